This design comes from an exercise in tuning for small area on the open sky130 flow, not from production work.
At most, simulation tests tie the RTL to the original design; equivalence was not proved.
Runs are listed by start time; runs that overlapped did not see each other's results, and the first one shown may already differ from the original design.
The series may have gaps, and a smaller design here may also do less where the tests do not look.
No functional check of the RTL was part of runs 1 and 3.

### flow/run.sh
#!/bin/bash
# synth_recipe.tcl (not shown) runs the flow's synth.tcl, then flattens the netlist and writes it again
# the make line also repeats each setting of config.mk as NAME=value (left out here)
make -C /OpenROAD-flow-scripts/flow DESIGN_CONFIG=/design/flow/config.mk WORK_HOME=/design/flow/orfs CLKGATE_MAP_FILE= SYNTH_SCRIPT=/design/flow/synth_recipe.tcl finish
### flow/constraint.sdc
create_clock -name core_clock -period 4.0 [get_ports {clk}]
set_input_delay 0.8000 -clock core_clock [delete_from_list [all_inputs] [get_ports {clk}]]
set_output_delay 0.8000 -clock core_clock [all_outputs]
set_load 0.01 [all_outputs]
### flow/design.v
package decode_pkg;
   typedef enum logic [6:0] {
      OPC_LOAD   = 7'b0000011,
      OPC_IMM    = 7'b0010011,
      OPC_AUIPC  = 7'b0010111,
      OPC_STORE  = 7'b0100011,
      OPC_OP     = 7'b0110011,
      OPC_LUI    = 7'b0110111,
      OPC_BRANCH = 7'b1100011,
      OPC_JALR   = 7'b1100111,
      OPC_JAL    = 7'b1101111
   } opcode_e;
   typedef enum logic [3:0] {
      ALU_ADD, ALU_SUB, ALU_SLL, ALU_SLT, ALU_SLTU,
      ALU_XOR, ALU_SRL, ALU_SRA, ALU_OR, ALU_AND
   } alu_op_e;
   typedef enum logic [1:0] {ALU_RS1, ALU_PC, ALU_ZERO} alu_a_sel_e;
   typedef enum logic {ALU_RS2, ALU_IMM} alu_b_sel_e;
   typedef enum logic [1:0] {WB_ALU_OUT, WB_MEM_LOAD, WB_PC_PLS4} wb_sel_e;
   typedef enum logic [2:0] {
      CMP_BEQ  = 3'b000,
      CMP_BNE  = 3'b001,
      CMP_BLT  = 3'b100,
      CMP_BGE  = 3'b101,
      CMP_BLTU = 3'b110,
      CMP_BGEU = 3'b111
   } branch_op_e;
   typedef enum logic [1:0] {BYTE = 2'd0, HALF = 2'd1, WORD = 2'd2} mem_size_e;
   typedef struct packed {
      logic [6:0] funct7;
      logic [4:0] rs2;
      logic [4:0] rs1;
      logic [2:0] funct3;
      logic [4:0] rd;
      opcode_e    opcode;
   } r_fmt_t;
   typedef struct packed {
      logic [11:0] imm;
      logic [4:0]  rs1;
      logic [2:0]  funct3;
      logic [4:0]  rd;
      opcode_e     opcode;
   } i_fmt_t;
   typedef struct packed {
      logic [6:0] imm_hi;
      logic [4:0] rs2;
      logic [4:0] rs1;
      logic [2:0] funct3;
      logic [4:0] imm_lo;
      opcode_e    opcode;
   } s_fmt_t;
   typedef struct packed {
      logic       imm12;
      logic [5:0] imm10_5;
      logic [4:0] rs2;
      logic [4:0] rs1;
      logic [2:0] funct3;
      logic [3:0] imm4_1;
      logic       imm11;
      opcode_e    opcode;
   } b_fmt_t;
   typedef struct packed {
      logic [19:0] imm;
      logic [4:0]  rd;
      opcode_e     opcode;
   } u_fmt_t;
   typedef struct packed {
      logic       imm20;
      logic [9:0] imm10_1;
      logic       imm11;
      logic [7:0] imm19_12;
      logic [4:0] rd;
      opcode_e    opcode;
   } j_fmt_t;
   typedef union packed {
      r_fmt_t r;
      i_fmt_t i;
      s_fmt_t s;
      b_fmt_t b;
      u_fmt_t u;
      j_fmt_t j;
   } instr_u;
endpackage
`timescale 1ns/1ns
module register_file (
   input  logic                   clk,
   input  logic                   wr_en,    
   input  logic [5-1:0] wr_addr,
   input  logic [32-1:0]       wr_data,
   input  logic [5-1:0] rs1_addr,
   input  logic [5-1:0] rs2_addr,
   output logic [32-1:0]       rs1_data,
   output logic [32-1:0]       rs2_data
);
   logic [32-1:0] regs [32];  
   always_ff @(posedge clk) begin
      if (wr_en && (wr_addr != '0)) begin
         regs[wr_addr] <= wr_data;
      end
   end
   assign rs1_data = (rs1_addr == '0) ? '0 : regs[rs1_addr];
   assign rs2_data = (rs2_addr == '0) ? '0 : regs[rs2_addr];
endmodule
`timescale 1ns/1ns
module imm_gen (
   input  decode_pkg::instr_u             instr,
   output logic [32-1:0]   imm
);
   always_comb begin
      case (instr.r.opcode)
         decode_pkg::OPC_LOAD, decode_pkg::OPC_IMM, decode_pkg::OPC_JALR:  
            imm = {{(32-12){instr.i.imm[11]}}, instr.i.imm};
         decode_pkg::OPC_STORE:                    
            imm = {{(32-12){instr.s.imm_hi[6]}}, instr.s.imm_hi, instr.s.imm_lo};
         decode_pkg::OPC_BRANCH: begin             
            imm = {{(32-12){instr.b.imm12}}, instr.b.imm11,
                   instr.b.imm10_5, instr.b.imm4_1, 1'b0};
         end
         decode_pkg::OPC_LUI, decode_pkg::OPC_AUIPC:           
            imm = {instr.u.imm, 12'b0};
         decode_pkg::OPC_JAL: begin                
            imm = {{(32-20){instr.j.imm20}}, instr.j.imm19_12,
                   instr.j.imm11, instr.j.imm10_1, 1'b0};
         end
         default:
            imm = '0;  
      endcase
   end
endmodule
`timescale 1ns/1ns
module control_decoder (
   input  decode_pkg::instr_u     instr,
   output decode_pkg::alu_op_e    alu_op,
   output decode_pkg::alu_a_sel_e alu_a_sel,
   output decode_pkg::alu_b_sel_e alu_b_sel,
   output decode_pkg::wb_sel_e    wb_sel,
   output logic       reg_write,
   output logic       dmem_req,
   output logic       dmem_write,
   output logic       dmem_unsigned,
   output decode_pkg::mem_size_e  dmem_size,
   output logic       branch_enable,
   output decode_pkg::branch_op_e branch_op,
   output logic       jump_request,
   output logic       pc_stall,
   output logic       jalr_lsb_clear,
   output logic       jump_or_branch  
);
   logic rd_nz;  
   function automatic decode_pkg::alu_op_e alu_from_funct(input logic [2:0] f3, input logic alt);
      case (f3)
         3'b000:  alu_from_funct = alt ? decode_pkg::ALU_SUB : decode_pkg::ALU_ADD;
         3'b001:  alu_from_funct = decode_pkg::ALU_SLL;
         3'b010:  alu_from_funct = decode_pkg::ALU_SLT;
         3'b011:  alu_from_funct = decode_pkg::ALU_SLTU;
         3'b100:  alu_from_funct = decode_pkg::ALU_XOR;
         3'b101:  alu_from_funct = alt ? decode_pkg::ALU_SRA : decode_pkg::ALU_SRL;
         3'b110:  alu_from_funct = decode_pkg::ALU_OR;
         default: alu_from_funct = decode_pkg::ALU_AND;
      endcase
   endfunction
   assign rd_nz = |instr.r.rd;
   always_comb begin
      alu_op         = decode_pkg::ALU_ADD;
      alu_a_sel      = decode_pkg::ALU_RS1;
      alu_b_sel      = decode_pkg::ALU_RS2;
      wb_sel         = decode_pkg::WB_ALU_OUT;
      reg_write      = 1'b0;
      dmem_req       = 1'b0;
      dmem_write     = 1'b0;
      dmem_unsigned  = 1'b0;
      dmem_size      = decode_pkg::WORD;
      branch_enable  = 1'b0;
      branch_op      = decode_pkg::CMP_BEQ;
      jump_request   = 1'b0;
      pc_stall       = 1'b0;
      jalr_lsb_clear = 1'b0;
      jump_or_branch = 1'b0;
      case (instr.r.opcode)
         decode_pkg::OPC_OP: begin
            alu_op    = alu_from_funct(instr.r.funct3, instr.r.funct7[5]);
            reg_write = rd_nz;
         end
         decode_pkg::OPC_IMM: begin
            alu_op    = alu_from_funct(instr.i.funct3,
                                       instr.r.funct7[5] & (instr.i.funct3 == 3'b101));
            alu_b_sel = decode_pkg::ALU_IMM;
            reg_write = rd_nz;
         end
         decode_pkg::OPC_LOAD: begin
            alu_b_sel     = decode_pkg::ALU_IMM;  
            wb_sel        = decode_pkg::WB_MEM_LOAD;
            reg_write     = rd_nz;
            dmem_req      = 1'b1;
            dmem_unsigned = instr.i.funct3[2];  
            case (instr.i.funct3[1:0])
               2'b00:   dmem_size = decode_pkg::BYTE;
               2'b01:   dmem_size = decode_pkg::HALF;
               default: dmem_size = decode_pkg::WORD;
            endcase
         end
         decode_pkg::OPC_STORE: begin
            alu_b_sel  = decode_pkg::ALU_IMM;
            dmem_req   = 1'b1;
            dmem_write = 1'b1;
            case (instr.i.funct3[1:0])
               2'b00:   dmem_size = decode_pkg::BYTE;
               2'b01:   dmem_size = decode_pkg::HALF;
               default: dmem_size = decode_pkg::WORD;
            endcase
         end
         decode_pkg::OPC_LUI: begin
            alu_a_sel = decode_pkg::ALU_ZERO;  
            alu_b_sel = decode_pkg::ALU_IMM;
            reg_write = rd_nz;
         end
         decode_pkg::OPC_AUIPC: begin
            alu_a_sel = decode_pkg::ALU_PC;
            alu_b_sel = decode_pkg::ALU_IMM;
            reg_write = rd_nz;
         end
         decode_pkg::OPC_JAL: begin
            alu_a_sel      = decode_pkg::ALU_PC;  
            alu_b_sel      = decode_pkg::ALU_IMM;
            wb_sel         = decode_pkg::WB_PC_PLS4;
            reg_write      = rd_nz;
            jump_request   = 1'b1;
            jump_or_branch = 1'b1;
         end
         decode_pkg::OPC_JALR: begin
            if (instr.i.funct3 == 3'b000) begin  
               alu_b_sel      = decode_pkg::ALU_IMM;
               wb_sel         = decode_pkg::WB_PC_PLS4;
               reg_write      = rd_nz;
               jump_request   = 1'b1;
               jalr_lsb_clear = 1'b1;  
               jump_or_branch = 1'b1;
            end
         end
         decode_pkg::OPC_BRANCH: begin
            if (instr.r.funct3[2:1] != 2'b01) begin  
               alu_a_sel      = decode_pkg::ALU_PC;
               alu_b_sel      = decode_pkg::ALU_IMM;
               branch_enable  = 1'b1;
               branch_op      = decode_pkg::branch_op_e'(instr.r.funct3);
               pc_stall       = 1'b1;
               jump_or_branch = 1'b1;
            end
         end
         default: ;  
      endcase
   end
endmodule
`timescale 1ns/1ns
module bubble_ctrl (
   input  logic                   clk,
   input  logic                   rstn,
   input  logic                   jump_or_branch,  
   input  decode_pkg::instr_u                 instr_raw,       
   input  logic                   ex_load,         
   input  logic [5-1:0] ex_rd,
   output logic                   insert_nop,
   output logic                   load_hazard_stall
);
   logic [2-1:0] nop_cnt;
   logic [1:0]            src_used;  
   always_ff @(posedge clk or negedge rstn) begin
      if (!rstn) begin
         nop_cnt <= '0;
      end else if (jump_or_branch) begin
         nop_cnt <= 2'(2);
      end else if (nop_cnt != '0) begin
         nop_cnt <= nop_cnt - 1'b1;
      end
   end
   always_comb begin
      case (instr_raw.r.opcode)
         decode_pkg::OPC_OP, decode_pkg::OPC_BRANCH, decode_pkg::OPC_STORE: src_used = 2'b11;
         decode_pkg::OPC_LOAD, decode_pkg::OPC_IMM, decode_pkg::OPC_JALR:   src_used = 2'b01;  
         default:                       src_used = 2'b00;  
      endcase
   end
   assign load_hazard_stall = ex_load &
                              ((src_used[0] & (instr_raw.r.rs1 == ex_rd)) |
                               (src_used[1] & (instr_raw.r.rs2 == ex_rd)));
   assign insert_nop = (nop_cnt != '0) | load_hazard_stall;
endmodule
`timescale 1ns/1ns
module decode_stage (
   input  logic                   clk,
   input  logic                   rstn,
   input  logic [32-1:0]       instruction_in,
   input  logic [32-1:0]       pc_in,
   input  logic [32-1:0]       pc_pls4_in,
   input  logic                   wrb_rd_write,
   input  logic [5-1:0] wrb_rd_addr,
   input  logic [32-1:0]       wrb_rd_data,
   output logic [32-1:0]       pc,
   output logic [32-1:0]       pc_pls4,
   output logic [32-1:0]       rs1_data,
   output logic [32-1:0]       rs2_data,
   output logic [5-1:0] rd_addr,
   output logic [32-1:0]       immediate,
   output decode_pkg::alu_op_e                alu_op,
   output decode_pkg::alu_a_sel_e             alu_a_sel,
   output decode_pkg::alu_b_sel_e             alu_b_sel,
   output decode_pkg::wb_sel_e                wb_sel,
   output logic                   reg_write,
   output logic                   dmem_req,
   output logic                   dmem_write,
   output logic                   dmem_unsigned,
   output decode_pkg::mem_size_e              dmem_size,
   output logic                   branch_enable,
   output decode_pkg::branch_op_e             branch_op,
   output logic                   jump_request,
   output logic                   pc_stall,
   output logic                   jalr_lsb_clear,
   output logic                   load_hazard_stall  
);
   decode_pkg::instr_u           instr_eff;  
   logic             insert_nop;
   logic             jump_or_branch;
   logic [32-1:0] rs1_data_nxt, rs2_data_nxt, imm_nxt;
   decode_pkg::alu_op_e          alu_op_nxt;
   decode_pkg::alu_a_sel_e       alu_a_sel_nxt;
   decode_pkg::alu_b_sel_e       alu_b_sel_nxt;
   decode_pkg::wb_sel_e          wb_sel_nxt;
   decode_pkg::mem_size_e        dmem_size_nxt;
   decode_pkg::branch_op_e       branch_op_nxt;
   logic             reg_write_nxt, dmem_req_nxt, dmem_write_nxt, dmem_unsigned_nxt;
   logic             branch_enable_nxt, jump_request_nxt, pc_stall_nxt, jalr_lsb_clear_nxt;
   assign instr_eff = insert_nop ? 32'h0000_0013 : instruction_in;
   register_file u_rf (
      .clk      (clk),
      .wr_en    (wrb_rd_write),
      .wr_addr  (wrb_rd_addr),
      .wr_data  (wrb_rd_data),
      .rs1_addr (instr_eff.r.rs1),
      .rs2_addr (instr_eff.r.rs2),
      .rs1_data (rs1_data_nxt),
      .rs2_data (rs2_data_nxt)
   );
   imm_gen u_imm (.instr(instr_eff), .imm(imm_nxt));
   control_decoder u_dec (
      .instr          (instr_eff),
      .alu_op         (alu_op_nxt),
      .alu_a_sel      (alu_a_sel_nxt),
      .alu_b_sel      (alu_b_sel_nxt),
      .wb_sel         (wb_sel_nxt),
      .reg_write      (reg_write_nxt),
      .dmem_req       (dmem_req_nxt),
      .dmem_write     (dmem_write_nxt),
      .dmem_unsigned  (dmem_unsigned_nxt),
      .dmem_size      (dmem_size_nxt),
      .branch_enable  (branch_enable_nxt),
      .branch_op      (branch_op_nxt),
      .jump_request   (jump_request_nxt),
      .pc_stall       (pc_stall_nxt),
      .jalr_lsb_clear (jalr_lsb_clear_nxt),
      .jump_or_branch (jump_or_branch)
   );
   bubble_ctrl u_bub (
      .clk               (clk),
      .rstn              (rstn),
      .jump_or_branch    (jump_or_branch),
      .instr_raw         (instruction_in),  
      .ex_load           (dmem_req & ~dmem_write),
      .ex_rd             (rd_addr),
      .insert_nop        (insert_nop),
      .load_hazard_stall (load_hazard_stall)
   );
   always_ff @(posedge clk or negedge rstn) begin
      if (!rstn) begin
         alu_op         <= decode_pkg::ALU_ADD;
         alu_a_sel      <= decode_pkg::ALU_RS1;
         alu_b_sel      <= decode_pkg::ALU_RS2;
         wb_sel         <= decode_pkg::WB_ALU_OUT;
         reg_write      <= 1'b0;
         dmem_req       <= 1'b0;
         dmem_write     <= 1'b0;
         dmem_unsigned  <= 1'b0;
         dmem_size      <= decode_pkg::WORD;
         branch_enable  <= 1'b0;
         branch_op      <= decode_pkg::CMP_BEQ;
         jump_request   <= 1'b0;
         pc_stall       <= 1'b0;
         jalr_lsb_clear <= 1'b0;
      end else begin
         alu_op         <= alu_op_nxt;
         alu_a_sel      <= alu_a_sel_nxt;
         alu_b_sel      <= alu_b_sel_nxt;
         wb_sel         <= wb_sel_nxt;
         reg_write      <= reg_write_nxt;
         dmem_req       <= dmem_req_nxt;
         dmem_write     <= dmem_write_nxt;
         dmem_unsigned  <= dmem_unsigned_nxt;
         dmem_size      <= dmem_size_nxt;
         branch_enable  <= branch_enable_nxt;
         branch_op      <= branch_op_nxt;
         jump_request   <= jump_request_nxt;
         pc_stall       <= pc_stall_nxt;
         jalr_lsb_clear <= jalr_lsb_clear_nxt;
      end
   end
   always_ff @(posedge clk) begin
      pc        <= pc_in;
      pc_pls4   <= pc_pls4_in;
      rs1_data  <= rs1_data_nxt;
      rs2_data  <= rs2_data_nxt;
      rd_addr   <= instr_eff.r.rd;
      immediate <= imm_nxt;
   end
endmodule
### flow/config.mk
export PLATFORM = sky130hd
export DESIGN_NAME = decode_stage
export DESIGN_NICKNAME = decode_stage
export VERILOG_FILES = /design/flow/design.v
export SDC_FILE = /design/flow/constraint.sdc
export NUM_CORES = 4
export LEC_CHECK = 0
export CAP_MARGIN = 20
export CORE_MARGIN = 2
export CORE_UTILIZATION = 30
export PLACE_DENSITY = 0.45
export SLEW_MARGIN = 20
==> results of run 1 <==
## state kept, by name, summed over array words and instances (netlist names), 3 cells and up
name / count
u_rf.regs: 1022
rs2_data: 32
alu_op: 4
pc: 32
rs1_data: 32
immediate: 32
pc_pls4: 32
rd_addr: 5
branch_op: 3
## stage by stage
step | instance area (µm²) | instances
floorplan | 53170 | 4161
global placement | 64670 | 7114
detailed placement | 64650 | 7114
CTS | 69500 | 7380
global route | 69460 | 7383
finish | 69480 | 7391
## layout make-up
type | instances | area, µm² | share of cell area, %
Clock buffer | 207 | 4141 | 5.961
Antenna cell | 10 | 25.02 | 0.03602
Timing Repair Buffer | 939 | 9559 | 13.76
Inverter | 25 | 93.84 | 0.1351
Multi-Input combinational cell | 2601 | 17450 | 25.12
Clock inverter | 59 | 710.7 | 1.023
Sequential cell | 1210 | 34570 | 49.76
Tap cell | 2340 | 2928 | 4.214
## kinds of logic after synthesis
family,count (synthesis),share of synthesized area [%]
xor gates and xnor gates,11,0.1816
and+or+nand+nor,1071,9.338
AOI/OAI and AO/OA,1119,14.62
muxes,369,7.605
adders and majority gates,1,0.02358
other,1,0.007068
DFF,1210,65.15
buffers and inverters,350,3.073
## synthesized netlist by cell type (28+ instances only)
master	instances	area, µm²
o22ai_1	59	369.1
mux2i_1	267	2673
nand4_1	32	200.2
a22oi_1	99	743.2
a221o_1	54	540.5
a31oi_1	56	350.3
o221ai_1	54	473.0
buf_2	105	525.5
nand3_1	144	720.7
buf_1	42	157.7
nand2b_1	40	250.2
o211ai_1	79	593.1
dfxtp_1	165	3303
mux2_2	83	934.7
a221oi_1	67	586.8
a211oi_1	39	292.8
o21ai_0	195	975.9
nor3_1	36	180.2
nand2_1	456	1712
a21oi_1	235	1176
clkbuf_1	140	525.5
edfxtp_1	1022	30690
and3_1	28	175.2
nor2_1	208	780.8
## repair_timing
| action | CTS | global route |
|---|---|---|
| endpoints found under the hold margin | 0 | 1 |
| hold buffers | 0 | 1 |
| gates resized for setup | 0 | 0 |
## worst min path at each step
stage,startpoint,endpoint,slack (ns),cells past startpoint
6_report,instruction_in[20],immediate[11],0.41,3
2_1_floorplan,rstn,alu_a_sel[0],0.50,0
3_5_place_dp,u_bub.nop_cnt[1],u_bub.nop_cnt[1],0.58,3
5_1_grt,pc_pls4_in[14],pc_pls4[14],0.41,1
3_3_place_gp,u_bub.nop_cnt[1],u_bub.nop_cnt[1],0.56,3
4_1_cts,instruction_in[20],immediate[11],0.36,3
## per-layer routing
| layer | GRT usage, % | wire length, µm | vias up | part of all wire (%) |
|---|---|---|---|---|
| met2 | 43.88 | 117000 | 2701 | 45 |
| met3 | 5.773 | 23760 | 533 | 9.2 |
| li1 | - | - | 17800 | - |
| met4 | 13.00 | 12670 | 2 | 4.9 |
| met1 | 37.83 | 106200 | 22190 | 41 |
| met5 | 0 | 13 | - | 0.0050 |
## worst register-to-register path: cells and delay by family, from the launching register on
kind / cells / cell delay (ns)
flops: 1 / 0.41
simple gates: 1 / 0.55
xor+xnor: 1 / 0.25
buf+inv: 2 / 0.42
compound gates: 6 / 1.86
==> results by group, run 1 <==
Status
  • Status: no timing/DRC/antenna violations

Drt
  • Total Routed Length: 259.7 mm
  • Via count: 43230
  • Post-DRT Antenna Nets: 0
  • DR WL/cell: between 30 and 40 µm
  • DR pass1 iterations: 9
  • DRC errors left: 0
  • Initial DRC count: 5953
  • Vias/cell: ~5.8

Synth
  • Yosys reg bits: 1210
  • Post-Syn Area per Cell: 12.84 µm²
  • EDFF count, synth: a little over 1000
  • Gate Count Post-Synth: 4132
  • Unique cell type count in the Yosys netlist: 88
  • Top_reg_cell synth: edfxtp_1
  • Netlist Area Pre-Place: 53060 µm²
  • Sequential cell area fraction in the yosys report: 65.15%
  • Total number of yosys warnings: 5
  • Asr flop ratio synth: 1.901%

STA
  • Final worst slack: about 0.13 ns
  • Min Hold Slack: ~0.41 ns
  • Setup-failing EPs final: 0
  • Final Hold Viols: 0
  • RSZ-0062 raised after global routing: no
  • Final Max Tran Viols: 0
  • Max Clock Skew: around 0.031 ns
  • Setup TNS: 0 ns
  • Period utilization: about 97%
  • Max transition margin: 24.98%
  • Min Tclk post-route: approximately 3.9 ns
  • Worst slew pin tran: ~1.1 ns
  • Peak Freq: between 200 and 300 MHz

Critical path
  • Data arrival, critical path: 3.07 ns
  • Worst path max stage delay: 0.63 ns
  • RR Endpoint: rs1_data[14]
  • Crit start category: primary input
  • Reg2Reg Depth: 10
  • Critical Path Fanout Max: 2
  • Cell Chain, Critical Path: clkdlybuf4s50_1 -> xor2_1 -> nor4_2 -> buf_4 -> a22oi_1 -> nor2_1 -> clkdlybuf4s50_1
  • Reg-to-Reg Start: rd_addr[3]
  • R2R setup slack: roughly 0.34 ns
  • Max stage delay cell, worst path: clkdlybuf4s50_1
  • Critical Path End: load_hazard_stall
  • Worst setup path class: in2out
  • Buf/Inv on CP: 3
  • CP Launch Point: instruction_in[19]
  • Stages on worst setup path: 7
  • CP top delay family: buffers and inverters
  • Worst setup EP type: output port
  • Worst path most repeated cell: clkdlybuf4s50_1
  • Critical path required time: roughly 3.2 ns

Clock network
  • Htree depth: 4
  • Worst-path clk slew: 0.06 ns
  • Worst-skew pair later-pin latency: 0.82 ns
  • Root Driver: clkbuf_16
  • CTS tree: done
  • Total CTS buffers: 145
  • Post-CTS Setup Inserts: 0
  • Clock tree buffer depth: 3
  • CTS sink cnt: roughly 1200

Hold path
  • Worst min path class: in2reg

Floorplan
  • Initial Util: 30.16%
  • Die Wd: 424.6 µm
  • Chip Height: 424.6 µm
  • Die area: approximately 180000 µm²
  • Core ar.: 175900 µm²
  • Standard-cell rows: 154
  • # IOs: 324

GRT
  • Number of global-route vias before repair: between 40000 and 50000
  • Largest net degree at the start of global routing: 94
  • Total GRT Usage: 28.24%
  • Total gr overflow: 0
  • Initial antenna violation count: 16
  • First-pass GRT wire length: 353.4 mm

Place
  • Dpl ws: -0.6076 ns
  • DP HPWL: 172.2 mm
  • # port buffers: 323
  • Routability Congestion: 0.9269

Layout
  • Finished Core Util: 39.49%
  • Syn-to-layout area delta: 30.94%
  • Most frequent cells in the layout: 1022 x edfxtp_1, 474 x buf_4, 454 x nand2_1
  • Final net count: 5059
  • Commonest non-fill, non-tap cell in the layout: edfxtp_1
  • Share of layout cells above drive strength 1: roughly a fifth
  • Fill count: between 15000 and 20000

Run
  • Max Cap Viol: 0
Power of run 1 is not shown: the default activity estimate is doubtful for this run.
==> run 2, diff against run 1 <==
==> flow/design.v (replaced) <==
package decode_pkg;
   typedef enum logic [6:0] {
      OPC_LOAD   = 7'b0000011,
      OPC_IMM    = 7'b0010011,
      OPC_AUIPC  = 7'b0010111,
      OPC_STORE  = 7'b0100011,
      OPC_OP     = 7'b0110011,
      OPC_LUI    = 7'b0110111,
      OPC_BRANCH = 7'b1100011,
      OPC_JALR   = 7'b1100111,
      OPC_JAL    = 7'b1101111
   } opcode_e;
   typedef enum logic [3:0] {
      ALU_ADD, ALU_SUB, ALU_SLL, ALU_SLT, ALU_SLTU,
      ALU_XOR, ALU_SRL, ALU_SRA, ALU_OR, ALU_AND
   } alu_op_e;
   typedef enum logic [1:0] {ALU_RS1, ALU_PC, ALU_ZERO} alu_a_sel_e;
   typedef enum logic {ALU_RS2, ALU_IMM} alu_b_sel_e;
   typedef enum logic [1:0] {WB_ALU_OUT, WB_MEM_LOAD, WB_PC_PLS4} wb_sel_e;
   typedef enum logic [2:0] {
      CMP_BEQ  = 3'b000,
      CMP_BNE  = 3'b001,
      CMP_BLT  = 3'b100,
      CMP_BGE  = 3'b101,
      CMP_BLTU = 3'b110,
      CMP_BGEU = 3'b111
   } branch_op_e;
   typedef enum logic [1:0] {BYTE = 2'd0, HALF = 2'd1, WORD = 2'd2} mem_size_e;
   typedef enum logic [3:0] {
      CLS_OP     = 4'd0,
      CLS_UNK    = 4'd1,   
      CLS_LOAD   = 4'd2,
      CLS_IMM    = 4'd3,
      CLS_JALR   = 4'd4,
      CLS_STORE  = 4'd5,
      CLS_BRANCH = 4'd6,
      CLS_LUI    = 4'd7,
      CLS_AUIPC  = 4'd8,
      CLS_JAL    = 4'd9
   } cls_e;
   typedef struct packed {
      logic [6:0] funct7;
      logic [4:0] rs2;
      logic [4:0] rs1;
      logic [2:0] funct3;
      logic [4:0] rd;
      opcode_e    opcode;
   } r_fmt_t;
   typedef struct packed {
      logic [11:0] imm;
      logic [4:0]  rs1;
      logic [2:0]  funct3;
      logic [4:0]  rd;
      opcode_e     opcode;
   } i_fmt_t;
   typedef struct packed {
      logic [6:0] imm_hi;
      logic [4:0] rs2;
      logic [4:0] rs1;
      logic [2:0] funct3;
      logic [4:0] imm_lo;
      opcode_e    opcode;
   } s_fmt_t;
   typedef struct packed {
      logic       imm12;
      logic [5:0] imm10_5;
      logic [4:0] rs2;
      logic [4:0] rs1;
      logic [2:0] funct3;
      logic [3:0] imm4_1;
      logic       imm11;
      opcode_e    opcode;
   } b_fmt_t;
   typedef struct packed {
      logic [19:0] imm;
      logic [4:0]  rd;
      opcode_e     opcode;
   } u_fmt_t;
   typedef struct packed {
      logic       imm20;
      logic [9:0] imm10_1;
      logic       imm11;
      logic [7:0] imm19_12;
      logic [4:0] rd;
      opcode_e    opcode;
   } j_fmt_t;
   typedef union packed {
      r_fmt_t r;
      i_fmt_t i;
      s_fmt_t s;
      b_fmt_t b;
      u_fmt_t u;
      j_fmt_t j;
   } instr_u;
endpackage
`timescale 1ns/1ns
module register_file (
   input  logic                   clk,
   input  logic                   wr_en,    
   input  logic [5-1:0] wr_addr,
   input  logic [32-1:0]       wr_data,
   input  logic [5-1:0] rs1_addr,  
   input  logic [5-1:0] rs2_addr,  
   output logic [32-1:0]       rs1_data,
   output logic [32-1:0]       rs2_data
);
   logic                   pw_en;    
   logic [5-1:0] pw_addr;
   logic [32-1:0]       pw_data;
   logic [32-1:0] regs [1:32-1];  
   always_ff @(posedge clk) begin
      pw_en   <= wr_en;
      pw_addr <= wr_addr;
      pw_data <= wr_data;
   end
   for (genvar i = 1; i < 32; i++) begin : g_row
      always_ff @(posedge clk) begin
         if (pw_en && (pw_addr == i)) begin
            regs[i] <= pw_data;
         end
      end
   end
   always_comb begin
      rs1_data = '0;
      rs2_data = '0;
      for (int k = 1; k < 32; k++) begin
         rs1_data = rs1_data | ({32{rs1_addr == k}} & regs[k]);
         rs2_data = rs2_data | ({32{rs2_addr == k}} & regs[k]);
      end
   end
endmodule
`timescale 1ns/1ns
module imm_gen (
   input  decode_pkg::cls_e cls,
   input  logic [31:7]      ir,    
   output logic [32-1:0] imm
);
   always_comb begin
      case (cls)
         decode_pkg::CLS_LOAD, decode_pkg::CLS_IMM, decode_pkg::CLS_JALR:  
            imm = {{(32-12){ir[31]}}, ir[31:20]};
         decode_pkg::CLS_STORE:                                            
            imm = {{(32-12){ir[31]}}, ir[31:25], ir[11:7]};
         decode_pkg::CLS_BRANCH:                                           
            imm = {{(32-12){ir[31]}}, ir[7], ir[30:25], ir[11:8], 1'b0};
         decode_pkg::CLS_LUI, decode_pkg::CLS_AUIPC:                       
            imm = {ir[31:12], 12'b0};
         decode_pkg::CLS_JAL:                                              
            imm = {{(32-20){ir[31]}}, ir[19:12], ir[20], ir[30:21], 1'b0};
         default:
            imm = '0;  
      endcase
   end
endmodule
`timescale 1ns/1ns
module control_decoder (
   input  logic                   vld,
   input  decode_pkg::cls_e       cls,
   input  logic [2:0]             funct3,
   input  logic                   alt,     
   input  logic                   rd_nz,   
   output decode_pkg::alu_op_e    alu_op,
   output decode_pkg::alu_a_sel_e alu_a_sel,
   output decode_pkg::alu_b_sel_e alu_b_sel,
   output decode_pkg::wb_sel_e    wb_sel,
   output logic       reg_write,
   output logic       dmem_req,
   output logic       dmem_write,
   output logic       dmem_unsigned,
   output decode_pkg::mem_size_e  dmem_size,
   output logic       branch_enable,
   output decode_pkg::branch_op_e branch_op,
   output logic       jump_request,
   output logic       pc_stall,
   output logic       jalr_lsb_clear,
   output logic       jump_or_branch,  
   output logic       ex_load          
);
   function automatic decode_pkg::alu_op_e alu_from_funct(input logic [2:0] f3, input logic alt);
      case (f3)
         3'b000:  alu_from_funct = alt ? decode_pkg::ALU_SUB : decode_pkg::ALU_ADD;
         3'b001:  alu_from_funct = decode_pkg::ALU_SLL;
         3'b010:  alu_from_funct = decode_pkg::ALU_SLT;
         3'b011:  alu_from_funct = decode_pkg::ALU_SLTU;
         3'b100:  alu_from_funct = decode_pkg::ALU_XOR;
         3'b101:  alu_from_funct = alt ? decode_pkg::ALU_SRA : decode_pkg::ALU_SRL;
         3'b110:  alu_from_funct = decode_pkg::ALU_OR;
         default: alu_from_funct = decode_pkg::ALU_AND;
      endcase
   endfunction
   always_comb begin
      alu_op         = decode_pkg::ALU_ADD;
      alu_a_sel      = decode_pkg::ALU_RS1;
      alu_b_sel      = decode_pkg::ALU_RS2;
      wb_sel         = decode_pkg::WB_ALU_OUT;
      reg_write      = 1'b0;
      dmem_req       = 1'b0;
      dmem_write     = 1'b0;
      dmem_unsigned  = 1'b0;
      dmem_size      = decode_pkg::WORD;
      branch_enable  = 1'b0;
      branch_op      = decode_pkg::CMP_BEQ;
      jump_request   = 1'b0;
      pc_stall       = 1'b0;
      jalr_lsb_clear = 1'b0;
      jump_or_branch = 1'b0;
      ex_load        = 1'b0;
      if (vld) begin
         case (cls)
            decode_pkg::CLS_OP: begin
               alu_op    = alu_from_funct(funct3, alt);
               reg_write = rd_nz;
            end
            decode_pkg::CLS_IMM: begin
               alu_op    = alu_from_funct(funct3, alt & (funct3 == 3'b101));
               alu_b_sel = decode_pkg::ALU_IMM;
               reg_write = rd_nz;
            end
            decode_pkg::CLS_LOAD: begin
               alu_b_sel     = decode_pkg::ALU_IMM;
               wb_sel        = decode_pkg::WB_MEM_LOAD;
               reg_write     = rd_nz;
               dmem_req      = 1'b1;
               dmem_unsigned = funct3[2];
               ex_load       = 1'b1;
               case (funct3[1:0])
                  2'b00:   dmem_size = decode_pkg::BYTE;
                  2'b01:   dmem_size = decode_pkg::HALF;
                  default: dmem_size = decode_pkg::WORD;
               endcase
            end
            decode_pkg::CLS_STORE: begin
               alu_b_sel  = decode_pkg::ALU_IMM;
               dmem_req   = 1'b1;
               dmem_write = 1'b1;
               case (funct3[1:0])
                  2'b00:   dmem_size = decode_pkg::BYTE;
                  2'b01:   dmem_size = decode_pkg::HALF;
                  default: dmem_size = decode_pkg::WORD;
               endcase
            end
            decode_pkg::CLS_LUI: begin
               alu_a_sel = decode_pkg::ALU_ZERO;
               alu_b_sel = decode_pkg::ALU_IMM;
               reg_write = rd_nz;
            end
            decode_pkg::CLS_AUIPC: begin
               alu_a_sel = decode_pkg::ALU_PC;
               alu_b_sel = decode_pkg::ALU_IMM;
               reg_write = rd_nz;
            end
            decode_pkg::CLS_JAL: begin
               alu_a_sel      = decode_pkg::ALU_PC;
               alu_b_sel      = decode_pkg::ALU_IMM;
               wb_sel         = decode_pkg::WB_PC_PLS4;
               reg_write      = rd_nz;
               jump_request   = 1'b1;
               jump_or_branch = 1'b1;
            end
            decode_pkg::CLS_JALR: begin
               if (funct3 == 3'b000) begin  
                  alu_b_sel      = decode_pkg::ALU_IMM;
                  wb_sel         = decode_pkg::WB_PC_PLS4;
                  reg_write      = rd_nz;
                  jump_request   = 1'b1;
                  jalr_lsb_clear = 1'b1;
                  jump_or_branch = 1'b1;
               end
            end
            decode_pkg::CLS_BRANCH: begin
               if (funct3[2:1] != 2'b01) begin  
                  alu_a_sel      = decode_pkg::ALU_PC;
                  alu_b_sel      = decode_pkg::ALU_IMM;
                  branch_enable  = 1'b1;
                  branch_op      = decode_pkg::branch_op_e'(funct3);
                  pc_stall       = 1'b1;
                  jump_or_branch = 1'b1;
               end
            end
            default: ;  
         endcase
      end
   end
endmodule
`timescale 1ns/1ns
module bubble_ctrl (
   input  logic                   clk,
   input  logic                   rstn,
   input  logic                   jump_or_branch,  
   input  decode_pkg::instr_u     instr_raw,       
   input  logic                   ex_load,         
   input  logic [5-1:0] ex_rd,
   output logic                   insert_nop,
   output logic                   load_hazard_stall
);
   logic       bubble2;  
   logic [1:0] src_used;  
   always_ff @(posedge clk or negedge rstn) begin
      if (!rstn) begin
         bubble2 <= 1'b0;
      end else begin
         bubble2 <= jump_or_branch;
      end
   end
   always_comb begin
      case (instr_raw.r.opcode)
         decode_pkg::OPC_OP, decode_pkg::OPC_BRANCH, decode_pkg::OPC_STORE: src_used = 2'b11;
         decode_pkg::OPC_LOAD, decode_pkg::OPC_IMM, decode_pkg::OPC_JALR:   src_used = 2'b01;  
         default:                       src_used = 2'b00;  
      endcase
   end
   assign load_hazard_stall = ex_load &
                              ((src_used[0] & (instr_raw.r.rs1 == ex_rd)) |
                               (src_used[1] & (instr_raw.r.rs2 == ex_rd)));
   assign insert_nop = jump_or_branch | bubble2 | load_hazard_stall;
endmodule
`timescale 1ns/1ns
module decode_stage (
   input  logic                   clk,
   input  logic                   rstn,
   input  logic [32-1:0]       instruction_in,
   input  logic [32-1:0]       pc_in,
   input  logic [32-1:0]       pc_pls4_in,
   input  logic                   wrb_rd_write,
   input  logic [5-1:0] wrb_rd_addr,
   input  logic [32-1:0]       wrb_rd_data,
   output logic [32-1:0]       pc,
   output logic [32-1:0]       pc_pls4,
   output logic [32-1:0]       rs1_data,
   output logic [32-1:0]       rs2_data,
   output logic [5-1:0] rd_addr,
   output logic [32-1:0]       immediate,
   output decode_pkg::alu_op_e                alu_op,
   output decode_pkg::alu_a_sel_e             alu_a_sel,
   output decode_pkg::alu_b_sel_e             alu_b_sel,
   output decode_pkg::wb_sel_e                wb_sel,
   output logic                   reg_write,
   output logic                   dmem_req,
   output logic                   dmem_write,
   output logic                   dmem_unsigned,
   output decode_pkg::mem_size_e              dmem_size,
   output logic                   branch_enable,
   output decode_pkg::branch_op_e             branch_op,
   output logic                   jump_request,
   output logic                   pc_stall,
   output logic                   jalr_lsb_clear,
   output logic                   load_hazard_stall  
);
   decode_pkg::instr_u instr_eff;  
   logic               insert_nop;
   logic               jump_or_branch;
   logic               ex_load;
   decode_pkg::cls_e   cls_nxt;
   logic [31:7]        ir;
   decode_pkg::cls_e   cls;
   logic               vld;
   assign instr_eff = insert_nop ? 32'h0000_0013 : instruction_in;
   always_comb begin
      case (instr_eff.r.opcode)
         decode_pkg::OPC_LOAD:   cls_nxt = decode_pkg::CLS_LOAD;
         decode_pkg::OPC_IMM:    cls_nxt = decode_pkg::CLS_IMM;
         decode_pkg::OPC_AUIPC:  cls_nxt = decode_pkg::CLS_AUIPC;
         decode_pkg::OPC_STORE:  cls_nxt = decode_pkg::CLS_STORE;
         decode_pkg::OPC_OP:     cls_nxt = decode_pkg::CLS_OP;
         decode_pkg::OPC_LUI:    cls_nxt = decode_pkg::CLS_LUI;
         decode_pkg::OPC_BRANCH: cls_nxt = decode_pkg::CLS_BRANCH;
         decode_pkg::OPC_JALR:   cls_nxt = decode_pkg::CLS_JALR;
         decode_pkg::OPC_JAL:    cls_nxt = decode_pkg::CLS_JAL;
         default:                cls_nxt = decode_pkg::CLS_UNK;
      endcase
   end
   always_ff @(posedge clk or negedge rstn) begin
      if (!rstn) begin
         vld <= 1'b0;
      end else begin
         vld <= 1'b1;
      end
   end
   always_ff @(posedge clk) begin
      pc      <= pc_in;
      pc_pls4 <= pc_pls4_in;
      ir      <= instr_eff[31:7];
      cls     <= cls_nxt;
   end
   assign rd_addr = ir[11:7];
   register_file u_rf (
      .clk      (clk),
      .wr_en    (wrb_rd_write),
      .wr_addr  (wrb_rd_addr),
      .wr_data  (wrb_rd_data),
      .rs1_addr (ir[19:15]),
      .rs2_addr (ir[24:20]),
      .rs1_data (rs1_data),
      .rs2_data (rs2_data)
   );
   imm_gen u_imm (.cls(cls), .ir(ir), .imm(immediate));
   control_decoder u_dec (
      .vld            (vld),
      .cls            (cls),
      .funct3         (ir[14:12]),
      .alt            (ir[30]),
      .rd_nz          (|ir[11:7]),
      .alu_op         (alu_op),
      .alu_a_sel      (alu_a_sel),
      .alu_b_sel      (alu_b_sel),
      .wb_sel         (wb_sel),
      .reg_write      (reg_write),
      .dmem_req       (dmem_req),
      .dmem_write     (dmem_write),
      .dmem_unsigned  (dmem_unsigned),
      .dmem_size      (dmem_size),
      .branch_enable  (branch_enable),
      .branch_op      (branch_op),
      .jump_request   (jump_request),
      .pc_stall       (pc_stall),
      .jalr_lsb_clear (jalr_lsb_clear),
      .jump_or_branch (jump_or_branch),
      .ex_load        (ex_load)
   );
   bubble_ctrl u_bub (
      .clk               (clk),
      .rstn              (rstn),
      .jump_or_branch    (jump_or_branch),
      .instr_raw         (instruction_in),  
      .ex_load           (ex_load),
      .ex_rd             (rd_addr),
      .insert_nop        (insert_nop),
      .load_hazard_stall (load_hazard_stall)
   );
endmodule
==> run 2 against run 1 <==
Net effect: now fails the layout checks on setup timing; die area fell by 9.2%; clock skew rose by 0.014 ns; wire length rose by 21%; design area fell by 2.0%; critical path type is now reg2out; critical path depth fell by 1; worst hold slack got worse by 0.26 ns; utilization rose by 3.1 points; highest routed layer unchanged; non-clock buffer count rose by 92; sequential share of layout area fell by 2.0 points; setup slack got worse by 0.21 ns.
==> results by group, run 2 <==
Drt
  • Post-DRT Antenna Nets: 0
  • DR pass1 iterations: 7
  • DRC errors left: 0
  • Total Routed Length: 313.7 mm
  • DR WL/cell: 47.62 µm
  • Vias/cell: roughly 6.8
  • Initial DRC count: between 8000 and 9000
  • Via count: approximately 45000

Clock network
  • Hold Buf Count CTS: 0
  • Htree depth: 4
  • CTS sink cnt: 1125
  • Total CTS buffers: approximately 140
  • CTS tree: done
  • Worst-skew pair later-pin latency: 0.83 ns
  • Worst-path clk slew: approximately 0.060 ns
  • Clock tree buffer depth: 3
  • Root Driver: clkbuf_16

Synth
  • Commonest cells in the netlist: 992 x edfxtp_1, 549 x a22oi_1, 156 x and3_1, 143 x nand4_1, 140 x clkbuf_1
  • Sequential cell area fraction in the yosys report: 67.40%
  • Yosys reg bits: 1125
  • Netlist Area Pre-Place: 48160 µm²
  • Unique cell type count in the Yosys netlist: 79
  • Synth top area cells: edfxtp_1 62%, a22oi_1 8.6%, dfxtp_1 5.4%, and3_1 2.0%, mux2i_1 2.0%
  • Total number of yosys warnings: 6
  • Top_reg_cell synth: edfxtp_1
  • Top cell type's share of synthesized area: 61.85%
  • Asr flop ratio synth: less than 1%
  • EDFF count, synth: 992
  • Dominant cell type by area after synthesis: edfxtp_1
  • Gate Count Post-Synth: 3462
  • Most common cell in the netlist: edfxtp_1
  • Post-Syn Area per Cell: 13.91 µm²

Critical path
  • Critical Path Fanout Max: 8
  • Worst setup path class: reg2out
  • Critical path required time: 3.20 ns
  • Crit start category: register
  • Data arrival, critical path: 3.29 ns
  • Worst setup EP type: output port
  • Reg-to-Reg Start: u_rf.pw_addr[3]
  • Reg2Reg Depth: 4
  • R2R setup slack: 1.41 ns
  • RR Endpoint: u_rf.regs[27][7]

Floorplan
  • Core ar.: 160000 µm²
  • Die Wd: 404.7 µm
  • Die area: 163800 µm²
  • Initial Util: 30.10%
  • # IOs: 324
  • Chip Height: 404.7 µm
  • Standard-cell rows: 147

GRT
  • Total gr overflow: 0
  • First-pass GRT wire length: 402.0 mm
  • Largest net degree at the start of global routing: 33
  • Initial antenna violation count: 28
  • Number of global-route vias before repair: 41410
  • Total GRT Usage: 37.23%

Layout
  • Syn-to-layout area delta: 41.38%
  • Final net count: 4502
  • Share of layout cells above drive strength 1: 32.66%
  • Fill count: 14750
  • Final non-filler cell total: 6586
  • Largest register FFs: roughly 990
  • Most frequent cells in the layout: 992 x edfxtp_1, 481 x a22oi_1, 412 x buf_4
  • Commonest non-fill, non-tap cell in the layout: edfxtp_1
  • Largest Register: u_rf.regs

Place
  • DP HPWL: 199.7 mm
  • # port buffers: about 320
  • Routability Congestion: 0.9994
  • Dpl cells: 6073

Status
  • Status: failed layout checks
  • Layout violations: setup timing

Run
  • Max Cap Viol: 0

STA
  • Min Tclk post-route: approximately 4.1 ns
  • Worst slew pin tran: 1.238 ns
  • Final Max Tran Viols: 0
  • Setup-failing EPs final: 27
  • Final worst slack: -0.08637 ns
  • Period utilization: 102.2%
  • Peak Freq: 244.7 MHz
  • Max Clock Skew: between 0.04 and 0.05 ns
  • RSZ-0062 raised after global routing: yes
  • Max transition margin: 17.35%
  • Final Hold Viols: 0

Hold path
  • Worst min path class: in2async
run 2: worst max-delay path by stage:
stage           start      endpoint  slack, ns  cells past startpoint
6_report       ir[21]  rs2_data[17]      -0.09                      6
5_1_grt        ir[19]  rs1_data[26]      -0.07                     11
4_1_cts        ir[15]  rs1_data[24]      -0.17                     11
3_5_place_dp   ir[18]  rs1_data[13]      -0.51                      7
3_3_place_gp   ir[16]  rs1_data[11]      -0.70                      8
2_1_floorplan  ir[18]   rs1_data[7]       1.12                      7
run 2: area by class of cell:
class	instances	area, µm²	area share [%]
flip-flops and latches	1125	32510	47.75
multi-input cells	2056	17160	25.21
repair buffers	1031	11110	16.31
clock buffers	178	3749	5.506
well taps	2086	2610	3.833
clock inverters	75	842.1	1.237
inverters	15	56.30	0.08269
diodes	20	50.05	0.07351
run 2: layer usage:
| metal | vias to the layer above | part of all wire [%] | GRT usage [%] |
|---|---|---|---|
| li1 | 16170 | - | - |
| met1 | 22690 | 37 | 47.83 |
| met3 | 1230 | 14 | 12.61 |
| met5 | - | 0.057 | 0.5650 |
| met2 | 4726 | 41 | 52.42 |
| met4 | 10 | 8.2 | 25.80 |
run 2: repair_timing:
item                                    4_1_cts  5_1_grt
pin swaps                                   125      109
cloned                                        7        3
resized for setup                           771      197
endpoints found under the setup margin       82       65
setup buffers                               189       48
hold endpoints to repair                      0        0
run 2: logic make-up (layout without fill, tap and decap cells):
family | Yosys count | in the layout | synth area share, %
AOI/OAI and AO/OA | 938 | 938 | 15.02
xor gates and xnor gates | 11 | 11 | 0.2000
muxes | 151 | 151 | 3.331
buffers and inverters | 282 | 1299 | 2.762
DFF | 1125 | 1125 | 67.40
other | 1 | 21 | 0.007787
and+or+nand+nor | 954 | 955 | 11.28
run 2: critical path, cell delays in order (launching register included):
cell and delay, ns:
dfxtp_4 0.40, buf_4 0.21, inv_1 0.64, o32ai_1 0.24
a221oi_2 0.32, or4b_4 0.50, buf_2 0.15
run 2: through the flow:
step	setup TNS [ns]	cell area, µm²	worst slack (ns)	hold WS (ns)	utilization [%]
6_report	-0.7043	68090	-0.08637	0.1529	42.55
5_1_grt	-0.7395	68050	-0.06673	0.1551	42.52
4_1_cts	-0.8505	66650	-0.1741	0.1160	41.65
3_5_place_dp	-0.5906	58070	-0.5135	0.5623	36.29
3_3_place_gp	-4.788	57980	-0.6960	0.5605	36.23
2_1_floorplan	0	48160	1.117	0.5044	-
Power of run 2 is not shown: the default activity estimate is doubtful for this run.
==> run 3, diff against run 2 <==
--- a/flow/design.v
+++ b/flow/design.v
@@ -95,38 +95,51 @@
 endpackage
 `timescale 1ns/1ns
-module register_file (
-   input  logic                   clk,
-   input  logic                   wr_en,    
-   input  logic [5-1:0] wr_addr,
-   input  logic [32-1:0]       wr_data,
-   input  logic [5-1:0] rs1_addr,  
-   input  logic [5-1:0] rs2_addr,  
-   output logic [32-1:0]       rs1_data,
-   output logic [32-1:0]       rs2_data
+module rf_hold_bit (
+   input  logic q,
+   input  logic d,
+   input  logic en,
+   input  logic en_n,
+   output logic nxt
 );
-   logic                   pw_en;    
-   logic [5-1:0] pw_addr;
-   logic [32-1:0]       pw_data;
-   logic [32-1:0] regs [1:32-1];  
-   always_ff @(posedge clk) begin
-      pw_en   <= wr_en;
-      pw_addr <= wr_addr;
-      pw_data <= wr_data;
-   end
-   for (genvar i = 1; i < 32; i++) begin : g_row
-      always_ff @(posedge clk) begin
-         if (pw_en && (pw_addr == i)) begin
-            regs[i] <= pw_data;
-         end
-      end
-   end
-   always_comb begin
-      rs1_data = '0;
-      rs2_data = '0;
-      for (int k = 1; k < 32; k++) begin
-         rs1_data = rs1_data | ({32{rs1_addr == k}} & regs[k]);
-         rs2_data = rs2_data | ({32{rs2_addr == k}} & regs[k]);
-      end
+   assign nxt = (q | en) & (d | en_n);
+endmodule
+module rf_aoi222 (
+   input  logic a1, a2, b1, b2, c1, c2,
+   output logic y
+);
+   assign y = ~((a1 & a2) | (b1 & b2) | (c1 & c2));
+endmodule
+module rf_nand2 (input logic a, b, output logic y);
+   assign y = ~(a & b);
+endmodule
+module rf_nand3 (input logic a, b, c, output logic y);
+   assign y = ~(a & b & c);
+endmodule
+module rf_nand4 (input logic a, b, c, d, output logic y);
+   assign y = ~(a & b & c & d);
+endmodule
+module rf_or3 (input logic a, b, c, output logic y);
+   assign y = a | b | c;
+endmodule
+module rf_read_bit (
+   input  logic [32-1:1] sel,
+   input  logic [32-1:1] d,
+   output logic                 q
+);
+   logic [10:0] t;  
+   logic [2:0]  h;  
+   for (genvar g = 0; g < 10; g++) begin : g_aoi
+      rf_aoi222 u (
+         .a1(sel[3*g+1]), .a2(d[3*g+1]),
+         .b1(sel[3*g+2]), .b2(d[3*g+2]),
+         .c1(sel[3*g+3]), .c2(d[3*g+3]),
+         .y (t[g])
+      );
    end
+   rf_nand2 u_last (.a(sel[31]), .b(d[31]), .y(t[10]));
+   rf_nand4 u_h0 (.a(t[0]), .b(t[1]), .c(t[2]),  .d(t[3]), .y(h[0]));
+   rf_nand4 u_h1 (.a(t[4]), .b(t[5]), .c(t[6]),  .d(t[7]), .y(h[1]));
+   rf_nand3 u_h2 (.a(t[8]), .b(t[9]), .c(t[10]),           .y(h[2]));
+   rf_or3   u_q  (.a(h[0]), .b(h[1]), .c(h[2]), .y(q));
 endmodule
 `timescale 1ns/1ns
@@ -285,6 +298,5 @@
 `timescale 1ns/1ns
 module bubble_ctrl (
-   input  logic                   clk,
-   input  logic                   rstn,
+   input  logic                   bubble2,         
    input  logic                   jump_or_branch,  
    input  decode_pkg::instr_u     instr_raw,       
@@ -294,13 +306,5 @@
    output logic                   load_hazard_stall
 );
-   logic       bubble2;  
    logic [1:0] src_used;  
-   always_ff @(posedge clk or negedge rstn) begin
-      if (!rstn) begin
-         bubble2 <= 1'b0;
-      end else begin
-         bubble2 <= jump_or_branch;
-      end
-   end
    always_comb begin
       case (instr_raw.r.opcode)
@@ -355,4 +359,9 @@
    decode_pkg::cls_e   cls;
    logic               vld;
+   logic               bubble2;
+   logic                   pw_en;
+   logic [5-1:0] pw_addr;
+   logic [32-1:0]       pw_data;
+   logic [32-1:1]   sel1, sel2;  
    assign instr_eff = insert_nop ? 32'h0000_0013 : instruction_in;
    always_comb begin
@@ -372,7 +381,9 @@
    always_ff @(posedge clk or negedge rstn) begin
       if (!rstn) begin
-         vld <= 1'b0;
+         vld     <= 1'b0;
+         bubble2 <= 1'b0;
       end else begin
-         vld <= 1'b1;
+         vld     <= 1'b1;
+         bubble2 <= jump_or_branch;
       end
    end
@@ -382,16 +393,34 @@
       ir      <= instr_eff[31:7];
       cls     <= cls_nxt;
+      pw_en   <= wrb_rd_write;
+      pw_addr <= wrb_rd_addr;
+      pw_data <= wrb_rd_data;
    end
    assign rd_addr = ir[11:7];
-   register_file u_rf (
-      .clk      (clk),
-      .wr_en    (wrb_rd_write),
-      .wr_addr  (wrb_rd_addr),
-      .wr_data  (wrb_rd_data),
-      .rs1_addr (ir[19:15]),
-      .rs2_addr (ir[24:20]),
-      .rs1_data (rs1_data),
-      .rs2_data (rs2_data)
-   );
+   for (genvar i = 1; i < 32; i++) begin : g_row
+      logic [32-1:0] r;    
+      logic             we, we_n;
+      logic [32-1:0] nxt;
+      assign we   = pw_en & (pw_addr == i);
+      assign we_n = ~we;
+      for (genvar b = 0; b < 32; b++) begin : g_hold
+         rf_hold_bit u_hold (
+            .q(r[b]), .d(pw_data[b]), .en(we), .en_n(we_n), .nxt(nxt[b])
+         );
+      end
+      always_ff @(posedge clk) begin
+         r <= nxt;
+      end
+      assign sel1[i] = (ir[19:15] == i);
+      assign sel2[i] = (ir[24:20] == i);
+   end
+   for (genvar b = 0; b < 32; b++) begin : g_bit
+      logic [32-1:1] col;
+      for (genvar i = 1; i < 32; i++) begin : g_col
+         assign col[i] = g_row[i].r[b];
+      end
+      rf_read_bit u_rd1 (.sel(sel1), .d(col), .q(rs1_data[b]));
+      rf_read_bit u_rd2 (.sel(sel2), .d(col), .q(rs2_data[b]));
+   end
    imm_gen u_imm (.cls(cls), .ir(ir), .imm(immediate));
    control_decoder u_dec (
@@ -419,6 +448,5 @@
    );
    bubble_ctrl u_bub (
-      .clk               (clk),
-      .rstn              (rstn),
+      .bubble2           (bubble2),
       .jump_or_branch    (jump_or_branch),
       .instr_raw         (instruction_in),  
--- a/flow/config.mk
+++ b/flow/config.mk
@@ -11,2 +11,3 @@
 export PLACE_DENSITY = 0.45
 export SLEW_MARGIN = 20
+export SYNTH_HIERARCHICAL = 1
==> run 3 against run 2 <==
Net effect: critical path depth increased by 3; clock skew down 0.020 ns; sequential share of layout area is 9.5 points lower; utilization rose by 0.28 points; design area down 13%; wire length down 25%; highest routed layer unchanged; synthesized area fell by 13%; final cell count decreased by 2.5%; still fails the layout checks on setup timing; first-iteration DRC count fell by 1.5%; worst hold slack gained 0.029 ns; setup slack got worse by 0.12 ns; via count is 1.4% lower.
==> results by group, run 3 <==
Clock network
  • Worst-skew pair later-pin latency: 0.78 ns
  • Hold Buf Count CTS: 0
  • Worst-path clk slew: 0.06 ns
  • Total CTS buffers: 135
  • Root Driver: clkbuf_16
  • Htree depth: 4
  • Clock tree buffer depth: 3
  • CTS sink cnt: 1125
  • CTS tree: done

Place
  • # port buffers: ~320
  • DP HPWL: 131.7 mm
  • Routability Congestion: 0.8617
  • Post-DP Area: around 50000 µm²
  • Dpl ws: -0.08187 ns

STA
  • Max transition margin: 30.01%
  • Final Hold Viols: 0
  • Final worst slack: -0.2035 ns
  • Min Tclk post-route: 4.204 ns
  • Setup-failing EPs final: 36
  • Worst slew pin tran: between 1 and 1.5 ns
  • RSZ-0062 raised after global routing: yes
  • Period utilization: 105.1%
  • Final Max Tran Viols: 0
  • Peak Freq: 237.9 MHz
  • Max Clock Skew: ~0.025 ns

Synth
  • Largest family of logic cells by synthesized area: compound AO/OA/AOI/OAI gates
  • Commonest cells in the netlist: 1123 x dfxtp_1, 992 x o22a_1, 640 x a222oi_1, 132 x nand4_1, 120 x nand2_1
  • Simple-gate share of the synthesized area: 7.557%
  • Yosys reg bits: 1125
  • Top cell type's share of synthesized area: approximately 54%
  • Sequential cell area fraction in the yosys report: 53.94%
  • Multiplexer share of the synthesized area: 0.1468%
  • Synth top area cells: dfxtp_1 54%, o22a_1 21%, a222oi_1 15%, nand4_1 2.0%, nand2_1 1.1%
  • Xor and xnor fraction of the mapped netlist area: 0.2696%
  • Total number of yosys warnings: 10
  • Dominant cell type by area after synthesis: dfxtp_1
  • Adder-cell share of the synthesized area: 0%
  • Unique cell type count in the Yosys netlist: 67
  • Gate Count Post-Synth: roughly 3500
  • EDFF count, synth: 0
  • Most common cell in the netlist: dfxtp_1
  • Netlist Area Pre-Place: 41770 µm²
  • Asr flop ratio synth: less than 1%
  • Top_reg_cell synth: dfxtp_1
  • Compound-Gate Fraction of Synth Area: 37.24%
  • Post-Syn Area per Cell: between 10 and 15 µm²

Floorplan
  • # IOs: 324
  • Core ar.: 137800 µm²
  • Die Wd: 377.2 µm
  • Chip Height: ~380 µm
  • Initial Util: a little under a third
  • Standard-cell rows: 136
  • Die area: about 140000 µm²

Layout
  • Syn-to-layout area delta: 41.33%
  • Finished Core Util: 42.83%
  • Largest register FFs: 992
  • Largest Register: g_row.r
  • Commonest non-fill, non-tap cell in the layout: dfxtp_1
  • Fill count: 13100
  • Finished Cell Area: 59040 µm²
  • Most frequent cells in the layout: 1111 x dfxtp_1, 992 x o22a_1, 640 x a222oi_1
  • Final net count: between 4000 and 5000
  • Share of layout cells above drive strength 1: 23.21%

Drt
  • Via count: 44180
  • Post-DRT Antenna Nets: 0
  • Total Routed Length: 236.8 mm
  • DR WL/cell: 36.87 µm
  • DR pass1 iterations: 14
  • DRC errors left: 0
  • Vias/cell: 6.880
  • Initial DRC count: 8753

GRT
  • Number of global-route vias before repair: roughly 41000
  • Total GRT Usage: 31.77%
  • First-pass GRT wire length: between 300 and 400 mm
  • Largest net degree at the start of global routing: 34
  • Initial antenna violation count: 6
  • Total gr overflow: 0

Critical path
  • Worst setup EP type: output port
  • Worst path most repeated cell: buf_12
  • Critical Path Fanout Max: 32
  • Worst setup path class: reg2out
  • Max stage delay cell, worst path: nand4_1
  • Data arrival, critical path: 3.40 ns
  • Crit start category: register
  • Critical path required time: 3.20 ns
  • CP top delay family: simple AND/OR/NAND/NOR gates
  • Cell Chain, Critical Path: buf_6 -> nand2b_4 -> buf_12 -> nor3_2 -> buf_12 -> a222oi_1 -> nand4_1 -> or3_4 -> buf_2
  • Worst path max stage delay: 0.53 ns
  • Buf/Inv on CP: 4

Run
  • Max Cap Viol: 0

Status
  • Layout violations: setup timing
  • Status: failed layout checks

Hold path
  • Worst min path class: in2async
run 3: changes by cell type in the layout (fill, tap and decap cells not counted), moves of 54 or more:
cell      change
a222oi_1    +617
a22o_1       -70
a22oi_1     -477
a22oi_2      -68
and3_1      -130
dfxtp_1     +999
edfxtp_1    -992
mux2i_1      -79
nand3_1      -54
o22a_1      +989
run 3: per-module statistics from Yosys, one instance, submodules excluded, excerpt:
module / cells inside / flip-flops and latches
decode_stage: 1372 / 1125
imm_gen: 75 / 0
bubble_ctrl: 32 / 0
rf_nand3: 1 / 0
rf_nand4: 1 / 0
rf_hold_bit: 1 / 0
rf_aoi222: 1 / 0
rf_nand2: 1 / 0
rf_or3: 1 / 0
control_decoder: 64 / 0
run 3: stage by stage:
step	hold WS, ns	cells	TNS (ns)
6_report	0.1818	6422	-2.192
5_1_grt	0.1626	6418	-3.849
4_1_cts	0.1429	6371	-2.453
3_5_place_dp	0.4829	5908	-0.1698
3_3_place_gp	0.4734	5906	-0.2120
2_1_floorplan	0.4673	3495	0
run 3: cells by family (layout without fill, tap and decap cells):
kind of cell | count (synthesis) | after routing
DFF | 1125 | 1125
AOI/OAI and AO/OA | 1694 | 1694
muxes | 6 | 6
and+or+nand+nor | 584 | 625
xor gates and xnor gates | 12 | 12
buffers and inverters | 73 | 1161
other | 1 | 5
run 3: final cells by class:
type	instances	area, µm²	share of cell area (%)
timing repair buffer	882	9256	15.68
clock inverter	42	508.0	0.8605
sequential	1125	22570	38.23
tap	1794	2245	3.802
clock buffer	197	3948	6.687
antenna	4	10.01	0.01695
multi-input combinational	2338	20350	34.47
inverter	40	150.1	0.2543
run 3: metal layers:
metal	vias to the layer above	track usage, %	part of all wire [%]
met5	-	0	0.062
met4	8	17.18	5.9
met3	647	8.738	12
met2	3133	46.83	42
met1	22440	41.91	40
li1	17960	-	-
run 3: path summary, 6_finish.rpt:
| check | startpoint | endpoint | slack [ns] | cells after the start |
|---|---|---|---|---|
| max in group asynchronous | rstn | bubble2 | 3.70 | 1 |
| min in group core_clock | pc_pls4_in[17] | pc_pls4[17] | 0.46 | 1 |
| hold / removal | rstn | vld | 0.18 | 1 |
| setup reg to reg | pw_addr[4] | g_row[1].r[20] | 1.10 | 7 |
| hold reg to reg | g_row[26].r[9] | g_row[26].r[9] | 0.50 | 1 |
| setup / recovery | ir[17] | rs1_data[5] | -0.20 | 9 |
run 3: what timing repair did:
action | CTS | global route
setup buffers | 182 | 44
pin swaps | 336 | 188
setup endpoints to repair | 64 | 66
resized for setup | 480 | 104
cloned | 45 | 10
Power of run 3 is not shown: the default activity estimate is doubtful for this run.
==> run 4, diff against run 3 <==
--- a/flow/design.v
+++ b/flow/design.v
@@ -119,10 +119,11 @@
    assign y = ~(a & b & c & d);
 endmodule
-module rf_or3 (input logic a, b, c, output logic y);
-   assign y = a | b | c;
+module rf_o31a (input logic a, b, c, k, output logic y);
+   assign y = (a | b | c) & k;
 endmodule
 module rf_read_bit (
    input  logic [32-1:1] sel,
    input  logic [32-1:1] d,
+   input  logic                 keep,
    output logic                 q
 );
@@ -141,5 +142,5 @@
    rf_nand4 u_h1 (.a(t[4]), .b(t[5]), .c(t[6]),  .d(t[7]), .y(h[1]));
    rf_nand3 u_h2 (.a(t[8]), .b(t[9]), .c(t[10]),           .y(h[2]));
-   rf_or3   u_q  (.a(h[0]), .b(h[1]), .c(h[2]), .y(q));
+   rf_o31a  u_q  (.a(h[0]), .b(h[1]), .c(h[2]), .k(keep), .y(q));
 endmodule
 `timescale 1ns/1ns
@@ -360,8 +361,6 @@
    logic               vld;
    logic               bubble2;
-   logic                   pw_en;
-   logic [5-1:0] pw_addr;
-   logic [32-1:0]       pw_data;
-   logic [32-1:1]   sel1, sel2;  
+   logic [32-1:1]   sel1, sel2;
+   logic [32-1:0]       rs1_nxt, rs2_nxt;
    assign instr_eff = insert_nop ? 32'h0000_0013 : instruction_in;
    always_comb begin
@@ -393,7 +392,6 @@
       ir      <= instr_eff[31:7];
       cls     <= cls_nxt;
-      pw_en   <= wrb_rd_write;
-      pw_addr <= wrb_rd_addr;
-      pw_data <= wrb_rd_data;
+      rs1_data <= rs1_nxt;
+      rs2_data <= rs2_nxt;
    end
    assign rd_addr = ir[11:7];
@@ -402,9 +400,9 @@
       logic             we, we_n;
       logic [32-1:0] nxt;
-      assign we   = pw_en & (pw_addr == i);
+      assign we   = wrb_rd_write & (wrb_rd_addr == i);
       assign we_n = ~we;
       for (genvar b = 0; b < 32; b++) begin : g_hold
          rf_hold_bit u_hold (
-            .q(r[b]), .d(pw_data[b]), .en(we), .en_n(we_n), .nxt(nxt[b])
+            .q(r[b]), .d(wrb_rd_data[b]), .en(we), .en_n(we_n), .nxt(nxt[b])
          );
       end
@@ -412,6 +410,6 @@
          r <= nxt;
       end
-      assign sel1[i] = (ir[19:15] == i);
-      assign sel2[i] = (ir[24:20] == i);
+      assign sel1[i] = (instruction_in[19:15] == i);
+      assign sel2[i] = (instruction_in[24:20] == i);
    end
    for (genvar b = 0; b < 32; b++) begin : g_bit
@@ -420,6 +418,6 @@
          assign col[i] = g_row[i].r[b];
       end
-      rf_read_bit u_rd1 (.sel(sel1), .d(col), .q(rs1_data[b]));
-      rf_read_bit u_rd2 (.sel(sel2), .d(col), .q(rs2_data[b]));
+      rf_read_bit u_rd1 (.sel(sel1), .d(col), .keep(~insert_nop), .q(rs1_nxt[b]));
+      rf_read_bit u_rd2 (.sel(sel2), .d(col), .keep(~insert_nop), .q(rs2_nxt[b]));
    end
    imm_gen u_imm (.cls(cls), .ir(ir), .imm(immediate));
--- a/flow/config.mk
+++ b/flow/config.mk
@@ -9,4 +9,6 @@
 export CORE_MARGIN = 2
 export CORE_UTILIZATION = 30
+export CTS_CLUSTER_DIAMETER = 80
+export CTS_CLUSTER_SIZE = 30
 export PLACE_DENSITY = 0.45
 export SLEW_MARGIN = 20
==> run 4 against run 3 <==
Net effect: now clean on timing, DRC and antenna; wire length shrank 11%; non-clock buffer count shrank 279; synthesized area grew 1.8%; final cell count shrank 4.7%; utilization shrank 4.7 points; sequential share of layout area grew 4.6 points; via count shrank 6.8%; count of clock-buffer cells in the layout shrank 119; die area grew 1.8%; global-route usage shrank 4.2 points.
==> results by group, run 4 <==
Floorplan
  • Die Wd: 380.6 µm
  • Die area: 144800 µm²
  • # IOs: 324
  • Core ar.: between 100000 and 150000 µm²
  • Standard-cell rows: 138
  • Initial Util: a little under a third
  • Chip Height: 380.6 µm

GRT
  • GR Util met3: about 4.4%
  • Largest net degree at the start of global routing: 65
  • First-pass GRT wire length: ~290 mm
  • Total gr overflow: 0
  • Initial antenna violation count: 0
  • Met2 Track Usage GR: a little over two fifths
  • Total GRT Usage: 27.53%
  • Met1 Use GR: 36.53%
  • Number of global-route vias before repair: roughly 39000
  • Global route hottest layer: met2

Drt
  • Total Routed Length: approximately 210 mm
  • DR WL/cell: 34.27 µm
  • DR pass1 iterations: 11
  • Via count: 41180
  • Vias/cell: roughly 6.7
  • DRC errors left: 0
  • Initial DRC count: 7030
  • Post-DRT Antenna Nets: 0

Critical path
  • Cell Chain, Critical Path: or3b_4 -> o22ai_2 -> a21o_1 -> clkdlybuf4s50_1
  • Worst path max stage delay: about 0.67 ns
  • Crit start category: register
  • Worst setup EP type: output port
  • Data arrival, critical path: 3.12 ns
  • Worst setup path class: reg2out
  • Critical Path Fanout Max: 12
  • Max stage delay cell, worst path: dfxtp_1
  • Critical path required time: 3.20 ns
  • R2R setup slack: 0.94 ns

Clock network
  • Htree depth: 3
  • Worst-skew pair later-pin latency: ~0.74 ns
  • Clock tree buffer depth: 3
  • Post-CTS Setup Inserts: 0
  • CTS sink cnt: about 1200
  • Total CTS buffers: 73
  • CTS tree: done
  • Root Driver: clkbuf_16
  • Worst-path clk slew: 0.08 ns

Synth
  • Gate Count Post-Synth: 3533
  • Yosys reg bits: 1151
  • Asr flop ratio synth: less than 1%
  • Unique cell type count in the Yosys netlist: 66
  • Synth top area cells: dfxtp_1 54%, o22a_1 20%, a222oi_1 15%, nand4_1 2.0%, o31a_1 1.4%
  • Commonest cells in the netlist: 1149 x dfxtp_1, 992 x o22a_1, 640 x a222oi_1, 133 x nand4_1, 120 x nand2_1
  • EDFF count, synth: 0
  • Top cell type's share of synthesized area: 54.08%
  • Sequential cell area fraction in the yosys report: 54.19%
  • Most common cell in the netlist: dfxtp_1
  • Dominant cell type by area after synthesis: dfxtp_1
  • Netlist Area Pre-Place: 42540 µm²
  • Total number of yosys warnings: 10
  • Post-Syn Area per Cell: approximately 12 µm²
  • Top_reg_cell synth: dfxtp_1

STA
  • Min Tclk post-route: around 3.9 ns
  • Peak Freq: 255.3 MHz
  • Period utilization: 97.91%
  • Final Max Tran Viols: 0
  • Setup TNS: 0 ns
  • Setup-failing EPs final: 0
  • Max Clock Skew: 0.06327 ns
  • Worst slew pin tran: 1.152 ns
  • RSZ-0062 raised after global routing: no
  • Max transition margin: 23.01%
  • Final Hold Viols: 0

Layout
  • Largest Register: g_row.r
  • Final net count: around 4300
  • Largest register FFs: between 900 and 1000
  • N_diodes: 0
  • Syn-to-layout area delta: 26.60%
  • Most frequent cells in the layout: 1149 x dfxtp_1, 992 x o22a_1, 640 x a222oi_1
  • Fill count: 13920
  • Share of layout cells above drive strength 1: between 10% and 20%
  • Commonest non-fill, non-tap cell in the layout: dfxtp_1

Place
  • # port buffers: 323
  • DP HPWL: 133.4 mm
  • Routability Congestion: 0.8474

Status
  • Status: no timing/DRC/antenna violations

Hold path
  • Worst min path class: in2async

Run
  • Max Cap Viol: 0
run 4: cell count changes in the layout (fill, tap and decap cells not counted), sizes merged, moves of 4 or more:
cell / delta
buf: -330
clkbuf: -129
o31a: +65
clkdlybuf4s50: +64
or3: -64
nor2: -39
inv: +30
dfxtp: +26
bufinv: -7
clkinv: -6
diode: -4
run 4: logic make-up after synthesis:
logic type	after synthesis	share of synthesized area, %
AND/OR/NAND/NOR	522	6.445
multiplexers	5	0.1206
XOR/XNOR	13	0.2853
buffers and inverters	78	0.9059
flip-flops	1151	54.19
AO/OA/AOI/OAI	1763	38.04
other	1	0.008816
run 4: stage by stage:
step	util, %	area (µm²)	setup WS, ns	hold WS (ns)	instances
finish	38.17	53850	0.08357	0.2518	6123
global placement	36.15	50990	0.03050	0.4743	5985
detailed placement	36.15	50990	0.03502	0.4820	5985
floorplan	-	42540	0.4891	0.4673	3533
CTS	38.14	53800	0.07007	0.2085	6121
global route	38.17	53850	0.004690	0.2292	6123
run 4: metal layers:
metal / share of wire, % / vias to the layer above
li1: - / 17230
met1: 41 / 21060
met2: 44 / 2476
met3: 9.0 / 409
met4: 6.1 / 0
met5: 0 / -
run 4: area by class of cell:
type,count,area (µm²),area share [%]
Sequential cell,1151,23050,42.81
Tap cell,1890,2365,4.391
Multi-Input combinational cell,2304,19620,36.43
Clock inverter,58,897.1,1.666
Clock buffer,78,1898,3.525
Inverter,39,146.4,0.2718
Timing Repair Buffer,603,5876,10.91
run 4: path summary, 6_finish.rpt:
check / startpoint / to / cells after the start
max: cls[3] / immediate[26] / 4
min: rstn / bubble2 / 1
max reg2reg: cls[1] / cls[0] / 9
min reg2reg: g_row[26].r[24] / g_row[26].r[24] / 1
max in group asynchronous: rstn / vld / 1
min in group core_clock: pc_in[19] / pc[19] / 1
run 4: repair_timing:
item                                   4_1_cts  5_1_grt
hold buffers                                 0        0
resized for setup                            1        0
endpoints found under the hold margin        0        0
setup endpoints to repair                    1        0
run 4: modules after synthesis, one instance, submodules excluded, excerpt:
module           copies in the design  flip-flops and latches  cell area, µm²
imm_gen                             1                       0           564.3
rf_nand2                           64                       0           3.754
control_decoder                     1                       0           415.4
rf_o31a                            64                       0           8.758
rf_nand3                           64                       0           5.005
decode_stage                        1                    1151           24310
rf_aoi222                         640                       0           10.01
bubble_ctrl                         1                       0           231.5
rf_nand4                          128                       0           6.256
rf_hold_bit                       992                       0           8.758
run 4: worst max-delay path: cells and delay by family, from the launching register on:
family                 cells  cell delay, ns
AOI/OAI and AO/OA          2            0.70
DFF                        1            0.67
buffers and inverters      1            0.57
and+or+nand+nor            1            0.47
Power of run 4 is not shown: the default activity estimate is doubtful for this run.
==> run 5, diff against run 4 <==
==> flow/flow/run.sh (new file) <==
#!/bin/bash
# Layout flow: the standard ORFS flow (standard.sh) with two changes to how
# the layout is made:
#  - the port buffers that global placement inserts are buf_1 cells, and
#  - clock tree synthesis uses larger sink clusters and no dummy loads.
# Every tool's output goes to its own log in this folder (ORFS keeps its
# per-step logs under orfs/logs).
set -euo pipefail
export BUFFER_PORTS_ARGS="-buffer_cell sky130_fd_sc_hd__buf_1"
export CTS_ARGS="-sink_clustering_enable -repair_clock_nets -dont_use_dummy_load -sink_clustering_size 30 -sink_clustering_max_diameter 80"
bash standard.sh synth > flow_synth.log 2>&1
bash standard.sh finish > flow_finish.log 2>&1
==> flow/standard.sh (new file) <==
#!/bin/bash
# synth_recipe.tcl (not shown) runs the flow's synth.tcl, then flattens the netlist and writes it again
# the make line also repeats each setting of config.mk as NAME=value (left out here)
make -C /OpenROAD-flow-scripts/flow DESIGN_CONFIG=/design/flow/config.mk WORK_HOME=/design/flow/orfs CLKGATE_MAP_FILE= SYNTH_SCRIPT=/design/flow/synth_recipe.tcl "${@:-finish}"
--- a/flow/config.mk
+++ b/flow/config.mk
@@ -8,8 +8,6 @@
 export CAP_MARGIN = 20
 export CORE_MARGIN = 2
-export CORE_UTILIZATION = 30
-export CTS_CLUSTER_DIAMETER = 80
-export CTS_CLUSTER_SIZE = 30
-export PLACE_DENSITY = 0.45
+export CORE_UTILIZATION = 50
+export PLACE_DENSITY = 0.62
 export SLEW_MARGIN = 20
 export SYNTH_HIERARCHICAL = 1
removed: flow/run.sh
==> run 5 against run 4 <==
Net effect: still clean; final cell count decreased by 15%; design area decreased by 11%; critical endpoint is now rs1_data[24]; flip-flop and latch count unchanged; critical path type is now in2reg; setup slack improved by 0.46 ns.
==> results by group, run 5 <==
Critical path
  • Crit start category: primary input
  • Worst path max stage delay: 1.04 ns
  • Reg2Reg Depth: 9
  • Worst setup path class: in2reg
  • Reg-to-Reg Start: cls[2]
  • R2R setup slack: 0.62 ns
  • CP top delay family: simple AND/OR/NAND/NOR gates
  • Max stage delay cell, worst path: nor2_4
  • RR Endpoint: rs2_data[8]
  • Cell Chain, Critical Path: buf_1 -> nand2_1 -> nor2_4 -> a222oi_1 -> nand4_1 -> o31a_1
  • Data arrival, critical path: 4.05 ns
  • Worst setup EP type: register
  • Critical Path Fanout Max: 32
  • Critical path required time: 4.60 ns
  • Buf/Inv on CP: 1

STA
  • Setup-failing EPs final: 0
  • Period utilization: between 80% and 90%
  • RSZ-0062 raised after global routing: no
  • Max transition margin: 19.77%
  • Min Tclk post-route: 3.454 ns
  • Final Max Tran Viols: 0
  • Peak Freq: 289.5 MHz
  • Setup TNS: 0 ns
  • Max Clock Skew: between 0.08 and 0.09 ns
  • Worst slew pin tran: 1.201 ns
  • Final Hold Viols: 0

Synth
  • Top cell type's share of synthesized area: 54.08%
  • Top_reg_cell synth: dfxtp_1
  • Yosys reg bits: between 1000 and 1500
  • EDFF count, synth: 0
  • Synth top area cells: dfxtp_1 54%, o22a_1 20%, a222oi_1 15%, nand4_1 2.0%, o31a_1 1.4%
  • Dominant cell type by area after synthesis: dfxtp_1
  • Sequential cell area fraction in the yosys report: 54.19%
  • Most common cell in the netlist: dfxtp_1
  • Total number of yosys warnings: 10
  • Commonest cells in the netlist: 1149 x dfxtp_1, 992 x o22a_1, 640 x a222oi_1, 133 x nand4_1, 120 x nand2_1
  • Unique cell type count in the Yosys netlist: 66
  • Gate Count Post-Synth: 3533
  • Post-Syn Area per Cell: 12.04 µm²
  • Asr flop ratio synth: 0.1738%
  • Netlist Area Pre-Place: 42540 µm²

GRT
  • Total gr overflow: 0
  • Largest net degree at the start of global routing: 42
  • First-pass GRT wire length: ~280 mm
  • Global route hottest layer: met2
  • Met1 Use GR: 54.21%
  • Number of global-route vias before repair: 39560
  • Met2 Track Usage GR: between 60% and 70%
  • Total GRT Usage: ~44%
  • Initial antenna violation count: 15
  • GR Util met3: between 10% and 20%

Clock network
  • CTS tree: done
  • Clock tree buffer depth: 3
  • CTS sink cnt: 1151
  • Root Driver: clkbuf_16
  • Worst-skew pair later-pin latency: between 0.6 and 0.7 ns
  • Total CTS buffers: slightly above 50
  • Htree depth: 2
  • Worst-path clk slew: 0.11 ns

Floorplan
  • Die area: 87420 µm²
  • Chip Height: around 300 µm
  • # IOs: 324
  • Standard-cell rows: 106
  • Initial Util: 50.67%
  • Die Wd: 295.7 µm
  • Core ar.: 83950 µm²

Drt
  • Via count: roughly 42000
  • DR pass1 iterations: 13
  • DR WL/cell: a little under 40 µm
  • Total Routed Length: 202.8 mm
  • Vias/cell: 8.139
  • Initial DRC count: between 8000 and 9000
  • Post-DRT Antenna Nets: 0
  • DRC errors left: 0

Place
  • # port buffers: around 320
  • Post-DP Area: 46850 µm²
  • DP HPWL: 126.3 mm
  • Routability Congestion: 0.9962

Hold path
  • Hold path startpoint: pc_pls4_in[30]
  • Hold Path Depth: 1
  • Worst min path class: in2reg
  • Worst hold endpoint: pc_pls4[30]

Layout
  • Final net count: 4199
  • Largest register FFs: between 900 and 1000
  • Share of layout cells above drive strength 1: 8.323%
  • Finished Cell Area: 48170 µm²
  • Most frequent cells in the layout: 1149 x dfxtp_1, 992 x o22a_1, 640 x a222oi_1
  • Commonest non-fill, non-tap cell in the layout: dfxtp_1
  • Syn-to-layout area delta: 13.24%
  • Largest Register: g_row.r

Run
  • Max Cap Viol: 0

Status
  • Status: no timing/DRC/antenna violations
==> run 5: through the flow <==
step	hold WS, ns	worst slack [ns]	utilization (%)	cells
after detailed placement	0.4837	0.09754	55.80	5142
after floorplan	0.4673	0.4891	-	3533
final	0.2088	0.5461	57.38	5198
after global placement	0.4725	0.1236	55.78	5142
after global routing	0.2010	0.3998	57.37	5195
after CTS	0.1947	0.5144	57.33	5194
==> run 5: layer usage <==
metal	routed length (µm)	share of wire [%]	vias up
met5	148	0.073	-
met1	70450	35	20860
met2	83280	41	3688
met4	16740	8.3	14
met3	32230	16	833
li1	-	-	16920
==> run 5: modules after synthesis, one instance, submodules excluded, a selection <==
| module | copies in the design | cell area [µm²] |
|---|---|---|
| rf_nand3 | 64 | 5.005 |
| rf_hold_bit | 992 | 8.758 |
| rf_nand4 | 128 | 6.256 |
| control_decoder | 1 | 415.4 |
| rf_o31a | 64 | 8.758 |
| rf_nand2 | 64 | 3.754 |
==> run 5: final cells by class <==
type                    instances  area (µm²)
fillers                      7227       35780
flip-flops and latches       1151       23050
multi-input cells            2304       19500
repair buffers                516        2765
well taps                    1134        1419
clock buffers                  51        1276
inverters                      39       146.4
diodes                          3       7.507
==> run 5: timing repair <==
| action | CTS | global route |
|---|---|---|
| hold buffers | 1 | 0 |
| gates resized for setup | 0 | 0 |
| hold endpoints to repair | 2 | 0 |
| setup buffers | 0 | 0 |
==> run 5: worst max path at each step <==
stage / start / to / cells past startpoint
4_1_cts: cls[3] / immediate[20] / 4
3_5_place_dp: instruction_in[15] / rs1_data[7] / 6
3_3_place_gp: instruction_in[22] / rs2_data[0] / 7
5_1_grt: cls[3] / immediate[20] / 4
6_report: instruction_in[15] / rs1_data[24] / 6
2_1_floorplan: instruction_in[16] / rs1_data[0] / 6
==> run 5: cells by family after synthesis <==
group / Yosys count / share of synthesized area, %
buffers and inverters: 78 / 0.9059
AND/OR/NAND/NOR: 522 / 6.445
multiplexers: 5 / 0.1206
XOR/XNOR: 13 / 0.2853
other: 1 / 0.008816
flip-flops: 1151 / 54.19
AO/OA/AOI/OAI: 1763 / 38.04
Power of run 5 is not shown: the default activity estimate is doubtful for this run.
==> run 6, diff against run 5 <==
--- a/flow/config.mk
+++ b/flow/config.mk
@@ -8,6 +8,8 @@
 export CAP_MARGIN = 20
 export CORE_MARGIN = 2
-export CORE_UTILIZATION = 50
-export PLACE_DENSITY = 0.62
+export CORE_UTILIZATION = 30
+export CTS_CLUSTER_DIAMETER = 80
+export CTS_CLUSTER_SIZE = 30
+export PLACE_DENSITY = 0.45
 export SLEW_MARGIN = 20
 export SYNTH_HIERARCHICAL = 1
==> run 6 against run 5 <==
Net effect: critical path depth shrank 2; non-clock buffer count grew 12; count of clock-buffer cells in the layout grew 21; highest routed layer is now met4.
==> results by group, run 6 <==
Status
  • Status: no timing/DRC/antenna violations

Drt
  • Initial DRC count: roughly 7200
  • DRC errors left: 0
  • Via count: 41030
  • DR WL/cell: about 37 µm
  • Total Routed Length: 219.2 mm
  • Vias/cell: 6.855
  • DR pass1 iterations: 13
  • Post-DRT Antenna Nets: 0

STA
  • Max transition margin: 18.56%
  • Setup-failing EPs final: 0
  • Period utilization: 90.78%
  • Max Clock Skew: approximately 0.09 ns
  • Final Hold Viols: 0
  • Peak Freq: approximately 280 MHz
  • Setup TNS: 0 ns
  • Final worst slack: 0.3686 ns
  • RSZ-0062 raised after global routing: no
  • Worst slew pin tran: 1.219 ns
  • Final Max Tran Viols: 0
  • Min Tclk post-route: 3.631 ns

Critical path
  • R2R setup slack: around 0.9 ns
  • Worst setup path class: reg2out
  • Reg2Reg Depth: 10
  • RR Endpoint: cls[0]
  • Crit start category: register
  • Worst setup EP type: output port
  • Critical Path Fanout Max: 19
  • Critical path required time: 3.20 ns
  • Data arrival, critical path: 2.83 ns
  • Reg-to-Reg Start: cls[1]

Layout
  • Share of layout cells above drive strength 1: 10.14%
  • Commonest non-fill, non-tap cell in the layout: dfxtp_1
  • Finished Cell Area: 50050 µm²
  • Largest Register: g_row.r
  • Most frequent cells in the layout: 1149 x dfxtp_1, 992 x o22a_1, 640 x a222oi_1
  • Largest register FFs: 992
  • Syn-to-layout area delta: 17.65%
  • Fill count: 14240
  • Final net count: about 4200

GRT
  • Initial antenna violation count: 4
  • Total GRT Usage: 28.71%
  • First-pass GRT wire length: 301.1 mm
  • Largest net degree at the start of global routing: 66
  • Total gr overflow: 0
  • Number of global-route vias before repair: around 38000

Clock network
  • Hold Buf Count CTS: 1
  • Worst-skew pair later-pin latency: ~0.73 ns
  • Total CTS buffers: slightly above 70
  • Worst-path clk slew: about 0.11 ns
  • Post-CTS Setup Inserts: 0
  • CTS tree: done
  • CTS resizes: 0
  • Htree depth: 3
  • Clock tree buffer depth: 3
  • CTS sink cnt: 1151
  • Root Driver: clkbuf_16

Floorplan
  • Core ar.: 141100 µm²
  • Standard-cell rows: between 100 and 150
  • Die Wd: about 380 µm
  • Die area: roughly 140000 µm²
  • # IOs: around 320
  • Chip Height: 380.6 µm
  • Initial Util: 30.15%

Hold path
  • Worst hold endpoint: pc[26]
  • Hold path startpoint: pc_in[26]
  • Hold Path Depth: 1
  • Worst min path class: in2reg

Synth
  • Top_reg_cell synth: dfxtp_1
  • Post-Syn Area per Cell: approximately 12 µm²
  • EDFF count, synth: 0
  • Top cell type's share of synthesized area: between 50% and 60%
  • Most common cell in the netlist: dfxtp_1
  • Total number of yosys warnings: 10
  • Dominant cell type by area after synthesis: dfxtp_1
  • Commonest cells in the netlist: 1149 x dfxtp_1, 992 x o22a_1, 640 x a222oi_1, 133 x nand4_1, 120 x nand2_1
  • Unique cell type count in the Yosys netlist: 66
  • Sequential cell area fraction in the yosys report: 54.19%
  • Synth top area cells: dfxtp_1 54%, o22a_1 20%, a222oi_1 15%, nand4_1 2.0%, o31a_1 1.4%
  • Yosys reg bits: 1151
  • Gate Count Post-Synth: roughly 3500
  • Netlist Area Pre-Place: 42540 µm²
  • Asr flop ratio synth: 0.1738%

Place
  • Dpl ws: between 0.2 and 0.25 ns
  • # port buffers: between 300 and 400
  • Routability Congestion: a little under 0.9
  • Post-DP Area: 48230 µm²
  • DP HPWL: 140.0 mm

Run
  • Max Cap Viol: 0
run 6: final cells by class:
cell class                 count  area (µm²)  share of cell area, %
antenna                        2       5.005                0.01000
inverter                      39       146.4                 0.2925
timing repair buffer         528        3077                  6.148
clock buffer                  72        1802                  3.600
multi-input combinational   2304       19600                  39.16
tap                         1890        2365                  4.725
sequential                  1151       23050                  46.06
run 6: kinds of logic after synthesis:
group	synth area share (%)
other	0.008816
xor gates and xnor gates	0.2853
muxes	0.1206
DFF	54.19
AOI/OAI and AO/OA	38.04
buffers and inverters	0.9059
and+or+nand+nor	6.445
run 6: modules after synthesis (local to each module, per instance), excerpt:
module / flip-flops and latches / times used / area [µm²]
control_decoder: 0 / 1 / 415.4
rf_hold_bit: 0 / 992 / 8.758
rf_nand2: 0 / 64 / 3.754
rf_aoi222: 0 / 640 / 10.01
rf_nand4: 0 / 128 / 6.256
bubble_ctrl: 0 / 1 / 231.5
run 6: critical path: stages, from the launching register on:
cell	delay, ns
dfxtp_1	0.76
or4bb_1	0.57
o32ai_2	0.44
a21o_1	0.22
buf_1	0.17
run 6: worst max-delay path by stage:
| stage | from | end | slack (ns) | cells after the start |
|---|---|---|---|---|
| 3_5_place_dp | instruction_in[17] | rs1_data[15] | 0.23 | 6 |
| 4_1_cts | cls[3] | immediate[26] | 0.34 | 4 |
| 3_3_place_gp | instruction_in[17] | rs1_data[15] | 0.24 | 6 |
| 2_1_floorplan | instruction_in[16] | rs1_data[0] | 0.49 | 6 |
| 5_1_grt | cls[3] | immediate[24] | 0.29 | 4 |
| 6_report | cls[3] | immediate[26] | 0.37 | 4 |
run 6: layer usage:
layer / up-vias / GRT usage [%] / part of all wire, % / wire length (µm)
met4: 0 / 14.29 / 5.1 / 11250
met2: 2643 / 43.50 / 43 / 94600
met1: 20960 / 38.85 / 41 / 90790
li1: 17000 / - / - / -
met5: - / 0 / 0 / 0
met3: 423 / 5.560 / 10 / 22520
run 6: stage by stage:
stage          utilization [%]  instances  hold slack [ns]
2_1_floorplan                -       3533           0.4673
3_3_place_gp             34.19       5911           0.4737
3_5_place_dp             34.19       5911           0.4820
4_1_cts                  35.47       5984           0.1077
5_1_grt                  35.48       5985           0.1191
6_report                 35.48       5986           0.1441
Power of run 6 is not shown: the default activity estimate is doubtful for this run.
==> run 7, diff against run 6 <==
--- a/flow/flow/run.sh
+++ b/flow/flow/run.sh
@@ -8,5 +8,5 @@
 set -euo pipefail
 export BUFFER_PORTS_ARGS="-buffer_cell sky130_fd_sc_hd__buf_1"
-export CTS_ARGS="-sink_clustering_enable -repair_clock_nets -dont_use_dummy_load -sink_clustering_size 30 -sink_clustering_max_diameter 80"
+export CTS_ARGS="-sink_clustering_enable -repair_clock_nets -dont_use_dummy_load -sink_clustering_size 25 -sink_clustering_max_diameter 100"
 bash standard.sh synth > flow_synth.log 2>&1
 bash standard.sh finish > flow_finish.log 2>&1
==> flow/config.mk (replaced) <==
export PLATFORM = sky130hd
export DESIGN_NAME = decode_stage
export DESIGN_NICKNAME = decode_stage
export VERILOG_FILES = /design/flow/design.v
export SDC_FILE = /design/flow/constraint.sdc
export NUM_CORES = 4
export LEC_CHECK = 0
export CAP_MARGIN = 5
export CORE_MARGIN = 2
export CORE_UTILIZATION = 50
export PLACE_DENSITY = 0.62
export SLEW_MARGIN = 5
export SYNTH_HIERARCHICAL = 1
==> run 7 against run 6 <==
Net effect: still clean; die area decreased by 40%; design area down 3.7%; synthesized cell count did not move; first-iteration DRC count increased by 25%; non-clock buffer count down 12; count of clock-buffer cells in the layout down 20; worst hold slack improved by 0.067 ns; critical endpoint is now rs1_data[7]; highest routed layer is now met5.
==> results by group, run 7 <==
Synth
  • Top cell type's share of synthesized area: 54.08%
  • Total number of yosys warnings: 10
  • Unique cell type count in the Yosys netlist: 66
  • Synth top area cells: dfxtp_1 54%, o22a_1 20%, a222oi_1 15%, nand4_1 2.0%, o31a_1 1.4%
  • Simple-gate share of the synthesized area: 6.445%
  • Post-Syn Area per Cell: 12.04 µm²
  • Most common cell in the netlist: dfxtp_1
  • Adder-cell share of the synthesized area: 0%
  • Xor and xnor fraction of the mapped netlist area: less than 1%
  • Commonest cells in the netlist: 1149 x dfxtp_1, 992 x o22a_1, 640 x a222oi_1, 133 x nand4_1, 120 x nand2_1
  • Dominant cell type by area after synthesis: dfxtp_1
  • Compound-Gate Fraction of Synth Area: roughly two fifths
  • Top_reg_cell synth: dfxtp_1
  • Multiplexer share of the synthesized area: less than 1%
  • Yosys reg bits: 1151
  • EDFF count, synth: 0
  • Gate Count Post-Synth: 3533
  • Sequential cell area fraction in the yosys report: between 50 and 60%
  • Asr flop ratio synth: 0.1738%
  • Netlist Area Pre-Place: 42540 µm²
  • Largest family of logic cells by synthesized area: compound AO/OA/AOI/OAI gates

Clock network
  • Post-CTS Setup Inserts: 0
  • Htree depth: 2
  • Total CTS buffers: 52
  • Worst-skew pair later-pin latency: 0.68 ns
  • Clock tree buffer depth: 3
  • CTS sink cnt: 1151
  • Root Driver: clkbuf_16
  • Worst-path clk slew: 0.10 ns
  • CTS tree: done

Drt
  • DRC errors left: 0
  • Initial DRC count: 8990
  • DR pass1 iterations: 14
  • Total Routed Length: 203.3 mm
  • Post-DRT Antenna Nets: 0
  • DR WL/cell: 39.06 µm
  • Via count: 42270
  • Vias/cell: between 8 and 9

STA
  • Period utilization: 87.40%
  • Peak Freq: ~290 MHz
  • Min Tclk post-route: roughly 3.5 ns
  • Worst slew pin tran: 1.399 ns
  • Setup TNS: 0 ns
  • Max transition margin: 6.618%
  • Final Max Tran Viols: 0
  • Max Clock Skew: 0.06824 ns
  • RSZ-0062 raised after global routing: no
  • Final Hold Viols: 0
  • Setup-failing EPs final: 0

Hold path
  • Worst min path class: in2reg

Place
  • # port buffers: 323
  • DP HPWL: 126.1 mm
  • Routability Congestion: 0.9962

GRT
  • Number of global-route vias before repair: 39910
  • First-pass GRT wire length: 282.4 mm
  • Initial antenna violation count: 12
  • Total GRT Usage: 44.42%
  • Largest net degree at the start of global routing: 42
  • Total gr overflow: 0

Critical path
  • Worst setup path class: in2reg
  • Worst setup EP type: register
  • Crit start category: primary input
  • Critical path required time: 4.61 ns
  • Critical Path Fanout Max: 32
  • Data arrival, critical path: between 4 and 5 ns

Status
  • Status: no timing/DRC/antenna violations

Floorplan
  • Standard-cell rows: 106
  • Die area: between 80000 and 90000 µm²
  • Die Wd: 295.7 µm
  • Chip Height: 295.7 µm
  • # IOs: 324
  • Initial Util: 50.67%
  • Core ar.: approximately 84000 µm²

Layout
  • Largest register FFs: 992
  • Final net count: 4200
  • Most frequent cells in the layout: 1149 x dfxtp_1, 992 x o22a_1, 640 x a222oi_1
  • Share of layout cells above drive strength 1: 8.346%
  • Largest Register: g_row.r
  • Syn-to-layout area delta: 13.27%
  • Commonest non-fill, non-tap cell in the layout: dfxtp_1

Run
  • Max Cap Viol: 0
run 7: critical path: stages:
cell and delay, ns:
buf_1 0.63, nand2_1 0.46, nor2_4 1.08, a222oi_1 0.32
nand4_1 0.57, o31a_1 0.22
run 7: metal layers:
metal	up-vias	wire length, µm	GRT usage, %
met5	-	57	0
met4	8	16240	29.91
met3	827	31380	17.07
met2	3711	83600	64.76
met1	20800	71980	54.28
li1	16920	-	-
run 7: cell type report:
cell class                 instances  area, µm²
sequential                      1151      23050
clock buffer                      52       1301
timing repair buffer             516       2753
tap                             1134       1419
inverter                          39      146.4
fill                            7229      35770
antenna                            7      17.52
multi-input combinational       2304      19490
run 7: timing repair:
action,CTS,global route
endpoints found under the hold margin,2,0
gates resized for setup,0,0
hold buffers,1,0
run 7: cell families (layout without fill, tap and decap cells):
logic type      count (synthesis)  in the layout
other cells                     1              8
simple gates                  522            522
flops                        1151           1151
mux                             5              5
compound gates               1763           1763
buf+inv                        78            607
xor+xnor                       13             13
run 7: final timing paths:
check                                   startpoint              end  slack (ns)  depth (start not counted)
max in group asynchronous                     rstn          bubble2        3.37                          2
worst max-delay path            instruction_in[15]      rs1_data[7]        0.50                          6
min in group asynchronous                     rstn              vld        0.50                          2
worst max register to register              cls[3]      rs2_data[1]        0.65                          9
worst min-delay path                pc_pls4_in[17]      pc_pls4[17]        0.21                          1
worst min register to register     g_row[11].r[28]  g_row[11].r[28]        0.51                          1
run 7: per-stage QoR:
step / util (%) / setup WS, ns / hold slack, ns / cells / area (µm²)
2_1_floorplan: - / 0.4891 / 0.4673 / 3533 / 42540
3_3_place_gp: 55.78 / 0.1236 / 0.4725 / 5142 / 46830
3_5_place_dp: 55.80 / 0.09973 / 0.4836 / 5143 / 46850
4_1_cts: 57.36 / 0.4884 / 0.1819 / 5196 / 48160
5_1_grt: 57.37 / 0.3655 / 0.2054 / 5196 / 48160
6_report: 57.39 / 0.5041 / 0.2112 / 5203 / 48180
run 7: modules after synthesis, one instance, submodules excluded, excerpt:
module | cell area (µm²) | flops+latches
rf_hold_bit | 8.758 | 0
rf_o31a | 8.758 | 0
rf_nand3 | 5.005 | 0
control_decoder | 415.4 | 0
decode_stage | 24310 | 1151
rf_aoi222 | 10.01 | 0
imm_gen | 564.3 | 0
bubble_ctrl | 231.5 | 0
Power of run 7 is not shown: the default activity estimate is doubtful for this run.
==> run 8, diff against run 7 <==
--- a/flow/design.v
+++ b/flow/design.v
@@ -28,14 +28,15 @@
    typedef enum logic [1:0] {BYTE = 2'd0, HALF = 2'd1, WORD = 2'd2} mem_size_e;
    typedef enum logic [3:0] {
-      CLS_OP     = 4'd0,
-      CLS_UNK    = 4'd1,   
-      CLS_LOAD   = 4'd2,
-      CLS_IMM    = 4'd3,
+      CLS_OP     = 4'd10,
+      CLS_UNK    = 4'd12,  
+      CLS_LOAD   = 4'd3,
+      CLS_IMM    = 4'd8,
       CLS_JALR   = 4'd4,
-      CLS_STORE  = 4'd5,
-      CLS_BRANCH = 4'd6,
-      CLS_LUI    = 4'd7,
-      CLS_AUIPC  = 4'd8,
-      CLS_JAL    = 4'd9
+      CLS_STORE  = 4'd0,
+      CLS_BRANCH = 4'd1,
+      CLS_LUI    = 4'd9,
+      CLS_AUIPC  = 4'd6,
+      CLS_JAL    = 4'd15,
+      CLS_NOP    = 4'd2    
    } cls_e;
    typedef struct packed {
@@ -254,4 +255,7 @@
                endcase
             end
+            decode_pkg::CLS_NOP: begin   
+               alu_b_sel = decode_pkg::ALU_IMM;
+            end
             decode_pkg::CLS_LUI: begin
                alu_a_sel = decode_pkg::ALU_ZERO;
@@ -365,5 +369,5 @@
    assign instr_eff = insert_nop ? 32'h0000_0013 : instruction_in;
    always_comb begin
-      case (instr_eff.r.opcode)
+      case (instruction_in[6:0])
          decode_pkg::OPC_LOAD:   cls_nxt = decode_pkg::CLS_LOAD;
          decode_pkg::OPC_IMM:    cls_nxt = decode_pkg::CLS_IMM;
@@ -377,4 +381,7 @@
          default:                cls_nxt = decode_pkg::CLS_UNK;
       endcase
+      if (insert_nop) begin
+         cls_nxt = decode_pkg::CLS_NOP;
+      end
    end
    always_ff @(posedge clk or negedge rstn) begin
@@ -390,5 +397,5 @@
       pc      <= pc_in;
       pc_pls4 <= pc_pls4_in;
-      ir      <= instr_eff[31:7];
+      ir      <= {instruction_in[31:12], instr_eff.r.rd};
       cls     <= cls_nxt;
       rs1_data <= rs1_nxt;
==> run 8 against run 7 <==
Net effect: sequential share of layout area rose by 0.076 points; count of clock-buffer cells in the layout is the same; via count up 0.85%; worst hold slack got worse by 0.013 ns; maximum frequency up 1.8%; utilization rose by 0.091 points; critical path depth up 2; register-to-register slack worse by 0.08 ns; non-clock buffer count is 6 higher; first-iteration DRC count rose by 11%; final cell count shrank 0.46%; setup slack better by 0.062 ns.
==> results by group, run 8 <==
Drt
  • Initial DRC count: slightly below 10000
  • DRC errors left: 0
  • DR pass1 iterations: 17
  • Via count: 42620
  • Vias/cell: 8.230
  • Post-DRT Antenna Nets: 0
  • Total Routed Length: between 200 and 250 mm
  • DR WL/cell: 38.82 µm

Layout
  • Most frequent cells in the layout: 1149 x dfxtp_1, 992 x o22a_1, 640 x a222oi_1
  • Finished Core Util: a little under three fifths
  • Final net count: 4181
  • Commonest non-fill, non-tap cell in the layout: dfxtp_1
  • Syn-to-layout area delta: 13.83%
  • Largest register FFs: 992
  • Largest Register: g_row.r
  • Share of layout cells above drive strength 1: ~8.4%

Synth
  • Top cell type's share of synthesized area: 54.43%
  • Compound-Gate Fraction of Synth Area: a little under two fifths
  • Sequential cell area fraction in the yosys report: between 50% and 60%
  • Dominant cell type by area after synthesis: dfxtp_1
  • Gate Count Post-Synth: around 3500
  • Largest family of logic cells by synthesized area: compound AO/OA/AOI/OAI gates
  • Total number of yosys warnings: 10
  • Simple-gate share of the synthesized area: 6.146%
  • Top_reg_cell synth: dfxtp_1
  • Most common cell in the netlist: dfxtp_1
  • EDFF count, synth: 0
  • Synth top area cells: dfxtp_1 54%, o22a_1 21%, a222oi_1 15%, nand4_1 2.0%, o31a_1 1.3%
  • Asr flop ratio synth: 0.1738%
  • Xor and xnor fraction of the mapped netlist area: less than 1%
  • Post-Syn Area per Cell: approximately 12 µm²
  • Commonest cells in the netlist: 1149 x dfxtp_1, 992 x o22a_1, 640 x a222oi_1, 132 x nand4_1, 121 x nand2_1
  • Yosys reg bits: between 1000 and 1500
  • Adder-cell share of the synthesized area: 0%
  • Multiplexer share of the synthesized area: less than 1%
  • Unique cell type count in the Yosys netlist: 60
  • Netlist Area Pre-Place: 42260 µm²

Clock network
  • Htree depth: 2
  • Root Driver: clkbuf_16
  • Clock tree buffer depth: 3
  • Post-CTS Setup Inserts: 0
  • CTS resizes: 0
  • Worst-path clk slew: 0.10 ns
  • CTS tree: done
  • Worst-skew pair later-pin latency: about 0.7 ns
  • CTS sink cnt: 1151
  • Total CTS buffers: 52

Critical path
  • Critical Path End: rs2_data[18]
  • R2R setup slack: ~0.57 ns
  • CP Launch Point: cls[3]
  • Worst setup EP type: register
  • Data arrival, critical path: roughly 4.0 ns
  • RR Endpoint: rs2_data[18]
  • Reg-to-Reg Start: cls[3]
  • Reg2Reg Depth: 8
  • Critical Path Fanout Max: 18
  • Worst setup path class: reg2reg
  • Crit start category: register
  • Critical path required time: ~4.6 ns

STA
  • Max transition margin: under 10%
  • Peak Freq: 291.2 MHz
  • RSZ-0062 raised after global routing: no
  • Setup TNS: 0 ns
  • Final Max Tran Viols: 0
  • Worst slew pin tran: 1.362 ns
  • Final Hold Viols: 0
  • Setup-failing EPs final: 0
  • Max Clock Skew: 0.06161 ns
  • Period utilization: a little under nine tenths
  • Min Tclk post-route: about 3.4 ns

Status
  • Status: no timing/DRC/antenna violations

GRT
  • Total gr overflow: 0
  • Number of global-route vias before repair: between 40000 and 50000
  • Initial antenna violation count: 6
  • First-pass GRT wire length: about 280 mm
  • Largest net degree at the start of global routing: 36
  • Total GRT Usage: 44.05%

Floorplan
  • # IOs: 324
  • Standard-cell rows: 106
  • Core ar.: 83690 µm²
  • Die Wd: 294.7 µm
  • Initial Util: 50.50%
  • Die area: 86870 µm²
  • Chip Height: approximately 300 µm

Run
  • Max Cap Viol: 0

Place
  • # port buffers: about 320
  • DP HPWL: 123.5 mm
  • Routability Congestion: 0.9465

Hold path
  • Worst min path class: in2reg
-- run 8: changes by cell type after synthesis, moves of 4 or more --
cell / before / now
a21o_1: 18 / 11
a22o_1: 0 / 5
a22oi_1: 4 / 0
and2_1: 9 / 13
inv_1: 39 / 45
nand2b_1: 24 / 19
nor2b_1: 29 / 10
o21ai_0: 3 / 13
o221ai_1: 4 / 0
-- run 8: stage by stage --
step           cells  setup WS (ns)  cell area, µm²  hold WS [ns]
3_3_place_gp    5124         0.3152           46790        0.4727
2_1_floorplan   3502         0.5019           42260        0.4673
3_5_place_dp    5124         0.3055           46790        0.4831
6_report        5179         0.5663           48100        0.1986
5_1_grt         5177         0.4099           48100        0.1882
4_1_cts         5177         0.6531           48100        0.1784
-- run 8: routing by layer --
| metal | share of wire [%] | vias to the layer above | GRT usage, % | wire (µm) |
|---|---|---|---|---|
| li1 | - | 16800 | - | - |
| met1 | 35 | 20800 | 55.64 | 71100 |
| met2 | 41 | 4028 | 64.61 | 83160 |
| met3 | 15 | 985 | 12.62 | 29920 |
| met4 | 8.3 | 10 | 30.79 | 16760 |
| met5 | 0.053 | - | 0.6239 | 107 |
-- run 8: area by class of cell --
class                   count  area (µm²)
repair buffers            522        2912
inverters                  45       168.9
diodes                      2       5.005
well taps                1134        1419
clock buffers              52        1301
multi-input cells        2273       19250
fillers                  7075       35580
flip-flops and latches   1151       23050
-- run 8: worst max-delay path: stages, from the launching register on --
cell     delay, ns
dfxtp_1       0.40
nor2_1        0.23
and2_1        0.20
and3_1        0.34
inv_1         0.09
o41ai_2       0.98
inv_2         0.52
buf_4         0.40
o31a_1        0.15
-- run 8: Yosys stat by module, one instance, submodules excluded, excerpt --
module	flip-flops and latches	times used	cell area [µm²]
rf_nand4	0	128	6.256
imm_gen	0	1	515.5
rf_nand3	0	64	5.005
rf_hold_bit	0	992	8.758
rf_aoi222	0	640	10.01
rf_nand2	0	64	3.754
bubble_ctrl	0	1	231.5
-- run 8: kinds of logic after synthesis --
logic type,count (synthesis)
other cells,1
mux,4
flops,1151
buf+inv,78
simple gates,500
compound gates,1754
xor+xnor,14
-- run 8: what timing repair did --
action,CTS,global route
endpoints found under the setup margin,0,0
endpoints found under the hold margin,2,0
hold buffers,1,0
-- run 8: worst min path at each step --
stage | start | end | slack, ns | depth (start not counted)
floorplan | g_row[10].r[0] | g_row[10].r[0] | 0.47 | 1
global placement | g_row[16].r[9] | g_row[16].r[9] | 0.47 | 1
detailed placement | g_row[22].r[12] | g_row[22].r[12] | 0.48 | 1
CTS | pc_pls4_in[21] | pc_pls4[21] | 0.18 | 1
global route | pc_in[9] | pc[9] | 0.19 | 1
finish | pc_pls4_in[19] | pc_pls4[19] | 0.20 | 1
Power of run 8 is not shown: the default activity estimate is doubtful for this run.
==> run 9, diff against run 8 <==
--- a/flow/design.v
+++ b/flow/design.v
@@ -111,4 +111,10 @@
    assign y = ~((a1 & a2) | (b1 & b2) | (c1 & c2));
 endmodule
+module rf_and2 (input logic a, b, output logic y);
+   assign y = a & b;
+endmodule
+module rf_or2 (input logic a, b, output logic y);
+   assign y = a | b;
+endmodule
 module rf_nand2 (input logic a, b, output logic y);
    assign y = ~(a & b);
@@ -366,4 +372,6 @@
    logic               bubble2;
    logic [32-1:1]   sel1, sel2;
+   logic [7:0]             rs1_hi, rs2_hi, wr_hi, wr_hi_n;
+   logic [3:0]             rs1_lo, rs2_lo, wr_lo, wr_lo_n;
    logic [32-1:0]       rs1_nxt, rs2_nxt;
    assign instr_eff = insert_nop ? 32'h0000_0013 : instruction_in;
@@ -403,10 +411,22 @@
    end
    assign rd_addr = ir[11:7];
+   for (genvar k = 0; k < 8; k++) begin : g_pre_hi
+      assign rs1_hi[k]  = (instruction_in[19:17] == k);
+      assign rs2_hi[k]  = (instruction_in[24:22] == k);
+      assign wr_hi[k]   = wrb_rd_write & (wrb_rd_addr[4:2] == k);
+      assign wr_hi_n[k] = ~wr_hi[k];
+   end
+   for (genvar k = 0; k < 4; k++) begin : g_pre_lo
+      assign rs1_lo[k]  = (instruction_in[16:15] == k);
+      assign rs2_lo[k]  = (instruction_in[21:20] == k);
+      assign wr_lo[k]   = (wrb_rd_addr[1:0] == k);
+      assign wr_lo_n[k] = ~wr_lo[k];
+   end
    for (genvar i = 1; i < 32; i++) begin : g_row
       logic [32-1:0] r;    
       logic             we, we_n;
       logic [32-1:0] nxt;
-      assign we   = wrb_rd_write & (wrb_rd_addr == i);
-      assign we_n = ~we;
+      rf_and2 u_we   (.a(wr_hi[i/4]),   .b(wr_lo[i%4]),   .y(we));
+      rf_or2  u_we_n (.a(wr_hi_n[i/4]), .b(wr_lo_n[i%4]), .y(we_n));
       for (genvar b = 0; b < 32; b++) begin : g_hold
          rf_hold_bit u_hold (
@@ -417,6 +437,6 @@
          r <= nxt;
       end
-      assign sel1[i] = (instruction_in[19:15] == i);
-      assign sel2[i] = (instruction_in[24:20] == i);
+      rf_and2 u_sel1 (.a(rs1_hi[i/4]), .b(rs1_lo[i%4]), .y(sel1[i]));
+      rf_and2 u_sel2 (.a(rs2_hi[i/4]), .b(rs2_lo[i%4]), .y(sel2[i]));
    end
    for (genvar b = 0; b < 32; b++) begin : g_bit
--- a/flow/config.mk
+++ b/flow/config.mk
@@ -6,8 +6,8 @@
 export NUM_CORES = 4
 export LEC_CHECK = 0
-export CAP_MARGIN = 5
+export CAP_MARGIN = 10
 export CORE_MARGIN = 2
 export CORE_UTILIZATION = 50
 export PLACE_DENSITY = 0.62
-export SLEW_MARGIN = 5
+export SLEW_MARGIN = 10
 export SYNTH_HIERARCHICAL = 1
==> run 9 against run 8 <==
Net effect: flip-flop and latch count did not move; count of clock-buffer cells in the layout did not move; die area rose by 0.77%; critical path depth fell by 3; highest routed layer unchanged; wire length rose by 1.7%.
==> results by group, run 9 <==
Drt
  • Post-DRT Antenna Nets: 0
  • Vias/cell: 8.221
  • DR WL/cell: slightly below 40 µm
  • DR pass1 iterations: 15
  • Total Routed Length: between 200 and 250 mm
  • Initial DRC count: 9511
  • DRC errors left: 0
  • Via count: 42530

Synth
  • Most common cell in the netlist: dfxtp_1
  • Sequential cell area fraction in the yosys report: between 50% and 60%
  • Asr flop ratio synth: 0.1738%
  • Largest family of logic cells by synthesized area: compound AO/OA/AOI/OAI gates
  • Xor and xnor fraction of the mapped netlist area: 0.3055%
  • Adder-cell share of the synthesized area: 0%
  • Unique cell type count in the Yosys netlist: between 60 and 70
  • Total number of yosys warnings: 10
  • Multiplexer share of the synthesized area: less than 1%
  • Post-Syn Area per Cell: ~12 µm²
  • Compound-Gate Fraction of Synth Area: 37.80%
  • Synth top area cells: dfxtp_1 54%, o22a_1 20%, a222oi_1 15%, nand4_1 2.0%, and2_1 1.5%
  • Dominant cell type by area after synthesis: dfxtp_1
  • Top cell type's share of synthesized area: 54.01%
  • Gate Count Post-Synth: 3498
  • EDFF count, synth: 0
  • Simple-gate share of the synthesized area: 7.009%
  • Commonest cells in the netlist: 1149 x dfxtp_1, 992 x o22a_1, 640 x a222oi_1, 134 x nand4_1, 105 x and2_1
  • Yosys reg bits: 1151
  • Top_reg_cell synth: dfxtp_1
  • Netlist Area Pre-Place: 42590 µm²

GRT
  • Total GRT Usage: 44.60%
  • Number of global-route vias before repair: 40480
  • Global route hottest layer: met2
  • First-pass GRT wire length: 283.5 mm
  • Total gr overflow: 0
  • Largest net degree at the start of global routing: 65
  • GR Util met3: 15.50%
  • Initial antenna violation count: 14
  • Met1 Use GR: 53.80%
  • Met2 Track Usage GR: 64.67%

Critical path
  • Critical path required time: 3.20 ns
  • Worst setup path class: reg2out
  • Data arrival, critical path: 2.73 ns
  • Worst setup EP type: output port
  • Crit start category: register
  • Critical Path Fanout Max: 19

Run
  • Max Cap Viol: 0

STA
  • Min Hold Slack: 0.1990 ns
  • Setup-failing EPs final: 0
  • Setup TNS: 0 ns
  • Max Clock Skew: 0.04224 ns
  • RSZ-0062 raised after global routing: no
  • Worst slew pin tran: 1.301 ns
  • Final Max Tran Viols: 0
  • Period utilization: 88.20%
  • Peak Freq: 283.5 MHz
  • Min Tclk post-route: 3.528 ns
  • Max transition margin: 13.25%
  • Final Hold Viols: 0

Hold path
  • Worst min path class: in2reg

Clock network
  • Htree depth: 2
  • Worst-skew pair later-pin latency: 0.69 ns
  • Clock tree buffer depth: 3
  • CTS sink cnt: 1151
  • Hold Buf Count CTS: 1
  • Post-CTS Setup Inserts: 0
  • Root Driver: clkbuf_16
  • CTS tree: done
  • Total CTS buffers: 52
  • CTS resizes: 0
  • Worst-path clk slew: 0.09 ns

Place
  • DP HPWL: 119.9 mm
  • Routability Congestion: 0.9837
  • # port buffers: 323

Layout
  • Final net count: 4159
  • Finished Core Util: 56.46%
  • Commonest non-fill, non-tap cell in the layout: dfxtp_1
  • Share of layout cells above drive strength 1: 6.466%
  • Largest register FFs: 992
  • Syn-to-layout area delta: 12.35%
  • Largest Register: g_row.r
  • Most frequent cells in the layout: 1149 x dfxtp_1, 992 x o22a_1, 640 x a222oi_1

Floorplan
  • Die area: 87530 µm²
  • Die Wd: 295.9 µm
  • # IOs: roughly 320
  • Initial Util: about half
  • Standard-cell rows: 107
  • Chip Height: 295.9 µm
  • Core ar.: 84750 µm²

Status
  • Status: no timing/DRC/antenna violations
## run 9: routing by layer
layer / share of wire, % / routed length [µm] / up-vias
met5: 0.015 / 31 / -
met4: 9.4 / 19170 / 6
met3: 15 / 31520 / 1058
met2: 41 / 84040 / 4012
met1: 34 / 69630 / 20660
li1: - / - / 16790
## run 9: per-module statistics from Yosys, one instance, submodules excluded, a selection
module	flip-flops and latches	cells
bubble_ctrl	0	32
rf_and2	0	1
decode_stage	1151	1248
rf_or2	0	1
imm_gen	0	73
rf_nand2	0	1
control_decoder	0	69
rf_nand3	0	1
rf_o31a	0	1
rf_aoi222	0	1
rf_hold_bit	0	1
rf_nand4	0	1
## run 9: final timing paths
path                                 startpoint  slack, ns         endpoint  cells after the start
worst max-delay path                     cls[3]       0.47    immediate[14]                      5
worst min-delay path             pc_pls4_in[13]       0.20      pc_pls4[13]                      1
worst max register to register           cls[3]       0.87     rs2_data[21]                     10
worst min register to register  g_row[23].r[17]       0.51  g_row[23].r[17]                      1
max in group asynchronous                  rstn       3.44              vld                      2
min in group asynchronous                  rstn       0.44          bubble2                      2
## run 9: stage by stage
step / worst slack, ns / std cells / instance area [µm²]
2_1_floorplan: 1.377 / 3498 / 42590
3_3_place_gp: 0.4884 / 5112 / 46520
3_5_place_dp: 0.4634 / 5112 / 46520
4_1_cts: 0.4748 / 5165 / 47830
5_1_grt: 0.3379 / 5169 / 47840
6_report: 0.4721 / 5173 / 47850
## run 9: cells by family after synthesis
family | after synthesis
AO/OA/AOI/OAI | 1756
flip-flops | 1151
AND/OR/NAND/NOR | 523
buffers and inverters | 49
XOR/XNOR | 14
multiplexers | 4
other | 1
## run 9: area by class of cell
| type | count | area [µm²] |
|---|---|---|
| clock buffer | 52 | 1301 |
| multi-input combinational | 2298 | 19280 |
| antenna | 8 | 20.02 |
| inverter | 26 | 97.59 |
| fill | 7288 | 36890 |
| tap | 1144 | 1431 |
| timing repair buffer | 494 | 2669 |
| sequential | 1151 | 23050 |
## run 9: worst max-delay path, stage by stage, from the launching register on
cell,delay (ns)
dfxtp_1,0.72
buf_4,0.28
a211oi_1,0.10
o21ai_1,0.57
o21ai_0,0.22
buf_1,0.18
Power of run 9 is not shown: the default activity estimate is doubtful for this run.
==> run 10, diff against run 9 <==
==> flow/flow/run.sh (replaced) <==
#!/bin/bash
# Layout flow: the standard ORFS flow (standard.sh) with these changes to
# how the layout is made:
#  - the port buffers that global placement inserts are buf_1 cells,
#  - clock tree synthesis uses larger sink clusters and no dummy loads, and
#  - after floorplan, the gates driving the register-file row lines are sized
#    up (flow/upsize_rows.tcl), so placement need not buffer those rows.
# Every tool's output goes to its own log in this folder (ORFS keeps its
# per-step logs under orfs/logs).
set -euo pipefail
export BUFFER_PORTS_ARGS="-buffer_cell sky130_fd_sc_hd__buf_1"
export CTS_ARGS="-sink_clustering_enable -repair_clock_nets -dont_use_dummy_load -sink_clustering_size 25 -sink_clustering_max_diameter 100"
export POST_FLOORPLAN_TCL="$PWD/flow/upsize_rows.tcl"
bash standard.sh synth > flow_synth.log 2>&1
bash standard.sh finish > flow_finish.log 2>&1
==> flow/flow/upsize_rows.tcl (new file) <==
# Size up the gates that drive the register-file row lines (the one-hot read
# selects and the write enables, each with one load per bit of a register) so
# that one gate drives its whole row. Run after floorplan (POST_FLOORPLAN_TCL).
set n 0
foreach inst [[ord::get_db_block] getInsts] {
  set m [[$inst getMaster] getName]
  if {$m ne "sky130_fd_sc_hd__and2_1" && $m ne "sky130_fd_sc_hd__or2_1"} { continue }
  set net [[$inst findITerm X] getNet]
  if {$net eq "NULL" || [llength [$net getITerms]] < 17} { continue }
  replace_cell [$inst getName] [string map {_1 _4} $m]
  incr n
}
puts "upsize_rows: sized up $n row-line drivers"
==> run 10 against run 9 <==
Net effect: worst hold slack gained 0.019 ns; non-clock buffer count decreased by 145; sequential share of layout area is 0.95 points higher; flip-flop and latch count stayed put; critical path depth down 1; die area is the same; via count is 1.6% lower; clock skew is 0.018 ns higher; global-route usage down 1.2 points; utilization is 1.1 points lower; design area shrank 1.9%; synthesized cell count unchanged; critical path type unchanged; highest routed layer unchanged.
==> results by group, run 10 <==
Layout
  • Syn-to-layout area delta: 10.18%
  • Share of layout cells above drive strength 1: 5.986%
  • Footprint of the multi-input gates: 19580 µm²
  • Commonest non-fill, non-tap cell in the layout: dfxtp_1
  • Register area: 23050 µm²
  • Fill count: 7299
  • Most frequent cells in the layout: 1149 x dfxtp_1, 992 x o22a_1, 640 x a222oi_1
  • Final non-filler cell total: 5033
  • Finished Core Util: 55.37%
  • Final net count: ~4000
  • Largest Register: g_row.r
  • Largest register FFs: 992

Clock network
  • Worst-skew pair later-pin latency: 0.67 ns
  • CTS tree: done
  • CTS sink cnt: 1151
  • Clock tree buffer depth: 3
  • Worst-path clk slew: 0.10 ns
  • Htree depth: 2
  • Post-CTS Setup Inserts: 0
  • Root Driver: clkbuf_16
  • Total CTS buffers: 52

Synth
  • Xor and xnor fraction of the mapped netlist area: less than 1%
  • Commonest cells in the netlist: 1149 x dfxtp_1, 992 x o22a_1, 640 x a222oi_1, 134 x nand4_1, 105 x and2_1
  • Top cell type's share of synthesized area: 54.01%
  • Unique cell type count in the Yosys netlist: 62
  • Dominant cell type by area after synthesis: dfxtp_1
  • Simple-gate share of the synthesized area: 7.009%
  • Synth top area cells: dfxtp_1 54%, o22a_1 20%, a222oi_1 15%, nand4_1 2.0%, and2_1 1.5%
  • Sequential cell area fraction in the yosys report: a little over half
  • Total number of yosys warnings: 10
  • Most common cell in the netlist: dfxtp_1
  • Adder-cell share of the synthesized area: 0%
  • Post-Syn Area per Cell: 12.18 µm²
  • Asr flop ratio synth: 0.1738%
  • Largest family of logic cells by synthesized area: compound AO/OA/AOI/OAI gates
  • Multiplexer share of the synthesized area: less than 1%
  • Gate Count Post-Synth: 3498
  • EDFF count, synth: 0
  • Netlist Area Pre-Place: roughly 43000 µm²
  • Compound-Gate Fraction of Synth Area: 37.80%
  • Yosys reg bits: 1151
  • Top_reg_cell synth: dfxtp_1

Critical path
  • Critical Path Fanout Max: 28
  • Data arrival, critical path: 2.74 ns
  • Crit start category: register
  • Critical path required time: 3.20 ns
  • Cell Chain, Critical Path: a211oi_1 -> o21ai_1 -> o21ai_0 -> buf_1
  • R2R setup slack: 0.71 ns
  • Worst path max stage delay: between 0.9 and 1 ns
  • Worst setup EP type: output port
  • Worst setup path class: reg2out
  • Max stage delay cell, worst path: dfxtp_1

Place
  • # port buffers: 323
  • DP HPWL: 110.6 mm
  • Dpl cells: 4967
  • Routability Congestion: 0.9257

STA
  • RSZ-0062 raised after global routing: no
  • Final Hold Viols: 0
  • Min Tclk post-route: about 3.5 ns
  • Period utilization: ~89%
  • Worst slew pin tran: roughly 1.1 ns
  • Peak Freq: 282.2 MHz
  • Setup-failing EPs final: 0
  • Min Hold Slack: 0.2178 ns
  • Setup TNS: 0 ns
  • Max transition margin: about a quarter
  • Max Clock Skew: 0.06005 ns
  • Final Max Tran Viols: 0

Drt
  • DR WL/cell: a little under 40 µm
  • Vias/cell: 8.312
  • Total Routed Length: between 200 and 250 mm
  • Post-DRT Antenna Nets: 0
  • DR pass1 iterations: 13
  • Via count: 41840
  • Initial DRC count: 9818
  • DRC errors left: 0

GRT
  • Total GRT Usage: 43.41%
  • Largest net degree at the start of global routing: 65
  • Number of global-route vias before repair: around 39000
  • First-pass GRT wire length: 276.6 mm
  • Total gr overflow: 0
  • Initial antenna violation count: 12

Floorplan
  • Chip Height: 295.9 µm
  • Die area: 87530 µm²
  • # IOs: 324
  • Core ar.: 84750 µm²
  • Die Wd: a little under 300 µm
  • Standard-cell rows: 107
  • Initial Util: 50.26%

Run
  • Max Cap Viol: 0

Status
  • Status: no timing/DRC/antenna violations

Hold path
  • Worst min path class: in2reg
run 10: cell counts after synthesis:
No cell type changed its count.
run 10: final cells by class:
cell class / count / share of cell area [%]
multi-input combinational: 2298 / 41.72
antenna: 13 / 0.06932
tap: 1144 / 3.050
clock buffer: 52 / 2.773
inverter: 26 / 0.2080
timing repair buffer: 349 / 3.056
sequential: 1151 / 49.12
run 10: final timing paths:
check	startpoint	end	depth (start not counted)
hold reg to reg	g_row[20].r[9]	g_row[20].r[9]	1
setup reg to reg	cls[0]	rs1_data[2]	10
min in group asynchronous	rstn	bubble2	2
setup / recovery	cls[2]	immediate[14]	4
max in group asynchronous	rstn	vld	2
hold / removal	pc_pls4_in[6]	pc_pls4[6]	1
run 10: kinds of logic after synthesis:
| group | Yosys count |
|---|---|
| and+or+nand+nor | 523 |
| buffers and inverters | 49 |
| muxes | 4 |
| xor gates and xnor gates | 14 |
| DFF | 1151 |
| AOI/OAI and AO/OA | 1756 |
| other | 1 |
run 10: modules after synthesis, one instance, submodules excluded, excerpt:
| module | area, µm² | cells inside | copies in the design |
|---|---|---|---|
| bubble_ctrl | 231.5 | 32 | 1 |
| control_decoder | 410.4 | 69 | 1 |
| decode_stage | 23640 | 1248 | 1 |
| imm_gen | 515.5 | 73 | 1 |
| rf_and2 | 6.256 | 1 | 93 |
| rf_aoi222 | 10.01 | 1 | 640 |
| rf_hold_bit | 8.758 | 1 | 992 |
| rf_nand2 | 3.754 | 1 | 64 |
| rf_nand3 | 5.005 | 1 | 64 |
| rf_nand4 | 6.256 | 1 | 128 |
| rf_o31a | 8.758 | 1 | 64 |
| rf_or2 | 6.256 | 1 | 31 |
run 10: timing repair:
item                      in CTS  in global routing
hold endpoints to repair       2                  0
hold buffers                   1                  0
resized for setup              0                  0
run 10: worst max-delay path, delay by kind of cell, from the launching register on:
family	cells	cell delay (ns)
buffers and inverters	1	0.18
AOI/OAI and AO/OA	3	1.03
DFF	1	0.92
run 10: routing by layer:
metal	wire length, µm	GRT usage, %	part of all wire, %
met1	69590	53.36	35
met2	83520	64.20	42
met3	31180	15.34	16
met4	15870	28.57	7.9
met5	50	0.1663	0.025
run 10: metrics by stage:
step / setup slack [ns] / cell area (µm²)
final: 0.4561 / 46930
after global routing: 0.3130 / 46910
after CTS: 0.4326 / 46890
after detailed placement: 0.5736 / 45580
after global placement: 0.5898 / 45580
after floorplan: 1.377 / 42590
Power of run 10 is not shown: the default activity estimate is doubtful for this run.
==> run 11, diff against run 10 <==
--- a/flow/flow/run.sh
+++ b/flow/flow/run.sh
@@ -10,5 +10,5 @@
 set -euo pipefail
 export BUFFER_PORTS_ARGS="-buffer_cell sky130_fd_sc_hd__buf_1"
-export CTS_ARGS="-sink_clustering_enable -repair_clock_nets -dont_use_dummy_load -sink_clustering_size 25 -sink_clustering_max_diameter 100"
+export CTS_ARGS="-sink_clustering_enable -repair_clock_nets -dont_use_dummy_load -sink_clustering_size 28 -sink_clustering_max_diameter 100"
 export POST_FLOORPLAN_TCL="$PWD/flow/upsize_rows.tcl"
 bash standard.sh synth > flow_synth.log 2>&1
==> run 11 against run 10 <==
Net effect: worst hold slack worse by 0.0097 ns; critical path depth stayed put; global-route usage is 0.10 points lower; largest cell class unchanged; final cell count is 0.20% lower; count of clock-buffer cells in the layout is 5 lower; maximum frequency is 0.33% lower; highest routed layer unchanged; critical endpoint unchanged; sequential share of layout area is 0.14 points higher; still clean on timing, DRC and antenna; critical path type unchanged; non-clock buffer count stayed put; clock skew is 0.014 ns higher; synthesized cell count stayed put; via count is 0.43% lower.
==> results by group, run 11 <==
Status
  • Status: no timing/DRC/antenna violations

GRT
  • Total gr overflow: 0
  • First-pass GRT wire length: approximately 280 mm
  • Total GRT Usage: 43.31%
  • Initial antenna violation count: 9
  • Number of global-route vias before repair: 39320
  • Largest net degree at the start of global routing: 65

Clock network
  • CTS tree: done
  • Htree depth: 2
  • Worst-skew pair later-pin latency: 0.68 ns
  • Root Driver: clkbuf_16
  • CTS sink cnt: 1151
  • Total CTS buffers: 47
  • Hold Buf Count CTS: 1
  • Clock tree buffer depth: 3
  • CTS resizes: 0
  • Post-CTS Setup Inserts: 0
  • Worst-path clk slew: roughly 0.11 ns

STA
  • Worst slew pin tran: 1.178 ns
  • Min Tclk post-route: 3.556 ns
  • Setup-failing EPs final: 0
  • Max Clock Skew: about 0.074 ns
  • RSZ-0062 raised after global routing: no
  • Max transition margin: 21.46%
  • Final Max Tran Viols: 0
  • Final Hold Viols: 0
  • Setup TNS: 0 ns
  • Period utilization: 88.89%
  • Peak Freq: 281.2 MHz

Synth
  • Total number of yosys warnings: 10
  • Netlist Area Pre-Place: 42590 µm²
  • Sequential cell area fraction in the yosys report: a little over half
  • Most common cell in the netlist: dfxtp_1
  • Synth top area cells: dfxtp_1 54%, o22a_1 20%, a222oi_1 15%, nand4_1 2.0%, and2_1 1.5%
  • Asr flop ratio synth: 0.1738%
  • Top cell type's share of synthesized area: 54.01%
  • Top_reg_cell synth: dfxtp_1
  • Yosys reg bits: 1151
  • EDFF count, synth: 0
  • Unique cell type count in the Yosys netlist: 62
  • Dominant cell type by area after synthesis: dfxtp_1
  • Gate Count Post-Synth: 3498
  • Post-Syn Area per Cell: 12.18 µm²
  • Commonest cells in the netlist: 1149 x dfxtp_1, 992 x o22a_1, 640 x a222oi_1, 134 x nand4_1, 105 x and2_1

Critical path
  • Worst setup path class: reg2out
  • Reg-to-Reg Start: cls[0]
  • Critical Path Fanout Max: 28
  • Reg2Reg Depth: 10
  • Worst setup EP type: output port
  • R2R setup slack: 0.64 ns
  • RR Endpoint: rs1_data[2]
  • Data arrival, critical path: 2.76 ns
  • Crit start category: register
  • Critical path required time: ~3.2 ns

Drt
  • DR WL/cell: around 40 µm
  • Post-DRT Antenna Nets: 0
  • DRC errors left: 0
  • Via count: 41660
  • Total Routed Length: 199.9 mm
  • DR pass1 iterations: 15
  • Initial DRC count: 9575
  • Vias/cell: 8.293

Hold path
  • Worst hold endpoint: pc_pls4[8]
  • Hold Path Depth: 1
  • Worst min path class: in2reg
  • Hold path startpoint: pc_pls4_in[8]

Floorplan
  • Core ar.: 84750 µm²
  • Die Wd: between 200 and 300 µm
  • Die area: 87530 µm²
  • Initial Util: 50.26%
  • Standard-cell rows: 107
  • # IOs: 324
  • Chip Height: ~300 µm

Layout
  • Most frequent cells in the layout: 1149 x dfxtp_1, 992 x o22a_1, 640 x a222oi_1
  • Syn-to-layout area delta: 9.856%
  • Final net count: 4009
  • Share of layout cells above drive strength 1: 5.864%
  • Fill count: ~7300
  • Commonest non-fill, non-tap cell in the layout: dfxtp_1
  • Largest register FFs: 992
  • Largest Register: g_row.r

Place
  • Routability Congestion: around 0.93
  • DP HPWL: 110.6 mm
  • # port buffers: 323

Run
  • Max Cap Viol: 0
[run 11: cell types whose count changed in the layout (fill, tap and decap cells not counted), sizes merged]
cell	delta
diode	-5
clkbuf	-5
[run 11: how the worst max path moves through the flow]
stage                             from       endpoint  cells past startpoint
global placement    instruction_in[22]    rs2_data[3]                      7
floorplan                       ir[14]    rs1_data[0]                      9
CTS                             cls[2]  immediate[14]                      4
finish                          cls[2]  immediate[14]                      4
detailed placement  instruction_in[22]    rs2_data[3]                      7
global route                    cls[2]  immediate[14]                      4
[run 11: cell type report]
cell class / instances / area, µm² / share of cell area (%)
sequential: 1151 / 23050 / 49.27
multi-input combinational: 2298 / 19580 / 41.84
timing repair buffer: 349 / 1434 / 3.065
antenna: 8 / 20.02 / 0.04279
clock buffer: 47 / 1176 / 2.514
inverter: 26 / 97.59 / 0.2086
tap: 1144 / 1431 / 3.059
[run 11: per-layer routing]
layer	up-vias	track usage, %	share of wire [%]
met5	-	0.1663	0.0075
met1	20470	53.13	35
met3	856	15.46	15
met4	4	30.17	8.1
li1	16480	-	-
met2	3851	63.29	42
[run 11: metrics by stage]
stage / hold slack, ns / instances / utilization, % / setup slack, ns / cell area (µm²)
after detailed placement: 0.4836 / 4967 / 53.79 / 0.5736 / 45580
after global routing: 0.1881 / 5020 / 55.20 / 0.2819 / 46780
after global placement: 0.4731 / 4967 / 53.79 / 0.5898 / 45580
after floorplan: 0.4673 / 3498 / - / 1.377 / 42590
after CTS: 0.1929 / 5015 / 55.19 / 0.3998 / 46770
final: 0.2081 / 5023 / 55.21 / 0.4444 / 46790
[run 11: per-module statistics from Yosys, one instance, submodules excluded, a selection]
module | flops+latches | area [µm²] | cells | copies in the design
control_decoder | 0 | 410.4 | 69 | 1
rf_and2 | 0 | 6.256 | 1 | 93
rf_aoi222 | 0 | 10.01 | 1 | 640
rf_nand4 | 0 | 6.256 | 1 | 128
rf_nand2 | 0 | 3.754 | 1 | 64
imm_gen | 0 | 515.5 | 73 | 1
decode_stage | 1151 | 23640 | 1248 | 1
rf_hold_bit | 0 | 8.758 | 1 | 992
bubble_ctrl | 0 | 231.5 | 32 | 1
rf_or2 | 0 | 6.256 | 1 | 31
rf_nand3 | 0 | 5.005 | 1 | 64
rf_o31a | 0 | 8.758 | 1 | 64
[run 11: cell families (layout without fill, tap and decap cells)]
| kind of cell | count (synthesis) | count (layout) | share of synthesized area (%) |
|---|---|---|---|
| and+or+nand+nor | 523 | 523 | 7.009 |
| muxes | 4 | 4 | 0.09695 |
| buffers and inverters | 49 | 422 | 0.6551 |
| DFF | 1151 | 1151 | 54.12 |
| other | 1 | 9 | 0.008805 |
| xor gates and xnor gates | 14 | 14 | 0.3055 |
| AOI/OAI and AO/OA | 1756 | 1756 | 37.80 |
[run 11: worst max-delay path, stage by stage, from the launching register on]
cell      delay (ns)
dfxtp_1         0.93
a211oi_1        0.20
o21ai_1         0.58
o21ai_0         0.24
buf_1           0.18
Power of run 11 is not shown: the default activity estimate is doubtful for this run.
==> run 12, diff against run 11 <==
--- a/flow/design.v
+++ b/flow/design.v
@@ -152,33 +152,14 @@
 endmodule
 `timescale 1ns/1ns
-module imm_gen (
-   input  decode_pkg::cls_e cls,
-   input  logic [31:7]      ir,    
-   output logic [32-1:0] imm
-);
-   always_comb begin
-      case (cls)
-         decode_pkg::CLS_LOAD, decode_pkg::CLS_IMM, decode_pkg::CLS_JALR:  
-            imm = {{(32-12){ir[31]}}, ir[31:20]};
-         decode_pkg::CLS_STORE:                                            
-            imm = {{(32-12){ir[31]}}, ir[31:25], ir[11:7]};
-         decode_pkg::CLS_BRANCH:                                           
-            imm = {{(32-12){ir[31]}}, ir[7], ir[30:25], ir[11:8], 1'b0};
-         decode_pkg::CLS_LUI, decode_pkg::CLS_AUIPC:                       
-            imm = {ir[31:12], 12'b0};
-         decode_pkg::CLS_JAL:                                              
-            imm = {{(32-20){ir[31]}}, ir[19:12], ir[20], ir[30:21], 1'b0};
-         default:
-            imm = '0;  
-      endcase
-   end
-endmodule
-`timescale 1ns/1ns
 module control_decoder (
    input  logic                   vld,
    input  decode_pkg::cls_e       cls,
-   input  logic [2:0]             funct3,
-   input  logic                   alt,     
-   input  logic                   rd_nz,   
+   input  logic [31:7]            ir,      
+   input  logic                   bubble2,    
+   input  decode_pkg::instr_u     instr_raw,  
+   output logic [32-1:0]       imm,
+   output decode_pkg::cls_e       cls_nxt,    
+   output logic                   insert_nop,
+   output logic                   load_hazard_stall,
    output decode_pkg::alu_op_e    alu_op,
    output decode_pkg::alu_a_sel_e alu_a_sel,
@@ -195,7 +176,14 @@
    output logic       pc_stall,
    output logic       jalr_lsb_clear,
-   output logic       jump_or_branch,  
-   output logic       ex_load          
+   output logic       jump_or_branch   
 );
+   logic [2:0] funct3;
+   logic       alt;      
+   logic       rd_nz;    
+   logic       ex_load;  
+   logic [1:0] src_used;  
+   assign funct3 = ir[14:12];
+   assign alt    = ir[30];
+   assign rd_nz  = |ir[11:7];
    function automatic decode_pkg::alu_op_e alu_from_funct(input logic [2:0] f3, input logic alt);
       case (f3)
@@ -306,16 +294,20 @@
       end
    end
-endmodule
-`timescale 1ns/1ns
-module bubble_ctrl (
-   input  logic                   bubble2,         
-   input  logic                   jump_or_branch,  
-   input  decode_pkg::instr_u     instr_raw,       
-   input  logic                   ex_load,         
-   input  logic [5-1:0] ex_rd,
-   output logic                   insert_nop,
-   output logic                   load_hazard_stall
-);
-   logic [1:0] src_used;  
+   always_comb begin
+      case (cls)
+         decode_pkg::CLS_LOAD, decode_pkg::CLS_IMM, decode_pkg::CLS_JALR:  
+            imm = {{(32-12){ir[31]}}, ir[31:20]};
+         decode_pkg::CLS_STORE:                                            
+            imm = {{(32-12){ir[31]}}, ir[31:25], ir[11:7]};
+         decode_pkg::CLS_BRANCH:                                           
+            imm = {{(32-12){ir[31]}}, ir[7], ir[30:25], ir[11:8], 1'b0};
+         decode_pkg::CLS_LUI, decode_pkg::CLS_AUIPC:                       
+            imm = {ir[31:12], 12'b0};
+         decode_pkg::CLS_JAL:                                              
+            imm = {{(32-20){ir[31]}}, ir[19:12], ir[20], ir[30:21], 1'b0};
+         default:
+            imm = '0;  
+      endcase
+   end
    always_comb begin
       case (instr_raw.r.opcode)
@@ -326,7 +318,24 @@
    end
    assign load_hazard_stall = ex_load &
-                              ((src_used[0] & (instr_raw.r.rs1 == ex_rd)) |
-                               (src_used[1] & (instr_raw.r.rs2 == ex_rd)));
+                              ((src_used[0] & (instr_raw.r.rs1 == ir[11:7])) |
+                               (src_used[1] & (instr_raw.r.rs2 == ir[11:7])));
    assign insert_nop = jump_or_branch | bubble2 | load_hazard_stall;
+   always_comb begin
+      case (instr_raw.r.opcode)
+         decode_pkg::OPC_LOAD:   cls_nxt = decode_pkg::CLS_LOAD;
+         decode_pkg::OPC_IMM:    cls_nxt = decode_pkg::CLS_IMM;
+         decode_pkg::OPC_AUIPC:  cls_nxt = decode_pkg::CLS_AUIPC;
+         decode_pkg::OPC_STORE:  cls_nxt = decode_pkg::CLS_STORE;
+         decode_pkg::OPC_OP:     cls_nxt = decode_pkg::CLS_OP;
+         decode_pkg::OPC_LUI:    cls_nxt = decode_pkg::CLS_LUI;
+         decode_pkg::OPC_BRANCH: cls_nxt = decode_pkg::CLS_BRANCH;
+         decode_pkg::OPC_JALR:   cls_nxt = decode_pkg::CLS_JALR;
+         decode_pkg::OPC_JAL:    cls_nxt = decode_pkg::CLS_JAL;
+         default:                cls_nxt = decode_pkg::CLS_UNK;
+      endcase
+      if (insert_nop) begin
+         cls_nxt = decode_pkg::CLS_NOP;
+      end
+   end
 endmodule
 `timescale 1ns/1ns
@@ -365,5 +374,4 @@
    logic               insert_nop;
    logic               jump_or_branch;
-   logic               ex_load;
    decode_pkg::cls_e   cls_nxt;
    logic [31:7]        ir;
@@ -376,21 +384,4 @@
    logic [32-1:0]       rs1_nxt, rs2_nxt;
    assign instr_eff = insert_nop ? 32'h0000_0013 : instruction_in;
-   always_comb begin
-      case (instruction_in[6:0])
-         decode_pkg::OPC_LOAD:   cls_nxt = decode_pkg::CLS_LOAD;
-         decode_pkg::OPC_IMM:    cls_nxt = decode_pkg::CLS_IMM;
-         decode_pkg::OPC_AUIPC:  cls_nxt = decode_pkg::CLS_AUIPC;
-         decode_pkg::OPC_STORE:  cls_nxt = decode_pkg::CLS_STORE;
-         decode_pkg::OPC_OP:     cls_nxt = decode_pkg::CLS_OP;
-         decode_pkg::OPC_LUI:    cls_nxt = decode_pkg::CLS_LUI;
-         decode_pkg::OPC_BRANCH: cls_nxt = decode_pkg::CLS_BRANCH;
-         decode_pkg::OPC_JALR:   cls_nxt = decode_pkg::CLS_JALR;
-         decode_pkg::OPC_JAL:    cls_nxt = decode_pkg::CLS_JAL;
-         default:                cls_nxt = decode_pkg::CLS_UNK;
-      endcase
-      if (insert_nop) begin
-         cls_nxt = decode_pkg::CLS_NOP;
-      end
-   end
    always_ff @(posedge clk or negedge rstn) begin
       if (!rstn) begin
@@ -448,36 +439,29 @@
       rf_read_bit u_rd2 (.sel(sel2), .d(col), .keep(~insert_nop), .q(rs2_nxt[b]));
    end
-   imm_gen u_imm (.cls(cls), .ir(ir), .imm(immediate));
    control_decoder u_dec (
-      .vld            (vld),
-      .cls            (cls),
-      .funct3         (ir[14:12]),
-      .alt            (ir[30]),
-      .rd_nz          (|ir[11:7]),
-      .alu_op         (alu_op),
-      .alu_a_sel      (alu_a_sel),
-      .alu_b_sel      (alu_b_sel),
-      .wb_sel         (wb_sel),
-      .reg_write      (reg_write),
-      .dmem_req       (dmem_req),
-      .dmem_write     (dmem_write),
-      .dmem_unsigned  (dmem_unsigned),
-      .dmem_size      (dmem_size),
-      .branch_enable  (branch_enable),
-      .branch_op      (branch_op),
-      .jump_request   (jump_request),
-      .pc_stall       (pc_stall),
-      .jalr_lsb_clear (jalr_lsb_clear),
-      .jump_or_branch (jump_or_branch),
-      .ex_load        (ex_load)
-   );
-   bubble_ctrl u_bub (
+      .vld               (vld),
+      .cls               (cls),
+      .ir                (ir),
       .bubble2           (bubble2),
-      .jump_or_branch    (jump_or_branch),
       .instr_raw         (instruction_in),  
-      .ex_load           (ex_load),
-      .ex_rd             (rd_addr),
+      .imm               (immediate),
+      .cls_nxt           (cls_nxt),
       .insert_nop        (insert_nop),
-      .load_hazard_stall (load_hazard_stall)
+      .load_hazard_stall (load_hazard_stall),
+      .alu_op            (alu_op),
+      .alu_a_sel         (alu_a_sel),
+      .alu_b_sel         (alu_b_sel),
+      .wb_sel            (wb_sel),
+      .reg_write         (reg_write),
+      .dmem_req          (dmem_req),
+      .dmem_write        (dmem_write),
+      .dmem_unsigned     (dmem_unsigned),
+      .dmem_size         (dmem_size),
+      .branch_enable     (branch_enable),
+      .branch_op         (branch_op),
+      .jump_request      (jump_request),
+      .pc_stall          (pc_stall),
+      .jalr_lsb_clear    (jalr_lsb_clear),
+      .jump_or_branch    (jump_or_branch)
    );
 endmodule
==> run 12 against run 11 <==
Net effect: maximum frequency increased by 4.6%; critical path depth grew 2; synthesized area decreased by 0.16%; utilization increased by 0.46 points; non-clock buffer count increased by 3; still clean on timing, DRC and antenna; count of clock-buffer cells in the layout unchanged; worst hold slack better by 0.0076 ns; design area decreased by 0.12%; final cell count is 0.58% lower; clock skew increased by 0.0053 ns; synthesized cell count shrank 0.49%.
==> results by group, run 12 <==
Run
  • Max Cap Viol: 0

Layout
  • Largest register FFs: 992
  • Final non-filler cell total: between 4000 and 5000
  • Largest Register: g_row.r
  • Final net count: 3993
  • Share of layout cells above drive strength 1: between 5 and 6%
  • Syn-to-layout area delta: 9.904%
  • Most frequent cells in the layout: 1149 x dfxtp_1, 992 x o22a_1, 640 x a222oi_1
  • Commonest non-fill, non-tap cell in the layout: dfxtp_1

Critical path
  • Cell Chain, Critical Path: or2_1 -> a21oi_1 -> nand2b_2 -> and2_1 -> a21o_1 -> buf_1
  • Critical path required time: 3.20 ns
  • Worst path max stage delay: 0.46 ns
  • Max stage delay cell, worst path: dfxtp_1
  • Worst setup EP type: output port
  • Data arrival, critical path: 2.60 ns
  • Critical Path Fanout Max: 14
  • Worst setup path class: reg2out
  • Crit start category: register

Drt
  • Vias/cell: 8.373
  • DRC errors left: 0
  • Total Routed Length: roughly 200 mm
  • Post-DRT Antenna Nets: 0
  • Initial DRC count: 9598
  • DR WL/cell: 39.69 µm
  • Via count: 41820
  • DR pass1 iterations: 14

Synth
  • Most common cell in the netlist: dfxtp_1
  • Yosys reg bits: 1151
  • Gate Count Post-Synth: between 3000 and 4000
  • EDFF count, synth: 0
  • Top cell type's share of synthesized area: 54.09%
  • Dominant cell type by area after synthesis: dfxtp_1
  • Sequential cell area fraction in the yosys report: 54.21%
  • Top_reg_cell synth: dfxtp_1
  • Total number of yosys warnings: 8
  • Commonest cells in the netlist: 1149 x dfxtp_1, 992 x o22a_1, 640 x a222oi_1, 131 x nand4_1, 105 x and2_1
  • Asr flop ratio synth: 0.1738%
  • Netlist Area Pre-Place: between 40000 and 50000 µm²
  • Post-Syn Area per Cell: 12.22 µm²
  • Unique cell type count in the Yosys netlist: 66
  • Synth top area cells: dfxtp_1 54%, o22a_1 20%, a222oi_1 15%, nand4_1 1.9%, and2_1 1.5%

Clock network
  • Total CTS buffers: 47
  • Clock tree buffer depth: 3
  • Worst-path clk slew: 0.10 ns
  • CTS sink cnt: 1151
  • CTS tree: done
  • Htree depth: 2
  • Root Driver: clkbuf_16
  • Post-CTS Setup Inserts: 0
  • Worst-skew pair later-pin latency: 0.67 ns

STA
  • Setup-failing EPs final: 0
  • Final Max Tran Viols: 0
  • Setup TNS: 0 ns
  • Worst slew pin tran: 1.103 ns
  • Peak Freq: 294.3 MHz
  • Final Hold Viols: 0
  • Min Hold Slack: 0.2157 ns
  • RSZ-0062 raised after global routing: no
  • Max transition margin: 26.49%
  • Period utilization: 84.96%
  • Max Clock Skew: between 0.07 and 0.08 ns
  • Min Tclk post-route: 3.398 ns

Hold path
  • Worst min path class: in2reg

GRT
  • Total gr overflow: 0
  • Number of global-route vias before repair: 40030
  • Largest net degree at the start of global routing: 65
  • First-pass GRT wire length: 274.7 mm
  • Total GRT Usage: a little over two fifths
  • Initial antenna violation count: 8

Place
  • Dpl cells: 4941
  • # port buffers: 323
  • DP HPWL: approximately 110 mm
  • Routability Congestion: ~0.95

Status
  • Status: no timing/DRC/antenna violations

Floorplan
  • Chip Height: 295.6 µm
  • Initial Util: 50.65%
  • Die Wd: 295.6 µm
  • # IOs: 324
  • Die area: 87390 µm²
  • Standard-cell rows: 106
  • Core ar.: 83950 µm²
## run 12: logic make-up after synthesis
group	after synthesis	share of synthesized area, %
xor+xnor	11	0.2266
other cells	1	0.008819
simple gates	534	7.324
flops	1151	54.21
compound gates	1749	37.73
buf+inv	32	0.4296
mux	3	0.07356
## run 12: final cells by class
cell class | count | area, µm²
clock buffer | 47 | 1176
antenna | 5 | 12.51
inverter | 7 | 26.28
tap | 1134 | 1419
multi-input combinational | 2298 | 19600
sequential | 1151 | 23050
timing repair buffer | 352 | 1450
fill | 7153 | 37220
## run 12: metrics by stage
step | util (%) | setup WS [ns] | cell area [µm²]
5_1_grt | 55.66 | 0.3830 | 46730
6_report | 55.67 | 0.6016 | 46730
3_5_place_dp | 54.24 | 0.6796 | 45530
4_1_cts | 55.65 | 0.5973 | 46720
3_3_place_gp | 54.24 | 0.6952 | 45530
2_1_floorplan | - | 1.139 | 42520
## run 12: routing by layer
metal,global-route usage (%),vias up,part of all wire (%)
li1,-,16450,-
met4,30.53,9,7.9
met5,0.8315,-,0.049
met1,52.73,20700,35
met2,63.32,3797,42
met3,14.50,859,15
## run 12: final timing paths
path / startpoint / to / slack (ns) / cells past startpoint
min in group asynchronous: rstn / vld / 0.53 / 2
hold / removal: pc_pls4_in[11] / pc_pls4[11] / 0.22 / 1
setup / recovery: cls[0] / immediate[25] / 0.60 / 6
max in group asynchronous: rstn / bubble2 / 3.35 / 2
setup reg to reg: cls[2] / rs2_data[15] / 0.98 / 7
hold reg to reg: g_row[13].r[19] / g_row[13].r[19] / 0.51 / 1
## run 12: Yosys stat by module (local to each module, per instance), excerpt
module           flops+latches  cell area (µm²)  copies in the design  cells
control_decoder              0             1204                     1    190
decode_stage              1151            23530                     1   1215
rf_and2                      0            6.256                    93      1
rf_aoi222                    0            10.01                   640      1
rf_hold_bit                  0            8.758                   992      1
rf_nand2                     0            3.754                    64      1
rf_nand3                     0            5.005                    64      1
rf_nand4                     0            6.256                   128      1
rf_o31a                      0            8.758                    64      1
rf_or2                       0            6.256                    31      1
## run 12: what timing repair did
| action | in CTS | in global routing |
|---|---|---|
| hold buffers | 1 | 0 |
| gates resized for setup | 0 | 0 |
| endpoints found under the hold margin | 2 | 0 |
## run 12: worst max-delay path, delay by kind of cell (launching register included)
| kind | cells | cell delay, ns |
|---|---|---|
| compound gates | 2 | 0.36 |
| buf+inv | 1 | 0.15 |
| flops | 1 | 0.46 |
| simple gates | 3 | 0.99 |
Power of run 12 is not shown: the default activity estimate is doubtful for this run.
==> run 13, diff against run 12 <==
--- a/flow/design.v
+++ b/flow/design.v
@@ -28,15 +28,15 @@
    typedef enum logic [1:0] {BYTE = 2'd0, HALF = 2'd1, WORD = 2'd2} mem_size_e;
    typedef enum logic [3:0] {
-      CLS_OP     = 4'd10,
-      CLS_UNK    = 4'd12,  
-      CLS_LOAD   = 4'd3,
-      CLS_IMM    = 4'd8,
-      CLS_JALR   = 4'd4,
-      CLS_STORE  = 4'd0,
-      CLS_BRANCH = 4'd1,
-      CLS_LUI    = 4'd9,
-      CLS_AUIPC  = 4'd6,
-      CLS_JAL    = 4'd15,
-      CLS_NOP    = 4'd2    
+      CLS_OP     = 4'd12,
+      CLS_UNK    = 4'd13,  
+      CLS_LOAD   = 4'd9,
+      CLS_IMM    = 4'd2,
+      CLS_JALR   = 4'd3,
+      CLS_STORE  = 4'd15,
+      CLS_BRANCH = 4'd11,
+      CLS_LUI    = 4'd10,
+      CLS_AUIPC  = 4'd1,
+      CLS_JAL    = 4'd5,
+      CLS_NOP    = 4'd7    
    } cls_e;
    typedef struct packed {
==> run 13 against run 12 <==
Net effect: utilization about the same; wire length up 0.29%; final cell count down 0.20%; synthesized cell count down 0.40%; clock skew down 0.026 ns; worst hold slack worse by 0.0051 ns; first-iteration DRC count down 2.5%; register-to-register slack worse by 0.10 ns; flip-flop and latch count unchanged; count of clock-buffer cells in the layout unchanged.
==> results by group, run 13 <==
Floorplan
  • Initial Util: roughly half
  • Chip Height: 295.3 µm
  • # IOs: 324
  • Standard-cell rows: 106
  • Core ar.: 83820 µm²
  • Die area: 87200 µm²
  • Die Wd: 295.3 µm

Synth
  • Top cell type's share of synthesized area: 54.22%
  • Gate Count Post-Synth: 3467
  • Dominant cell type by area after synthesis: dfxtp_1
  • Asr flop ratio synth: less than 1%
  • Sequential cell area fraction in the yosys report: 54.34%
  • Compound-Gate Fraction of Synth Area: 37.90%
  • Post-Syn Area per Cell: 12.24 µm²
  • Total number of yosys warnings: 8
  • Largest family of logic cells by synthesized area: compound AO/OA/AOI/OAI gates
  • Multiplexer share of the synthesized area: less than 1%
  • Synth top area cells: dfxtp_1 54%, o22a_1 20%, a222oi_1 15%, nand4_1 1.9%, and2_1 1.6%
  • Most common cell in the netlist: dfxtp_1
  • Commonest cells in the netlist: 1149 x dfxtp_1, 992 x o22a_1, 640 x a222oi_1, 130 x nand4_1, 108 x and2_1
  • Xor and xnor fraction of the mapped netlist area: 0.2477%
  • Unique cell type count in the Yosys netlist: 60
  • Simple-gate share of the synthesized area: 7.134%
  • EDFF count, synth: 0
  • Netlist Area Pre-Place: between 40000 and 50000 µm²
  • Adder-cell share of the synthesized area: 0%
  • Yosys reg bits: about 1200
  • Top_reg_cell synth: dfxtp_1

Layout
  • Commonest non-fill, non-tap cell in the layout: dfxtp_1
  • Final net count: around 4000
  • Share of layout cells above drive strength 1: 5.772%
  • Syn-to-layout area delta: 10.03%
  • Largest Register: g_row.r
  • Most frequent cells in the layout: 1149 x dfxtp_1, 992 x o22a_1, 640 x a222oi_1
  • Largest register FFs: between 900 and 1000

STA
  • Setup-failing EPs final: 0
  • Final Max Tran Viols: 0
  • Peak Freq: between 200 and 300 MHz
  • Min Tclk post-route: 3.712 ns
  • Max transition margin: a little under a third
  • RSZ-0062 raised after global routing: no
  • Max Clock Skew: roughly 0.054 ns
  • Setup TNS: 0 ns
  • Worst slew pin tran: 1.026 ns
  • Final Hold Viols: 0
  • Period utilization: 92.79%

Critical path
  • Worst setup path class: reg2out
  • Data arrival, critical path: 2.91 ns
  • R2R setup slack: between 0.8 and 0.9 ns
  • Crit start category: register
  • Critical path required time: 3.20 ns
  • RR Endpoint: rs2_data[20]
  • Reg2Reg Depth: 8
  • Critical Path Fanout Max: 16
  • CP Launch Point: cls[3]
  • Worst setup EP type: output port
  • Reg-to-Reg Start: cls[2]

Run
  • Max Cap Viol: 0

Drt
  • Via count: 41750
  • Total Routed Length: 198.8 mm
  • DRC errors left: 0
  • Vias/cell: about 8.4
  • Post-DRT Antenna Nets: 0
  • DR pass1 iterations: 14
  • DR WL/cell: 39.89 µm
  • Initial DRC count: between 9000 and 10000

GRT
  • Total GRT Usage: 43.27%
  • Total gr overflow: 0
  • Number of global-route vias before repair: 39830
  • First-pass GRT wire length: 275.7 mm
  • Initial antenna violation count: 6
  • Largest net degree at the start of global routing: 37

Place
  • DP HPWL: 110.8 mm
  • Routability Congestion: 0.9562
  • # port buffers: between 300 and 400

Clock network
  • Total CTS buffers: 47
  • Worst-path clk slew: ~0.11 ns
  • Root Driver: clkbuf_16
  • Hold Buf Count CTS: 1
  • Clock tree buffer depth: 3
  • Post-CTS Setup Inserts: 0
  • CTS sink cnt: 1151
  • Worst-skew pair later-pin latency: 0.68 ns
  • CTS resizes: 0
  • Htree depth: 2
  • CTS tree: done

Hold path
  • Hold Path Depth: 1
  • Hold path startpoint: pc_pls4_in[1]
  • Worst hold endpoint: pc_pls4[1]
  • Worst min path class: in2reg

Status
  • Status: no timing/DRC/antenna violations
==> run 13: changes by cell type after synthesis, sizes merged, moves of 3 or more <==
cell / change
a21o: +6
nand3b: +3
a21oi: -6
a22o: +5
nor2b: +6
nor3: -3
nand2b: -6
buf: -3
and2b: -3
clkbuf: -4
nand2: -7
==> run 13: worst max-delay path, stage by stage, from the launching register on <==
cell and delay [ns]:
dfxtp_1 0.64, nor2b_1 0.24, a21oi_1 0.06, o21ai_0 0.56
and2_1 0.50, a21o_1 0.14, buf_1 0.15
==> run 13: modules after synthesis (local to each module, per instance), a selection <==
module | flip-flops and latches | copies in the design
decode_stage | 1151 | 1
rf_hold_bit | 0 | 992
rf_nand4 | 0 | 128
control_decoder | 0 | 1
rf_and2 | 0 | 93
rf_nand3 | 0 | 64
rf_or2 | 0 | 31
rf_aoi222 | 0 | 640
rf_o31a | 0 | 64
rf_nand2 | 0 | 64
==> run 13: routing by layer <==
metal / up-vias / GRT usage (%) / share of wire, %
met4: 2 / 29.44 / 7.7
met3: 766 / 16.04 / 16
met1: 20670 / 53.58 / 35
met5: - / 0 / 0.0055
li1: 16440 / - / -
met2: 3870 / 62.57 / 41
==> run 13: metrics by stage <==
stage	area, µm²	worst slack [ns]	utilization [%]	instances	hold slack (ns)
6_report	46680	0.2884	55.69	4984	0.2106
5_1_grt	46680	0.07359	55.69	4983	0.1904
4_1_cts	46670	0.2669	55.68	4980	0.1906
3_5_place_dp	45480	0.6481	54.26	4932	0.4822
3_3_place_gp	45480	0.7041	54.26	4932	0.4725
2_1_floorplan	42420	1.095	-	3467	0.4615
==> run 13: how the worst max path moves through the flow <==
| stage | slack [ns] | cells after the start | end |
|---|---|---|---|
| final | 0.29 | 6 | immediate[24] |
| after global routing | 0.07 | 5 | immediate[20] |
| after CTS | 0.27 | 6 | immediate[28] |
| after detailed placement | 0.65 | 9 | rs2_data[20] |
| after global placement | 0.70 | 6 | rs2_data[20] |
| after floorplan | 1.10 | 7 | rs1_data[0] |
==> run 13: layout make-up <==
cell class / count / area (µm²)
Fill cell: 7297 / 37140
Sequential cell: 1151 / 23050
Antenna cell: 4 / 10.01
Clock buffer: 47 / 1176
Tap cell: 1134 / 1419
Multi-Input combinational cell: 2290 / 19540
Inverter: 8 / 30.03
Timing Repair Buffer: 350 / 1448
==> run 13: kinds of logic (layout without fill, tap and decap cells) <==
family	Yosys count	in the layout
xor gates and xnor gates	12	12
buffers and inverters	26	405
and+or+nand+nor	521	521
muxes	2	2
DFF	1151	1151
AOI/OAI and AO/OA	1754	1754
other	1	5
Power of run 13 is not shown: the default activity estimate is doubtful for this run.

## static timing again, ports no longer ideal
In the flow no input, the clock included, has a driving cell. The finished layouts below were timed again as built, in two steps.
Step 1: set_driving_cell puts a clkbuf_16 on clk and a buf_2 on each other input, an assumption about the parent block.
Step 2 also shifts input and output timing later by t, the mid clock arrival at the registers, as if the neighbouring blocks saw the same clock.
a / b / c = ideal ports / drivers / drivers and shift; a / b = the first two.
run	t, ns	setup slack, ns	worst setup path after step 2	worst register clock-pin slew, ns	pins driven straight from the clock port
run 1	0.901	0.127 / 0.101 / -0.648	input to register	0.06 / 0.06	1
run 2	0.914	-0.086 / -0.189 / 0.500	input to output	0.07 / 0.07	1
run 3	0.847	-0.204 / -0.281 / 0.401	input to output	0.06 / 0.06	1
run 4	0.780	0.084 / 0.009 / -0.056	input to register	0.12 / 0.12	1
run 5	0.716	0.546 / 0.482 / -0.128	input to register	0.12 / 0.12	1
run 6	0.763	0.369 / 0.287 / 0.151	input to register	0.11 / 0.11	1
run 7	0.714	0.504 / 0.473 / -0.165	input to register	0.10 / 0.10	1
run 8	0.732	0.566 / 0.566 / 0.118	input to register	0.11 / 0.11	1
run 9	0.732	0.472 / 0.404 / 0.140	input to register	0.11 / 0.11	1
run 10	0.705	0.456 / 0.388 / 0.321	input to register	0.11 / 0.11	1
run 11	0.711	0.444 / 0.378 / 0.325	input to register	0.12 / 0.12	1
run 12	0.702	0.602 / 0.531 / 0.606	input to register	0.12 / 0.12	1
run 13	0.720	0.288 / 0.217 / 0.472	input to register	0.12 / 0.12	1
With both steps, setup timing fails in run 1, run 4, run 5 and run 7, where it was met with ideal ports. The setup slack of run 1, which loses most, moves by -0.026 ns with the drivers and by -0.775 ns with both steps.
